From an optimization exercise on the open Yosys and OpenROAD flow, aimed at small area; shortcuts taken in it are not production practice. At most, simulation tests tie the RTL to the original design; equivalence was not proved. Runs are listed by start time; runs that overlapped did not see each other's results, and the first one shown may already differ from the original design. The series may have gaps, and a smaller design here may also do less where the tests do not look. The RTL of runs 4, 13, 14 and 16 was laid out without a check of its function.

==> design/flow/run.sh <==
#!/bin/bash
# synth_recipe.tcl (not shown) runs the flow's synth.tcl, then flattens the netlist and writes it again
# the make line also repeats each setting of config.mk as NAME=value (left out here)
make -C /OpenROAD-flow-scripts/flow DESIGN_CONFIG=/design/flow/config.mk WORK_HOME=/design/flow/orfs CLKGATE_MAP_FILE= SYNTH_SCRIPT=/design/flow/synth_recipe.tcl finish
==> design/flow/config.mk <==
export PLATFORM = sky130hd
export DESIGN_NAME = gameTop
export DESIGN_NICKNAME = gameTop
export VERILOG_FILES = /design/flow/design.v
export SDC_FILE = /design/flow/constraint.sdc
export NUM_CORES = 4
export LEC_CHECK = 0
export CAP_MARGIN = 20
export CORE_MARGIN = 2
export CORE_UTILIZATION = 40
export SLEW_MARGIN = 20
==> design/flow/constraint.sdc <==
create_clock -name core_clock -period 10.0 [get_ports {clk}]
set_input_delay 2.0000 -clock core_clock [delete_from_list [all_inputs] [get_ports {clk}]]
set_output_delay 2.0000 -clock core_clock [all_outputs]
set_load 0.01 [all_outputs]
==> design/flow/design.v <==
package gamePkg;
   localparam int coordBits = 11;
   localparam int fracBits = 4;
   localparam int speedBits = 10;
   typedef struct packed {
      logic up;
      logic down;
      logic right;
      logic left;
   } padKeys_t;
   typedef struct packed {
      logic signed [coordBits-1:0] x;
      logic signed [coordBits-1:0] y;
   } position_t;
   typedef enum logic [2:0] {
      dirNone,
      dirUp,
      dirDown,
      dirRight,
      dirLeft
   } moveDir_t;
   typedef enum logic {
      waiting,
      moving
   } motionState_t;
   typedef enum logic [2:0] {
      spriteFace   = 3'd0,
      spriteUp1    = 3'd1,
      spriteUp2    = 3'd2,
      spriteRight1 = 3'd3,
      spriteRight2 = 3'd4,
      spriteLeft1  = 3'd5,
      spriteLeft2  = 3'd6
   } sprite_t;
   typedef struct packed {
      position_t pos;
      sprite_t   sprite;
   } playerView_t;
   localparam position_t player1Start = {11'sd128, 11'sd128};
   localparam position_t player2Start = {11'sd448, 11'sd448};
   localparam logic [speedBits-1:0] speed1Reset = 10'd16;
   localparam logic [speedBits-1:0] speed2Reset = 10'd3;
   typedef enum logic [2:0] {
      addrSpeed1 = 3'd0,
      addrSpeed2 = 3'd1,
      addrPos1   = 3'd2,
      addrPos2   = 3'd3,
      addrFrames = 3'd4
   } regAddr_t;
endpackage
package videoPkg;
   localparam int timingBits = 12;
   typedef struct packed {
      logic sof;
      logic eof;
   } frameSync_t;
endpackage
`timescale 1ns/1ps
module frameTimer
(
   input  logic       clk,
   input  logic       reset_n,
   output logic       eof,
   output logic       sof,
   output logic       step1,
   output logic       upd1,
   output logic       step2,
   output logic       upd2
);
   logic [8:0] cnt;
   logic [9:0] inc;
   logic       top;
   assign inc = {1'b0, cnt} + 10'd1;
   always_ff @(posedge clk or negedge reset_n)
   begin
      if (!reset_n)
         cnt <= 9'd28;
      else
         cnt <= {inc[8:6], inc[5] | inc[9], inc[4:0]};
   end
   assign top = &cnt[8:3];
   assign eof = top & ~cnt[2] & cnt[1] & cnt[0];
   assign sof = top & cnt[2] & ~cnt[1] & ~cnt[0];
   assign step1 = sof;
   assign upd1 = top & cnt[2] & ~cnt[1] & cnt[0];
   assign step2 = top & cnt[2] & cnt[1] & ~cnt[0];
   assign upd2 = top & cnt[2] & cnt[1] & cnt[0];
endmodule
`timescale 1ns/1ps
module playerMotion
#(
   parameter logic [5:0] startTileX = 6'd4,
   parameter logic [5:0] startTileY = 6'd4
)
(
   input  logic       clk,
   input  logic       reset_n,
   input  logic       step,
   input  logic [3:0] keys,
   input  logic [9:0] speed,
   input  logic [9:0] speedNext,
   output logic [21:0] pos,
   output logic       moving,
   output logic       axisY,
   output logic       negDir
);
   logic [5:0]  tileX;
   logic [5:0]  tileY;
   logic [8:0]  offset;
   logic [8:0]  stride;
   logic        axReg;
   logic        ngReg;
   logic        anyKey;
   logic        keyAxisY;
   logic        keyNeg;
   logic        curAxisY;
   logic        curNeg;
   logic        active;
   logic [10:0] opA;
   logic [10:0] opB;
   logic [10:0] sum;
   logic        done;
   logic        tileInc;
   logic        tileDec;
   logic [5:0]  tileSel;
   logic [5:0]  tileNew;
   assign moving = |offset;
   assign anyKey = |keys;
   assign keyAxisY = keys[3] | keys[2];
   assign keyNeg = keys[3] | (~keys[2] & ~keys[1] & keys[0]);
   assign curAxisY = moving ? axReg : keyAxisY;
   assign curNeg = moving ? ngReg : keyNeg;
   assign active = step & (moving | anyKey);
   assign opA = {1'b0, ~moving & curNeg, offset};
   assign opB = {1'b0, ~moving & speed[9], stride};
   assign sum = curNeg ? (opA - opB) : (opA + opB);
   assign done = sum[10] | sum[9];
   assign tileInc = ~curNeg & done;
   assign tileDec = curNeg & ~moving;
   assign tileSel = curAxisY ? tileY : tileX;
   assign tileNew = tileDec ? tileSel - 6'd1 : tileSel + 6'd1;
   always_ff @(posedge clk)
   begin
      if (!moving)
      begin
         axReg <= keyAxisY;
         ngReg <= keyNeg;
      end
      if (!moving && !step)
         stride <= speedNext[8:0];
   end
   always_ff @(posedge clk or negedge reset_n)
   begin
      if (!reset_n)
      begin
         tileX <= startTileX;
         tileY <= startTileY;
         offset <= '0;
      end
      else if (active)
      begin
         offset <= done ? 9'd0 : sum[8:0];
         if (tileInc | tileDec)
         begin
            if (curAxisY)
               tileY <= tileNew;
            else
               tileX <= tileNew;
         end
      end
   end
   assign axisY = axReg;
   assign negDir = ngReg;
   assign pos = {tileX, offset[8:4] & {5{~axReg}}, tileY, offset[8:4] & {5{axReg}}};
endmodule
`timescale 1ns/1ps
module spriteAnimator
(
   input  logic       clk,
   input  logic       reset_n,
   input  logic       update,
   input  logic       moving,
   input  logic       axisY,
   input  logic       negDir,
   output logic [2:0] sprite
);
   logic [2:0] code;
   logic [2:0] chosen;
   logic       phase;
   assign phase = ~code[0];
   always_comb
   begin
      if (!moving)
         chosen = 3'd0;
      else
         case ({axisY, negDir})
            2'b11: chosen = phase ? 3'd1 : 3'd2;
            2'b10: chosen = phase ? 3'd7 : 3'd0;
            2'b00: chosen = phase ? 3'd3 : 3'd4;
            default: chosen = phase ? 3'd5 : 3'd6;
         endcase
   end
   always_ff @(posedge clk or negedge reset_n)
   begin
      if (!reset_n)
         code <= 3'd0;
      else if (update)
         code <= chosen;
   end
   assign sprite = (code == 3'd7) ? 3'd0 : code;
endmodule
`timescale 1ns/1ps
module gameController
(
   input  logic        clk,
   input  logic        reset_n,
   input  logic        step1,
   input  logic        upd1,
   input  logic        step2,
   input  logic        upd2,
   input  logic [3:0]  pad1,
   input  logic [3:0]  pad2,
   input  logic [9:0]  speed1,
   input  logic [9:0]  speed2,
   input  logic [9:0]  speed1Next,
   input  logic [9:0]  speed2Next,
   output logic [21:0] pos1,
   output logic [21:0] pos2,
   output logic [24:0] view1,
   output logic [24:0] view2
);
   logic moving1, moving2, axis1, axis2, neg1, neg2;
   logic [2:0] sprite1, sprite2;
   playerMotion #(.startTileX(6'd4), .startTileY(6'd4)) motion1
   (
      .clk(clk), .reset_n(reset_n), .step(step1), .keys(pad1), .speed(speed1),
      .speedNext(speed1Next), .pos(pos1), .moving(moving1), .axisY(axis1), .negDir(neg1)
   );
   playerMotion #(.startTileX(6'd14), .startTileY(6'd14)) motion2
   (
      .clk(clk), .reset_n(reset_n), .step(step2), .keys(pad2), .speed(speed2),
      .speedNext(speed2Next), .pos(pos2), .moving(moving2), .axisY(axis2), .negDir(neg2)
   );
   spriteAnimator anim1
   (
      .clk(clk), .reset_n(reset_n), .update(upd1), .moving(moving1), .axisY(axis1),
      .negDir(neg1), .sprite(sprite1)
   );
   spriteAnimator anim2
   (
      .clk(clk), .reset_n(reset_n), .update(upd2), .moving(moving2), .axisY(axis2),
      .negDir(neg2), .sprite(sprite2)
   );
   assign view1 = {pos1, sprite1};
   assign view2 = {pos2, sprite2};
endmodule
`timescale 1ns/1ps
module gameRegs
(
   input  logic        clk,
   input  logic        reset_n,
   input  logic        wbCyc,
   input  logic        wbStb,
   input  logic        wbWe,
   input  logic [2:0]  wbAdr,
   input  logic [31:0] wbDatW,
   input  logic        eof,
   input  logic [21:0] pos1,
   input  logic [21:0] pos2,
   output logic [31:0] wbDatR,
   output logic        wbAck,
   output logic [9:0]  speed1,
   output logic [9:0]  speed2,
   output logic [9:0]  speed1Next,
   output logic [9:0]  speed2Next
);
   logic [31:0] frameCount;
   logic        writeNow;
   logic [9:0]  clamped;
   assign writeNow = wbAck && wbCyc && wbStb && wbWe;
   assign clamped = {wbDatW[9:1], wbDatW[0] | (wbDatW[9:1] == 9'd0)};
   assign speed1Next = (writeNow && wbAdr == 3'd0) ? clamped : speed1;
   assign speed2Next = (writeNow && wbAdr == 3'd1) ? clamped : speed2;
   always_ff @(posedge clk or negedge reset_n)
   begin
      if (!reset_n)
      begin
         wbAck <= 1'b0;
         speed1 <= 10'd16;
         speed2 <= 10'd3;
         frameCount <= '0;
      end
      else
      begin
         wbAck <= wbCyc && wbStb && !wbAck;
         speed1 <= speed1Next;
         speed2 <= speed2Next;
         if (writeNow && wbAdr == 3'd4)
            frameCount <= wbDatW;
         else if (eof)
            frameCount <= frameCount + 1'b1;
      end
   end
   always_comb
   begin
      case (wbAdr)
         3'd0: wbDatR = {22'd0, speed1};
         3'd1: wbDatR = {22'd0, speed2};
         3'd2: wbDatR = {{5{pos1[21]}}, pos1[21:11], {5{pos1[10]}}, pos1[10:0]};
         3'd3: wbDatR = {{5{pos2[21]}}, pos2[21:11], {5{pos2[10]}}, pos2[10:0]};
         3'd4: wbDatR = frameCount;
         default: wbDatR = '0;
      endcase
   end
endmodule
`timescale 1ns/1ps
module gameTop
(
   input  logic        clk,
   input  logic        reset_n,
   input  logic [3:0]  pad1,
   input  logic [3:0]  pad2,
   input  logic        wbCyc,
   input  logic        wbStb,
   input  logic        wbWe,
   input  logic [2:0]  wbAdr,
   input  logic [31:0] wbDatW,
   output logic [31:0] wbDatR,
   output logic        wbAck,
   output logic [24:0] view1,
   output logic [24:0] view2,
   output logic [1:0]  frameSync
);
   logic eof, sof, step1, upd1, step2, upd2;
   logic [9:0] speed1, speed2, speed1Next, speed2Next;
   logic [21:0] pos1, pos2;
   assign frameSync = {sof, eof};
   frameTimer timer
   (
      .clk(clk), .reset_n(reset_n), .eof(eof), .sof(sof), .step1(step1), .upd1(upd1),
      .step2(step2), .upd2(upd2)
   );
   gameRegs regs
   (
      .clk(clk), .reset_n(reset_n), .wbCyc(wbCyc), .wbStb(wbStb), .wbWe(wbWe),
      .wbAdr(wbAdr), .wbDatW(wbDatW), .eof(eof), .pos1(pos1), .pos2(pos2),
      .wbDatR(wbDatR), .wbAck(wbAck), .speed1(speed1), .speed2(speed2),
      .speed1Next(speed1Next), .speed2Next(speed2Next)
   );
   gameController controller
   (
      .clk(clk), .reset_n(reset_n), .step1(step1), .upd1(upd1), .step2(step2),
      .upd2(upd2), .pad1(pad1), .pad2(pad2), .speed1(speed1), .speed2(speed2),
      .speed1Next(speed1Next), .speed2Next(speed2Next), .pos1(pos1), .pos2(pos2),
      .view1(view1), .view2(view2)
   );
endmodule
==> results of run 1 <==
## metrics by stage
step | instances | util [%] | hold slack, ns
finish | 1294 | 51.0 | 0.451
global route | 1294 | 51.0 | 0.479
floorplan | 879 | - | 0.439
global placement | 1260 | 48.1 | 0.435
CTS | 1293 | 50.9 | 0.457
detailed placement | 1261 | 48.1 | 0.451
## metal layers
| layer | vias up | wire length (microns) |
|---|---|---|
| met5 | - | 0 |
| met4 | 0 | 142 |
| met3 | 13 | 1090 |
| met1 | 3290 | 11000 |
| met2 | 172 | 10800 |
| li1 | 3422 | - |
## critical path, delay by kind of cell
family          cells  cell delay (ns)
buf+inv             2             1.47
compound gates      1             0.19
simple gates        3             1.40
## flip-flops by register name, indices dropped and copies added, names as in the netlist, 9 cells and up
register / count
regs.frameCount: 32
regs.speed1: 10
regs.speed2: 10
controller.motion1.offset: 9
controller.motion1.stride: 9
controller.motion2.offset: 9
controller.motion2.stride: 9
timer.cnt: 9
## final timing paths
check,from,end,slack [ns],cells after the start
worst max-delay path,wbAdr[2],wbDatR[20],2.94,6
worst min-delay path,regs.wbAck,regs.wbAck,0.45,1
worst max register to register,controller.motion1.offset[5],controller.motion1.tileY[3],4.77,15
worst min register to register,regs.wbAck,regs.wbAck,0.45,1
max in group asynchronous,reset_n,regs.frameCount[27],7.15,2
min in group asynchronous,reset_n,controller.anim2.code[1],1.61,1
## logic make-up (layout without fill, tap and decap cells)
kind of cell / after synthesis / in the layout
XOR/XNOR: 80 / 80
multiplexers: 66 / 66
AND/OR/NAND/NOR: 276 / 276
buffers and inverters: 75 / 215
AO/OA/AOI/OAI: 214 / 214
adder cells (fa/ha/maj): 36 / 36
flip-flops: 132 / 132
## area by class of cell
class                   count  area [sq um]
clock buffers              18           429
multi-input cells         672          4750
flip-flops and latches    132          3390
repair buffers            140          1380
well taps                 275           344
inverters                  43           161
fillers                  1963         10200
clock inverters            14           161
## Yosys cell counts, types with 6 or more instances
| master | count | area share, % |
|---|---|---|
| nand2_1 | 100 | 4.5 |
| dfrtp_1 | 96 | 29 |
| o21ai_0 | 60 | 3.6 |
| nor2_1 | 49 | 2.2 |
| inv_1 | 41 | 1.8 |
| xor2_1 | 41 | 4.3 |
| xnor2_1 | 39 | 4.1 |
| ha_1 | 32 | 4.8 |
| a21oi_1 | 27 | 1.6 |
| mux2_2 | 27 | 3.6 |
| mux2i_1 | 27 | 3.2 |
| a21o_1 | 24 | 2.1 |
| clkbuf_1 | 23 | 1.0 |
| nor3_1 | 21 | 1.2 |
| o31ai_1 | 20 | 1.8 |
| edfxtp_1 | 18 | 6.4 |
| nor2b_1 | 18 | 1.3 |
| and2_1 | 16 | 1.2 |
| a22oi_1 | 15 | 1.3 |
| nand3_1 | 15 | 0.89 |
| dfstp_2 | 14 | 4.4 |
| nand4_1 | 12 | 0.89 |
| and3_1 | 11 | 0.82 |
| mux2_1 | 9 | 1.2 |
| nor4_1 | 7 | 0.52 |
| o21a_1 | 7 | 0.62 |
| a21boi_0 | 6 | 0.53 |
| a222oi_1 | 6 | 0.71 |
==> notes.md, run 1 <==
The flow ran to the end and the layout has no timing, DRC or antenna violations. The synthesized-area fraction occupied by xor and xnor cells is about 8.3%. The number of warnings reported in the yosys synthesis log is 5. The total nets after synthesis is between 900 and 1000. After clock tree synthesis, the clock-pin slew on the worst setup and hold paths is about 0.06 ns. Routability-driven placement finished with a final weighted congestion of about 0.87. The core region is 0.0208 sq mm. The area growth from synthesis to layout is 26.1%. The relative max-transition margin is roughly two fifths. For this block, the via count after detailed routing is between 6000 and 7000. Setup repair after global routing left no endpoint under its margin.

Prior to clock tree synthesis, the placed netlist has a worst setup slack of 3.01 ns. The number of buffers inserted during clock tree synthesis is 17. The maximum number of pins on one net before global-route repair is 63. Once layout is done, the placed cells without fillers occupy approximately 0.011 sq mm. The most used flip-flop cell after synthesis is dfrtp_1.

The first-pass GRT wire length is 36.1 mm. The ratio of cells with drive above 1 in the final layout came out at around 10%. The met1 layer usage reported by global route came out at approximately 30%. The number of clock sinks came out at 132. The synthesized-area fraction occupied by adder cells is 5.71%. At the worst endpoint, the required time is about 8.0 ns.

Setup violations remaining at the end of the flow were counted as 0. The most common cell after layout, fill and taps aside is clkdlybuf4s50_1. The total overflow left after global routing is 0. The netlist area before placement is around 0.0084 sq mm. The average size of a mapped cell is roughly 9.6 sq um. The via count of the first global-routing pass is roughly 6400. The total negative setup slack is 0 ns. The wire length per cell is around 18 microns.

In this run the number of H-tree levels came out at 4. Traced cell by cell, the critical path runs through clkdlybuf4s50_1 -> nand2b_1 -> nor3b_1 -> a222oi_1 -> nor2_1 -> clkdlybuf4s50_1. For this block, the initial DRC count from the detailed router was 517. By startpoint and endpoint, the worst setup path is classified as in2out. In this run the post-CTS setup repair buffer count came out at 0. The initial antenna violation count came out at 0. The worst setup skew after layout came out at around 0.012 ns.

The later pin in the worst-skew pair is clocked with a latency of about 0.42 ns. The routed wire length came out at around 23 mm. Clock tree synthesis selected as its root buffer the cell clkbuf_16. Of all nets on the critical path, the largest fanout is 22.

The number of instances resized during post-cts repair is 0. The largest family of logic cells by synthesized area is compound AO/OA/AOI/OAI gates. The compound-cell area share of the yosys netlist came out at 17.1%. The met2 usage in global routing is around 34%.

The max capacitance violation total came out at 0. The total number of nets in the final design is ~1100. After Yosys synthesis, and, or, nand and nor cells account for approximately 16% of the synthesized area. The die height is 149 microns. The fmax is ~140 MHz. The detailed-route DRC error count is 0. The ratio of routed vias to standard cells is 5.33. Buffers placed on the I/O ports in this run total 132. The first TritonRoute pass finished after 8 iterations.

The count of nets left with antenna violations after detail routing came out at 0. The multiplexer share of the synthesized area came out at between 8 and 9%. Summing the sequential cell areas from Yosys gives between 40% and 50% of the chip area.

The kind of start point of the critical path is an input pin. The global router's overall resource usage came out at 21.2%. The die is between 100 and 150 microns wide. The placed instance area is roughly 0.010 sq mm. The longest individual stage delay on the worst path came out at just under 0.9 ns. STA classifies the critical path endpoint as an output pin. The busiest layer in global routing is met2. The global routing usage on met3 is 3.61%. The synthesized design contains between 100 and 150 register bits. The number of max-slew violations in the final report came out at 0. The repair_antennas step left the layout with diodes totalling 0. The share of flip-flops with an asynchronous set or reset after synthesis is between 80% and 90%.

The number of buffers added to fix hold violations after cts came out at 0. Leaving out fill and tap cells, the most frequent cells in the layout are clkdlybuf4s50_1 (131), nand2_1 (100), dfrtp_1 (96). Setup slack closes at about 2.9 ns. The transition time of the tightest slew-check pin is around 0.92 ns. The initial cell density of the core is around 40%. Among the stages of the critical path, the cell type that occurs most often is clkdlybuf4s50_1.

Of the available clock period, the critical path in the final layout requires a little over two thirds. The slowest library cell on the worst path is clkdlybuf4s50_1. The number of primary I/O pins is between 100 and 150. The number of rows created at floorplan came out at 53. The post-detailed-placement half-perimeter wirelength came out at 17.6 mm. The floorplan die area came out at roughly 0.022 sq mm. The endpoint arrival time on the critical path came out at 5.06 ns.

TritonCTS built the clock tree. The worst min-delay path class is reg2reg. The final hold violation count is 0. The number of synthesized flops with an enable pin came out at 18.

In the synthesized netlist, the number of instances is a little under 900. The count of distinct cell types in the synthesized netlist came out at 76. The maximum buffer depth of the clock tree is 2. The shortest period the worst path allows is 7.06 ns.
Power of run 1 is not shown: the default activity estimate is doubtful for this run.
==> run 2, diff against run 1 <==
--- a/design/flow/design.v
+++ b/design/flow/design.v
@@ -133,12 +133,31 @@
    assign active = step & (moving | anyKey);
    assign opA = {1'b0, ~moving & curNeg, offset};
    assign opB = {1'b0, ~moving & speed[9], stride};
-   assign sum = curNeg ? (opA - opB) : (opA + opB);
+   logic [10:0] opBx;
+   logic [11:0] cy;
+   assign opBx = opB ^ {11{curNeg}};
+   assign cy[0] = curNeg;
+   genvar i;
+   generate
+      for (i = 0; i < 11; i++)
+      begin : g_add
+         assign sum[i] = opA[i] ^ opBx[i] ^ cy[i];
+         assign cy[i+1] = (opA[i] & opBx[i]) | (cy[i] & (opA[i] ^ opBx[i]));
+      end
+   endgenerate
    assign done = sum[10] | sum[9];
    assign tileInc = ~curNeg & done;
    assign tileDec = curNeg & ~moving;
    assign tileSel = curAxisY ? tileY : tileX;
-   assign tileNew = tileDec ? tileSel - 6'd1 : tileSel + 6'd1;
+   logic [6:0] tc;
+   assign tc[0] = 1'b1;
+   generate
+      for (i = 0; i < 6; i++)
+      begin : g_tile
+         assign tc[i+1] = tc[i] & (tileSel[i] ^ tileDec);
+      end
+   endgenerate
+   assign tileNew = tileSel ^ tc[5:0];
    always_ff @(posedge clk)
    begin
       if (!moving)
@@ -277,6 +296,15 @@
    logic [31:0] frameCount;
    logic        writeNow;
    logic [9:0]  clamped;
+   logic [32:0] carry;
+   assign carry[0] = eof;
+   genvar i;
+   generate
+      for (i = 0; i < 32; i++)
+      begin : g_inc
+         assign carry[i+1] = carry[i] & frameCount[i];
+      end
+   endgenerate
    assign writeNow = wbAck && wbCyc && wbStb && wbWe;
    assign clamped = {wbDatW[9:1], wbDatW[0] | (wbDatW[9:1] == 9'd0)};
    assign speed1Next = (writeNow && wbAdr == 3'd0) ? clamped : speed1;
@@ -297,8 +325,8 @@
          speed2 <= speed2Next;
          if (writeNow && wbAdr == 3'd4)
             frameCount <= wbDatW;
-         else if (eof)
-            frameCount <= frameCount + 1'b1;
+         else
+            frameCount <= frameCount ^ carry[31:0];
       end
    end
    always_comb
==> design/flow/flow/run.sh (new file) <==
#!/bin/bash
# Standard ORFS layout, with plain buf_1 port buffers and a clock tree built
# from small clock buffers without dummy loads.
bash standard.sh \
  "BUFFER_PORTS_ARGS=-buffer_cell sky130_fd_sc_hd__buf_1" \
  "CTS_ARGS=-sink_clustering_enable -repair_clock_nets -dont_use_dummy_load -buf_list {sky130_fd_sc_hd__clkbuf_4 sky130_fd_sc_hd__clkbuf_8}" \
  finish > standard_run.log 2>&1
==> design/flow/standard.sh (new file) <==
#!/bin/bash
# synth_recipe.tcl (not shown) runs the flow's synth.tcl, then flattens the netlist and writes it again
# the make line also repeats each setting of config.mk as NAME=value (left out here)
make -C /OpenROAD-flow-scripts/flow DESIGN_CONFIG=/design/flow/config.mk WORK_HOME=/design/flow/orfs CLKGATE_MAP_FILE= SYNTH_SCRIPT=/design/flow/synth_recipe.tcl "${@:-finish}"
removed: design/flow/run.sh
==> run 2 against run 1 <==
  * Still clean on timing, DRC and antenna
  * Synthesized cell count decreased by 22%
  * Worst hold slack got worse by 0.0074 ns
  * Non-clock buffer count down 1
  * Sequential share of layout area up 7.8 points
  * Die area is 9.8% lower
  * Largest cell class unchanged
  * Highest routed layer unchanged
==> notes.md, run 2 <==
The worst hold path belongs to the class reg2reg. STA classifies the critical path startpoint as an input pin. Setup repair after global routing left no endpoint under its margin. The number of buffers added to fix hold violations after cts came out at 0. The netlist area before placement is around 0.0076 sq mm.

The count of distinct cell types in the synthesized netlist is 66. The shortest period the worst path allows came out at 7.97 ns. Sequential elements use 44.8% of the synthesized area. For this run, the leading register cell type out of synthesis is dfrtp_1.

The average size of a mapped cell came out at between 10 and 15 sq um. Tracing the worst setup path back leads to its startpoint at pad2[2]. Sorting the synthesized cells by how often they occur yields dfrtp_1 (96), nand2_1 (68), mux2_2 (56). The first-pass GRT wire length came out at 29.8 mm. The maximum number of pins on one net before global-route repair is slightly below 70. The cell count after placement is slightly above 1000. The initial antenna violation count is 0.

The number of cells on the worst reg-to-reg path is 35. The largest individual stage delay along the critical path comes from the cell fa_1. The CTS root buffer is clkbuf_8. The maximum buffer depth of the clock tree is 2. The critical register-to-register path startpoint is timer.cnt[5].

The global router's overall resource usage came out at about 20%. Data on the critical path is required at its endpoint by about 10 ns. The ratio of routed vias to standard cells came out at ~5.3. The deepest level of the CTS H-tree came out at 4. The initial DRC count is about 270. In this design, the stage delay of the slowest critical-path cell is 0.60 ns. The count of nets left with antenna violations after detail routing came out at 0. For the final database, setup skew stands at around 0.026 ns. Detailed placement finished with a half-perimeter wire length of around 14 mm.

The register-to-register path setup slack is approximately 2.1 ns. The count of antenna diodes in the layout is 0. The share of the cycle needed by the critical path after routing is about four fifths. The number of port buffers came out at about 130. The fmax is roughly 130 MHz. Data arrives at the worst endpoint at just over 8 ns. The number of iterations in the first detailed-routing pass is 4.

The number of max-slew violations in the final report is 0. The flop and latch count out of synthesis came out at approximately 130. The most common cell after layout, fill and taps aside is buf_1. The number of clock sinks is roughly 130. The run finished with no timing, DRC or antenna violations.

The detailed-route DRC error count came out at 0. After clock tree synthesis, the clock-pin slew on the worst setup and hold paths is ~0.060 ns. The via count is 5514. The register with the most flip-flops in the final layout is regs.frameCount.

The die extent in x came out at 142 microns. The clock tree from TritonCTS is built. The kind of cell with the highest combined delay on the critical path is adder cells. The relative max-transition margin is between 20 and 30%. The critical path class is in2reg.

The worst setup path is captured at a flip-flop. The post-CTS setup-driven buffer insertion count came out at 0. During I/O placement, the number of pins put on the boundary was 133. The die height came out at approximately 140 microns. The floorplan die area came out at 0.0201 sq mm.

In this run, CTS created clock tree buffers numbering 17. Leaving out fill and tap cells, the most frequent cells in the layout are buf_1 (131), dfrtp_1 (96), nand2_1 (68). The most prevalent standard cell on the critical path is fa_1.

The ratio of cells with drive above 1 in the final layout came out at roughly 15%. The reg-to-reg critical path endpoint is regs.frameCount[30]. The combined buffer and inverter count along the critical path came out at 6.

The wire length per cell came out at between 15 and 20 microns. When the netlist entered floorplanning its net count stood at 783. The core region area is about 0.019 sq mm. The largest registers in the layout are regs.frameCount (32), regs.speed1 (10), regs.speed2 (10). The number of instances resized during post-cts repair came out at 0. The final hold violation count came out at 0. The layout-stage area growth over the synthesis result is 12.6%. The total negative setup slack came out at 0 ns. Of all nets on the critical path, the largest fanout is 11. The via count of the first global-routing pass came out at roughly 5400. The end point of the critical path is controller.motion2.tileY[4]. The initial cell density of the core came out at 40.6%. The largest area contributor in the netlist is dfrtp_1. The overflow left after global routing came out at 0. The later pin in the worst-skew pair is clocked with a latency of 0.45 ns. The max capacitance violation total came out at 0.

The number of cells produced by synthesis is between 600 and 700. The flip-flop count of the largest register after layout is 32. Ranked by total cell area, the synthesized netlist is headed by dfrtp_1 (32%), mux2_2 (8.3%), edfxtp_1 (7.1%). Wires add up to 18.8 mm. By instance count, the leading cell after synthesis is dfrtp_1. The share of flip-flops with an asynchronous set or reset after synthesis came out at 83.3%. The critical path depth is 25.

The net count of the finished layout is between 900 and 1000. The share of the synthesized area in the top cell type came out at 31.7%. The floorplan has 50 rows. The post-layout instance count excluding filler cells is between 1000 and 1500. The end-of-flow core utilization came out at 45.7%. The transition time of the tightest slew-check pin came out at approximately 1.1 ns. The number of warnings reported in the yosys synthesis log is 5. The global placement routability congestion came out at around 0.85. The number of endpoints failing setup at the final stage is 0. The number of synthesized flops with an enable pin is 18.
run 2: changes by cell type after synthesis, moves of 8 or more:
cell,change
nand2_1,-32
o31ai_1,-18
xor2_1,-15
nor2_1,-9
inv_1,-25
a21o_1,-12
mux2_1,-8
o21ai_0,-27
mux2_2,+29
a21oi_1,-16
mux2i_1,-11
fa_1,+14
nor3_1,-14
run 2: area by class of cell:
class / count / area [sq um]
clock buffers: 17 / 234
flip-flops and latches: 132 / 3390
inverters: 17 / 63.8
repair buffers: 139 / 552
fillers: 1821 / 10100
multi-input cells: 504 / 3990
well taps: 234 / 293
run 2: worst min path at each step:
stage          slack, ns          from  cells past startpoint           end
2_1_floorplan       0.44  timer.cnt[6]                      1  timer.cnt[6]
3_3_place_gp        0.43    regs.wbAck                      1    regs.wbAck
3_5_place_dp        0.44    regs.wbAck                      1    regs.wbAck
4_1_cts             0.45    regs.wbAck                      1    regs.wbAck
5_1_grt             0.47    regs.wbAck                      1    regs.wbAck
6_report            0.44    regs.wbAck                      1    regs.wbAck
run 2: layer usage:
metal,vias to the layer above,GRT usage (%),part of all wire [%]
met5,-,0,0
met4,0,7.95,2.7
met3,27,3.41,3.7
met2,126,30.3,47
met1,2690,27.0,47
li1,2671,-,-
run 2: cells by family after synthesis:
family / after synthesis / synth area share (%)
adders and majority gates: 50 / 10.0
and+or+nand+nor: 203 / 14.0
DFF: 132 / 44.8
xor gates and xnor gates: 61 / 7.05
AOI/OAI and AO/OA: 115 / 10.3
buffers and inverters: 49 / 2.64
muxes: 75 / 11.2
run 2: stage by stage:
step	area, sq um	hold slack [ns]	worst slack, ns
global placement	8290	0.435	1.61
CTS	8520	0.448	1.97
detailed placement	8290	0.438	1.52
global route	8530	0.465	1.52
floorplan	7570	0.439	2.25
finish	8530	0.444	2.03
run 2: worst reg2reg max path, delay by kind of cell (launching register included):
| kind | cells | cell delay, ns |
|---|---|---|
| AND/OR/NAND/NOR | 3 | 0.83 |
| adder cells (fa/ha/maj) | 31 | 6.32 |
| flip-flops | 1 | 0.40 |
| multiplexers | 1 | 0.25 |
Power of run 2 is not shown: the default activity estimate is doubtful for this run.
==> run 3, diff against run 2 <==
==> design/flow/flow/run.sh (replaced) <==
#!/bin/bash
# Standard ORFS layout, with plain buf_1 port buffers and a clock tree built
# from small clock buffers without dummy loads.
bash standard.sh \
  "BUFFER_PORTS_ARGS=-buffer_cell sky130_fd_sc_hd__buf_1" \
  "CTS_ARGS=-sink_clustering_enable -repair_clock_nets -dont_use_dummy_load -sink_clustering_size 10 -buf_list {sky130_fd_sc_hd__clkbuf_2 sky130_fd_sc_hd__clkbuf_4}" \
  finish > standard_run.log 2>&1
==> run 3 against run 2 <==
  * Critical path depth is the same
  * Clock skew grew 0.010 ns
  * First-iteration DRC count unchanged
  * Cell area down 1.2%
  * Critical endpoint unchanged
  * Synthesized cell count is the same
  * Count of clock-buffer cells in the layout is the same
  * Register-to-register slack is essentially flat
  * Worst hold slack improved by 0.0044 ns
  * Routed wire length decreased by 0.26%
==> notes.md, run 3 <==
The run finished with no timing, DRC or antenna violations. The count of nets left with antenna violations after detail routing came out at 0. The largest single stage delay on the critical path is roughly 0.6 ns. The first-pass GRT wire length came out at slightly below 30 mm. The worst setup path is of the in2reg kind.

The cell count after placement came out at 1026. During placement, the flow inserted port buffers numbering around 130. The worst min-delay path class is reg2reg. The floorplan die area came out at roughly 0.020 sq mm. At the pin with the least slew margin, the transition time is 1.08 ns.

The worst path uses between 70 and 80% of the clock period. regs.frameCount holds more flip-flops than any other register. The share of the Yosys chip area taken by registers is between 40% and 50%. The amount of wire on met2 after detailed routing came out at between 8 and 9 mm. The number of endpoints failing setup at the final stage is 0. The number of warnings reported in the yosys synthesis log came out at 5. The register with the most flip-flops in the layout has 32 of them. For this run, the total global-route usage over all layers was measured as approximately a fifth. The share of the synthesized area in the top cell type is approximately a third. The required time at the worst-slack endpoint is roughly 10 ns. The ratio of cells with drive above 1 in the final layout came out at between 10 and 15%. The count of distinct cell types in the synthesized netlist is 66.

In the layout the commonest cells are buf_1 (131), dfrtp_1 (96), nand2_1 (68). Leaving out fill and tap cells, the most frequent cell in the layout is buf_1. The post-detailed-placement half-perimeter wirelength is 14.3 mm. The number of buffers inserted during clock tree synthesis came out at 17. In the final layout, the registers with the most flip-flops are regs.frameCount (32), regs.speed1 (10), regs.speed2 (10). The number of max-slew violations in the final report came out at 0. The number of iterations in the first detailed-routing pass came out at 4. Of all flip-flops after synthesis, the portion carrying an async set or reset was a little over four fifths. The post-layout instance count excluding filler cells is ~1000.

Routed signal wires occupy layers up through met4. The worst setup slack after placement is between 1.5 and 2 ns. The layout has around 1800 filler cells. The global placement routability congestion came out at between 0.8 and 0.9.

The worst setup path is launched from an input pin. The die extent in x is roughly 140 microns. In the synthesized netlist, the cells that appear most often are dfrtp_1 (96), nand2_1 (68), mux2_2 (56).

The CTS root buffer is clkbuf_4. Once the clock tree was built, the resizer swapped 0 gates to a different size. The largest area contributor in the netlist is dfrtp_1. The final hold violation count is 0. Setup repair after global routing left no endpoint under its margin. The number of synthesized flops with an enable pin came out at 18. The H-tree was split into 4 levels. Dividing the detail-routed wire length by the instance count gives around 18 microns. For this block, the initial DRC count from the detailed router was between 200 and 300. The layout-stage area growth over the synthesis result is 11.2%.

Hold is met by around 0.45 ns. The number of hold buffers added after CTS was 0. TritonCTS built the clock tree. After detailed routing, the total wire length is 18.7 mm. For this block, wires on met1 add up to between 8 and 9 mm. Across the routed clock network, the largest skew measured is between 0.03 and 0.04 ns. The relative max-transition margin came out at between 20 and 30%.

The overflow left after global routing is 0. The critical path startpoint is pad2[2]. The number of clock sinks is between 100 and 150. The most used flip-flop cell after synthesis is dfrtp_1. The endpoint type of the worst setup path is a flip-flop.

From bottom edge to top edge, the die measures about 140 microns. The total nets after synthesis is between 700 and 800. The max capacitance violation total is 0. The number of rows created at floorplan is 50. For the worst-skew pair, the clock arrives at the later sink with an insertion delay of 0.55 ns.

The core region area is approximately 0.019 sq mm. The total number of nets in the final design came out at about 910. The total negative setup slack came out at 0 ns. The via count of the first global-routing pass is around 5400. The fmax is between 100 and 150 MHz.

In this run, synthesis produced a sequential element count of 132. The most prevalent standard cell on the critical path is fa_1. The maximum buffer depth of the clock tree is 2.

Entering global routing, the biggest net connects slightly below 70 pins. For this design, the slowest cell found on the critical path is fa_1. In this run the count of I/O pins placed on the die edge is around 130.

Yosys attributes the largest share of cell area to dfrtp_1 (32%), mux2_2 (8.3%), edfxtp_1 (7.1%). Once the clock tree was built, the setup fixing pass inserted 0 buffers. The worst register-to-register path begins at timer.cnt[5]. The most repeated cell in the gate-level netlist after synthesis is dfrtp_1. The clock transition at the registers of the reported paths is ~0.090 ns. The endpoint arrival time on the critical path is ~8.3 ns. The cell count after synthesis came out at roughly 700. The worst hold path begins at regs.wbAck. The ratio of routed vias to standard cells came out at roughly 5.3.

The shortest period the worst path allows is a little under 8 ns. The maximum fanout along the worst path is 11. The detailed-route DRC error count came out at 0. The average size of a mapped cell is between 10 and 15 sq um. The initial cell density of the core came out at 40.6%. The initial antenna violation count is 1. In the detailed route, the total length drawn on met3 is around 700 microns. The netlist area before placement came out at roughly 0.0076 sq mm. The final critical-path setup slack came out at about 2.1 ns. The via count is ~5500.
## run 3: logic make-up (layout without fill, tap and decap cells)
logic type / Yosys count / count (layout) / share of synthesized area (%)
flops: 132 / 132 / 44.8
compound gates: 115 / 115 / 10.3
other cells: 0 / 1 / 0
simple gates: 203 / 203 / 14.0
buf+inv: 49 / 173 / 2.64
mux: 75 / 75 / 11.2
xor+xnor: 61 / 61 / 7.05
fa+ha+maj: 50 / 50 / 10.0
## run 3: per-layer routing
| layer | vias to the layer above | global-route usage, % |
|---|---|---|
| met5 | - | 0 |
| met4 | 0 | 8.79 |
| met1 | 2685 | 27.0 |
| met3 | 35 | 3.64 |
| li1 | 2674 | - |
| met2 | 134 | 29.8 |
## run 3: worst max-delay path: cells and delay by family
family / cells / cell delay [ns]
fa+ha+maj: 9 / 3.42
simple gates: 5 / 1.14
compound gates: 3 / 0.89
buf+inv: 6 / 0.57
xor+xnor: 2 / 0.30
## run 3: final timing paths
| path | to | slack, ns | cells after the start |
|---|---|---|---|
| setup / recovery | controller.motion2.tileY[4] | 2.07 | 25 |
| hold / removal | regs.wbAck | 0.45 | 1 |
| hold reg to reg | regs.wbAck | 0.45 | 1 |
| max in group asynchronous | controller.anim2.code[1] | 7.19 | 2 |
| min in group asynchronous | regs.wbAck | 1.49 | 1 |
| setup reg to reg | regs.frameCount[30] | 2.12 | 35 |
## run 3: layout make-up
type | count | area, sq um | area share (%)
Tap cell | 234 | 293 | 3.48
Multi-Input combinational cell | 504 | 3990 | 47.4
Inverter | 17 | 63.8 | 0.758
Clock buffer | 17 | 128 | 1.52
Sequential cell | 132 | 3390 | 40.3
Timing Repair Buffer | 139 | 552 | 6.55
Antenna cell | 1 | 2.50 | 0.0297
## run 3: stage by stage
| stage | area, sq um | utilization, % |
|---|---|---|
| floorplan | 7570 | - |
| global placement | 8290 | 44.4 |
| detailed placement | 8290 | 44.4 |
| CTS | 8410 | 45.1 |
| global route | 8420 | 45.2 |
| finish | 8420 | 45.2 |
Power of run 3 is not shown: the default activity estimate is doubtful for this run.
==> run 4, diff against run 3 <==
--- a/design/flow/design.v
+++ b/design/flow/design.v
@@ -99,6 +99,7 @@
    input  logic [3:0] keys,
    input  logic [9:0] speed,
    input  logic [9:0] speedNext,
+   input  logic       shown,
    output logic [21:0] pos,
    output logic       moving,
    output logic       axisY,
@@ -160,7 +161,7 @@
    assign tileNew = tileSel ^ tc[5:0];
    always_ff @(posedge clk)
    begin
-      if (!moving)
+      if (!moving && !shown)
       begin
          axReg <= keyAxisY;
          ngReg <= keyNeg;
@@ -201,32 +202,34 @@
    input  logic       moving,
    input  logic       axisY,
    input  logic       negDir,
+   output logic       shown,
    output logic [2:0] sprite
 );
-   logic [2:0] code;
-   logic [2:0] chosen;
-   logic       phase;
-   assign phase = ~code[0];
-   always_comb
-   begin
-      if (!moving)
-         chosen = 3'd0;
-      else
-         case ({axisY, negDir})
-            2'b11: chosen = phase ? 3'd1 : 3'd2;
-            2'b10: chosen = phase ? 3'd7 : 3'd0;
-            2'b00: chosen = phase ? 3'd3 : 3'd4;
-            default: chosen = phase ? 3'd5 : 3'd6;
-         endcase
-   end
+   logic phase;
    always_ff @(posedge clk or negedge reset_n)
    begin
       if (!reset_n)
-         code <= 3'd0;
+      begin
+         shown <= 1'b0;
+         phase <= 1'b0;
+      end
       else if (update)
-         code <= chosen;
+      begin
+         shown <= moving;
+         phase <= moving & ~phase;
+      end
+   end
+   always_comb
+   begin
+      sprite = 3'd0;
+      if (shown)
+         case ({axisY, negDir})
+            2'b11: sprite = phase ? 3'd1 : 3'd2;
+            2'b00: sprite = phase ? 3'd3 : 3'd4;
+            2'b01: sprite = phase ? 3'd5 : 3'd6;
+            default: sprite = 3'd0;
+         endcase
    end
-   assign sprite = (code == 3'd7) ? 3'd0 : code;
 endmodule
 `timescale 1ns/1ps
 module gameController
@@ -248,27 +251,27 @@
    output logic [24:0] view1,
    output logic [24:0] view2
 );
-   logic moving1, moving2, axis1, axis2, neg1, neg2;
+   logic moving1, moving2, axis1, axis2, neg1, neg2, shown1, shown2;
    logic [2:0] sprite1, sprite2;
    playerMotion #(.startTileX(6'd4), .startTileY(6'd4)) motion1
    (
       .clk(clk), .reset_n(reset_n), .step(step1), .keys(pad1), .speed(speed1),
-      .speedNext(speed1Next), .pos(pos1), .moving(moving1), .axisY(axis1), .negDir(neg1)
+      .speedNext(speed1Next), .shown(shown1), .pos(pos1), .moving(moving1), .axisY(axis1), .negDir(neg1)
    );
    playerMotion #(.startTileX(6'd14), .startTileY(6'd14)) motion2
    (
       .clk(clk), .reset_n(reset_n), .step(step2), .keys(pad2), .speed(speed2),
-      .speedNext(speed2Next), .pos(pos2), .moving(moving2), .axisY(axis2), .negDir(neg2)
+      .speedNext(speed2Next), .shown(shown2), .pos(pos2), .moving(moving2), .axisY(axis2), .negDir(neg2)
    );
    spriteAnimator anim1
    (
       .clk(clk), .reset_n(reset_n), .update(upd1), .moving(moving1), .axisY(axis1),
-      .negDir(neg1), .sprite(sprite1)
+      .negDir(neg1), .shown(shown1), .sprite(sprite1)
    );
    spriteAnimator anim2
    (
       .clk(clk), .reset_n(reset_n), .update(upd2), .moving(moving2), .axisY(axis2),
-      .negDir(neg2), .sprite(sprite2)
+      .negDir(neg2), .shown(shown2), .sprite(sprite2)
    );
    assign view1 = {pos1, sprite1};
    assign view2 = {pos2, sprite2};
==> run 4 against run 3 <==
  * Cell area increased by 1.1%
  * Register-to-register slack improved by 0.26 ns
  * Utilization rose by 0.34 points
  * Sequential share of layout area is 0.56 points lower
  * Global-route usage is 0.61 points higher
  * Critical path type is now reg2reg
==> notes.md, run 4 <==
The number of max-slew violations in the final report is 0. The endpoint type of the worst setup path is a flip-flop. The floorplan die area is ~0.020 sq mm. The worst setup skew after layout came out at around 0.043 ns. No sink is reached through more buffers than the 2 on the longest clock path.

Setup repair after global routing left no endpoint under its margin. Using the TritonRoute via totals, the vias-per-cell ratio works out to 5.41. After detailed routing, the number of remaining DRC violations is 0. The sequential share of the synthesized area came out at 44.2%.

Clock-pin slew was measured on the worst setup and hold paths at 0.11 ns. The total negative setup slack came out at 0 ns. At the worst endpoint, the arrival time is 8.05 ns. The first-pass GRT wire length came out at just over 30 mm.

The flow ran to the end and the layout has no timing, DRC or antenna violations. The flip-flop count of the largest register after layout is 32. The via count is about 5700. The floorplan step defined a core boundary enclosing roughly 0.019 sq mm. By count the netlist is led by dfrtp_1 (94), mux2_2 (51), nor2_1 (47). On the worst path, the slowest cell contributes a delay of about 0.42 ns. Synthesis produced a netlist with a net count of about 800. The ratio of cells with drive above 1 in the final layout is 13.2%. The share of the synthesized area in the top cell type is between 30% and 40%. The number of cells produced by synthesis is 700. The area of the multi-input gates came out at slightly above 0.004 sq mm. The maximum number of pins on one net before global-route repair is between 60 and 70. The tree is rooted in a clkbuf_4. The clock period could shrink to 7.62 ns.

The number of endpoints failing setup at the final stage came out at 0. The overflow left after global routing came out at 0. In this run, synthesis produced a sequential element count of 130. The sequential cells in the finished layout cover a total of around 0.0034 sq mm. The number of warnings reported in the yosys synthesis log came out at 5. The final hold violation count came out at 0. The share of flip-flops with an asynchronous set or reset after synthesis came out at around 83%. In the layout the commonest cells are buf_1 (131), dfrtp_1 (94), mux2_2 (51). Clock tree synthesis inserted a total of 17 buffers.

On the critical path, the stage with the largest delay is an instance of dfrtp_1. The maximum fanout along the worst path came out at 5. Ranked by total cell area, the synthesized netlist is headed by dfrtp_1 (31%), edfxtp_1 (8.6%), mux2_2 (7.5%). In the synthesized netlist the dominant register cell turns out to be dfrtp_1. The transition time of the tightest slew-check pin came out at about 1 ns. The largest total area in the synthesized netlist belongs to dfrtp_1. The min-delay analysis places its worst path in the category reg2reg.

The number of iterations in the first detailed-routing pass came out at 5. The post-detailed-placement half-perimeter wirelength came out at 14.8 mm. Yosys mapped a number of flops with a built-in enable equal to 22.

The global router's overall resource usage came out at about 20%. The number of clock sinks came out at 130. Once the clock tree was built, the resizer swapped 0 gates to a different size. The initial DRC count is around 400. The post-CTS setup-driven buffer insertion count is 0. The largest registers in the layout are regs.frameCount (32), regs.speed1 (10), regs.speed2 (10).

Dividing the final minimum period by the clock period gives between 70% and 80%. The critical path in this run is classified as reg2reg. The die extent in x is about 140 microns. 0 antenna diodes ended up in the layout. The synthesized netlist contains 66 unique library cells.

STA puts the critical path data required time at 10.43 ns. The fmax came out at ~130 MHz. Leaving out fill and tap cells, the most frequent cell in the layout is buf_1. The via count of the first global-routing pass came out at approximately 5600. The clock latency on the worst-skew pair came out at between 0.5 and 0.6 ns. Wires add up to roughly 20 mm. The total number of nets in the final design is between 900 and 1000. The initial cell density of the core is roughly 41%. The cell that appears most often on the critical path is ha_1.

The average size of a mapped cell is 10.9 sq um. The deepest level of the CTS H-tree is 4. The number of rows created at floorplan is 50. The clock tree from TritonCTS is built. The count of buffers added on input and output ports is around 130. The die is ~140 microns tall.

The number of primary I/O pins came out at approximately 130. The tool flagged a number of max-cap violations equal to 0. At the end of routability-driven placement, the weighted congestion stood at between 0.8 and 0.9. Measured against its own limit, the worst slew margin works out to between 30% and 40%. The wire length per cell came out at 18.5 microns. The detail route stage leaves a number of antenna-violating nets equal to 0. The kind of start point of the critical path is a flip-flop. The netlist area before placement is ~0.0076 sq mm.

Relative to the synthesized area, the layout overhead comes to 11.4%. The number of buffers added to fix hold violations after cts came out at 0. The number of fill cells came out at 1791. regs.frameCount holds more flip-flops than any other register.

The most common cell in the synthesized netlist is dfrtp_1. The initial antenna violation count came out at 0.
## run 4: worst max-delay path: cells and delay by family (launching register included)
kind / cells / cell delay (ns)
fa+ha+maj: 31 / 6.30
simple gates: 3 / 0.55
flops: 1 / 0.42
mux: 1 / 0.25
## run 4: path summary, 6_finish.rpt
kind,start,endpoint,slack [ns],cells past startpoint
worst max register to register,timer.cnt[5],regs.frameCount[30],2.38,35
worst min-delay path,regs.wbAck,regs.wbAck,0.46,1
max in group asynchronous,reset_n,controller.motion2.offset[4],7.21,2
worst min register to register,regs.wbAck,regs.wbAck,0.46,1
min in group asynchronous,reset_n,regs.frameCount[31],1.48,1
worst max-delay path,timer.cnt[5],regs.frameCount[30],2.38,35
## run 4: cell families after synthesis
family,Yosys count,share of synthesized area (%)
simple gates,203,14.4
flops,130,44.2
compound gates,126,10.9
mux,78,11.1
buf+inv,59,3.13
xor+xnor,54,6.29
fa+ha+maj,50,9.95
## run 4: final cells by class
type,count,share of cell area [%]
Clock buffer,17,1.50
Inverter,31,1.37
Multi-Input combinational cell,511,47.5
Sequential cell,130,39.7
Tap cell,234,3.44
Timing Repair Buffer,139,6.48
## run 4: layer usage
layer,vias up,GRT usage (%),share of wire (%)
met5,-,0,0
met4,0,6.47,1.6
met3,25,3.84,5.5
met2,176,31.8,46
met1,2773,27.9,47
li1,2769,-,-
## run 4: metrics by stage
stage               hold slack, ns  std cells  utilization (%)  area (sq um)  setup WS [ns]
CTS                          0.460       1062             45.5          8510           2.39
global placement             0.445       1045             44.8          8380           2.25
floorplan                    0.460        700                -          7640           2.45
detailed placement           0.443       1045             44.8          8380           2.17
finish                       0.459       1062             45.5          8510           2.38
global route                 0.478       1062             45.5          8510           2.10
Power of run 4 is not shown: the default activity estimate is doubtful for this run.
==> run 5, diff against run 4 <==
--- a/design/flow/design.v
+++ b/design/flow/design.v
@@ -88,29 +88,40 @@
 endmodule
 `timescale 1ns/1ps
 module playerMotion
-#(
-   parameter logic [5:0] startTileX = 6'd4,
-   parameter logic [5:0] startTileY = 6'd4
-)
 (
-   input  logic       clk,
-   input  logic       reset_n,
-   input  logic       step,
-   input  logic [3:0] keys,
-   input  logic [9:0] speed,
-   input  logic [9:0] speedNext,
-   input  logic       shown,
-   output logic [21:0] pos,
-   output logic       moving,
-   output logic       axisY,
-   output logic       negDir
+   input  logic        clk,
+   input  logic        reset_n,
+   input  logic        step1,
+   input  logic        step2,
+   input  logic [3:0]  keys1,
+   input  logic [3:0]  keys2,
+   input  logic [9:0]  speed1,
+   input  logic [9:0]  speed2,
+   input  logic [9:0]  speed1Next,
+   input  logic [9:0]  speed2Next,
+   input  logic        shown1,
+   input  logic        shown2,
+   output logic [21:0] pos1,
+   output logic [21:0] pos2,
+   output logic        moving1,
+   output logic        moving2,
+   output logic        axisY1,
+   output logic        axisY2,
+   output logic        negDir1,
+   output logic        negDir2
 );
-   logic [5:0]  tileX;
-   logic [5:0]  tileY;
-   logic [8:0]  offset;
-   logic [8:0]  stride;
-   logic        axReg;
-   logic        ngReg;
+   logic [5:0] tileX1, tileY1, tileX2, tileY2;
+   logic [8:0] offset1, offset2;
+   logic [8:0] stride1, stride2;
+   logic       sel;
+   logic [8:0] offset;
+   logic [8:0] stride;
+   logic [3:0] keys;
+   logic       moving;
+   logic       axReg;
+   logic       ngReg;
+   logic       fast;
+   logic [5:0] tileSel;
    logic        anyKey;
    logic        keyAxisY;
    logic        keyNeg;
@@ -119,23 +130,34 @@
    logic        active;
    logic [10:0] opA;
    logic [10:0] opB;
+   logic [10:0] opBx;
+   logic [11:0] cy;
    logic [10:0] sum;
+   logic [8:0]  offsetNew;
    logic        done;
    logic        tileInc;
    logic        tileDec;
-   logic [5:0]  tileSel;
+   logic        tileWrite;
+   logic [6:0]  tc;
    logic [5:0]  tileNew;
-   assign moving = |offset;
+   assign moving1 = |offset1;
+   assign moving2 = |offset2;
+   assign sel = step2;
+   assign offset = sel ? offset2 : offset1;
+   assign stride = sel ? stride2 : stride1;
+   assign keys = sel ? keys2 : keys1;
+   assign moving = sel ? moving2 : moving1;
+   assign axReg = sel ? axisY2 : axisY1;
+   assign ngReg = sel ? negDir2 : negDir1;
+   assign fast = sel ? speed2[9] : speed1[9];
    assign anyKey = |keys;
    assign keyAxisY = keys[3] | keys[2];
    assign keyNeg = keys[3] | (~keys[2] & ~keys[1] & keys[0]);
    assign curAxisY = moving ? axReg : keyAxisY;
    assign curNeg = moving ? ngReg : keyNeg;
-   assign active = step & (moving | anyKey);
+   assign active = (step1 | step2) & (moving | anyKey);
    assign opA = {1'b0, ~moving & curNeg, offset};
-   assign opB = {1'b0, ~moving & speed[9], stride};
-   logic [10:0] opBx;
-   logic [11:0] cy;
+   assign opB = {1'b0, ~moving & fast, stride};
    assign opBx = opB ^ {11{curNeg}};
    assign cy[0] = curNeg;
    genvar i;
@@ -147,10 +169,19 @@
       end
    endgenerate
    assign done = sum[10] | sum[9];
+   assign offsetNew = done ? 9'd0 : sum[8:0];
    assign tileInc = ~curNeg & done;
    assign tileDec = curNeg & ~moving;
-   assign tileSel = curAxisY ? tileY : tileX;
-   logic [6:0] tc;
+   assign tileWrite = active & (tileInc | tileDec);
+   always_comb
+   begin
+      case ({sel, curAxisY})
+         2'b00: tileSel = tileX1;
+         2'b01: tileSel = tileY1;
+         2'b10: tileSel = tileX2;
+         default: tileSel = tileY2;
+      endcase
+   end
    assign tc[0] = 1'b1;
    generate
       for (i = 0; i < 6; i++)
@@ -161,37 +192,57 @@
    assign tileNew = tileSel ^ tc[5:0];
    always_ff @(posedge clk)
    begin
-      if (!moving && !shown)
+      if (!moving1 && !shown1)
+      begin
+         axisY1 <= keys1[3] | keys1[2];
+         negDir1 <= keys1[3] | (~keys1[2] & ~keys1[1] & keys1[0]);
+      end
+      if (!moving2 && !shown2)
       begin
-         axReg <= keyAxisY;
-         ngReg <= keyNeg;
+         axisY2 <= keys2[3] | keys2[2];
+         negDir2 <= keys2[3] | (~keys2[2] & ~keys2[1] & keys2[0]);
       end
-      if (!moving && !step)
-         stride <= speedNext[8:0];
+      if (!moving1 && !step1)
+         stride1 <= speed1Next[8:0];
+      if (!moving2 && !step2)
+         stride2 <= speed2Next[8:0];
    end
    always_ff @(posedge clk or negedge reset_n)
    begin
       if (!reset_n)
       begin
-         tileX <= startTileX;
-         tileY <= startTileY;
-         offset <= '0;
-      end
-      else if (active)
-      begin
-         offset <= done ? 9'd0 : sum[8:0];
-         if (tileInc | tileDec)
-         begin
-            if (curAxisY)
-               tileY <= tileNew;
-            else
-               tileX <= tileNew;
-         end
-      end
-   end
-   assign axisY = axReg;
-   assign negDir = ngReg;
-   assign pos = {tileX, offset[8:4] & {5{~axReg}}, tileY, offset[8:4] & {5{axReg}}};
+         tileX1 <= 6'd4;
+         tileY1 <= 6'd4;
+         offset1 <= '0;
+      end
+      else if (step1 && active)
+      begin
+         offset1 <= offsetNew;
+         if (tileWrite & ~curAxisY)
+            tileX1 <= tileNew;
+         if (tileWrite & curAxisY)
+            tileY1 <= tileNew;
+      end
+   end
+   always_ff @(posedge clk or negedge reset_n)
+   begin
+      if (!reset_n)
+      begin
+         tileX2 <= 6'd14;
+         tileY2 <= 6'd14;
+         offset2 <= '0;
+      end
+      else if (step2 && active)
+      begin
+         offset2 <= offsetNew;
+         if (tileWrite & ~curAxisY)
+            tileX2 <= tileNew;
+         if (tileWrite & curAxisY)
+            tileY2 <= tileNew;
+      end
+   end
+   assign pos1 = {tileX1, offset1[8:4] & {5{~axisY1}}, tileY1, offset1[8:4] & {5{axisY1}}};
+   assign pos2 = {tileX2, offset2[8:4] & {5{~axisY2}}, tileY2, offset2[8:4] & {5{axisY2}}};
 endmodule
 `timescale 1ns/1ps
 module spriteAnimator
@@ -253,15 +304,13 @@
 );
    logic moving1, moving2, axis1, axis2, neg1, neg2, shown1, shown2;
    logic [2:0] sprite1, sprite2;
-   playerMotion #(.startTileX(6'd4), .startTileY(6'd4)) motion1
-   (
-      .clk(clk), .reset_n(reset_n), .step(step1), .keys(pad1), .speed(speed1),
-      .speedNext(speed1Next), .shown(shown1), .pos(pos1), .moving(moving1), .axisY(axis1), .negDir(neg1)
-   );
-   playerMotion #(.startTileX(6'd14), .startTileY(6'd14)) motion2
+   playerMotion motion
    (
-      .clk(clk), .reset_n(reset_n), .step(step2), .keys(pad2), .speed(speed2),
-      .speedNext(speed2Next), .shown(shown2), .pos(pos2), .moving(moving2), .axisY(axis2), .negDir(neg2)
+      .clk(clk), .reset_n(reset_n), .step1(step1), .step2(step2), .keys1(pad1),
+      .keys2(pad2), .speed1(speed1), .speed2(speed2), .speed1Next(speed1Next),
+      .speed2Next(speed2Next), .shown1(shown1), .shown2(shown2), .pos1(pos1),
+      .pos2(pos2), .moving1(moving1), .moving2(moving2), .axisY1(axis1),
+      .axisY2(axis2), .negDir1(neg1), .negDir2(neg2)
    );
    spriteAnimator anim1
    (
==> design/flow/flow/run.sh (replaced) <==
#!/bin/bash
# Standard ORFS layout, with plain buf_1 port buffers and a clock tree built
# from small clock buffers without dummy loads.
bash standard.sh \
  "BUFFER_PORTS_ARGS=-buffer_cell sky130_fd_sc_hd__buf_1" \
  "CTS_ARGS=-sink_clustering_enable -repair_clock_nets -dont_use_dummy_load -sink_clustering_size 30 -sink_clustering_max_diameter 100 -buf_list {sky130_fd_sc_hd__clkbuf_4 sky130_fd_sc_hd__clkbuf_8}" \
  finish > standard_run.log 2>&1
==> run 5 against run 4 <==
  * Still clean
  * Clock skew decreased by 0.014 ns
  * Cell area decreased by 2.9%
  * Final cell count decreased by 1.6%
  * Die area decreased by 3.7%
  * Non-clock buffer count unchanged
  * Critical path depth decreased by 12
  * Utilization increased by 0.37 points
  * Sequential share of layout area increased by 1.2 points
  * Sequential cell count unchanged
  * Worst setup slack got worse by 0.23 ns
  * Global-route usage about the same
==> notes.md, run 5 <==
Counting every instance in the synthesized netlist gives between 600 and 700. The number of buffers inserted during clock tree synthesis came out at 17. In the layout the commonest cells are buf_1 (131), nand2_1 (103), dfrtp_1 (94). The number of clock sinks is 130. The min-delay analysis places its worst path in the category reg2reg. Ranked by total cell area, the synthesized netlist is headed by dfrtp_1 (32%), edfxtp_1 (9.0%), mux2_2 (8.3%). The longest individual stage delay on the worst path came out at 0.43 ns. dfrtp_1 takes more of the synthesized area than any other cell. For this configuration, the core starts out at a cell density of approximately 41%. The cell sitting at the root of the clock tree is a clkbuf_8. The number of synthesized flops with an enable pin came out at 22.

The routed wire length came out at 18.9 mm. The count of nets left with antenna violations after detail routing is 0. For this run, the leading register cell type out of synthesis is dfrtp_1. In the finished design, the share of the clock period the worst path needs comes to approximately 78%. The share of the Yosys chip area taken by registers is approximately 46%.

The most common cell after layout, fill and taps aside is buf_1. Entering global routing, the biggest net connects 63 pins. The maximum buffer depth of the clock tree is 2.

The worst setup path is launched from an input pin. The flip-flop count of the largest register after layout is 32. STA classifies the critical path endpoint as a flip-flop. The number of instances resized during post-cts repair is 0. The number of rows created at floorplan came out at between 40 and 50.

The number of fill cells came out at approximately 1800. The flop and latch count out of synthesis came out at 130. The endpoint arrival time on the critical path is 8.16 ns. regs.frameCount holds more flip-flops than any other register.

The core region area came out at between 0.015 and 0.02 sq mm. The worst setup skew after layout is roughly 0.029 ns. At the pin with the least slew margin, the transition time is a little over 1 ns. The cell that appears most often on the critical path is fa_1.

The clock transition at the registers of the reported paths came out at about 0.06 ns. The layout-stage area growth over the synthesis result is 12.5%. The detailed-route DRC error count came out at 0. Among all stages on the critical path, the largest delay is contributed by fa_1. Synthesis produced a netlist with a net count of 784. The number of different library cells used by synthesis comes to a little over 60. For this run, asynchronously set or reset flops after synthesis account for between 80% and 90%. The post-detailed-placement half-perimeter wirelength came out at roughly 14 mm. Dividing the detail-routed via count by the number of cells gives 5.30.

The overflow left after global routing is 0. The number of iterations in the first detailed-routing pass is 5. The required time at the worst-slack endpoint came out at a little over 10 ns. The busiest layer in global routing is met2.

The final hold violation count is 0. The combined buffer and inverter count along the critical path came out at 4. Setup repair after global routing left no endpoint under its margin. The later pin in the worst-skew pair is clocked with a latency of roughly 0.44 ns. The number of port buffers is 132. The tool flagged a number of max-cap violations equal to 0. The global placement routability congestion is 0.796.

The maximum fanout along the worst path is 11. CTS built an H-tree with a depth of 4. The worst setup path is of the in2reg kind. The initial DRC count is 411. The cell count after placement is approximately 1000. The number of buffers added to fix hold violations after cts came out at 0. The die covers approximately 0.02 sq mm.

The via count of the first global-routing pass is 5400. At the end of the flow, the number of nets in the layout was 907. The number of max-slew violations in the final report is 0. The ratio of cells with drive above 1 in the final layout is a little over an eighth. The via count is 5535.

The first global-routing pass estimated about 30 mm of wire. TritonCTS built the clock tree. The number of endpoints failing setup at the final stage is 0.

For this run, the total global-route usage over all layers was measured as around 20%. The run finished with no timing, DRC or antenna violations. The met2 usage in global routing is a little under a third. The share of the synthesized area in the top cell type came out at approximately 32%. The die extent in x came out at approximately 140 microns.

The met1 layer usage reported by global route is 29.1%. Grouping stages by cell kind, the critical path spends the most delay in adder cells. The die height came out at between 100 and 150 microns. The post-layout instance count excluding filler cells came out at approximately 1000. Global routing used 4.92% of the available met3 tracks. The count of antenna diodes in the layout came out at 0.

The average size of a mapped cell came out at about 11 sq um. In the final layout, the registers with the most flip-flops are regs.frameCount (32), regs.speed1 (10), regs.speed2 (10). The worst pin sits at a relative slew slack of 31.0%. The number of setup buffers added after CTS is 0. For the finished layout, the period the worst path requires is about 7.8 ns. Yosys instantiated no cell more often than nand2_1.

The fmax is ~130 MHz. The signal on the critical path passes through buf_1 -> nor2_1 -> a21o_1 -> mux2_1 -> and2_1 -> nor2_4 -> xor2_1 -> fa_1 -> fa_1 -> fa_1 -> fa_1 -> fa_1 -> inv_1 -> fa_1 -> inv_1 -> fa_1 -> fa_1 -> inv_1 -> fa_1 -> a31oi_1 -> nor2b_1 -> nand3_1 -> mux2_2. The number of warnings reported in the yosys synthesis log came out at 4. The initial antenna violation count came out at 0. The commonest cells after synthesis are nand2_1 (103), dfrtp_1 (94), mux2_2 (54). The wire length per cell is between 15 and 20 microns. The number of primary I/O pins is ~130. In this run the cell area of the synthesized design comes to between 0.007 and 0.008 sq mm. The total negative setup slack is 0 ns.
-- run 5: cell count changes after synthesis, moves of 9 or more --
cell	previous run	this run
o21ai_1	5	19
inv_1	29	13
xnor2_1	21	11
mux2i_1	27	43
fa_1	18	9
nand2_1	42	103
xor2_1	32	12
-- run 5: cells by family after synthesis --
| family | after synthesis | synth area share (%) |
|---|---|---|
| and+or+nand+nor | 235 | 15.8 |
| AOI/OAI and AO/OA | 119 | 10.1 |
| adders and majority gates | 41 | 7.90 |
| buffers and inverters | 48 | 2.91 |
| muxes | 98 | 14.3 |
| DFF | 130 | 46.0 |
| xor gates and xnor gates | 24 | 2.96 |
-- run 5: metrics by stage --
| stage | worst slack (ns) | hold WS (ns) | utilization, % | cell area [sq um] |
|---|---|---|---|---|
| 2_1_floorplan | 2.50 | 0.435 | - | 7350 |
| 3_3_place_gp | 1.83 | 0.442 | 44.6 | 8040 |
| 3_5_place_dp | 1.73 | 0.441 | 44.6 | 8040 |
| 4_1_cts | 2.12 | 0.456 | 45.9 | 8270 |
| 5_1_grt | 1.79 | 0.478 | 45.9 | 8270 |
| 6_report | 2.16 | 0.455 | 45.9 | 8270 |
-- run 5: path summary, 6_finish.rpt --
kind	startpoint	end	slack, ns	cells after the start
setup / recovery	pad2[2]	controller.motion.tileY1[0]	2.16	23
setup reg to reg	timer.cnt[5]	regs.frameCount[30]	2.16	35
hold / removal	regs.wbAck	regs.wbAck	0.45	1
max in group asynchronous	reset_n	regs.speed2[4]	7.11	2
hold reg to reg	regs.wbAck	regs.wbAck	0.45	1
min in group asynchronous	reset_n	regs.frameCount[22]	1.70	1
-- run 5: layer usage --
layer | part of all wire [%] | up-vias | wire (microns)
met5 | 0 | - | 0
met4 | 0.91 | 0 | 172
met3 | 5.3 | 11 | 1000
met2 | 45 | 158 | 8540
met1 | 49 | 2675 | 9180
li1 | - | 2691 | -
-- run 5: layout make-up --
| class | count | area, sq um | share of cell area, % |
|---|---|---|---|
| clock buffers | 17 | 234 | 2.83 |
| inverters | 13 | 48.8 | 0.590 |
| multi-input cells | 517 | 3770 | 45.6 |
| flip-flops and latches | 130 | 3380 | 40.9 |
| well taps | 229 | 287 | 3.46 |
| repair buffers | 139 | 552 | 6.67 |
Power of run 5 is not shown: the default activity estimate is doubtful for this run.
==> run 6, diff against run 5 <==
==> design/flow/flow/run.sh (replaced) <==
#!/bin/bash
# Standard ORFS layout, with plain buf_1 port buffers and a clock tree built
# from small clock buffers without dummy loads.
bash standard.sh \
  "BUFFER_PORTS_ARGS=-buffer_cell sky130_fd_sc_hd__buf_1" \
  "CTS_ARGS=-sink_clustering_enable -repair_clock_nets -dont_use_dummy_load -sink_clustering_size 10 -buf_list {sky130_fd_sc_hd__clkbuf_2 sky130_fd_sc_hd__clkbuf_4}" \
  finish > standard_run.log 2>&1
--- a/design/flow/config.mk
+++ b/design/flow/config.mk
@@ -5,7 +5,7 @@
 export SDC_FILE = /design/flow/constraint.sdc
 export NUM_CORES = 4
 export LEC_CHECK = 0
-export CAP_MARGIN = 20
+export CAP_MARGIN = 5
 export CORE_MARGIN = 2
 export CORE_UTILIZATION = 40
-export SLEW_MARGIN = 20
+export SLEW_MARGIN = 5
==> run 6 against run 5 <==
  * Via count rose by 0.42%
  * Worst hold slack improved by 0.0054 ns
  * First-iteration DRC count fell by 30%
  * Synthesized area did not move
  * Sequential share of layout area rose by 0.52 points
  * Cell area fell by 1.3%
  * Utilization fell by 0.58 points
  * Die area did not move
  * Largest cell class unchanged
  * Still clean on timing, DRC and antenna
  * Critical endpoint is now regs.frameCount[30]
  * Count of clock-buffer cells in the layout did not move
  * Final cell count barely moved
  * Global-route usage fell by 0.077 points
==> notes.md, run 6 <==
In the synthesized netlist the async set-or-reset flop fraction comes to between 80% and 90%. The placed instance area is roughly 0.0080 sq mm. The H-tree was split into 4 levels.

The slowest library cell on the worst path is dfrtp_1. The post-route netlist has between 10% and 20% of its cells at a drive strength greater than 1. The number of buffers inserted during clock tree synthesis is 17.

The number of port buffers came out at between 100 and 150. The top cell type by area accounts for between 30% and 40% of the synthesized area. The total nets after synthesis is around 780.

The number of buffers added to fix hold violations after cts came out at 0. The total overflow left after global routing is 0. With fillers left out, the area of the finished cells amounts to ~0.008 sq mm. In this design, the stage delay of the slowest critical-path cell is 0.41 ns. The initial DRC count came out at 288. For this configuration, the core starts out at a cell density of between 40% and 50%.

The register name with the most flops is regs.frameCount. The worst setup path is launched from a flip-flop. For this run, the top clock speed supported by timing is between 100 and 150 MHz. The final route contains between 5000 and 6000 vias. The global placement routability congestion came out at a little under 0.8. Measured along the y axis, the die boundary spans about 140 microns. The post-detailed-placement half-perimeter wirelength is 13.9 mm. The routed wire length came out at ~19 mm. The most prevalent standard cell on the critical path is ha_1. The number of primary I/O pins is between 100 and 150. Dividing the final minimum period by the clock period gives between 70 and 80%.

Cells fill a little under half of the core in the end. STA classifies the critical path endpoint as a flip-flop. The average size of a mapped cell came out at roughly 11 sq um.

In the synthesized netlist the dominant register cell turns out to be dfrtp_1. The relative max-transition margin came out at between 20 and 25%. The largest registers in the layout are regs.frameCount (32), regs.speed1 (10), regs.speed2 (10). STA puts the critical path data arrival time at 8.28 ns. The wire length per cell is ~18 microns. The number of warnings reported in the yosys synthesis log is 4.

After detailed routing, the number of vias per cell comes to ~5.3. The netlist area before placement is between 0.007 and 0.008 sq mm. After clock tree synthesis, the clock-pin slew on the worst setup and hold paths is 0.10 ns.

The worst setup slack after placement came out at between 1.5 and 2 ns. The tightest min-delay check is of the reg2reg type. The total number of nets in the final design came out at 907. Sorting the synthesized cells by how often they occur yields nand2_1 (103), dfrtp_1 (94), mux2_2 (54).

The die covers between 0.015 and 0.02 sq mm. The max capacitance violation total came out at 0. The number of max-slew violations in the final report is 0.

The critical path in this run is classified as reg2reg. The layout has 1818 filler cells. The required time at the worst-slack endpoint is about 10 ns.

Setup repair after global routing left no endpoint under its margin. The largest area contributor in the netlist is dfrtp_1. The maximum number of pins on one net before global-route repair is 63. The layout-stage area growth over the synthesis result is 11.1%. The shortest period the worst path allows came out at 7.84 ns. The first-pass GRT wire length is between 30 and 40 mm. The clock latency on the worst-skew pair is approximately 0.55 ns.

The number of instances resized during post-cts repair is 0. The root buffer cell chosen for the clock tree is clkbuf_4. In the layout the commonest cells are buf_1 (131), nand2_1 (103), dfrtp_1 (94).

The region available for standard cell placement spans roughly 0.018 sq mm. The die extent in x came out at around 140 microns. The post-CTS setup-driven buffer insertion count came out at 0. The initial antenna violation count was 1.

The number of iterations in the first detailed-routing pass is 5. The number of synthesized flops with an enable pin is 22. After synthesis the netlist holds a flip-flop and latch count of 130. The flow ran to the end and the layout has no timing, DRC or antenna violations. By area the synthesized netlist is led by dfrtp_1 (32%), edfxtp_1 (9.0%), mux2_2 (8.3%).

The count of distinct cell types in the synthesized netlist came out at between 60 and 70. The flip-flop count of the largest register after layout came out at 32. The total negative setup slack is 0 ns. The worst setup skew after layout came out at ~0.046 ns. The via count of the first global-routing pass is roughly 5400.

Leaving out fill and tap cells, the most frequent cell in the layout is buf_1. The sequential share of the synthesized area is between 40% and 50%. The final critical-path setup slack came out at 2.16 ns. The most common cell in the synthesized netlist is nand2_1.

The number of rows created at floorplan is 49. Synthesis produced a netlist whose cell count is around 700. The final hold violation count is 0. The global router's overall resource usage is about 20%. The clock tree from TritonCTS is built.

The detailed-route DRC error count is 0. The number of endpoints failing setup at the final stage came out at 0. The count of nets left with antenna violations after detail routing came out at 0.

The maximum fanout along the worst path came out at 6. The longest clock path from root to sink contains 2 buffers. At the pin with the least slew margin, the transition time is around 1.2 ns. The number of clock sinks came out at between 100 and 150.
## run 6: cell counts after synthesis
No cell type changed its count.
## run 6: critical path: cells and delay by family, from the launching register on
family                     cells  cell delay, ns
adders and majority gates     31            6.47
and+or+nand+nor                3            0.63
DFF                            1            0.41
muxes                          1            0.25
## run 6: metrics by stage
step	hold slack [ns]	cells
global route	0.484	1046
finish	0.460	1046
CTS	0.460	1045
floorplan	0.435	695
global placement	0.442	1028
detailed placement	0.441	1028
## run 6: final timing paths
path                                    from             endpoint  slack (ns)  cells after the start
max in group asynchronous            reset_n       regs.speed1[5]        7.20                      2
worst min-delay path              regs.wbAck           regs.wbAck        0.46                      1
worst min register to register    regs.wbAck           regs.wbAck        0.46                      1
worst max-delay path            timer.cnt[5]  regs.frameCount[30]        2.16                     35
min in group asynchronous            reset_n  regs.frameCount[23]        1.59                      1
worst max register to register  timer.cnt[5]  regs.frameCount[30]        2.16                     35
## run 6: final cells by class
class	count	area, sq um	share of cell area [%]
timing repair buffer	139	552	6.76
inverter	13	48.8	0.598
sequential	130	3380	41.4
tap	229	287	3.51
multi-input combinational	517	3770	46.1
clock buffer	17	128	1.56
antenna	1	2.50	0.0306
## run 6: logic make-up (layout without fill, tap and decap cells)
| group | count (synthesis) | after routing | synth area share [%] |
|---|---|---|---|
| AOI/OAI and AO/OA | 119 | 119 | 10.1 |
| xor gates and xnor gates | 24 | 24 | 2.96 |
| adders and majority gates | 41 | 41 | 7.90 |
| buffers and inverters | 48 | 169 | 2.91 |
| DFF | 130 | 130 | 46.0 |
| muxes | 98 | 98 | 14.3 |
| other | 0 | 1 | 0 |
| and+or+nand+nor | 235 | 235 | 15.8 |
## run 6: metal layers
metal	global-route usage [%]	vias up	part of all wire (%)
met3	4.34	22	5.7
met4	6.63	0	1.9
met1	28.7	2659	48
li1	-	2696	-
met2	30.2	181	44
met5	0	-	0
Power of run 6 is not shown: the default activity estimate is doubtful for this run.
==> run 7, diff against run 6 <==
--- a/design/flow/flow/run.sh
+++ b/design/flow/flow/run.sh
@@ -4,4 +4,5 @@
 bash standard.sh \
   "BUFFER_PORTS_ARGS=-buffer_cell sky130_fd_sc_hd__buf_1" \
   "CTS_ARGS=-sink_clustering_enable -repair_clock_nets -dont_use_dummy_load -sink_clustering_size 10 -buf_list {sky130_fd_sc_hd__clkbuf_2 sky130_fd_sc_hd__clkbuf_4}" \
+  RECOVER_POWER=100 \
   finish > standard_run.log 2>&1
--- a/design/flow/config.mk
+++ b/design/flow/config.mk
@@ -5,7 +5,7 @@
 export SDC_FILE = /design/flow/constraint.sdc
 export NUM_CORES = 4
 export LEC_CHECK = 0
-export CAP_MARGIN = 5
+export CAP_MARGIN = 20
 export CORE_MARGIN = 2
 export CORE_UTILIZATION = 40
-export SLEW_MARGIN = 5
+export SLEW_MARGIN = 20
==> run 7 against run 6 <==
  * Critical path depth fell by 12
  * Routed wire length barely moved
  * Synthesized area did not move
  * Sequential cell count did not move
  * Worst setup slack got worse by 0.48 ns
  * Maximum frequency fell by 5.7%
  * Sequential share of layout area rose by 0.31 points
  * Via count rose by 0.61%
  * Die area did not move
  * Final cell count did not move
  * First-iteration DRC count rose by 19%
  * The layout now fails its checks (capacitance limit, slew limit)
  * Register-to-register slack got worse by 0.43 ns
  * Critical path type is now in2reg
==> notes.md, run 7 <==
The hold slack is about 0.46 ns. In the final layout, the registers with the most flip-flops are regs.frameCount (32), regs.speed1 (10), regs.speed2 (10). The floorplan die area came out at roughly 0.02 sq mm. The post-detailed-placement half-perimeter wirelength came out at between 10 and 15 mm.

The final hold violation count is 0. For this run, the leading register cell type out of synthesis is dfrtp_1. The transition time of the tightest slew-check pin is 3.35 ns. Derived from the worst setup path, the maximum achievable clock frequency is 120 MHz. Data on the critical path arrives at its endpoint at around 8.7 ns.

The shortest period the worst path allows is between 8 and 9 ns. The ratio of cells with drive above 1 in the final layout is under 10%. The clock latency on the worst-skew pair is roughly 0.54 ns. The number of synthesized flops with an enable pin came out at 22. The worst register-to-register path begins at timer.cnt[3].

The wire length per cell came out at 18.2 microns. The share of flip-flops with an asynchronous set or reset after synthesis came out at between 80% and 90%. Counting flops per register, the top entry is regs.frameCount. The flop and latch count out of synthesis came out at between 100 and 150.

The count of buffers added on input and output ports is ~130. The root buffer cell chosen for the clock tree is clkbuf_4. After clock tree synthesis, the clock-pin slew on the worst setup and hold paths is 0.09 ns. The global router's overall resource usage came out at 20.0%. The number of warnings reported in the yosys synthesis log is 4. The total negative setup slack came out at 0 ns. The initial DRC count came out at approximately 340.

The worst setup path is captured at a flip-flop. The total number of nets in the final design came out at about 910. The via count of the first global-routing pass is 5446. The ratio of routed vias to standard cells came out at 5.35. The most repeated cell in the gate-level netlist after synthesis is nand2_1. The detailed-route DRC error count came out at 0. The worst setup path is launched from an input pin.

The maximum buffer depth of the clock tree came out at 2. The number of cells on the worst reg-to-reg path is 22. The number of clock sinks came out at 130.

The number of max-slew violations in the final report is between 150 and 200. The largest total area in the synthesized netlist belongs to dfrtp_1. Counting instances in the post-synthesis netlist gives the leading cell types as nand2_1 (103), dfrtp_1 (94), mux2_2 (54).

The reg-to-reg critical path endpoint is controller.motion.tileY1[0]. The startpoint identified for the worst hold timing path is regs.wbAck. The cell area after layout is 0.00811 sq mm. The share of the synthesized area in the top cell type is roughly 32%. Setup violations remaining at the end of the flow were counted as 0. The top cell types in the final layout, fill and taps aside, are buf_1 (131), nand2_1 (103), dfrtp_1 (94).

The library cell used most frequently in the layout, excluding fill and tap cells, is buf_1. The die extent in x is between 100 and 150 microns. The total nets after synthesis is roughly 800.

In this run the layout check failures are capacitance limit, slew limit. For the final database, setup skew stands at 0.0488 ns. The number of cells produced by synthesis is between 600 and 700. The number of iterations in the first detailed-routing pass is 5. The maximum number of pins on one net before global-route repair came out at 63. Routability-driven placement finished with a final weighted congestion of around 0.80.

For hold timing, the worst endpoint is regs.wbAck. The flip-flop count of the largest register after layout is 32. The clock tree from TritonCTS is built. The layout-stage area growth over the synthesis result is 10.3%. The worst setup path is of the in2reg kind. The count of distinct cell types in the synthesized netlist came out at 61. Sorting the synthesized cells by area gives the leading types as dfrtp_1 (32%), edfxtp_1 (9.0%), mux2_2 (8.3%). The initial cell density of the core is around 40%. Max-cap violations in this run came to 4. In this run, CTS created clock tree buffers numbering 17. The relative max-transition margin is -123%.

The number of hold buffers added after CTS was 0. The worst path uses between 80% and 90% of the clock period. In this run the vertical extent of the chip is 140 microns. Counting instances, the worst hold path has a depth of 1. The overflow left after global routing is 0. approximately 130 I/O pins were placed.

The average size of a mapped cell is around 11 sq um. The run finished, with violations left. The via count came out at approximately 5600. The placed instance area is between 0.008 and 0.009 sq mm.

The initial antenna violation count is 1. The routed wire length is ~19 mm. The floorplan has 49 rows. The required time at the worst-slack endpoint came out at 10.41 ns. The number of instances resized during post-cts repair came out at 0. The maximum fanout along the worst path is 11.

In this run the worst hold path is classified as reg2reg. Buffers added to address setup during post-CTS repair amount to 0. The core region is about 0.018 sq mm.

In this run the remaining antenna-violating nets after routing total 0. Setup slack on the worst reg-to-reg path comes out at ~1.7 ns. The first global-routing pass estimated about 30 mm of wire. The sequential share of the synthesized area is roughly 46%. Setup repair after global routing left no endpoint under its margin. The netlist area before placement is about 0.0073 sq mm. The deepest level of the CTS H-tree came out at 4.
## run 7: how the worst max path moves through the flow
stage,start,to,slack [ns],cells past startpoint
finish,pad2[2],controller.motion.tileY1[0],1.68,23
global route,timer.cnt[3],controller.motion.tileY1[0],1.28,22
CTS,timer.cnt[5],regs.frameCount[30],2.13,35
detailed placement,pad2[2],controller.motion.tileY1[0],1.73,23
global placement,pad2[2],controller.motion.tileY1[0],1.83,23
floorplan,pad2[2],controller.motion.tileX1[0],2.50,22
## run 7: kinds of logic (layout without fill, tap and decap cells)
| kind of cell | Yosys count | in the layout | synth area share [%] |
|---|---|---|---|
| xor+xnor | 24 | 24 | 2.96 |
| fa+ha+maj | 41 | 41 | 7.90 |
| flops | 130 | 130 | 46.0 |
| compound gates | 119 | 119 | 10.1 |
| other cells | 0 | 1 | 0 |
| buf+inv | 48 | 169 | 2.91 |
| simple gates | 235 | 235 | 15.8 |
| mux | 98 | 98 | 14.3 |
## run 7: per-stage QoR
step,cells,util (%),setup WS (ns)
finish,1046,45.0,1.68
global route,1046,45.0,1.28
CTS,1045,45.3,2.13
detailed placement,1028,44.6,1.73
global placement,1028,44.6,1.83
floorplan,695,-,2.50
## run 7: final cells by class
cell class,count,area (sq um)
multi-input cells,517,3720
inverters,13,48.8
flip-flops and latches,130,3380
clock buffers,17,128
repair buffers,139,537
diodes,1,2.50
fillers,1825,9920
well taps,229,287
## run 7: worst max-delay path, stage by stage
cell and delay (ns):
buf_1 0.11, nor2_1 0.06, a21o_1 0.18, mux2_1 0.36, and2_0 0.31, nor2_1 0.72
xor2_1 0.19, fa_1 0.45, fa_1 0.39, fa_1 0.39, fa_1 0.39, fa_1 0.36
inv_1 0.08, fa_1 0.16, inv_1 0.05, fa_1 0.39, fa_1 0.38, inv_1 0.08
fa_1 0.43, a31oi_1 0.34, nor2b_1 0.22, nand3_1 0.29, mux2_2 0.39
## run 7: layer usage
metal | track usage (%) | vias up | wire length [microns]
li1 | - | 2695 | -
met1 | 28.7 | 2708 | 9180
met3 | 4.34 | 21 | 978
met4 | 6.63 | 0 | 354
met2 | 30.2 | 168 | 8500
met5 | 0 | - | 0
Power of run 7 is not shown: the default activity estimate is doubtful for this run.
==> run 8, diff against run 7 <==
==> design/flow/flow/run.sh (replaced) <==
#!/bin/bash
# Standard ORFS layout, with plain buf_1 port buffers and a clock tree built
# from small clock buffers without dummy loads.
bash standard.sh \
  "BUFFER_PORTS_ARGS=-buffer_cell sky130_fd_sc_hd__buf_1" \
  "CTS_ARGS=-sink_clustering_enable -repair_clock_nets -dont_use_dummy_load -root_buf sky130_fd_sc_hd__clkbuf_8 -buf_list {sky130_fd_sc_hd__clkbuf_4}" \
  finish > standard_run.log 2>&1
==> run 8 against run 7 <==
  * The run now finishes clean
  * Synthesized cell count unchanged
  * First-iteration DRC count down 4.9%
  * Sequential share of layout area down 0.33 points
  * Die area unchanged
  * Synthesized area unchanged
  * Non-clock buffer count unchanged
  * Global-route usage about the same
  * Worst setup slack better by 0.44 ns
  * Critical path type unchanged
==> notes.md, run 8 <==
Across the run, the number of max-cap violations was 0. In the final timing run, aggregate negative setup slack is 0 ns. The clock arrives with between 0.04 and 0.05 ns of skew. The library cells used most frequently in the layout, excluding fill and tap cells, are buf_1 (131), nand2_1 (103), dfrtp_1 (94). Counting stages on the worst path, the most repeated cell is fa_1. The path class of the tightest hold or removal check is reg2reg. Ranked by instance count, the synthesized netlist is headed by nand2_1 (103), dfrtp_1 (94), mux2_2 (54). For this run, design rule violations remaining after detail routing come to 0.

The count of nets left with antenna violations after detail routing is 0. The count of antenna diodes in the layout came out at 0. The sequential share of the synthesized area is between 40 and 50%.

The core region area came out at between 0.015 and 0.02 sq mm. Using the TritonRoute via totals, the vias-per-cell ratio works out to 5.29. The most used flip-flop cell after synthesis is dfrtp_1. Buffers added to address setup during post-CTS repair amount to 0.

The number of cells produced by synthesis came out at 695. The CTS root buffer is clkbuf_8. The via count of the first global-routing pass is 5454. By startpoint and endpoint, the worst setup path is classified as in2reg. After layout, the worst path uses about 79% of the clock period.

At the end of routability-driven placement, the weighted congestion stood at a little under 0.8. After floorplanning, the core was divided into 49 placement rows. Fill cells in the final layout number 1813.

The relative max-transition margin is 31.4%. The initial DRC count is 327. By area the synthesized netlist is led by dfrtp_1 (32%), edfxtp_1 (9.0%), mux2_2 (8.3%). After clock tree synthesis, the clock-pin slew on the worst setup and hold paths is 0.09 ns. The die extent in x came out at 140 microns.

The initial antenna violation count is 0. The maximum number of pins on one net before global-route repair came out at between 60 and 70. Measured along the y axis, the die boundary spans between 100 and 150 microns.

From synthesis to final layout, the design area changed by 11.2%. The combined buffer and inverter count along the critical path is 4. The largest registers in the layout are regs.frameCount (32), regs.speed1 (10), regs.speed2 (10). The most repeated cell in the gate-level netlist after synthesis is nand2_1. dfrtp_1 takes more of the synthesized area than any other cell. Counting distinct cell types in the post-synthesis netlist gives slightly above 60. At the later pin of the worst-skew pair, clock insertion delay measures around 0.43 ns. The number of port buffers came out at 132. Clock tree synthesis found a total of 130 sinks. STA classifies the critical path endpoint as a flip-flop. The via count is ~5500. The number of synthesized flops with an enable pin is 22. TritonCTS built the clock tree. The number of iterations in the first detailed-routing pass came out at 4. The first-pass GRT wire length came out at around 30 mm.

Ranked by flip-flop count, first place goes to regs.frameCount. For the worst setup path, the data required time is between 10 and 15 ns. Yosys printed 4 warnings. The flow ran to the end and the layout has no timing, DRC or antenna violations. The netlist area before placement is about 0.0073 sq mm. The maximum buffer depth of the clock tree is 2.

Buffers inserted during clock tree synthesis total 17. The longest individual stage delay on the worst path came out at approximately 0.43 ns. The number of max-slew violations in the final report came out at 0. The flip-flop count of the largest register after layout came out at 32. The share of flip-flops with an asynchronous set or reset after synthesis is around 83%. The total number of nets in the final design came out at ~910.

The share of the synthesized area in the top cell type is between 30% and 40%. The fmax is 127 MHz. The ratio of cells with drive above 1 in the final layout is between 10% and 20%. The post-detailed-placement half-perimeter wirelength came out at approximately 14 mm. Traced cell by cell, the critical path runs through buf_1 -> nor2_1 -> a21o_1 -> mux2_1 -> and2_1 -> nor2_4 -> xor2_1 -> fa_1 -> fa_1 -> fa_1 -> fa_1 -> fa_1 -> inv_1 -> fa_1 -> inv_1 -> fa_1 -> fa_1 -> inv_1 -> fa_1 -> a31oi_1 -> nor2b_1 -> nand3_1 -> mux2_2. The initial cell density of the core came out at 40.8%. For this design the top-level I/O count stands at about 130. STA classifies the critical path startpoint as an input pin. The die covers about 0.02 sq mm. The maximum fanout along the worst path came out at 11. The end-of-flow core utilization came out at a little under half. The number of gates resized after CTS was 0. The routed wire length is approximately 19 mm. Global routing used about 20% of the available tracks across all layers. The number of buffers added to fix hold violations after cts came out at 0.

The average size of a mapped cell is 10.6 sq um. The wire length per cell came out at about 18 microns. The overflow left after global routing is 0.

The flop and latch count out of synthesis is 130. The shortest period the worst path allows is about 7.9 ns. Setup repair after global routing left no endpoint under its margin.

The transition time of the tightest slew-check pin came out at between 1 and 1.5 ns. Among all stages on the critical path, the largest delay is contributed by fa_1. Synthesis produced a netlist with a net count of between 700 and 800. The number of endpoints failing setup at the final stage is 0. The most common cell after layout, fill and taps aside is buf_1.

The kind of cell with the highest combined delay along the critical path is adder cells. The final hold violation count is 0. The deepest level of the CTS H-tree came out at 4. The endpoint arrival time on the critical path is 8.17 ns.
## run 8: cell types whose count changed in the layout (fill, tap and decap cells not counted), moves of 3 or more
cell      previous run  this run
o21ai_0             49        35
o21ai_1              5        19
and2_0              10         0
and2_1               5        15
dfstp_1             10         0
dfstp_2              4        14
mux2_1              11         1
mux2_2              44        54
clkbuf_1             4         0
buf_4                4         7
## run 8: cells by family (layout without fill, tap and decap cells)
logic type	Yosys count	count (layout)	share of synthesized area, %
XOR/XNOR	24	24	2.96
flip-flops	130	130	46.0
adder cells (fa/ha/maj)	41	41	7.90
AO/OA/AOI/OAI	119	119	10.1
buffers and inverters	48	169	2.91
multiplexers	98	98	14.3
AND/OR/NAND/NOR	235	235	15.8
## run 8: routing by layer
layer | GRT usage [%] | vias up | routed length (microns)
met4 | 5.68 | 0 | 257
met3 | 4.68 | 16 | 1010
met5 | 0 | - | 0
li1 | - | 2687 | -
met1 | 28.8 | 2653 | 9140
met2 | 30.5 | 174 | 8460
## run 8: final cells by class
cell class | count | area, sq um | area share [%]
well taps | 229 | 287 | 3.51
clock buffers | 17 | 134 | 1.64
flip-flops and latches | 130 | 3380 | 41.4
repair buffers | 139 | 552 | 6.75
inverters | 13 | 48.8 | 0.597
multi-input cells | 517 | 3770 | 46.1
## run 8: path summary, 6_finish.rpt
path,start,end,slack [ns],cells after the start
min in group asynchronous,reset_n,regs.frameCount[23],1.71,1
max in group asynchronous,reset_n,regs.speed2[4],7.07,2
min reg2reg,regs.wbAck,regs.wbAck,0.46,1
max,pad2[2],controller.motion.tileY1[0],2.13,23
max reg2reg,timer.cnt[5],regs.frameCount[30],2.17,35
min,regs.wbAck,regs.wbAck,0.46,1
## run 8: metrics by stage
step	hold WS, ns	cell area (sq um)	std cells	setup WS, ns
global placement	0.442	8040	1028	1.83
detailed placement	0.441	8040	1028	1.73
finish	0.461	8170	1045	2.13
floorplan	0.435	7350	695	2.50
CTS	0.460	8170	1045	2.13
global route	0.483	8170	1045	1.77
## run 8: worst register-to-register path: cells and delay by family, from the launching register on
kind	cells	cell delay [ns]
adders and majority gates	31	6.49
DFF	1	0.41
muxes	1	0.25
and+or+nand+nor	3	0.61
Power of run 8 is not shown: the default activity estimate is doubtful for this run.
==> run 9, diff against run 8 <==
==> design/flow/flow/run.sh (replaced) <==
#!/bin/bash
# Standard ORFS layout, with plain buf_1 port buffers and a clock tree built
# from small clock buffers without dummy loads.
bash standard.sh \
  "BUFFER_PORTS_ARGS=-buffer_cell sky130_fd_sc_hd__buf_1" \
  "CTS_ARGS=-sink_clustering_enable -repair_clock_nets -dont_use_dummy_load -sink_clustering_size 10 -buf_list {sky130_fd_sc_hd__clkbuf_2 sky130_fd_sc_hd__clkbuf_4}" \
  finish > standard_run.log 2>&1
--- a/design/flow/config.mk
+++ b/design/flow/config.mk
@@ -7,5 +7,5 @@
 export LEC_CHECK = 0
 export CAP_MARGIN = 20
 export CORE_MARGIN = 2
-export CORE_UTILIZATION = 40
+export CORE_UTILIZATION = 60
 export SLEW_MARGIN = 20
==> run 9 against run 8 <==
  * Count of clock-buffer cells in the layout did not move
  * Synthesized cell count did not move
  * Routed wire length rose by 0.63%
  * Die area fell by 32%
  * Maximum frequency fell by 0.57%
  * Critical path type is now reg2reg
==> notes.md, run 9 <==
The area of the multi-input gates is 0.00376 sq mm. The critical path class is reg2reg. The most common cell after layout, fill and taps aside is buf_1.

For this configuration, the core starts out at a cell density of between 60% and 70%. The flip-flop count of the largest register after layout came out at 32. The number of max-slew violations in the final report came out at 0. The global router's overall resource usage is roughly 30%.

The number of clock sinks is 130. The share of flip-flops with an asynchronous set or reset after synthesis is 83.1%. The ratio of cells with drive above 1 in the final layout is 13.6%. For the worst setup path, the data required time is 10.44 ns. The count of nets left with antenna violations after detail routing came out at 0. The maximum fanout along the worst path is 6. The most repeated cell in the gate-level netlist after synthesis is nand2_1.

The sequential share of the synthesized area came out at 46.0%. The number of buffers added to fix hold violations after cts came out at 0. The biggest area contributor in the post-synthesis netlist is dfrtp_1. The transition time of the tightest slew-check pin is between 1 and 1.5 ns. The total number of nets in the final design came out at 908. The maximum number of pins on one net before global-route repair came out at 79. The clock latency on the worst-skew pair is ~0.55 ns. The most used flip-flop cell after synthesis is dfrtp_1. The worst setup skew after layout came out at about 0.039 ns. The repair_antennas step left the layout with diodes totalling 0.

In this run, CTS created clock tree buffers numbering 17. The end-of-flow core utilization came out at 67.6%. By area the synthesized netlist is led by dfrtp_1 (32%), edfxtp_1 (9.0%), mux2_2 (8.3%). The wire length per cell is approximately 20 microns. Clock-pin slew was measured on the worst setup and hold paths at approximately 0.11 ns. In the final layout, flip-flops and latches occupy ~0.0034 sq mm. Counting flops per register, the top entry is regs.frameCount.

The endpoint arrival time on the critical path came out at ~8.4 ns. The die height is 115 microns. From left edge to right edge, the die measures 115 microns. Once placement completed, the tool counted placed cells totaling approximately 950. The number of endpoints failing setup at the final stage is 0. During placement, the flow inserted port buffers numbering around 130. The longest clock path from root to sink contains 2 buffers.

The total negative setup slack came out at 0 ns. STA classifies the critical path endpoint as a flip-flop. For this run, the number of Yosys warnings is 4. The first-pass GRT wire length came out at between 20 and 30 mm. The most prevalent standard cell on the critical path is ha_1. The floorplan die area is between 0.01 and 0.015 sq mm. The share of the synthesized area in the top cell type is between 30 and 40%. In the layout the commonest cells are buf_1 (131), nand2_1 (103), dfrtp_1 (94). For this run, the slowest stage of the critical path takes roughly 0.42 ns.

After synthesis the netlist holds a flip-flop and latch count of 130. TritonCTS built the clock tree. The core region area came out at approximately 0.012 sq mm. The post-layout instance count excluding filler cells is between 900 and 1000. The total nets after synthesis is ~780.

The number of cells produced by synthesis is slightly below 700. The number of rows created at floorplan came out at 40. The commonest cells after synthesis are nand2_1 (103), dfrtp_1 (94), mux2_2 (54). The cell depth of the worst min-delay path is 1. The via count of the first global-routing pass came to approximately 5700. The ratio of routed vias to standard cells came out at approximately 6.0.

Among all stages on the critical path, the largest delay is contributed by dfrtp_1. The final hold violation count is 0. The routed wire length came out at ~19 mm.

In this run the cell area measured after placement is slightly below 0.008 sq mm. The count of distinct cell types in the synthesized netlist came out at 61. The global placement routability congestion is 0.888. The deepest level of the CTS H-tree is 4. In the final layout, the registers with the most flip-flops are regs.frameCount (32), regs.speed1 (10), regs.speed2 (10). The initial antenna violation count is 0. The flow ran to the end and the layout has no timing, DRC or antenna violations. The netlist area before placement came out at 0.00735 sq mm. Setup repair after global routing left no endpoint under its margin. The pre-antenna-repair detailed-routing pass consisted of 5 iterations.

The shortest period the worst path allows came out at roughly 8 ns. Summed over all layers, the global routing overflow is 0. From synthesis to final layout, the design area changed by 9.99%. The share of the cycle needed by the critical path after routing came out at around four fifths. The average size of a mapped cell came out at about 11 sq um. The initial DRC count came out at about 470. The final route contains about 5800 vias. The CTS root buffer is clkbuf_4. After detailed routing, the number of remaining DRC violations is 0. After routing the design area is about 0.008 sq mm. The relative max-transition margin came out at 30.7%. The min-delay analysis places its worst path in the category reg2reg. The number of primary I/O pins is approximately 130. The number of synthesized flops with an enable pin is 22. Derived from the worst setup path, the maximum achievable clock frequency is roughly 130 MHz. The post-CTS setup-driven buffer insertion count is 0. STA classifies the critical path startpoint as a flip-flop. The number of fill cells came out at a little over 1000. The number of instances resized during post-cts repair came out at 0. The post-detailed-placement half-perimeter wirelength came out at 13.8 mm.

The number of cells on the worst reg-to-reg path came out at 35. The max capacitance violation total came out at 0.
[run 9: cell counts after synthesis]
No cell type changed its count.
[run 9: worst max-delay path: cells and delay by family (launching register included)]
kind	cells	cell delay, ns
AND/OR/NAND/NOR	3	0.66
multiplexers	1	0.26
flip-flops	1	0.42
adder cells (fa/ha/maj)	31	6.52
[run 9: per-layer routing]
layer	vias to the layer above	GRT usage [%]	wire, microns
met2	267	48.8	9160
met3	44	7.83	1440
met4	0	11.4	529
li1	2693	-	-
met5	-	0	0
met1	2788	38.8	7860
[run 9: per-stage QoR]
stage	hold WS, ns	setup WS (ns)
detailed placement	0.448	1.74
global route	0.484	1.69
finish	0.460	2.08
CTS	0.464	2.03
floorplan	0.435	2.50
global placement	0.437	1.87
[run 9: area by class of cell]
class,instances,area share [%]
multi-input cells,517,46.6
flip-flops and latches,130,41.8
repair buffers,140,7.17
well taps,147,2.28
clock buffers,17,1.58
inverters,13,0.604
[run 9: path summary, 6_finish.rpt]
path | startpoint | endpoint | slack [ns]
worst min register to register | regs.wbAck | regs.wbAck | 0.46
max in group asynchronous | reset_n | regs.speed2[1] | 7.44
worst max register to register | timer.cnt[5] | regs.frameCount[30] | 2.08
worst min-delay path | regs.wbAck | regs.wbAck | 0.46
min in group asynchronous | reset_n | controller.motion.offset1[0] | 1.42
worst max-delay path | timer.cnt[5] | regs.frameCount[30] | 2.08
[run 9: cell families (layout without fill, tap and decap cells)]
group	count (synthesis)	count (layout)	share of synthesized area, %
and+or+nand+nor	235	235	15.8
DFF	130	130	46.0
AOI/OAI and AO/OA	119	119	10.1
muxes	98	98	14.3
buffers and inverters	48	170	2.91
adders and majority gates	41	41	7.90
xor gates and xnor gates	24	24	2.96
Power of run 9 is not shown: the default activity estimate is doubtful for this run.
==> run 10, diff against run 9 <==
--- a/design/flow/config.mk
+++ b/design/flow/config.mk
@@ -7,5 +7,5 @@
 export LEC_CHECK = 0
 export CAP_MARGIN = 20
 export CORE_MARGIN = 2
-export CORE_UTILIZATION = 60
+export CORE_UTILIZATION = 40
 export SLEW_MARGIN = 20
==> run 10 against run 9 <==
  * Clock skew grew 0.0073 ns
  * Final cell count grew 8.5%
  * Die area up 48%
  * Cell area up 1.0%
  * Count of clock-buffer cells in the layout unchanged
  * Non-clock buffer count down 1
  * Sequential cell count stayed put
  * Via count decreased by 4.0%
  * Maximum frequency rose by 1.0%
  * Synthesized cell count unchanged
==> notes.md, run 10 <==
The layout-stage area growth over the synthesis result came out at 11.1%. The post-CTS setup-driven buffer insertion count is 0. The post-synthesis share of cell area spent on and, or, nand and nor gates is 15.8%. The post-detailed-placement half-perimeter wirelength came out at roughly 14 mm.

The maximum fanout along the worst path is 6. The largest family of logic cells by synthesized area is simple AND/OR/NAND/NOR gates. The count of distinct cell types in the synthesized netlist came out at 61. The global placement routability congestion is roughly 0.80.

TritonCTS built the clock tree. The number of endpoints failing setup at the final stage came out at 0. The number of synthesized flops with an enable pin is 22. The CTS root buffer is clkbuf_4.

The via count of the first global-routing pass is 5446. The endpoint arrival time on the critical path is 8.28 ns. The sequential share of the synthesized area is between 40% and 50%. For this run the aggregate overflow at the end of global routing stands at 0. For this run, the detailed router's first-pass iteration total came to 5. The share of the synthesized area in the top cell type is between 30% and 40%.

The worst pin sits at a relative slew slack of 32.1%. The first global-routing pass estimated around 30 mm of wire. The required time at the worst-slack endpoint came out at about 10 ns. The number of max-slew violations in the final report came out at 0. The initial antenna violation count came out at 1. The worst setup skew after layout is 0.0462 ns. The fmax is about 130 MHz. The floorplan die area came out at around 0.02 sq mm. Counting flops and latches in the post-synthesis netlist gives 130.

Summing all flip-flop and latch instances after layout gives 0.00338 sq mm. The shortest period the worst path allows is 7.84 ns. Synthesis handed over a netlist of between 600 and 700 instances. The number of clock sinks is between 100 and 150. The flip-flop count of the largest register after layout is 32. The total nets after synthesis came out at a little under 800. The library cell used most frequently in the layout, excluding fill and tap cells, is buf_1.

The largest registers in the layout are regs.frameCount (32), regs.speed1 (10), regs.speed2 (10). The core region is between 0.015 and 0.02 sq mm. After synthesis, the cell types taking the most area are dfrtp_1 (32%), edfxtp_1 (9.0%), mux2_2 (8.3%). Ranked by instance count, the synthesized netlist is headed by nand2_1 (103), dfrtp_1 (94), mux2_2 (54). The initial cell density of the core is about 40%. For this block, the routed nets add up to roughly 19 mm of wire. The clock transition at the registers of the reported paths came out at around 0.10 ns. The die is ~140 microns tall. The endpoint type of the worst setup path is a flip-flop. The total number of nets in the final design is between 900 and 1000. The global router's overall resource usage came out at between 10% and 20%.

The synthesized design spends more area on one cell type than any other, namely dfrtp_1. The count of nets left with antenna violations after detail routing is 0. The synthesized-area fraction occupied by xor and xnor cells came out at 2.96%. The number of rows created at floorplan came out at a little under 50.

The maximum buffer depth of the clock tree came out at 2. The ratio of routed vias to standard cells is ~5.3. Setup repair after global routing left no endpoint under its margin. The worst hold path belongs to the class reg2reg. nand2_1 is the most common cell in the netlist. The total negative setup slack is 0 ns. The via count is about 5600.

The number of primary I/O pins is 133. The number of fill cells came out at around 1800. Across all register-to-register paths, the minimum setup slack is approximately 2.2 ns.

The wire length per cell is about 18 microns. The area of the multi-input gates is 0.00377 sq mm. The synthesized netlist devotes about 10% of its cell area to compound gates.

The share of the cycle needed by the critical path after routing is between 70% and 80%. In the routed design, unresolved DRC markers number 0. The critical path class is reg2reg.

The synthesized-area fraction occupied by adder cells is just under 8%. The clock reaches the later pin of the worst-skew pair after roughly 0.55 ns. The netlist area before placement came out at about 0.0073 sq mm. The cell that appears most often on the critical path is ha_1. Measured along the x axis, the die boundary spans roughly 140 microns. The run finished with no timing, DRC or antenna violations. The share of flip-flops with an asynchronous set or reset after synthesis is between 80% and 90%. Dividing the synthesized area by the synthesized cell count gives roughly 11 sq um. The final hold violation count came to 0. The ratio of cells with drive above 1 in the final layout came out at a little over an eighth.

For the pin with the worst max-slew slack, the measured transition is about 1 ns. The worst setup path is launched from a flip-flop. The initial DRC count came out at 286.

For this design, the slowest cell found on the critical path is dfrtp_1. The number of buffers added to fix hold violations after cts came out at 0. The max capacitance violation total came out at 0.

The number of buffers inserted during clock tree synthesis is 17. The largest single stage delay on the critical path is between 0.4 and 0.5 ns. The most used flip-flop cell after synthesis is dfrtp_1. The H-tree generated during clock tree synthesis spans 4 levels.

The number of port buffers came out at 132. The number of warnings reported in the yosys synthesis log is 4. In the layout the commonest cells are buf_1 (131), nand2_1 (103), dfrtp_1 (94). The register with the most flip-flops in the final layout is regs.frameCount. In this run, post-CTS repair resized a total of 0 instances. The portion of synthesized area spent on multiplexers is between 10% and 20%. Entering global routing, the biggest net connects 63 pins.
[run 10: cell counts after synthesis]
No cell type changed its count.
[run 10: layout make-up]
type / instances / area share, %
clock buffers: 17 / 1.56
repair buffers: 139 / 6.76
flip-flops and latches: 130 / 41.4
diodes: 1 / 0.0306
multi-input cells: 517 / 46.1
well taps: 229 / 3.51
inverters: 13 / 0.598
[run 10: logic make-up after synthesis]
family | Yosys count
fa+ha+maj | 41
flops | 130
mux | 98
simple gates | 235
compound gates | 119
buf+inv | 48
xor+xnor | 24
[run 10: per-stage QoR]
| stage | setup slack [ns] | instance area, sq um | instances | util, % | hold WS, ns |
|---|---|---|---|---|---|
| 6_report | 2.16 | 8170 | 1046 | 45.3 | 0.460 |
| 5_1_grt | 1.81 | 8170 | 1046 | 45.3 | 0.484 |
| 4_1_cts | 2.13 | 8160 | 1045 | 45.3 | 0.460 |
| 3_5_place_dp | 1.73 | 8040 | 1028 | 44.6 | 0.441 |
| 3_3_place_gp | 1.83 | 8040 | 1028 | 44.6 | 0.442 |
| 2_1_floorplan | 2.50 | 7350 | 695 | - | 0.435 |
[run 10: final timing paths]
| kind | endpoint | startpoint | cells past startpoint |
|---|---|---|---|
| max | regs.frameCount[30] | timer.cnt[5] | 35 |
| min in group asynchronous | regs.frameCount[23] | reset_n | 1 |
| max in group asynchronous | regs.speed1[5] | reset_n | 2 |
| min reg2reg | regs.wbAck | regs.wbAck | 1 |
| min | regs.wbAck | regs.wbAck | 1 |
| max reg2reg | regs.frameCount[30] | timer.cnt[5] | 35 |
[run 10: critical path: cells and delay by family (launching register included)]
kind	cells	cell delay [ns]
adder cells (fa/ha/maj)	31	6.47
flip-flops	1	0.41
multiplexers	1	0.25
AND/OR/NAND/NOR	3	0.63
[run 10: layer usage]
| layer | vias to the layer above | share of wire (%) | track usage, % |
|---|---|---|---|
| met5 | - | 0 | 0 |
| met4 | 0 | 1.9 | 6.63 |
| met3 | 22 | 5.5 | 4.34 |
| met2 | 181 | 44 | 30.2 |
| met1 | 2663 | 48 | 28.7 |
| li1 | 2696 | - | - |
Power of run 10 is not shown: the default activity estimate is doubtful for this run.
==> run 11, diff against run 10 <==
--- a/design/flow/design.v
+++ b/design/flow/design.v
@@ -128,11 +128,6 @@
    logic        curAxisY;
    logic        curNeg;
    logic        active;
-   logic [10:0] opA;
-   logic [10:0] opB;
-   logic [10:0] opBx;
-   logic [11:0] cy;
-   logic [10:0] sum;
    logic [8:0]  offsetNew;
    logic        done;
    logic        tileInc;
@@ -156,20 +151,21 @@
    assign curAxisY = moving ? axReg : keyAxisY;
    assign curNeg = moving ? ngReg : keyNeg;
    assign active = (step1 | step2) & (moving | anyKey);
-   assign opA = {1'b0, ~moving & curNeg, offset};
-   assign opB = {1'b0, ~moving & fast, stride};
-   assign opBx = opB ^ {11{curNeg}};
+   logic [8:0] opBx;
+   logic [9:0] cy;
+   logic [8:0] sum;
+   assign opBx = stride ^ {9{curNeg}};
    assign cy[0] = curNeg;
    genvar i;
    generate
-      for (i = 0; i < 11; i++)
+      for (i = 0; i < 9; i++)
       begin : g_add
-         assign sum[i] = opA[i] ^ opBx[i] ^ cy[i];
-         assign cy[i+1] = (opA[i] & opBx[i]) | (cy[i] & (opA[i] ^ opBx[i]));
+         assign sum[i] = offset[i] ^ opBx[i] ^ cy[i];
+         assign cy[i+1] = (offset[i] & opBx[i]) | (cy[i] & (offset[i] ^ opBx[i]));
       end
    endgenerate
-   assign done = sum[10] | sum[9];
-   assign offsetNew = done ? 9'd0 : sum[8:0];
+   assign done = moving ? (cy[9] ^ curNeg) : fast;
+   assign offsetNew = done ? 9'd0 : sum;
    assign tileInc = ~curNeg & done;
    assign tileDec = curNeg & ~moving;
    assign tileWrite = active & (tileInc | tileDec);
==> run 11 against run 10 <==
  * Cell area down 0.93%
  * Via count fell by 0.92%
  * Critical path type is now in2reg
  * Final cell count fell by 3.3%
  * First-iteration DRC count is 50% higher
  * Routed wire length grew 2.5%
  * Largest cell class unchanged
  * Sequential share of layout area rose by 0.39 points
  * Global-route usage up 0.92 points
  * Worst setup slack worse by 0.45 ns
  * Count of clock-buffer cells in the layout stayed put
  * Die area shrank 1.4%
  * Critical path depth down 11
  * Maximum frequency is 5.4% lower
==> notes.md, run 11 <==
The final hold violation count came out at 0. The share of the cycle needed by the critical path after routing is 82.9%. In the layout the commonest cells are buf_1 (131), dfrtp_1 (94), nand2_1 (73). The die height came out at 139 microns. The transition time of the tightest slew-check pin is between 1 and 1.5 ns. The routed wire length came out at slightly below 20 mm. The worst setup path is launched from an input pin. Of the total synthesized cell area, the portion taken by AND, OR, NAND and NOR gates is 13.4%. The Yosys step of the flow raised 4 warnings. The ratio of routed vias to standard cells is 5.45. The number of primary I/O pins is around 130.

The first-pass GRT wire length came out at 31.5 mm. The maximum number of pins on one net before global-route repair came out at 86. The flip-flop count of the largest register after layout is 32. CTS built an H-tree with a depth of 4. The tree is rooted in a clkbuf_4. The detailed-route DRC error count is 0. The overflow left after global routing is 0.

The number of port buffers came out at roughly 130. dfrtp_1 takes more of the synthesized area than any other cell. The via count is around 5500. After technology mapping, the gate count stands at 656.

After clock tree synthesis, the clock-pin slew on the worst setup and hold paths is about 0.090 ns. The total nets after synthesis is ~740. The fmax came out at approximately 120 MHz. Summed over all nets, the half-perimeter wirelength after detailed placement is 14.6 mm. After synthesis, the most frequently instantiated cells are dfrtp_1 (94), nand2_1 (73), mux2_2 (72). The average size of a mapped cell is ~11 sq um. The number of iterations in the first detailed-routing pass is 5. For hold timing, the worst endpoint is regs.wbAck. Sorting the synthesized cells by area gives the leading types as dfrtp_1 (32%), mux2_2 (11%), edfxtp_1 (9.1%). The register-to-register path setup slack came out at roughly 2.1 ns.

The worst setup path is captured at a flip-flop. The maximum fanout along the worst path is 11. The total negative setup slack is 0 ns. The flop and latch count out of synthesis came out at 130. Fill cells in the final layout number around 1700. The netlist area before placement is 0.00724 sq mm. In this run the biggest area consumer among cell types represents about a third of the synthesized area. The max capacitance violation total came out at 0. Measured along the x axis, the die boundary spans around 140 microns.

For the worst flop-to-flop path, the logic depth is 26. The endpoint identified for the worst register-to-register timing path is controller.motion.tileX1[1]. The worst hold path belongs to the class reg2reg. Synthesis instantiated 52 different standard cells from the library. In the post-synthesis netlist, the cell with the most instances is dfrtp_1.

The multiplexer share of the synthesized area came out at a little under a fifth. The global router's overall resource usage is about a fifth. The run finished with no timing, DRC or antenna violations. The number of instances resized during post-cts repair is 0. The clock latency on the worst-skew pair is approximately 0.54 ns.

The number of buffers added to fix hold violations after cts is 0. The core region area is ~0.018 sq mm. In the synthesized netlist the dominant register cell turns out to be dfrtp_1.

The number of antenna diodes in the final layout is 0. The worst register-to-register path begins at timer.cnt[5]. The shortest period the worst path allows came out at 8.29 ns. The synthesized-area fraction occupied by adder cells is approximately 7.7%.

TritonCTS built the clock tree. The via count of the first global-routing pass came out at about 5700. The cell depth of the worst min-delay path came out at 1. Setup repair after global routing left no endpoint under its margin.

The share of flip-flops with an asynchronous set or reset after synthesis came out at 83.1%. The largest family of logic cells by synthesized area is multiplexers. The synthesized-area fraction occupied by xor and xnor cells came out at 2.90%. Summing the areas of all compound-gate instances in the mapped netlist gives around 8.6% of the synthesized area. In this run the post-CTS setup repair buffer count came out at 0.

The critical path class is in2reg. The number of clock sinks came out at 130. The number of synthesized flops with an enable pin is 22. Clock skew on the completed layout was measured at roughly 0.031 ns. The wire length per cell is slightly below 20 microns.

The post-route netlist has roughly 17% of its cells at a drive strength greater than 1. The startpoint of the most critical hold path is regs.wbAck. The initial antenna violation count came out at 0.

The initial cell density of the core is 40.6%. The most common cell after layout, fill and taps aside is buf_1. The number of max-slew violations in the final report is 0. Buffers inserted during clock tree synthesis total 17.

The final layout contains between 800 and 900 nets. Data on the critical path is required at its endpoint by 10.40 ns. The initial DRC count came out at ~430. Setup violations remaining at the end of the flow were counted as 0. Ranked by flip-flop count, first place goes to regs.frameCount. The layout-stage area growth over the synthesis result is 11.7%.

The floorplan die area came out at approximately 0.019 sq mm. Sequential elements use between 40% and 50% of the synthesized area. The count of nets left with antenna violations after detail routing came out at 0. The global placement routability congestion is 0.909. The number of rows created at floorplan is about 50. The largest registers in the layout are regs.frameCount (32), regs.speed1 (10), regs.speed2 (10).

The relative max-transition margin is slightly below 30%. The maximum buffer depth of the clock tree came out at 2. At the worst endpoint, the arrival time is roughly 8.7 ns.
[run 11: cell count changes after synthesis, moves of 5 or more]
| cell | previous run | this run |
|---|---|---|
| o21ai_1 | 19 | 0 |
| nand3_1 | 17 | 11 |
| nand2_1 | 103 | 73 |
| mux2_2 | 54 | 72 |
| a21oi_1 | 17 | 23 |
| nor3_1 | 9 | 14 |
[run 11: critical path, cell delays in order]
cell	delay [ns]
buf_1	0.11
nor2_1	0.06
a21o_1	0.20
a32oi_2	0.51
o211a_1	0.50
inv_1	0.11
o211ai_1	0.17
o21ai_0	0.14
fa_1	0.39
fa_1	0.40
fa_1	0.41
fa_1	0.40
fa_1	0.37
inv_1	0.07
fa_1	0.15
inv_1	0.05
fa_1	0.38
fa_1	0.43
xnor2_1	0.14
a211oi_1	0.23
a21oi_1	0.21
a211o_1	0.44
nor3_1	0.42
mux2_2	0.40
[run 11: kinds of logic (layout without fill, tap and decap cells)]
family | Yosys count | after routing
and+or+nand+nor | 199 | 199
DFF | 130 | 130
muxes | 117 | 117
AOI/OAI and AO/OA | 102 | 102
buffers and inverters | 44 | 170
adders and majority gates | 40 | 40
xor gates and xnor gates | 24 | 24
[run 11: metrics by stage]
| stage | instance area, sq um | std cells | hold WS (ns) | worst slack (ns) | util (%) |
|---|---|---|---|---|---|
| 5_1_grt | 8090 | 1011 | 0.494 | 1.35 | 45.3 |
| 3_3_place_gp | 7960 | 994 | 0.444 | 1.54 | 44.6 |
| 6_report | 8090 | 1011 | 0.479 | 1.71 | 45.3 |
| 3_5_place_dp | 7960 | 994 | 0.457 | 1.19 | 44.6 |
| 2_1_floorplan | 7240 | 656 | 0.446 | 1.98 | - |
| 4_1_cts | 8090 | 1011 | 0.477 | 1.77 | 45.3 |
[run 11: worst max path at each step]
stage | from | end | slack [ns]
final | pad1[2] | controller.motion.tileX1[1] | 1.71
after global placement | pad1[2] | controller.motion.tileX1[4] | 1.54
after detailed placement | pad1[2] | controller.motion.tileX1[1] | 1.19
after global routing | pad1[2] | controller.motion.tileX1[4] | 1.35
after CTS | pad1[2] | controller.motion.tileX1[1] | 1.77
after floorplan | pad1[2] | controller.motion.tileY2[4] | 1.98
[run 11: routing by layer]
| layer | GRT usage (%) | up-vias | routed length (microns) |
|---|---|---|---|
| li1 | - | 2572 | - |
| met1 | 27.6 | 2689 | 8600 |
| met2 | 33.5 | 224 | 9020 |
| met3 | 6.66 | 26 | 1480 |
| met4 | 5.75 | 0 | 371 |
| met5 | 0 | - | 0 |
[run 11: area by class of cell]
type                       count  area (sq um)  area share, %
multi-input combinational    482          3680           45.5
sequential                   130          3380           41.8
timing repair buffer         141           571           7.05
tap                          229           287           3.54
clock buffer                  17           128           1.58
inverter                      12          45.0          0.557
Power of run 11 is not shown: the default activity estimate is doubtful for this run.
==> run 12, diff against run 11 <==
==> design/flow/flow/run.sh (replaced) <==
#!/bin/bash
# Standard ORFS layout with three changes: the standard synthesis netlist's
# combinational logic is re-mapped for area (flow/remap.tcl, registers kept
# as they are), ports get plain buf_1 buffers, and the clock tree is built
# from small clock buffers without dummy loads.
set -euo pipefail
ARGS=(
  "BUFFER_PORTS_ARGS=-buffer_cell sky130_fd_sc_hd__buf_1"
  "CTS_ARGS=-sink_clustering_enable -repair_clock_nets -dont_use_dummy_load -sink_clustering_size 10 -buf_list {sky130_fd_sc_hd__clkbuf_2 sky130_fd_sc_hd__clkbuf_4}"
)
RES="$PWD/orfs/results/$FLOW_PLATFORM/gameTop/base"
bash standard.sh "${ARGS[@]}" synth > synth.log 2>&1
cp "$RES/1_2_yosys.v" "$RES/1_2_yosys_standard.v"
REMAP_LIB="$FLOW_HOME/platforms/$FLOW_PLATFORM/lib/sky130_fd_sc_hd__tt_025C_1v80.lib" \
REMAP_IN="$RES/1_2_yosys_standard.v" REMAP_OUT="$RES/1_2_yosys.v" REMAP_TOP="$FLOW_TOP" \
  "$FLOW_HOME/../tools/install/yosys/bin/yosys" -c flow/remap.tcl > remap.log 2>&1
rm -f "$RES/1_synth.odb"
bash standard.sh "${ARGS[@]}" finish > finish.log 2>&1
==> design/flow/flow/remap.tcl (new file) <==
# Re-map the combinational logic of the standard synthesis netlist for area.
# Flip-flops, half/full adders and tie cells stay as they are (blackboxes), so
# every register keeps its name and cell type; the rest is flattened into
# generic gates and mapped again by ABC with an area-oriented script.
yosys -import
set L $::env(REMAP_LIB)
read_liberty -ignore_miss_func $L
# Cells the mapping may not use: the platform's don't-use cells and the
# clock and delay cells
set du {}
foreach c [split [string trim [tee -q -s result.string select -list-mod =*lpflow* =*probe* =*clkdly* =*dlygate* =*dlymetal* =*clkbuf* =*clkinv*]] "\n"] {
  lappend du -dont_use $c
}
set keep [split [string trim [tee -q -s result.string select -list-mod =sky130_fd_sc_hd__df* =sky130_fd_sc_hd__edf* =sky130_fd_sc_hd__sdf* =sky130_fd_sc_hd__dl* =sky130_fd_sc_hd__ha_* =sky130_fd_sc_hd__fa_* =sky130_fd_sc_hd__conb*]] "\n"]
blackbox {*}$keep
read_verilog $::env(REMAP_IN)
hierarchy -top $::env(REMAP_TOP)
flatten
# Names of the cells' inner nets are not kept
yosys rename -hide w:_*_.*
opt -purge
set r "&st;&syn2;&dch;&nf -R 1000 -p"
abc -liberty $L {*}$du -script "+strash;&get -n;$r;$r;&put"
opt_clean -purge
# The cells are library cells from here on
delete =sky130_fd_sc_hd__*
read_liberty -lib $L
hilomap -singleton -hicell sky130_fd_sc_hd__conb_1 HI -locell sky130_fd_sc_hd__conb_1 LO
insbuf -buf sky130_fd_sc_hd__buf_1 A X
check -assert -mapped
tee -o $::env(REMAP_OUT).stat stat -liberty $L
write_verilog -noattr -nohex -nodec $::env(REMAP_OUT)
==> run 12 against run 11 <==
  * Critical path depth increased by 1
  * Worst setup slack improved by 0.17 ns
  * First-iteration DRC count decreased by 11%
  * Global-route usage increased by 1.1 points
  * Cell area decreased by 2.7%
  * Non-clock buffer count increased by 1
  * Critical path type unchanged
==> notes.md, run 12 <==
The final hold violation count is 0. Wires add up to just under 20 mm. The maximum fanout along the worst path is 10. The initial DRC count is about 380. In the layout the commonest cells are buf_1 (131), nand2_1 (108), dfrtp_1 (94).

The most prevalent standard cell on the critical path is fa_1. The number of buffers inserted during clock tree synthesis is 17. The layout-stage area growth over the synthesis result came out at 15.5%.

STA classifies the critical path startpoint as an input pin. The ratio of cells with drive above 1 in the final layout came out at 6.44%. The post-detailed-placement half-perimeter wirelength came out at 14.4 mm. The number of rows created at floorplan is between 40 and 50.

Grouping stages by cell kind, the critical path spends the most delay in adder cells. The number of iterations in the first detailed-routing pass is 7. The register area came out at between 0.003 and 0.004 sq mm. The global placement routability congestion came out at around 0.82.

The share of the cycle needed by the critical path after routing is between 80% and 90%. The area of the multi-input gates is ~0.0034 sq mm. For this run the aggregate overflow at the end of global routing stands at 0. The fmax came out at roughly 120 MHz. The required time at the worst-slack endpoint came out at about 10 ns. The deepest level of the CTS H-tree came out at 4. The worst setup path is captured at a flip-flop. The wire length per cell is between 15 and 20 microns.

The die extent in x came out at around 130 microns. The max capacitance violation total came out at 0. After detailed routing, the number of remaining DRC violations is 0. The die is roughly 130 microns tall. The number of max-slew violations in the final report is 0. The number of endpoints failing setup at the final stage came out at 0. The cell count after synthesis came out at around 600. The critical path is of the in2reg type. The register-to-register path setup slack is 2.02 ns. The initial antenna violation count is 1. The largest registers in the layout are regs.frameCount (32), regs.speed1 (10), regs.speed2 (10). The total nets after synthesis is around 700. The average instance in the mapped netlist occupies around 11 sq um.

The longest individual stage delay on the worst path is roughly 0.50 ns. Setup repair after global routing left no endpoint under its margin. The worst setup skew after layout is 0.0387 ns. The global router's overall resource usage is ~22%. The combined buffer and inverter count along the critical path came out at 4. The number of fill cells came out at 1615. The floorplan die area came out at between 0.015 and 0.02 sq mm. The first global-routing pass estimated between 30 and 40 mm of wire. The path class of the tightest hold or removal check is reg2reg. The clock net in this run drives a total of 130 sinks. The via count of the first global-routing pass is about 5600. The core region area came out at 0.0166 sq mm. The number of port buffers is 132. Once the clock tree was built, the setup fixing pass inserted 0 buffers.

The hold slack is approximately 0.46 ns. Counting I/O delays and the setup requirement, the final critical path takes 8.12 ns. The register name with the most flops is regs.frameCount.

The tree is rooted in a clkbuf_4. For the worst setup path, the data arrival time is around 8.5 ns. The initial cell density of the core came out at 40.9%. The number of buffers added to fix hold violations after cts came out at 0.

The total number of nets in the final design is 867. TritonCTS built the clock tree. The flip-flop count of the largest register after layout is 32. The relative max-transition margin is between 20% and 30%. roughly 130 I/O pins were placed. Entering global routing, the biggest net connects 63 pins. The flow ran to the end and the layout has no timing, DRC or antenna violations. The number of instances resized during post-cts repair came out at 0. Clock-pin slew was measured on the worst setup and hold paths at between 0.1 and 0.15 ns. The via count came out at approximately 5500. The count of nets left with antenna violations after detail routing came out at 0. During synthesis, Yosys emitted a total of 4 warnings.

The netlist area before placement is roughly 0.0068 sq mm. Leaving out fill and tap cells, the most frequent cell in the layout is buf_1. The total negative setup slack is 0 ns. The ratio of routed vias to standard cells came out at about 5.5. The maximum buffer depth of the clock tree is 2. The clock latency on the worst-skew pair is between 0.5 and 0.6 ns. For the pin with the worst max-slew slack, the measured transition is 1.08 ns. The largest individual stage delay along the critical path comes from the cell nor2_1.
==> run 12: cell types whose count changed in the layout (fill, tap and decap cells not counted), sizes merged, moves of 5 or more <==
cell   before  now
nor2b      14   19
o21ai      36   29
a22oi       9   16
nor3       16    8
nor2       42   32
mux2i      41   10
nand2      73  108
a22o        0    5
==> run 12: area by class of cell <==
type | instances | share of cell area (%)
multi-input cells | 476 | 43.8
diodes | 1 | 0.0318
flip-flops and latches | 130 | 43.0
clock buffers | 17 | 1.62
well taps | 220 | 3.50
repair buffers | 142 | 7.55
inverters | 12 | 0.572
==> run 12: per-layer routing <==
layer	vias to the layer above	wire, microns	share of wire, %	track usage (%)
met3	21	1030	5.4	5.14
met2	175	9240	48	35.5
li1	2553	-	-	-
met5	-	0	0	0
met1	2719	8660	45	29.4
met4	0	333	1.7	7.19
==> run 12: worst paths after layout <==
| check | depth (start not counted) | to | from |
|---|---|---|---|
| worst min register to register | 1 | regs.wbAck | regs.wbAck |
| min in group asynchronous | 1 | regs.speed1[0] | reset_n |
| max in group asynchronous | 2 | timer.cnt[1] | reset_n |
| worst min-delay path | 1 | regs.wbAck | regs.wbAck |
| worst max-delay path | 25 | controller.motion.tileX2[4] | pad2[0] |
| worst max register to register | 27 | controller.motion.tileX2[4] | timer.cnt[3] |
==> run 12: metrics by stage <==
stage / util (%) / instances / setup WS [ns] / area, sq um
finish: 47.3 / 998 / 1.88 / 7870
floorplan: - / 618 / 1.74 / 6810
global placement: 46.2 / 978 / 1.60 / 7690
CTS: 47.0 / 995 / 1.89 / 7830
detailed placement: 46.3 / 978 / 1.33 / 7700
global route: 47.3 / 998 / 1.51 / 7870
Power of run 12 is not shown: the default activity estimate is doubtful for this run.
==> run 13, diff against run 12 <==
--- a/design/flow/design.v
+++ b/design/flow/design.v
@@ -88,157 +88,96 @@
 endmodule
 `timescale 1ns/1ps
 module playerMotion
+#(
+   parameter logic [5:0] startTileX = 6'd4,
+   parameter logic [5:0] startTileY = 6'd4
+)
 (
    input  logic        clk,
    input  logic        reset_n,
-   input  logic        step1,
-   input  logic        step2,
-   input  logic [3:0]  keys1,
-   input  logic [3:0]  keys2,
-   input  logic [9:0]  speed1,
-   input  logic [9:0]  speed2,
-   input  logic [9:0]  speed1Next,
-   input  logic [9:0]  speed2Next,
-   input  logic        shown1,
-   input  logic        shown2,
-   output logic [21:0] pos1,
-   output logic [21:0] pos2,
-   output logic        moving1,
-   output logic        moving2,
-   output logic        axisY1,
-   output logic        axisY2,
-   output logic        negDir1,
-   output logic        negDir2
+   input  logic        step,
+   input  logic [3:0]  keys,
+   input  logic [9:0]  speed,
+   input  logic [9:0]  speedNext,
+   input  logic        shown,
+   output logic [21:0] pos,
+   output logic        moving,
+   output logic        axisY,
+   output logic        negDir
 );
-   logic [5:0] tileX1, tileY1, tileX2, tileY2;
-   logic [8:0] offset1, offset2;
-   logic [8:0] stride1, stride2;
-   logic       sel;
-   logic [8:0] offset;
-   logic [8:0] stride;
-   logic [3:0] keys;
-   logic       moving;
-   logic       axReg;
-   logic       ngReg;
-   logic       fast;
-   logic [5:0] tileSel;
+   logic [5:0]  tileX;
+   logic [5:0]  tileY;
+   logic [8:0]  offset;
+   logic [8:0]  stride;
    logic        anyKey;
    logic        keyAxisY;
    logic        keyNeg;
    logic        curAxisY;
    logic        curNeg;
    logic        active;
-   logic [8:0]  offsetNew;
+   logic [8:0]  opB;
+   logic [9:0]  cy;
+   logic [8:0]  sum;
    logic        done;
    logic        tileInc;
    logic        tileDec;
-   logic        tileWrite;
-   logic [6:0]  tc;
-   logic [5:0]  tileNew;
-   assign moving1 = |offset1;
-   assign moving2 = |offset2;
-   assign sel = step2;
-   assign offset = sel ? offset2 : offset1;
-   assign stride = sel ? stride2 : stride1;
-   assign keys = sel ? keys2 : keys1;
-   assign moving = sel ? moving2 : moving1;
-   assign axReg = sel ? axisY2 : axisY1;
-   assign ngReg = sel ? negDir2 : negDir1;
-   assign fast = sel ? speed2[9] : speed1[9];
+   logic [6:0]  tcX;
+   logic [6:0]  tcY;
+   assign moving = |offset;
    assign anyKey = |keys;
    assign keyAxisY = keys[3] | keys[2];
    assign keyNeg = keys[3] | (~keys[2] & ~keys[1] & keys[0]);
-   assign curAxisY = moving ? axReg : keyAxisY;
-   assign curNeg = moving ? ngReg : keyNeg;
-   assign active = (step1 | step2) & (moving | anyKey);
-   logic [8:0] opBx;
-   logic [9:0] cy;
-   logic [8:0] sum;
-   assign opBx = stride ^ {9{curNeg}};
+   assign curAxisY = moving ? axisY : keyAxisY;
+   assign curNeg = moving ? negDir : keyNeg;
+   assign active = step & (moving | anyKey);
+   assign opB = (stride & {9{active}}) ^ {9{curNeg}};
    assign cy[0] = curNeg;
    genvar i;
    generate
       for (i = 0; i < 9; i++)
       begin : g_add
-         assign sum[i] = offset[i] ^ opBx[i] ^ cy[i];
-         assign cy[i+1] = (offset[i] & opBx[i]) | (cy[i] & (offset[i] ^ opBx[i]));
+         assign sum[i] = offset[i] ^ opB[i] ^ cy[i];
+         assign cy[i+1] = (offset[i] & opB[i]) | (cy[i] & (offset[i] ^ opB[i]));
       end
    endgenerate
-   assign done = moving ? (cy[9] ^ curNeg) : fast;
-   assign offsetNew = done ? 9'd0 : sum;
+   assign done = active & (moving ? (cy[9] ^ curNeg) : speed[9]);
    assign tileInc = ~curNeg & done;
-   assign tileDec = curNeg & ~moving;
-   assign tileWrite = active & (tileInc | tileDec);
-   always_comb
-   begin
-      case ({sel, curAxisY})
-         2'b00: tileSel = tileX1;
-         2'b01: tileSel = tileY1;
-         2'b10: tileSel = tileX2;
-         default: tileSel = tileY2;
-      endcase
-   end
-   assign tc[0] = 1'b1;
+   assign tileDec = curNeg & ~moving & active;
+   assign tcX[0] = (tileInc | tileDec) & ~curAxisY;
+   assign tcY[0] = (tileInc | tileDec) & curAxisY;
    generate
       for (i = 0; i < 6; i++)
       begin : g_tile
-         assign tc[i+1] = tc[i] & (tileSel[i] ^ tileDec);
+         assign tcX[i+1] = tcX[i] & (tileX[i] ^ tileDec);
+         assign tcY[i+1] = tcY[i] & (tileY[i] ^ tileDec);
       end
    endgenerate
-   assign tileNew = tileSel ^ tc[5:0];
    always_ff @(posedge clk)
    begin
-      if (!moving1 && !shown1)
+      if (!moving && !shown)
       begin
-         axisY1 <= keys1[3] | keys1[2];
-         negDir1 <= keys1[3] | (~keys1[2] & ~keys1[1] & keys1[0]);
+         axisY <= keyAxisY;
+         negDir <= keyNeg;
       end
-      if (!moving2 && !shown2)
-      begin
-         axisY2 <= keys2[3] | keys2[2];
-         negDir2 <= keys2[3] | (~keys2[2] & ~keys2[1] & keys2[0]);
-      end
-      if (!moving1 && !step1)
-         stride1 <= speed1Next[8:0];
-      if (!moving2 && !step2)
-         stride2 <= speed2Next[8:0];
+      if (!moving && !step)
+         stride <= speedNext[8:0];
    end
    always_ff @(posedge clk or negedge reset_n)
    begin
       if (!reset_n)
       begin
-         tileX1 <= 6'd4;
-         tileY1 <= 6'd4;
-         offset1 <= '0;
+         tileX <= startTileX;
+         tileY <= startTileY;
+         offset <= '0;
       end
-      else if (step1 && active)
+      else
       begin
-         offset1 <= offsetNew;
-         if (tileWrite & ~curAxisY)
-            tileX1 <= tileNew;
-         if (tileWrite & curAxisY)
-            tileY1 <= tileNew;
+         tileX <= tileX ^ tcX[5:0];
+         tileY <= tileY ^ tcY[5:0];
+         offset <= done ? 9'd0 : sum;
       end
    end
-   always_ff @(posedge clk or negedge reset_n)
-   begin
-      if (!reset_n)
-      begin
-         tileX2 <= 6'd14;
-         tileY2 <= 6'd14;
-         offset2 <= '0;
-      end
-      else if (step2 && active)
-      begin
-         offset2 <= offsetNew;
-         if (tileWrite & ~curAxisY)
-            tileX2 <= tileNew;
-         if (tileWrite & curAxisY)
-            tileY2 <= tileNew;
-      end
-   end
-   assign pos1 = {tileX1, offset1[8:4] & {5{~axisY1}}, tileY1, offset1[8:4] & {5{axisY1}}};
-   assign pos2 = {tileX2, offset2[8:4] & {5{~axisY2}}, tileY2, offset2[8:4] & {5{axisY2}}};
+   assign pos = {tileX, offset[8:4] & {5{~axisY}}, tileY, offset[8:4] & {5{axisY}}};
 endmodule
 `timescale 1ns/1ps
 module spriteAnimator
@@ -300,13 +239,15 @@
 );
    logic moving1, moving2, axis1, axis2, neg1, neg2, shown1, shown2;
    logic [2:0] sprite1, sprite2;
-   playerMotion motion
+   playerMotion #(.startTileX(6'd4), .startTileY(6'd4)) motion1
+   (
+      .clk(clk), .reset_n(reset_n), .step(step1), .keys(pad1), .speed(speed1),
+      .speedNext(speed1Next), .shown(shown1), .pos(pos1), .moving(moving1), .axisY(axis1), .negDir(neg1)
+   );
+   playerMotion #(.startTileX(6'd14), .startTileY(6'd14)) motion2
    (
-      .clk(clk), .reset_n(reset_n), .step1(step1), .step2(step2), .keys1(pad1),
-      .keys2(pad2), .speed1(speed1), .speed2(speed2), .speed1Next(speed1Next),
-      .speed2Next(speed2Next), .shown1(shown1), .shown2(shown2), .pos1(pos1),
-      .pos2(pos2), .moving1(moving1), .moving2(moving2), .axisY1(axis1),
-      .axisY2(axis2), .negDir1(neg1), .negDir2(neg2)
+      .clk(clk), .reset_n(reset_n), .step(step2), .keys(pad2), .speed(speed2),
+      .speedNext(speed2Next), .shown(shown2), .pos(pos2), .moving(moving2), .axisY(axis2), .negDir(neg2)
    );
    spriteAnimator anim1
    (
==> run 13 against run 12 <==
  * Sequential cell count is the same
  * Routed wire length shrank 4.2%
  * Cell area shrank 0.22%
  * Critical path type is now reg2reg
  * Critical endpoint is now regs.frameCount[30]
  * Largest cell class unchanged
  * Highest routed layer unchanged
==> notes.md, run 13 <==
The total negative setup slack came out at 0 ns. Setup repair after global routing left no endpoint under its margin. The largest individual stage delay along the critical path comes from the cell dfrtp_1.

The number of endpoints failing setup at the final stage came out at 0. The share of the cycle needed by the critical path after routing came out at around 76%. The die height came out at between 100 and 150 microns. The clock latency on the worst-skew pair is about 0.55 ns. The final hold violation count was 0. The number of cells produced by synthesis came out at between 600 and 700. The flow ran to the end and the layout has no timing, DRC or antenna violations. The number of warnings reported in the yosys synthesis log came out at 5. The global router's overall resource usage came out at between 20% and 30%. TritonCTS built the clock tree. For the final database, setup skew stands at approximately 0.021 ns. The final critical-path setup slack came out at approximately 2.4 ns. The ratio of cells with drive above 1 in the final layout is 5.65%. The max capacitance violation total is 0. The total nets after synthesis is 704.

The initial antenna violation count is 0. The number of iterations in the first detailed-routing pass came out at 5. The post-CTS setup-driven buffer insertion count came out at 0. Once the floorplan was initialized, standard cells occupied 41.2% of the core.

The mapped netlist covers ~0.0069 sq mm. The routed wire length is 18.4 mm. The maximum number of pins on one net before global-route repair came out at 64. The flip-flop count of the largest register after layout is 32. For this design the top-level I/O count stands at 133. The area of the multi-input gates is between 0.003 and 0.004 sq mm.

STA classifies the critical path startpoint as a flip-flop. The root buffer cell chosen for the clock tree is clkbuf_4. The relative max-transition margin is approximately a third. The maximum fanout along the worst path is 3. The initial DRC count is around 330. Leaving out fill and tap cells, the most frequent cell in the layout is buf_1. The first global-routing pass estimated roughly 30 mm of wire. The overflow left after global routing came out at 0. For the worst setup path, the data required time is about 10 ns. The longest individual stage delay on the worst path came out at roughly 0.41 ns. The post-detailed-placement half-perimeter wirelength is ~14 mm. From left edge to right edge, the die measures roughly 140 microns. In this run the critical register-to-register path is launched from timer.cnt[6]. The number of clock sinks is between 100 and 150. The startpoint identified for the worst hold timing path is regs.wbAck. The endpoint arrival time on the critical path is about 8 ns. In the layout the commonest cells are buf_1 (131), dfrtp_1 (94), nand2_1 (71). The core region area came out at 0.0167 sq mm. After filler insertion, the fill cell instance count of the layout stands at 1625. The number of buffers added to fix hold violations after cts is 0. In the routed design, unresolved DRC markers number 0. Routability-driven placement finished with a final weighted congestion of between 0.9 and 1. The maximum buffer depth of the clock tree came out at 2. Static timing analysis puts the maximum clock frequency at ~130 MHz. The ratio of routed vias to standard cells is approximately 5.3. The via count of the first global-routing pass is 5230. The via count came out at about 5200. In the final layout, the registers with the most flip-flops are regs.frameCount (32), regs.speed1 (10), regs.speed2 (10). The number of max-slew violations in the final report is 0. The worst min-delay path class is reg2reg. The worst setup slack after placement is 2.25 ns. The critical path startpoint is timer.cnt[6].

STA classifies the critical path endpoint as a flip-flop. The count of nets left with antenna violations after detail routing came out at 0. The die covers approximately 0.018 sq mm. The total number of nets in the final design came out at 859. During placement, the flow inserted port buffers numbering 132. The number of instances resized during post-cts repair is 0. The hold slack came out at 0.450 ns. The layout-stage area growth over the synthesis result came out at 14.0%. By startpoint and endpoint, the worst setup path is classified as reg2reg. The count of antenna diodes in the layout is 0. The shortest period the worst path allows came out at between 7 and 8 ns.

The number of rows created at floorplan is 47. The most prevalent standard cell on the critical path is ha_1. More flip-flops sit in one register than any other, and that register is regs.frameCount. The number of buffers inserted during clock tree synthesis is 17. The clock tree synthesis step divided the H-tree into 4 levels. For the pin with the worst max-slew slack, the measured transition is 0.985 ns. The wire length per cell is roughly 19 microns. The average size of a mapped cell came out at about 11 sq um.

The clock transition at the registers of the reported paths came out at ~0.10 ns. The register area came out at 0.00338 sq mm.
run 13: cell type report:
type	instances	area share (%)
tap	220	3.51
multi-input combinational	457	43.9
inverter	18	0.861
clock buffer	17	1.63
sequential	130	43.1
timing repair buffer	139	7.03
run 13: worst paths after layout:
| path | end | slack [ns] | cells after the start |
|---|---|---|---|
| worst max-delay path | regs.frameCount[30] | 2.36 | 35 |
| worst min-delay path | regs.wbAck | 0.45 | 1 |
| worst max register to register | regs.frameCount[30] | 2.36 | 35 |
| worst min register to register | regs.wbAck | 0.45 | 1 |
| min in group asynchronous | regs.speed2[2] | 1.50 | 1 |
| max in group asynchronous | timer.cnt[0] | 7.15 | 2 |
run 13: critical path: cells and delay by family, from the launching register on:
| family | cells | cell delay (ns) |
|---|---|---|
| and+or+nand+nor | 3 | 0.40 |
| adders and majority gates | 31 | 6.43 |
| DFF | 1 | 0.41 |
| muxes | 1 | 0.28 |
run 13: routing by layer:
layer  routed length (microns)  up-vias  global-route usage (%)
li1                          -     2469                       -
met4                       281        0                    5.67
met1                      8130     2606                    28.2
met5                         0        -                       0
met2                      9110      145                    35.2
met3                       933       21                    4.64
run 13: through the flow:
stage          cells  util, %  area (sq um)
5_1_grt          981     47.0          7850
6_report         981     47.0          7850
3_3_place_gp     964     46.2          7720
4_1_cts          981     47.0          7840
2_1_floorplan    608        -          6890
3_5_place_dp     964     46.2          7720
Power of run 13 is not shown: the default activity estimate is doubtful for this run.
==> run 14, diff against run 13 <==
--- a/design/flow/design.v
+++ b/design/flow/design.v
@@ -68,116 +68,173 @@
    output logic       upd2
 );
    logic [8:0] cnt;
-   logic [9:0] inc;
-   logic       top;
-   assign inc = {1'b0, cnt} + 10'd1;
    always_ff @(posedge clk or negedge reset_n)
    begin
       if (!reset_n)
-         cnt <= 9'd28;
+         cnt <= 9'd110;
       else
-         cnt <= {inc[8:6], inc[5] | inc[9], inc[4:0]};
+         cnt <= {cnt[7:0], cnt[8] ^ cnt[4] ^ upd2};
    end
-   assign top = &cnt[8:3];
-   assign eof = top & ~cnt[2] & cnt[1] & cnt[0];
-   assign sof = top & cnt[2] & ~cnt[1] & ~cnt[0];
+   assign eof = cnt == 9'd39;
+   assign sof = cnt == 9'd78;
    assign step1 = sof;
-   assign upd1 = top & cnt[2] & ~cnt[1] & cnt[0];
-   assign step2 = top & cnt[2] & cnt[1] & ~cnt[0];
-   assign upd2 = top & cnt[2] & cnt[1] & cnt[0];
+   assign upd1 = cnt == 9'd156;
+   assign step2 = cnt == 9'd313;
+   assign upd2 = cnt == 9'd114;
 endmodule
 `timescale 1ns/1ps
 module playerMotion
-#(
-   parameter logic [5:0] startTileX = 6'd4,
-   parameter logic [5:0] startTileY = 6'd4
-)
 (
    input  logic        clk,
    input  logic        reset_n,
-   input  logic        step,
-   input  logic [3:0]  keys,
-   input  logic [9:0]  speed,
-   input  logic [9:0]  speedNext,
-   input  logic        shown,
-   output logic [21:0] pos,
-   output logic        moving,
-   output logic        axisY,
-   output logic        negDir
+   input  logic        step1,
+   input  logic        step2,
+   input  logic [3:0]  keys1,
+   input  logic [3:0]  keys2,
+   input  logic [9:0]  speed1,
+   input  logic [9:0]  speed2,
+   input  logic [9:0]  speed1Next,
+   input  logic [9:0]  speed2Next,
+   input  logic        shown1,
+   input  logic        shown2,
+   output logic [21:0] pos1,
+   output logic [21:0] pos2,
+   output logic        moving1,
+   output logic        moving2,
+   output logic        axisY1,
+   output logic        axisY2,
+   output logic        negDir1,
+   output logic        negDir2
 );
-   logic [5:0]  tileX;
-   logic [5:0]  tileY;
-   logic [8:0]  offset;
-   logic [8:0]  stride;
+   logic [5:0] tileX1, tileY1, tileX2, tileY2;
+   logic [8:0] offset1, offset2;
+   logic [8:0] stride1, stride2;
+   logic       sel;
+   logic [8:0] offset;
+   logic [8:0] stride;
+   logic [3:0] keys;
+   logic       moving;
+   logic       axReg;
+   logic       ngReg;
+   logic       fast;
+   logic [5:0] tileSel;
    logic        anyKey;
    logic        keyAxisY;
    logic        keyNeg;
    logic        curAxisY;
    logic        curNeg;
    logic        active;
-   logic [8:0]  opB;
-   logic [9:0]  cy;
-   logic [8:0]  sum;
+   logic [8:0]  offsetNew;
    logic        done;
    logic        tileInc;
    logic        tileDec;
-   logic [6:0]  tcX;
-   logic [6:0]  tcY;
-   assign moving = |offset;
+   logic        tileWrite;
+   logic [6:0]  tc;
+   logic [5:0]  tileNew;
+   assign moving1 = |offset1;
+   assign moving2 = |offset2;
+   assign sel = step2;
+   assign offset = sel ? offset2 : offset1;
+   assign stride = sel ? stride2 : stride1;
+   assign keys = sel ? keys2 : keys1;
+   assign moving = sel ? moving2 : moving1;
+   assign axReg = sel ? axisY2 : axisY1;
+   assign ngReg = sel ? negDir2 : negDir1;
+   assign fast = sel ? speed2[9] : speed1[9];
    assign anyKey = |keys;
    assign keyAxisY = keys[3] | keys[2];
    assign keyNeg = keys[3] | (~keys[2] & ~keys[1] & keys[0]);
-   assign curAxisY = moving ? axisY : keyAxisY;
-   assign curNeg = moving ? negDir : keyNeg;
-   assign active = step & (moving | anyKey);
-   assign opB = (stride & {9{active}}) ^ {9{curNeg}};
+   assign curAxisY = moving ? axReg : keyAxisY;
+   assign curNeg = moving ? ngReg : keyNeg;
+   assign active = (step1 | step2) & (moving | anyKey);
+   logic [8:0] opBx;
+   logic [9:0] cy;
+   logic [8:0] sum;
+   assign opBx = stride ^ {9{curNeg}};
    assign cy[0] = curNeg;
    genvar i;
    generate
       for (i = 0; i < 9; i++)
       begin : g_add
-         assign sum[i] = offset[i] ^ opB[i] ^ cy[i];
-         assign cy[i+1] = (offset[i] & opB[i]) | (cy[i] & (offset[i] ^ opB[i]));
+         assign sum[i] = offset[i] ^ opBx[i] ^ cy[i];
+         assign cy[i+1] = (offset[i] & opBx[i]) | (cy[i] & (offset[i] ^ opBx[i]));
       end
    endgenerate
-   assign done = active & (moving ? (cy[9] ^ curNeg) : speed[9]);
+   assign done = moving ? (cy[9] ^ curNeg) : fast;
+   assign offsetNew = done ? 9'd0 : sum;
    assign tileInc = ~curNeg & done;
-   assign tileDec = curNeg & ~moving & active;
-   assign tcX[0] = (tileInc | tileDec) & ~curAxisY;
-   assign tcY[0] = (tileInc | tileDec) & curAxisY;
+   assign tileDec = curNeg & ~moving;
+   assign tileWrite = active & (tileInc | tileDec);
+   always_comb
+   begin
+      case ({sel, curAxisY})
+         2'b00: tileSel = tileX1;
+         2'b01: tileSel = tileY1;
+         2'b10: tileSel = tileX2;
+         default: tileSel = tileY2;
+      endcase
+   end
+   assign tc[0] = 1'b1;
    generate
       for (i = 0; i < 6; i++)
       begin : g_tile
-         assign tcX[i+1] = tcX[i] & (tileX[i] ^ tileDec);
-         assign tcY[i+1] = tcY[i] & (tileY[i] ^ tileDec);
+         assign tc[i+1] = tc[i] & (tileSel[i] ^ tileDec);
       end
    endgenerate
+   assign tileNew = tileSel ^ tc[5:0];
    always_ff @(posedge clk)
    begin
-      if (!moving && !shown)
+      if (!moving1 && !shown1)
+      begin
+         axisY1 <= keys1[3] | keys1[2];
+         negDir1 <= keys1[3] | (~keys1[2] & ~keys1[1] & keys1[0]);
+      end
+      if (!moving2 && !shown2)
+      begin
+         axisY2 <= keys2[3] | keys2[2];
+         negDir2 <= keys2[3] | (~keys2[2] & ~keys2[1] & keys2[0]);
+      end
+      if (!moving1 && !step1)
+         stride1 <= speed1Next[8:0];
+      if (!moving2 && !step2)
+         stride2 <= speed2Next[8:0];
+   end
+   always_ff @(posedge clk or negedge reset_n)
+   begin
+      if (!reset_n)
+      begin
+         tileX1 <= 6'd4;
+         tileY1 <= 6'd4;
+         offset1 <= '0;
+      end
+      else if (step1 && active)
       begin
-         axisY <= keyAxisY;
-         negDir <= keyNeg;
+         offset1 <= offsetNew;
+         if (tileWrite & ~curAxisY)
+            tileX1 <= tileNew;
+         if (tileWrite & curAxisY)
+            tileY1 <= tileNew;
       end
-      if (!moving && !step)
-         stride <= speedNext[8:0];
    end
    always_ff @(posedge clk or negedge reset_n)
    begin
       if (!reset_n)
       begin
-         tileX <= startTileX;
-         tileY <= startTileY;
-         offset <= '0;
+         tileX2 <= 6'd14;
+         tileY2 <= 6'd14;
+         offset2 <= '0;
       end
-      else
+      else if (step2 && active)
       begin
-         tileX <= tileX ^ tcX[5:0];
-         tileY <= tileY ^ tcY[5:0];
-         offset <= done ? 9'd0 : sum;
+         offset2 <= offsetNew;
+         if (tileWrite & ~curAxisY)
+            tileX2 <= tileNew;
+         if (tileWrite & curAxisY)
+            tileY2 <= tileNew;
       end
    end
-   assign pos = {tileX, offset[8:4] & {5{~axisY}}, tileY, offset[8:4] & {5{axisY}}};
+   assign pos1 = {tileX1, offset1[8:4] & {5{~axisY1}}, tileY1, offset1[8:4] & {5{axisY1}}};
+   assign pos2 = {tileX2, offset2[8:4] & {5{~axisY2}}, tileY2, offset2[8:4] & {5{axisY2}}};
 endmodule
 `timescale 1ns/1ps
 module spriteAnimator
@@ -239,15 +296,13 @@
 );
    logic moving1, moving2, axis1, axis2, neg1, neg2, shown1, shown2;
    logic [2:0] sprite1, sprite2;
-   playerMotion #(.startTileX(6'd4), .startTileY(6'd4)) motion1
-   (
-      .clk(clk), .reset_n(reset_n), .step(step1), .keys(pad1), .speed(speed1),
-      .speedNext(speed1Next), .shown(shown1), .pos(pos1), .moving(moving1), .axisY(axis1), .negDir(neg1)
-   );
-   playerMotion #(.startTileX(6'd14), .startTileY(6'd14)) motion2
+   playerMotion motion
    (
-      .clk(clk), .reset_n(reset_n), .step(step2), .keys(pad2), .speed(speed2),
-      .speedNext(speed2Next), .shown(shown2), .pos(pos2), .moving(moving2), .axisY(axis2), .negDir(neg2)
+      .clk(clk), .reset_n(reset_n), .step1(step1), .step2(step2), .keys1(pad1),
+      .keys2(pad2), .speed1(speed1), .speed2(speed2), .speed1Next(speed1Next),
+      .speed2Next(speed2Next), .shown1(shown1), .shown2(shown2), .pos1(pos1),
+      .pos2(pos2), .moving1(moving1), .moving2(moving2), .axisY1(axis1),
+      .axisY2(axis2), .negDir1(neg1), .negDir2(neg2)
    );
    spriteAnimator anim1
    (
--- a/design/flow/flow/remap.tcl
+++ b/design/flow/flow/remap.tcl
@@ -1,7 +1,8 @@
 # Re-map the combinational logic of the standard synthesis netlist for area.
 # Flip-flops, half/full adders and tie cells stay as they are (blackboxes), so
 # every register keeps its name and cell type; the rest is flattened into
-# generic gates and mapped again by ABC with an area-oriented script.
+# generic gates and mapped again by ABC with its area-only standard cell
+# mapper (amap).
 yosys -import
 set L $::env(REMAP_LIB)
 read_liberty -ignore_miss_func $L
@@ -19,8 +20,7 @@
 # Names of the cells' inner nets are not kept
 yosys rename -hide w:_*_.*
 opt -purge
-set r "&st;&syn2;&dch;&nf -R 1000 -p"
-abc -liberty $L {*}$du -script "+strash;&get -n;$r;$r;&put"
+abc -liberty $L {*}$du -script "+strash;&get -n;&st;&syn2;&dch;&put;amap -F 4 -A 8"
 opt_clean -purge
 # The cells are library cells from here on
 delete =sky130_fd_sc_hd__*
==> run 14 against run 13 <==
  * Final cell count is 5.2% higher
  * Critical endpoint is now controller.motion.tileY1[2]
  * Sequential cell count stayed put
  * Worst hold slack worse by 0.085 ns
  * Global-route usage is 3.9 points higher
  * Still clean
  * Die area is 4.8% lower
  * Critical path depth is 5 lower
  * Maximum frequency is 10% lower
  * Clock skew is 0.010 ns higher
  * Synthesized cell count is 7.7% higher
  * Count of clock-buffer cells in the layout stayed put
==> notes.md, run 14 <==
The flow ran to the end and the layout has no timing, DRC or antenna violations. The number of clock sinks is between 100 and 150. Setup repair after global routing left no endpoint under its margin. The ratio of cells with drive above 1 in the final layout is approximately 6.1%. Measured against its own limit, the worst slew margin works out to 25.5%.

The die height came out at 132 microns. On the critical path the largest part of the delay comes from adder cells. The number of endpoints failing setup at the final stage is 0. The hold slack is between 0.3 and 0.4 ns.

The core region area is around 0.016 sq mm. The count of nets left with antenna violations after detail routing is 0. The post-CTS setup-driven buffer insertion count came out at 0. The detailed-route DRC error count is 0. The top cell types in the final layout, fill and taps aside, are buf_1 (131), inv_1 (122), dfrtp_1 (92). The overflow left after global routing came out at 0.

The required time at the worst-slack endpoint came out at around 10 ns. In this run the number of H-tree levels came out at 4. The endpoint type of the worst setup path is a flip-flop. After layout, the worst setup slack is roughly 1.5 ns. The via count of the first global-routing pass is 5993. CTS placed an instance of clkbuf_4 at the clock tree root. The initial cell density of the core is roughly 41%. The endpoint arrival time on the critical path is 8.98 ns. The number of fill cells came out at around 1600.

The maximum number of pins on one net before global-route repair came out at 76. Together, buffers and inverters on the worst path number 8. The number of buffers added to fix hold violations after cts is 0.

The Yosys step of the flow raised 4 warnings. The final hold violation count came out at 0. Summing every instance area after synthesis gives roughly 0.0065 sq mm. Counting stages on the worst path, the most repeated cell is fa_1. The kind of start point of the critical path is a flip-flop.

Routability-driven placement finished with a final weighted congestion of approximately 0.99. The floorplan die area came out at around 0.017 sq mm. The layout-stage area growth over the synthesis result is 15.6%. The fmax came out at approximately 120 MHz. The number of max-slew violations in the final report came to 0. The shortest period the worst path allows came out at roughly 8.5 ns. The total nets after synthesis came out at between 700 and 800. The total negative setup slack came out at 0 ns.

The initial antenna violation count came out at 1. The total number of nets in the final design is approximately 900. The number of clock buffers added by TritonCTS is 17. The longest individual stage delay on the worst path came out at 0.57 ns.

In this run the core area contains 46 standard-cell rows. The max capacitance violation total is 0. The via count is about 6000.

The number of instances resized during post-cts repair is 0. regs.frameCount holds more flip-flops than any other register. The die is 132 microns wide. The worst setup slack after placement is 1.51 ns. The worst hold path belongs to the class reg2reg. In the final layout, the registers with the most flip-flops are regs.frameCount (32), regs.speed1 (10), regs.speed2 (10). The library cell used most frequently in the layout, excluding fill and tap cells, is buf_1.

The clock latency on the worst-skew pair came out at 0.56 ns. The routed wire length is around 21 mm. The worst setup skew after layout came out at between 0.03 and 0.04 ns.

The flip-flop count of the largest register after layout came out at 32. The end-of-flow core utilization is between 40% and 50%. The clock tree from TritonCTS is built. The clock transition at the registers of the reported paths came out at ~0.09 ns. The ratio of routed vias to standard cells is slightly below 6. After technology mapping, the gate count stands at between 600 and 700. The critical path is of the reg2reg type. The share of the cycle needed by the critical path after routing is 85.0%. The transition time of the tightest slew-check pin is between 1 and 1.5 ns. Global routing used between 20% and 30% of the available tracks across all layers.

The post-detailed-placement half-perimeter wirelength is roughly 16 mm. The wire length per cell is 20.8 microns. The number of primary I/O pins came out at 133. The first-pass GRT wire length is about 34 mm. The initial DRC count came out at slightly below 600.

The average size of a mapped cell came out at 10.0 sq um. The slowest library cell on the worst path is or4_1. During placement, the flow inserted port buffers numbering 132. The number of iterations in the first detailed-routing pass came out at 6. No sink is reached through more buffers than the 2 on the longest clock path. Of all nets on the critical path, the largest fanout is 31.
-- run 14: cell type report --
cell class	count	area [sq um]	share of cell area, %
flip-flops and latches	130	3380	44.7
multi-input cells	403	2740	36.3
repair buffers	143	582	7.69
inverters	122	458	6.05
well taps	216	270	3.57
clock buffers	17	128	1.69
diodes	1	2.50	0.0331
-- run 14: path summary, 6_finish.rpt --
kind	startpoint	to	slack (ns)	depth (start not counted)
worst max-delay path	timer.cnt[5]	controller.motion.tileY1[2]	1.50	30
worst min-delay path	timer.cnt[5]	timer.cnt[6]	0.37	0
worst max register to register	timer.cnt[5]	controller.motion.tileY1[2]	1.50	30
worst min register to register	timer.cnt[5]	timer.cnt[6]	0.37	0
max in group asynchronous	reset_n	regs.frameCount[13]	7.17	2
min in group asynchronous	reset_n	controller.motion.offset1[8]	1.44	1
-- run 14: worst register-to-register path: cells and delay by family (launching register included) --
kind | cells | cell delay (ns)
AO/OA/AOI/OAI | 8 | 1.91
adder cells (fa/ha/maj) | 8 | 2.98
buffers and inverters | 8 | 1.32
flip-flops | 1 | 0.55
AND/OR/NAND/NOR | 6 | 1.70
-- run 14: metal layers --
metal	track usage, %	share of wire [%]	vias to the layer above
li1	-	-	2726
met1	34.2	44	2932
met2	39.8	46	282
met3	5.23	7.4	45
met4	8.57	2.4	0
met5	0	0	-
-- run 14: per-stage QoR --
step,area (sq um),cells
after floorplan,6560,655
after global placement,7440,1014
after detailed placement,7440,1014
after CTS,7560,1031
after global routing,7570,1032
final,7570,1032
Power of run 14 is not shown: the default activity estimate is doubtful for this run.
==> run 15, diff against run 14 <==
--- a/design/flow/design.v
+++ b/design/flow/design.v
@@ -68,19 +68,23 @@
    output logic       upd2
 );
    logic [8:0] cnt;
+   logic [9:0] inc;
+   logic       top;
+   assign inc = {1'b0, cnt} + 10'd1;
    always_ff @(posedge clk or negedge reset_n)
    begin
       if (!reset_n)
-         cnt <= 9'd110;
+         cnt <= 9'd28;
       else
-         cnt <= {cnt[7:0], cnt[8] ^ cnt[4] ^ upd2};
+         cnt <= {inc[8:6], inc[5] | inc[9], inc[4:0]};
    end
-   assign eof = cnt == 9'd39;
-   assign sof = cnt == 9'd78;
+   assign top = &cnt[8:3];
+   assign eof = top & ~cnt[2] & cnt[1] & cnt[0];
+   assign sof = top & cnt[2] & ~cnt[1] & ~cnt[0];
    assign step1 = sof;
-   assign upd1 = cnt == 9'd156;
-   assign step2 = cnt == 9'd313;
-   assign upd2 = cnt == 9'd114;
+   assign upd1 = top & cnt[2] & ~cnt[1] & cnt[0];
+   assign step2 = top & cnt[2] & cnt[1] & ~cnt[0];
+   assign upd2 = top & cnt[2] & cnt[1] & cnt[0];
 endmodule
 `timescale 1ns/1ps
 module playerMotion
==> run 15 against run 14 <==
  * Still clean on timing, DRC and antenna
  * Worst hold slack improved by 0.094 ns
  * First-iteration DRC count increased by 12%
  * Die area increased by 0.37%
  * Clock skew increased by 0.012 ns
  * Final cell count increased by 1.4%
  * Largest cell class unchanged
==> notes.md, run 15 <==
The run finished with no timing, DRC or antenna violations. The post-CTS setup-driven buffer insertion count came out at 0. The number of clock sinks came out at 130. The worst register-to-register path ends at controller.motion.tileX1[1]. Summing all placed instances gives a cell area of 0.00742 sq mm. The number of iterations in the first detailed-routing pass came out at 6. The most common cell after layout, fill and taps aside is buf_1. The clock latency on the worst-skew pair came out at 0.54 ns. The relative max-transition margin is 30.3%. In this run the critical register-to-register path is launched from timer.cnt[3]. The count of nets left with antenna violations after detail routing is 0.

The layout-stage area growth over the synthesis result came out at 14.8%. STA classifies the critical path endpoint as a flip-flop. The number of buffers added to fix hold violations after cts is 0.

In the final layout, flip-flops and latches occupy ~0.0034 sq mm. The flip-flop count of the largest register after layout came out at 32. The number of primary I/O pins came out at 133.

The post-detailed-placement half-perimeter wirelength is 15.4 mm. The number of rows created at floorplan came out at 46. The ratio of cells with drive above 1 in the final layout came out at ~5.2%. The area of the multi-input gates came out at 0.00276 sq mm. The initial cell density of the core is around two fifths.

In this run the tool buffered the top-level ports with about 130 buffer cells. The worst hold path belongs to the class reg2reg. More flip-flops sit in one register than any other, and that register is regs.frameCount. The number of max-slew violations in the final report came out at 0. The transition time of the tightest slew-check pin came out at approximately 1.0 ns. Setup total negative slack on the finished layout was measured at 0 ns. The endpoint of the worst hold-timing path is regs.wbAck. The worst setup path is launched from an input pin. In this run the register-to-register setup slack is about 1.4 ns. The worst setup skew after layout came out at between 0.04 and 0.05 ns. The worst path uses approximately 87% of the clock period. The via count is 5999.

The routed wire length came out at ~20 mm. In the final layout, the registers with the most flip-flops are regs.frameCount (32), regs.speed1 (10), regs.speed2 (10). The ratio of routed vias to standard cells is 5.74. The endpoint arrival time on the critical path came out at 9.14 ns.

The max capacitance violation total came out at 0. Along the worst hold path, the cell count comes to 1. Dividing the detail-routed wire length by the instance count gives a little under 20 microns. The global router's overall resource usage came out at between 20% and 30%.

In this run the most critical hold path is launched from regs.wbAck. In the layout the commonest cells are buf_1 (131), inv_1 (115), dfrtp_1 (94). The number of cells produced by synthesis came out at 671.

The cell area after layout is roughly 0.0075 sq mm. The number of cells on the worst reg-to-reg path came out at 29. The die extent in x is 132 microns. The worst path in the final design needs a cycle of ~8.7 ns, including I/O delays and setup. The overflow left after global routing is 0.

The floorplan die area is about 0.017 sq mm. The maximum buffer depth of the clock tree is 2. The deepest level of the CTS H-tree came out at 4. The number of buffers inserted during clock tree synthesis came out at 17. The floorplan step defined a core boundary enclosing 0.0160 sq mm.

The first-pass GRT wire length is ~32 mm. The global placement routability congestion is around 0.9. The critical path is of the in2reg type. Entering global routing, the biggest net connects 75 pins. TritonCTS built the clock tree. After the last flow step, the layout net total stands at about 920. The number of endpoints failing setup at the final stage came out at 0. The fmax came out at 114 MHz. The number of warnings reported in the yosys synthesis log came out at 4. The number of instances resized during post-cts repair is 0.

The clock transition at the registers of the reported paths came out at roughly 0.11 ns. The netlist area before placement came out at 0.00657 sq mm. At the worst endpoint, the required time is 10.40 ns.

Synthesis produced a netlist with a net count of 759. After detailed routing, the number of remaining DRC violations is 0. Setup repair after global routing left no endpoint under its margin. The final hold violation count was 0. The maximum fanout along the worst path is 17.

Fill cells in the final layout number 1611. After the first detailed-routing iteration, the DRC count stood at 660. The initial antenna violation count came out at 1. The tree is rooted in a clkbuf_4. The via count of the first global-routing pass is slightly below 6000. In this run the mean area of a mapped cell was 9.80 sq um. Measured along the y axis, the die boundary spans roughly 130 microns.
[run 15: how the worst max path moves through the flow]
stage,startpoint,endpoint,slack (ns)
global placement,pad2[0],controller.motion.tileY1[1],1.20
global route,pad2[0],controller.motion.tileX1[1],0.77
finish,pad2[0],controller.motion.tileX1[1],1.26
detailed placement,pad2[0],controller.motion.tileX1[1],0.82
floorplan,timer.cnt[3],controller.motion.tileY1[1],1.67
CTS,pad2[0],controller.motion.tileX1[1],1.35
[run 15: cell type report]
| class | count | share of cell area [%] |
|---|---|---|
| multi-input cells | 425 | 36.6 |
| clock buffers | 17 | 1.69 |
| flip-flops and latches | 130 | 44.8 |
| diodes | 1 | 0.0332 |
| well taps | 216 | 3.58 |
| repair buffers | 141 | 7.51 |
| inverters | 116 | 5.77 |
[run 15: stage by stage]
step	utilization, %	instances	worst slack, ns	hold slack (ns)
4_1_cts	47.1	1045	1.35	0.467
3_3_place_gp	46.3	1028	1.20	0.436
5_1_grt	47.2	1046	0.773	0.499
6_report	47.2	1046	1.26	0.459
2_1_floorplan	-	671	1.67	0.440
3_5_place_dp	46.3	1028	0.819	0.450
[run 15: critical path, cell delays in order]
cell and delay (ns):
buf_1 0.08, nor3b_1 0.13, nor2_1 0.12, nor3_1 0.07, a31oi_1 0.39, inv_1 0.14
nor2_1 0.70, inv_1 0.15, o221ai_1 0.19, o21ai_0 0.14, fa_1 0.40, fa_1 0.40
fa_1 0.39, fa_1 0.39, fa_1 0.37, inv_1 0.08, fa_1 0.16, inv_1 0.05
fa_1 0.38, fa_1 0.41, a221oi_1 0.31, a21oi_1 0.06, o22ai_1 0.27, o21ai_0 0.18
or2_0 0.28, nor2_1 0.39, inv_1 0.22, o22a_1 0.24
[run 15: per-layer routing]
metal	track usage (%)	part of all wire [%]	wire length, microns
met5	0	0	0
met4	5.85	1.2	240
met3	6.11	8.1	1660
met2	38.0	48	9700
met1	32.0	43	8760
Power of run 15 is not shown: the default activity estimate is doubtful for this run.
==> run 16, diff against run 15 <==
==> design/flow/design.v: back to that of run 13 <==
==> run 16 against run 15 <==
  * Register-to-register slack better by 1.1 ns
  * Cell area rose by 1.9%
  * Global-route usage fell by 1.7 points
  * Utilization down 0.64 points
  * Clock skew is 0.0098 ns lower
  * Synthesized area rose by 2.4%
==> notes.md, run 16 <==
The register-to-register path setup slack came out at between 2 and 2.5 ns. The detailed-route DRC error count came out at 0. The flip-flop count of the largest register after layout is 32.

The post-detailed-placement half-perimeter wirelength is approximately 15 mm. Global routing finished with a remaining overflow of 0. The floorplan die area is between 0.015 and 0.02 sq mm. The maximum number of pins on one net before global-route repair came out at 77. The number of buffers inserted during clock tree synthesis came out at 17. The ratio of routed vias to standard cells came out at around 5.4. Setup violations remaining at the end of the flow were counted as 0. The number of max-slew violations in the final report came out at 0.

After floorplanning, the core was sized to cover 0.0165 sq mm. The die is approximately 130 microns tall. The via count of the first global-routing pass is between 5000 and 6000. The H-tree was split into 4 levels. In this run the cell area of the synthesized design comes to 0.00673 sq mm. The max capacitance violation total is 0. Row generation in the floorplan step produced 47 rows. The number of nets in the synthesized netlist is 788.

The maximum buffer depth of the clock tree is 2. The first detailed-routing pass took 8 iterations. The number of cells produced by synthesis is 692. The critical path class is reg2reg. The largest registers in the layout are regs.frameCount (32), regs.speed1 (10), regs.speed2 (10).

The initial antenna violation count was 0. The first-pass GRT wire length is ~30 mm. Of the cells placed in the final design, the portion with a size suffix greater than 1 is just under 5%.

The count of buffers added on input and output ports is between 100 and 150. Buffers inserted to repair hold after CTS numbered 0. The longest individual stage delay on the worst path came out at between 0.4 and 0.5 ns. The number of primary I/O pins is roughly 130.

The run finished with no timing, DRC or antenna violations. For the pin with the worst max-slew slack, the measured transition is 1.00 ns. The number of clock sinks came out at 130. The reg-to-reg critical path endpoint is regs.frameCount[31]. The number of fill cells is between 1500 and 2000. The final hold violation count came out at 0. After detailed routing, the total wire length is ~19 mm.

The slowest library cell on the worst path is dfrtp_1. The maximum fanout along the worst path is 4. The relative max-transition margin is between 30% and 40%. The detailed router finished its first iteration with 606 violations. Setup repair after global routing left no endpoint under its margin. The total negative setup slack is 0 ns.

Counting stages on the worst path, the most repeated cell is ha_1. TritonCTS built the clock tree. The count of antenna diodes in the layout came out at 0. The kind of start point of the critical path is a flip-flop. The worst min-delay path class is reg2reg.

The number of setup buffers added after CTS is 0. Once the clock tree was built, the resizer swapped 0 gates to a different size. Ranked by flip-flop count, first place goes to regs.frameCount. The endpoint arrival time on the critical path came out at 7.95 ns. The average size of a mapped cell is 9.73 sq um. For this run, the post-layout net count is about 940. For the worst setup path, the data required time is 10.44 ns.

The critical path ends at regs.frameCount[31]. The layout-stage area growth over the synthesis result came out at 14.2%. The via count came out at between 5000 and 6000. The clock transition at the registers of the reported paths is 0.11 ns. The CTS root buffer is clkbuf_4. The clock latency on the worst-skew pair is between 0.5 and 0.6 ns. In the layout the commonest cells are buf_1 (131), inv_1 (114), dfrtp_1 (94). Across the routed clock network, the largest skew measured is roughly 0.033 ns. The number of cells on the worst reg-to-reg path came out at 38.

The worst setup path is captured at a flip-flop. The most common cell after layout, fill and taps aside is buf_1. At the end of routability-driven placement, the weighted congestion stood at between 0.8 and 0.9. The initial utilization of the core area, before any placement, comes to between 40% and 50%. The global router's overall resource usage is 21.9%. In this run the critical register-to-register path is launched from timer.cnt[1].

From left edge to right edge, the die measures roughly 130 microns. After layout, the minimum clock period comes to around 7.5 ns. In this run the worst setup path begins at timer.cnt[1]. The count of nets left with antenna violations after detail routing is 0.

Dividing the detail-routed wire length by the instance count gives ~18 microns. The fmax is 133 MHz. The number of warnings reported in the yosys synthesis log came out at 5. The share of the cycle needed by the critical path after routing came out at between 70% and 80%.
run 16: worst min path at each step:
stage	from	endpoint	slack, ns	cells after the start
3_5_place_dp	regs.wbAck	regs.wbAck	0.44	1
5_1_grt	regs.wbAck	regs.wbAck	0.50	1
4_1_cts	regs.wbAck	regs.wbAck	0.46	1
6_report	controller.anim2.phase	controller.anim2.phase	0.46	1
2_1_floorplan	controller.anim2.phase	controller.anim2.phase	0.43	1
3_3_place_gp	regs.wbAck	regs.wbAck	0.45	1
run 16: per-stage QoR:
| step | utilization (%) | setup WS, ns | cells | area [sq um] | hold WS (ns) |
|---|---|---|---|---|---|
| 2_1_floorplan | - | 2.75 | 692 | 6730 | 0.434 |
| 3_3_place_gp | 45.7 | 2.29 | 1049 | 7560 | 0.445 |
| 3_5_place_dp | 45.7 | 2.13 | 1049 | 7560 | 0.437 |
| 4_1_cts | 46.5 | 2.46 | 1066 | 7690 | 0.463 |
| 5_1_grt | 46.5 | 2.05 | 1066 | 7690 | 0.504 |
| 6_report | 46.5 | 2.49 | 1066 | 7690 | 0.460 |
run 16: layer usage:
layer	up-vias	global-route usage [%]	share of wire [%]
met5	-	0	0
met4	0	6.44	0.86
met3	21	5.78	7.9
met2	214	35.0	48
met1	2745	29.4	43
li1	2775	-	-
run 16: area by class of cell:
class                           instances  area (sq um)  area share, %
Timing Repair Buffer                  140           559           7.28
Tap cell                              220           275           3.58
Clock buffer                           17           128           1.66
Multi-Input combinational cell        445          2920           37.9
Sequential cell                       130          3380           44.0
Inverter                              114           428           5.57
run 16: critical path: cells and delay by family, from the launching register on:
kind	cells	cell delay [ns]
AOI/OAI and AO/OA	2	0.20
adders and majority gates	31	6.33
buffers and inverters	1	0.08
DFF	1	0.43
and+or+nand+nor	4	0.39
Power of run 16 is not shown: the default activity estimate is doubtful for this run.
==> run 17, diff against run 16 <==
==> design/flow/design.v: back to that of run 11 <==
--- a/design/flow/config.mk
+++ b/design/flow/config.mk
@@ -8,4 +8,5 @@
 export CAP_MARGIN = 20
 export CORE_MARGIN = 2
 export CORE_UTILIZATION = 40
+export GPL_TIMING_DRIVEN = 0
 export SLEW_MARGIN = 20
==> run 17 against run 16 <==
  * Non-clock buffer count increased by 3
  * Count of clock-buffer cells in the layout did not move
  * Die area is 2.3% lower
  * Sequential share of layout area up 0.29 points
  * Utilization up 1.2 points
  * Critical path depth is 10 lower
  * First-iteration DRC count is 20% lower
  * Synthesized cell count down 3.0%
  * Sequential cell count unchanged
  * Global-route usage is 1.3 points higher
  * Synthesized area down 2.4%
  * Largest cell class unchanged
  * Routed wire length up 5.6%
==> notes.md, run 17 <==
By instance count, the cell type seen most on the critical path is fa_1. The routed design uses roughly 9.4 mm of met2 wire. The placed instance area is 0.00749 sq mm. The worst setup path is captured at a flip-flop.

At the worst endpoint, the required time is 10.40 ns. The number of port buffers came out at ~130. The number of iterations in the first detailed-routing pass came out at 6. For the pin with the worst max-slew slack, the measured transition is 1.17 ns. The longest individual stage delay on the worst path came out at 0.52 ns. The initial cell density of the core is between 40 and 50%. The die extent in x came out at 132 microns. The flow ran to the end and the layout has no timing, DRC or antenna violations. The number of max-slew violations in the final report is 0. The via count came out at between 5000 and 6000.

Setup repair after global routing left no endpoint under its margin. Counting every instance in the synthesized netlist gives 671. The number of warnings reported in the yosys synthesis log is 4. The cell area after layout is ~0.0076 sq mm.

The endpoint identified for the worst register-to-register timing path is controller.motion.tileY1[1]. The end-of-flow core utilization came out at approximately 48%. The first-pass GRT wire length is roughly 31 mm. Counting buffers and inverters, the worst setup path is 28 cells deep. The path class of the tightest hold or removal check is reg2reg. The maximum fanout along the worst path is 17. The number of buffers added to fix hold violations after cts came out at 0. The maximum buffer depth of the clock tree is 2. Compared with the post-synthesis result, the final layout area differs by 16.2%.

The total nets after synthesis is approximately 760. In the final design database the tool counted 921 nets. Leaving out fill and tap cells, the most frequent cell in the layout is buf_1. The register name with the most flops is regs.frameCount. The top cell types in the final layout, fill and taps aside, are buf_1 (131), inv_1 (114), dfrtp_1 (94). The core region area came out at around 0.016 sq mm. In the detailed route, the total length drawn on met3 is roughly 1.2 mm. The deepest level of the CTS H-tree is 4. The cell depth of the worst min-delay path came out at 1. The path with the worst hold slack has its endpoint at regs.wbAck.

The register with the most flip-flops in the layout has 32 of them. The register-to-register path setup slack came out at ~1.0 ns. The kind of start point of the critical path is an input pin.

The clock latency on the worst-skew pair came out at roughly 0.55 ns. The root buffer cell chosen for the clock tree is clkbuf_4. The number of clock sinks came out at between 100 and 150. The final layout contains routed wiring with a total length of slightly below 20 mm.

The number of buffers inserted during clock tree synthesis is 17. The ratio of routed vias to standard cells is between 5 and 6. Counting I/O delays and the setup requirement, the final critical path takes 9.03 ns.

In the final layout, the registers with the most flip-flops are regs.frameCount (32), regs.speed1 (10), regs.speed2 (10). After legalization and detailed placement, the total HPWL measured 15.3 mm. After global routing the overflow that remains totals 0. The share of the cycle needed by the critical path after routing is 90.3%.

For the worst flop-to-flop path, the logic depth is 29. The number of endpoints failing setup at the final stage is 0. The global placement routability congestion is 0.937. In this run the most critical hold path is launched from regs.wbAck. The routed length on met1 came out at a little under 9 mm. The via count of the first global-routing pass came out at a little under 6000. The combined buffer and inverter count along the critical path is 6.

Broken down by cell family, the worst path's largest delay share belongs to adder cells. On the critical path, the stage with the largest delay is an instance of nor2_2. The final hold violation count came out at 0.

After clock tree synthesis, the clock-pin slew on the worst setup and hold paths is ~0.1 ns. The worst setup skew after layout came out at ~0.037 ns. The initial DRC count is 482. The critical path is of the in2reg type. The initial antenna violation count is 1. The endpoint arrival time on the critical path is ~9.4 ns. The netlist area before placement is ~0.0066 sq mm. The ratio of cells with drive above 1 in the final layout came out at about 6.3%. The relative max-transition margin came out at about 22%. The floorplan step defined a die boundary enclosing around 0.017 sq mm. The tool flagged a number of max-cap violations equal to 0. The number of primary I/O pins came out at around 130.

The detailed-route DRC error count is 0. The wire length per cell is 18.9 microns. The average size of a mapped cell is between 9 and 10 sq um. The count of nets left with antenna violations after detail routing is 0.

The die is about 130 microns tall. The critical register-to-register path startpoint is timer.cnt[3]. TritonCTS built the clock tree. Entering global routing, the biggest net connects 42 pins. The fmax came out at ~110 MHz.

The highest metal layer with signal wires is met4. For this run, the total global-route usage over all layers was measured as approximately 23%. Row generation in the floorplan step produced between 40 and 50 rows.
## run 17: worst max path at each step
stage	slack (ns)	end	from
finish	0.97	controller.motion.tileY1[1]	pad2[0]
global route	0.43	controller.motion.tileY1[1]	timer.cnt[3]
CTS	0.29	controller.motion.tileY1[1]	timer.cnt[3]
detailed placement	-0.14	controller.motion.tileY1[1]	timer.cnt[3]
global placement	-0.72	controller.motion.tileY1[1]	timer.cnt[3]
floorplan	1.67	controller.motion.tileY1[1]	timer.cnt[3]
## run 17: per-stage QoR
stage | setup WS, ns | std cells | hold WS (ns) | setup TNS, ns
after CTS | 0.287 | 1045 | 0.469 | 0
after global routing | 0.431 | 1048 | 0.498 | 0
after global placement | -0.723 | 1019 | 0.436 | -13.18
final | 0.969 | 1048 | 0.463 | 0
after floorplan | 1.67 | 671 | 0.440 | 0
after detailed placement | -0.143 | 1028 | 0.453 | -0.467
## run 17: what timing repair did
item | CTS | global route
pin swaps | 0 | 1
setup buffers | 0 | 2
endpoints found under the setup margin | 10 | 17
resized for setup | 1 | 0
## run 17: worst reg2reg max path: cells and delay by family (launching register included)
family,cells,cell delay [ns]
compound gates,9,1.88
flops,1,0.54
buf+inv,7,1.38
fa+ha+maj,8,2.95
simple gates,5,2.07
## run 17: area by class of cell
| type | count | area [sq um] |
|---|---|---|
| antenna | 1 | 2.50 |
| tap | 216 | 270 |
| clock buffer | 17 | 128 |
| multi-input combinational | 425 | 2790 |
| inverter | 116 | 439 |
| timing repair buffer | 143 | 632 |
| sequential | 130 | 3380 |
| fill | 1584 | 8360 |
## run 17: per-layer routing
metal,vias to the layer above,global-route usage (%)
met1,2893,31.7
met3,37,4.65
met4,0,8.96
li1,2771,-
met5,-,0
met2,267,36.5
Power of run 17 is not shown: the default activity estimate is doubtful for this run.
==> run 18, diff against run 17 <==
--- a/design/flow/config.mk
+++ b/design/flow/config.mk
@@ -7,6 +7,5 @@
 export LEC_CHECK = 0
 export CAP_MARGIN = 20
 export CORE_MARGIN = 2
-export CORE_UTILIZATION = 40
-export GPL_TIMING_DRIVEN = 0
+export CORE_UTILIZATION = 65
 export SLEW_MARGIN = 20
==> run 18 against run 17 <==
  * Utilization rose by 28 points
  * Cell area fell by 2.6%
  * Via count increased by 1.5%
  * Worst hold slack worse by 0.0091 ns
  * Final cell count down 8.2%
  * Non-clock buffer count fell by 2
  * Critical path depth unchanged
  * Clock skew shrank 0.00090 ns
  * Synthesized cell count stayed put
  * Highest routed layer unchanged
  * Still clean
  * Routed wire length fell by 4.8%
==> notes.md, run 18 <==
The flow ran to the end and the layout has no timing, DRC or antenna violations. regs.frameCount holds more flip-flops than any other register. The count of nets left with antenna violations after detail routing came out at 0.

The transition time of the tightest slew-check pin came out at 0.977 ns. For this run, the post-layout net count is 919. The library cells used most frequently in the layout, excluding fill and tap cells, are buf_1 (131), inv_1 (115), dfrtp_1 (94).

The number of endpoints failing setup at the final stage is 0. Counting every net in the synthesized netlist gives approximately 760. The initial DRC count is around 700. The CTS root buffer is clkbuf_4.

In this run the number of H-tree levels came out at 4. STA classifies the critical path endpoint as a flip-flop. The die height came out at between 100 and 150 microns.

The detailed router put a total of 7.26 mm of wire on met1. The number of buffers added to fix hold violations after cts is 0. Detailed routing inserted a total of about 6000 vias. The largest registers in the layout are regs.frameCount (32), regs.speed1 (10), regs.speed2 (10).

The number of warnings reported in the yosys synthesis log came out at 4. The maximum number of pins on one net before global-route repair came out at 58. The endpoint arrival time on the critical path came out at roughly 9.1 ns. The via count of the first global-routing pass came out at 5867. Wire segments on met2 add up to between 8 and 9 mm in the final route. The required time at the worst-slack endpoint came out at 10.43 ns.

The worst hold path belongs to the class reg2reg. The die extent in x came out at around 100 microns. The detailed route wirelength on metal3 is 2.01 mm. The number of cells produced by synthesis came out at about 670.

Counting I/O delays and the setup requirement, the final critical path takes 8.68 ns. Pin placement for this block handled 133 I/O pins. The first-pass GRT wire length came out at between 30 and 40 mm. The average size of a mapped cell is slightly below 10 sq um.

Measured against its own limit, the worst slew margin works out to about a third. The tool flagged a number of max-cap violations equal to 0. The worst setup path is launched from an input pin. The detailed router used layers up to and including met4.

The ratio of cells with drive above 1 in the final layout came out at slightly above 5%. The share of the cycle needed by the critical path after routing is between 80% and 90%. The flip-flop count of the largest register after layout is 32. The number of iterations in the first detailed-routing pass came out at 6. In this run, CTS created clock tree buffers numbering 17. The floorplan die area came out at about 0.011 sq mm. The total negative setup slack came out at 0 ns.

The post-CTS setup-driven buffer insertion count is 0. The number of fill cells came out at around 750. The most common cell after layout, fill and taps aside is buf_1.

The number of rows created at floorplan is 36. Setup repair after global routing left no endpoint under its margin. The number of port buffers came out at about 130. The layout-stage area growth over the synthesis result came out at 13.2%. The overflow left after global routing came out at 0. The number of max-slew violations in the final report came out at 0. The clock latency on the worst-skew pair came out at around 0.56 ns. The initial antenna violation count is 0.

The core region area is 0.00977 sq mm. The final hold violation count came out at 0. The count of antenna diodes in the layout is 0. Summed over all layers, the routed wires come to between 15 and 20 mm. In this run, post-CTS repair resized a total of 0 instances. The initial cell density of the core came out at between 60% and 70%. The number of clock sinks is between 100 and 150.

Global routing used between 30% and 40% of the available tracks across all layers. For this run, design rule violations remaining after detail routing come to 0. The post-detailed-placement half-perimeter wirelength came out at approximately 14 mm. The maximum fanout along the worst path is 17. Timing would allow up to approximately 120 MHz. The clock tree from TritonCTS is built.

The ratio of routed vias to standard cells is between 6 and 7. The worst setup skew after layout came out at 0.0364 ns. The maximum buffer depth of the clock tree came out at 2.

The clock transition at the registers of the reported paths came out at approximately 0.09 ns. The congestion estimate from routability-driven global placement came to 0.912. After detailed routing, the average wire length per cell comes to 19.6 microns. In this run the cell area of the synthesized design comes to roughly 0.0066 sq mm.

The setup path with the least slack is of type in2reg.
run 18: worst paths after layout:
check	startpoint	end	slack [ns]	cells after the start
max in group asynchronous	reset_n	regs.frameCount[15]	7.24	2
hold / removal	regs.wbAck	regs.wbAck	0.45	1
setup / recovery	pad2[0]	controller.motion.tileX1[0]	1.32	28
setup reg to reg	timer.cnt[3]	controller.motion.tileX1[0]	1.57	28
min in group asynchronous	reset_n	regs.speed1[0]	1.54	1
hold reg to reg	regs.wbAck	regs.wbAck	0.45	1
run 18: final cells by class:
cell class | instances | area (sq um) | area share (%)
sequential | 130 | 3380 | 45.4
tap | 133 | 166 | 2.24
timing repair buffer | 141 | 567 | 7.62
multi-input combinational | 425 | 2760 | 37.1
clock buffer | 17 | 128 | 1.72
inverter | 116 | 435 | 5.85
run 18: metal layers:
layer,GRT usage (%),vias up
li1,-,2760
met1,48.2,2855
met2,56.6,373
met3,9.98,68
met4,14.7,0
met5,0,-
run 18: critical path, cell delays in order:
cell	delay [ns]
buf_1	0.09
nor3b_1	0.13
nor2_1	0.14
nor3_1	0.07
a31oi_1	0.40
inv_1	0.14
nor2_1	0.69
inv_1	0.14
o221ai_1	0.19
o21ai_0	0.13
fa_1	0.40
fa_1	0.38
fa_1	0.39
fa_1	0.41
fa_1	0.38
inv_1	0.08
fa_1	0.15
inv_1	0.05
fa_1	0.38
fa_1	0.41
a221oi_1	0.33
a21oi_1	0.07
o22ai_1	0.27
o21ai_0	0.18
or2_0	0.27
nor2_1	0.37
inv_1	0.21
o22a_1	0.24
run 18: metrics by stage:
stage	instance area (sq um)	cells	setup slack (ns)	hold WS (ns)	utilization, %
floorplan	6570	671	1.67	0.440	-
global placement	7310	945	1.35	0.432	74.8
detailed placement	7310	945	0.863	0.443	74.8
CTS	7440	962	1.43	0.454	76.1
global route	7440	962	0.877	0.476	76.1
finish	7440	962	1.32	0.454	76.1
Power of run 18 is not shown: the default activity estimate is doubtful for this run.
==> run 19, diff against run 18 <==
--- a/design/flow/design.v
+++ b/design/flow/design.v
@@ -377,17 +377,17 @@
             frameCount <= frameCount ^ carry[31:0];
       end
    end
-   always_comb
-   begin
-      case (wbAdr)
-         3'd0: wbDatR = {22'd0, speed1};
-         3'd1: wbDatR = {22'd0, speed2};
-         3'd2: wbDatR = {{5{pos1[21]}}, pos1[21:11], {5{pos1[10]}}, pos1[10:0]};
-         3'd3: wbDatR = {{5{pos2[21]}}, pos2[21:11], {5{pos2[10]}}, pos2[10:0]};
-         3'd4: wbDatR = frameCount;
-         default: wbDatR = '0;
-      endcase
-   end
+   logic selS1, selS2, selP1, selP2, selFc;
+   assign selS1 = wbAdr == 3'd0;
+   assign selS2 = wbAdr == 3'd1;
+   assign selP1 = wbAdr == 3'd2;
+   assign selP2 = wbAdr == 3'd3;
+   assign selFc = wbAdr == 3'd4;
+   assign wbDatR = ({32{selS1}} & {22'd0, speed1})
+                 | ({32{selS2}} & {22'd0, speed2})
+                 | ({32{selP1}} & {{5{pos1[21]}}, pos1[21:11], {5{pos1[10]}}, pos1[10:0]})
+                 | ({32{selP2}} & {{5{pos2[21]}}, pos2[21:11], {5{pos2[10]}}, pos2[10:0]})
+                 | ({32{selFc}} & frameCount);
 endmodule
 `timescale 1ns/1ps
 module gameTop
--- a/design/flow/config.mk
+++ b/design/flow/config.mk
@@ -7,5 +7,5 @@
 export LEC_CHECK = 0
 export CAP_MARGIN = 20
 export CORE_MARGIN = 2
-export CORE_UTILIZATION = 65
+export CORE_UTILIZATION = 40
 export SLEW_MARGIN = 20
==> run 19 against run 18 <==
  * Synthesized area decreased by 0.57%
  * Worst setup slack improved by 0.88 ns
  * Global-route usage decreased by 13 points
  * First-iteration DRC count decreased by 11%
  * Die area rose by 59%
  * Synthesized cell count shrank 0.75%
  * Register-to-register slack better by 0.85 ns
  * Cell area grew 0.76%
  * Maximum frequency up 11%
  * Utilization fell by 29 points
  * Clock skew rose by 0.0025 ns
  * Via count is 3.1% lower
  * Critical path type unchanged
==> notes.md, run 19 <==
The endpoint arrival time on the critical path is a little over 8 ns. The final hold violation count is 0. The worst setup skew after layout is 0.0388 ns.

After detailed routing, the average wire length per cell comes to between 15 and 20 microns. The maximum number of pins on one net before global-route repair came out at 58. Leaving out fill and tap cells, the most frequent cell in the layout is buf_1. The global placement routability congestion came out at 0.957. The most prevalent standard cell on the critical path is fa_1. In this run the worst path has a maximum fanout of 16. The slowest library cell on the worst path is fa_1. The total number of nets in the final design is 913. After detailed routing, the total wire length is 20.2 mm.

On the critical path the largest part of the delay comes from adder cells. STA classifies the critical path endpoint as a flip-flop. Setup repair after global routing left no endpoint under its margin. The ratio of routed vias to standard cells came out at around 5.6. Across all register-to-register paths, the minimum setup slack is about 2.4 ns. For the final routed database, the setup TNS stands at 0 ns.

The number of primary I/O pins came out at 133. The number of buffers added to fix hold violations after cts came out at 0. The average size of a mapped cell came out at around 10 sq um. The floorplan die area is between 0.015 and 0.02 sq mm. Counting every instance in the synthesized netlist gives 666. The die height came out at between 100 and 150 microns. The met1 layer usage reported by global route is 31.8%. From synthesis to final layout, the design area changed by 14.7%. The relative max-transition margin is a little under a third.

The core region area is roughly 0.016 sq mm. The number of instances resized during post-cts repair is 0. The transition time of the tightest slew-check pin came out at between 1 and 1.5 ns. The first-pass GRT wire length is 31.8 mm.

The global routing usage on met3 is about 4.8%. The count of nets left with antenna violations after detail routing is 0. The flow ran to the end and the layout has no timing, DRC or antenna violations. In this run the worst hold path is classified as reg2reg. The number of warnings reported in the yosys synthesis log came out at 4. The total nets after synthesis came out at about 750. The longest individual stage delay on the worst path came out at between 0.4 and 0.5 ns.

The shortest period the worst path allows is slightly below 8 ns. The required time at the worst-slack endpoint came out at 10.45 ns. The met2 usage in global routing is a little under two fifths.

The number of clock sinks came out at 130. The post-detailed-placement half-perimeter wirelength came out at 15.3 mm. Summing over every cut layer, the via total after detailed routing is 5867. The critical path class is in2reg.

The initial cell density of the core came out at between 40% and 50%. The number of max-slew violations in the final report came to 0. The number of buffers inserted during clock tree synthesis came out at 17. For this run the aggregate overflow at the end of global routing stands at 0.

The ratio of cells with drive above 1 in the final layout came out at about 5.0%. The via count of the first global-routing pass came out at ~5800. The combined buffer and inverter count along the critical path came out at 6.

The maximum buffer depth of the clock tree came out at 2. The initial DRC count came out at roughly 610. After detailed routing, the number of remaining DRC violations is 0. The number of iterations in the first detailed-routing pass is 7. In the layout the commonest cells are buf_1 (131), inv_1 (119), dfrtp_1 (94).

The die extent in x came out at 132 microns. The number of endpoints failing setup at the final stage came out at 0. The largest registers in the layout are regs.frameCount (32), regs.speed1 (10), regs.speed2 (10). TritonCTS built the clock tree. The clock latency on the worst-skew pair came out at 0.55 ns. regs.frameCount holds more flip-flops than any other register. After clock tree synthesis, the clock-pin slew on the worst setup and hold paths is 0.11 ns. The post-CTS setup-driven buffer insertion count came out at 0.

Static timing analysis puts the maximum clock frequency at between 100 and 150 MHz. The global router's overall resource usage came out at between 20% and 30%. The initial antenna violation count came out at 1. The deepest level of the CTS H-tree came out at 4. After synthesis the cells add up to between 0.006 and 0.007 sq mm.

The register with the most flip-flops in the layout has 32 of them. The number of rows created at floorplan came out at between 40 and 50. After global routing, the most crowded layer is met2. The CTS root buffer is clkbuf_4. The tool flagged a number of max-cap violations equal to 0. The number of port buffers is 132. The worst setup path is launched from an input pin. Of the available clock period, the critical path in the final layout requires ~80%.
-- run 19: cell types whose count changed in the layout (fill, tap and decap cells not counted), sizes merged, moves of 3 or more --
cell    change
o22ai       +4
inv         +5
o21ai       -8
nand2      -11
a21oi       +5
nor2       +10
a22oi       -3
o211ai      -4
o221ai      +8
o22a        -4
or2         -3
-- run 19: metrics by stage --
step	util, %	cells	hold WS (ns)	setup slack (ns)	instance area (sq um)
after global placement	46.2	1022	0.437	1.99	7370
final	47.0	1040	0.453	2.20	7500
after CTS	47.0	1039	0.461	2.32	7490
after detailed placement	46.2	1022	0.438	1.74	7370
after floorplan	-	666	0.434	1.98	6540
after global routing	47.0	1040	0.498	1.69	7500
-- run 19: worst reg2reg max path, delay by kind of cell, from the launching register on --
kind | cells | cell delay [ns]
AND/OR/NAND/NOR | 8 | 1.49
AO/OA/AOI/OAI | 8 | 1.81
flip-flops | 1 | 0.56
buffers and inverters | 5 | 0.75
adder cells (fa/ha/maj) | 8 | 2.92
-- run 19: layer usage --
layer  wire length, microns  part of all wire (%)
met5                      0                     0
met4                    313                   1.6
met3                   1110                   5.5
met2                   9620                    48
met1                   9120                    45
-- run 19: final timing paths --
path / start / cells past startpoint / to
max: pad1[0] / 26 / controller.motion.tileY2[1]
max reg2reg: timer.cnt[3] / 29 / controller.motion.tileY2[1]
min reg2reg: regs.wbAck / 1 / regs.wbAck
min in group asynchronous: reset_n / 1 / regs.speed2[3]
max in group asynchronous: reset_n / 2 / regs.frameCount[4]
min: regs.wbAck / 1 / regs.wbAck
-- run 19: layout make-up --
class                      count  area [sq um]
fill                        1619          8450
sequential                   130          3380
multi-input combinational    416          2710
timing repair buffer         140           559
inverter                     120           450
tap                          216           270
clock buffer                  17           128
antenna                        1          2.50
Power of run 19 is not shown: the default activity estimate is doubtful for this run.
==> run 20, diff against run 19 <==
--- a/design/flow/flow/remap.tcl
+++ b/design/flow/flow/remap.tcl
@@ -20,7 +20,7 @@
 # Names of the cells' inner nets are not kept
 yosys rename -hide w:_*_.*
 opt -purge
-abc -liberty $L {*}$du -script "+strash;&get -n;&st;&syn2;&dch;&put;amap -F 4 -A 8"
+abc -liberty $L {*}$du -script "+strash;&get -n;&st;&syn2;&dch;&put;amap -m -F 4 -A 8"
 opt_clean -purge
 # The cells are library cells from here on
 delete =sky130_fd_sc_hd__*
==> run 20 against run 19 <==
  * Register-to-register slack lost 0.47 ns
  * Critical path type is now reg2reg
  * Critical endpoint is now controller.motion.tileX2[4]
  * Utilization rose by 0.17 points
  * Worst hold slack better by 0.0062 ns
  * Still clean on timing, DRC and antenna
==> notes.md, run 20 <==
The worst register-to-register path begins at timer.cnt[3]. Setup repair after global routing left no endpoint under its margin. Ranked by flip-flop count, first place goes to regs.frameCount. In the routed design, unresolved DRC markers number 0. The netlist area before placement came out at 0.00653 sq mm. The total negative setup slack came out at 0 ns.

The endpoint type of the worst setup path is a flip-flop. The via count of the first global-routing pass is between 5000 and 6000. Measured in cells, the most critical reg-to-reg path has a length of 30. The number of buffers inserted during clock tree synthesis is 17. The number of cells produced by synthesis came out at roughly 670. The number of clock sinks is 130. The kind of start point of the critical path is a flip-flop. In the final layout, the registers with the most flip-flops are regs.frameCount (32), regs.speed1 (10), regs.speed2 (10). For the worst setup path, the data arrival time is between 8 and 9 ns. The transition time of the tightest slew-check pin came out at around 1.0 ns. The placed instance area came out at ~0.0074 sq mm. For hold timing, the worst endpoint is regs.wbAck.

The total number of nets in the final design came out at around 910. Entering global routing, the biggest net connects 78 pins. The first-pass GRT wire length is around 32 mm. The register with the most flip-flops in the layout has 32 of them. The critical path is of the reg2reg type. The maximum fanout along the worst path came out at 30.

Buffers placed on the I/O ports in this run total ~130. From synthesis to final layout, the design area changed by 15.1%. Clock tree synthesis selected as its root buffer the cell clkbuf_4. The via count came out at roughly 6000. The library cell used most frequently in the layout, excluding fill and tap cells, is buf_1. The number of endpoints failing setup at the final stage came out at 0.

The most prevalent standard cell on the critical path is fa_1. The deepest level of the CTS H-tree is 4. The clock transition at the registers of the reported paths came out at ~0.10 ns. The number of iterations in the first detailed-routing pass is 5.

Once detailed placement completed, the half-perimeter wirelength came to 15.4 mm. Gates resized during post-CTS repair numbered 0. The share of the cycle needed by the critical path after routing came out at 80.5%.

The reg-to-reg critical path endpoint is controller.motion.tileX2[4]. The clock latency on the worst-skew pair is approximately 0.55 ns. The initial antenna violation count is 1. The worst setup skew after layout is ~0.044 ns.

The fmax is approximately 120 MHz. The count of nets left with antenna violations after detail routing is 0. The global placement routability congestion is approximately 0.9. Including well taps, the total number of placed cells is between 1000 and 1500. The shortest period the worst path allows came out at between 8 and 9 ns. The floorplan die area came out at roughly 0.017 sq mm.

Global routing consumed, over all layers together, 23.8% of the routing resources. The number of primary I/O pins is about 130. The cell area after layout came out at between 0.007 and 0.008 sq mm. The worst register-to-register path has a setup slack of just under 2 ns.

The final hold violation count is 0. The die extent in x is approximately 130 microns. The largest individual stage delay along the critical path comes from the cell nor3_1. The total nets after synthesis came out at roughly 750.

The core region area came out at 0.0159 sq mm. In the layout the commonest cells are buf_1 (131), inv_1 (119), dfrtp_1 (94). The wire length per cell is a little under 20 microns.

The ratio of routed vias to standard cells is ~5.7. The clock tree from TritonCTS is built. After synthesis, the mean cell area works out to around 9.8 sq um. The flow ran to the end and the layout has no timing, DRC or antenna violations.

The overflow left after global routing came out at 0. The post-layout instance count excluding filler cells came out at about 1000. The required time at the worst-slack endpoint came out at about 10 ns. The number of rows created at floorplan is 46. The maximum buffer depth of the clock tree is 2.

The min-delay analysis places its worst path in the category reg2reg. The number of max-slew violations in the final report is 0. The post-CTS setup-driven buffer insertion count came out at 0. At the placement stage, the worst setup path has a slack of approximately 1.6 ns. The routed wire length came out at just over 20 mm. The die height is roughly 130 microns. The post-route netlist has around 5.2% of its cells at a drive strength greater than 1.

Measured against its own limit, the worst slew margin works out to between 30% and 40%. The initial cell density of the core came out at ~41%. The cell depth of the worst min-delay path came out at 1. The max capacitance violation total came out at 0.

The final critical-path setup slack came out at 1.95 ns. The initial DRC count came out at between 500 and 600. The number of warnings reported in the yosys synthesis log is 4. The number of hold buffers added after CTS was 0.

In this run the most critical hold path is launched from regs.wbAck. The longest individual stage delay on the worst path came out at about 0.65 ns.
==> run 20: final cells by class <==
| class | instances | area, sq um |
|---|---|---|
| antenna | 1 | 2.50 |
| fill | 1582 | 8420 |
| sequential | 130 | 3380 |
| tap | 216 | 270 |
| multi-input combinational | 416 | 2710 |
| timing repair buffer | 141 | 587 |
| inverter | 120 | 450 |
| clock buffer | 17 | 128 |
==> run 20: worst max path at each step <==
stage,from,to,cells past startpoint
global placement,pad2[0],controller.motion.tileX2[2],25
finish,timer.cnt[3],controller.motion.tileX2[4],30
floorplan,timer.cnt[3],controller.motion.tileY2[1],28
global route,timer.cnt[3],controller.motion.tileX2[0],30
detailed placement,pad2[0],controller.motion.tileX2[4],25
CTS,timer.cnt[3],controller.motion.tileX2[4],30
==> run 20: per-stage QoR <==
| step | util, % | hold slack [ns] |
|---|---|---|
| after global routing | 47.2 | 0.499 |
| after detailed placement | 46.2 | 0.450 |
| after global placement | 46.2 | 0.441 |
| final | 47.2 | 0.460 |
| after CTS | 47.0 | 0.464 |
| after floorplan | - | 0.434 |
==> run 20: critical path, delay by kind of cell, from the launching register on <==
kind | cells | cell delay, ns
adder cells (fa/ha/maj) | 8 | 2.91
AO/OA/AOI/OAI | 8 | 1.75
AND/OR/NAND/NOR | 7 | 1.41
buffers and inverters | 7 | 1.32
flip-flops | 1 | 0.57
==> run 20: routing by layer <==
layer | wire length (microns) | global-route usage, %
met1 | 9010 | 31.5
met2 | 10100 | 39.8
met3 | 1100 | 4.81
met4 | 250 | 7.00
met5 | 0 | 0
Power of run 20 is not shown: the default activity estimate is doubtful for this run.

static timing again, ports no longer ideal:
Ports are ideal in the flow. The routed layouts listed here were re-timed in OpenROAD. Step 1 assumes that a clkbuf_16 drives the clock port and a buf_2 every other input. Step 2 moves the port delays by t, midway between the first and last clock arrival at a register: inputs arrive t later, outputs are due t later. That takes back most of the time a late clock gives input paths. Slacks: no drivers / after step 1 / after step 2; pairs: no drivers / after step 1.
run	shift t [ns]	setup WS [ns]	worst setup path after step 2	slew at the worst register clock pin (ns)
run 1	0.460	2.939 / 2.896 / 2.896	input to output	0.06 / 0.06
run 2	0.470	2.031 / 2.045 / 1.575	input to register	0.07 / 0.07
run 3	0.569	2.074 / 2.088 / 1.519	input to register	0.11 / 0.11
run 4	0.566	2.381 / 2.381 / 2.158	input to register	0.12 / 0.12
run 5	0.469	2.156 / 2.158 / 1.704	input to register	0.08 / 0.08
run 6	0.561	2.158 / 2.158 / 1.643	input to register	0.12 / 0.12
run 7	0.557	1.682 / 1.695 / 1.137	input to register	0.12 / 0.12
run 8	0.446	2.125 / 2.142 / 1.696	input to register	0.12 / 0.12
run 9	0.567	2.080 / 2.080 / 1.726	input to register	0.12 / 0.12
run 10	0.561	2.159 / 2.159 / 1.643	input to register	0.12 / 0.12
run 11	0.560	1.707 / 1.710 / 1.150	input to register	0.11 / 0.11
run 12	0.577	1.882 / 1.901 / 1.324	input to register	0.12 / 0.12
run 13	0.577	2.362 / 2.362 / 2.296	input to register	0.11 / 0.11
run 14	0.583	1.501 / 1.501 / 1.392	input to register	0.11 / 0.11
run 15	0.555	1.261 / 1.267 / 0.712	input to register	0.11 / 0.11
run 16	0.551	2.487 / 2.487 / 2.118	input to register	0.11 / 0.11
run 17	0.571	0.969 / 0.988 / 0.418	input to register	0.12 / 0.12
run 18	0.574	1.323 / 1.335 / 0.761	input to register	0.12 / 0.12
run 19	0.561	2.204 / 2.208 / 1.646	input to register	0.12 / 0.12
run 20	0.567	1.953 / 1.953 / 1.519	input to register	0.12 / 0.12
The setup slack of run 18, which loses most, moves by +0.012 ns with the drivers and by -0.562 ns with both steps.
